From an optimization exercise on the open Yosys and OpenROAD flow, aimed at small area, a short achievable clock period and few clock cycles per item; shortcuts taken in it are not production practice.
RTL that was checked went through simulation tests only; none was proved equivalent to the original.
Runs are listed by start time; runs that overlapped did not see each other's results, and the first one shown may already differ from the original design.
The series may have gaps, and a smaller design here may also do less where the tests do not look.
No functional check of the RTL was part of runs 3 to 8, 11 and 12.
Power and IR drop assume default switching activity.

==> flow/design.v <==
`default_nettype none
package cacheCfgPkg;
	localparam int TagWidth = 26;
	localparam int IndexWidth = 3;
	localparam int NumSets = 8;  
	localparam int WordsPerBlock = 2;
	localparam int NumWays = 2;
	typedef logic [TagWidth-1:0] tagT;
	typedef logic [IndexWidth-1:0] indexT;
	typedef enum logic [2:0] {
		Idle,
		WriteBack0,  
		WriteBack1,
		Fill0,  
		Fill1
	} ctrlStateT;
endpackage
`default_nettype wire
`default_nettype none
package cpuTypesPkg;
	typedef logic [31:0] wordT;
	typedef struct packed {
		logic [25:0] tag;  
		logic [2:0] index;  
		logic wordSel;  
		logic [1:0] byteOff;  
	} dAddrFieldsT;
	typedef union packed {
		wordT flat;
		dAddrFieldsT fields;
	} dAddrT;
endpackage
`default_nettype wire
`timescale 1ns/1ps
`default_nettype none
import cpuTypesPkg::*;
import cacheCfgPkg::*;
module dcacheWay (
	input logic CLK,
	input logic nRST,
	input cacheCfgPkg::indexT index,
	input logic wordSel,
	input cpuTypesPkg::wordT writeData,
	input cacheCfgPkg::tagT writeTag,
	input logic writeDirty,
	input logic dataWen,
	input logic metaWen,
	output cacheCfgPkg::tagT readTag,
	output logic readValid,
	output logic readDirty,
	output cpuTypesPkg::wordT readData
);
	logic [NumSets-1:0] validBits;
	logic [NumSets-1:0] dirtyBits;
	cacheCfgPkg::tagT tags [NumSets];
	cpuTypesPkg::wordT data [NumSets][WordsPerBlock];
	always_ff @(posedge CLK or negedge nRST) begin
		if (!nRST) begin
			validBits <= '0;
			dirtyBits <= '0;
			for (int s = 0; s < NumSets; s++) begin
				tags[s] <= '0;
				for (int w = 0; w < WordsPerBlock; w++) begin
					data[s][w] <= '0;
				end
			end
		end else begin
			if (dataWen) begin
				data[index][wordSel] <= writeData;
			end
			if (metaWen) begin
				tags[index] <= writeTag;
				dirtyBits[index] <= writeDirty;
				validBits[index] <= 1'b1;
			end
		end
	end
	assign readTag = tags[index];
	assign readValid = validBits[index];
	assign readDirty = dirtyBits[index];
	assign readData = data[index][wordSel];
endmodule
`default_nettype wire
`timescale 1ns/1ps
`default_nettype none
import cpuTypesPkg::*;
import cacheCfgPkg::*;
module dcacheCtrl (
	input logic CLK,
	input logic nRST,
	input logic dmemREN,
	input logic dmemWEN,
	input cpuTypesPkg::dAddrT dmemAddr,
	input cpuTypesPkg::wordT dmemStore,
	output cpuTypesPkg::wordT dmemLoad,
	output logic dhit,
	output logic dREN,
	output logic dWEN,
	output cpuTypesPkg::wordT dAddr,
	output cpuTypesPkg::wordT dStore,
	input cpuTypesPkg::wordT dLoad,
	input logic dwait,
	output cacheCfgPkg::indexT index,
	output logic wordSel,
	output cpuTypesPkg::wordT writeData,
	output cacheCfgPkg::tagT writeTag,
	output logic writeDirty,
	output logic dataWen0,
	output logic metaWen0,
	output logic dataWen1,
	output logic metaWen1,
	input cacheCfgPkg::tagT readTag0,
	input logic readValid0,
	input logic readDirty0,
	input cpuTypesPkg::wordT readData0,
	input cacheCfgPkg::tagT readTag1,
	input logic readValid1,
	input logic readDirty1,
	input cpuTypesPkg::wordT readData1
);
	cacheCfgPkg::ctrlStateT state;
	cacheCfgPkg::ctrlStateT nextState;
	logic [NumSets-1:0] lru;  
	logic [NumWays-1:0] hitVec;
	logic [NumWays-1:0] dataWenVec;
	logic [NumWays-1:0] metaWenVec;
	logic req;
	logic hit;
	logic hitWay;
	logic victim;
	cacheCfgPkg::tagT victimTag;
	logic victimValid;
	logic victimDirty;
	cpuTypesPkg::wordT victimData;
	cacheCfgPkg::tagT reqTag;
	cacheCfgPkg::indexT reqIndex;
	logic inWriteBack;
	logic inFill;
	cpuTypesPkg::dAddrT memAddr;
	assign reqTag = dmemAddr.fields.tag;
	assign reqIndex = dmemAddr.fields.index;
	assign req = dmemREN | dmemWEN;
	assign hitVec[0] = readValid0 && (readTag0 == reqTag);
	assign hitVec[1] = readValid1 && (readTag1 == reqTag);
	assign hit = |hitVec;
	assign hitWay = hitVec[1];  
	assign victim = lru[reqIndex];
	assign victimTag = victim ? readTag1 : readTag0;
	assign victimValid = victim ? readValid1 : readValid0;
	assign victimDirty = victim ? readDirty1 : readDirty0;
	assign victimData = victim ? readData1 : readData0;
	assign inWriteBack = (state == WriteBack0) || (state == WriteBack1);
	assign inFill = (state == Fill0) || (state == Fill1);
	assign dhit = (state == Idle) && req && hit;
	assign dmemLoad = hitWay ? readData1 : readData0;
	assign index = reqIndex;
	always_comb begin
		case (state)
			WriteBack0, Fill0: wordSel = 1'b0;
			WriteBack1, Fill1: wordSel = 1'b1;
			default: wordSel = dmemAddr.fields.wordSel;
		endcase
	end
	assign writeData = inFill ? dLoad : dmemStore;
	assign writeTag = reqTag;
	assign writeDirty = (state == Idle);  
	always_comb begin
		dataWenVec = '0;
		metaWenVec = '0;
		if (dhit && dmemWEN) begin
			dataWenVec[hitWay] = 1'b1;
			metaWenVec[hitWay] = 1'b1;
		end else if (inFill && !dwait) begin
			dataWenVec[victim] = 1'b1;
			metaWenVec[victim] = (state == Fill1);  
		end
	end
	assign dataWen0 = dataWenVec[0];
	assign metaWen0 = metaWenVec[0];
	assign dataWen1 = dataWenVec[1];
	assign metaWen1 = metaWenVec[1];
	always_comb begin
		memAddr.fields.tag = inWriteBack ? victimTag : reqTag;
		memAddr.fields.index = reqIndex;
		memAddr.fields.wordSel = wordSel;
		memAddr.fields.byteOff = 2'b00;
	end
	assign dAddr = memAddr.flat;
	assign dStore = victimData;
	assign dWEN = inWriteBack;
	assign dREN = inFill;
	always_comb begin
		nextState = state;
		case (state)
			Idle: begin
				if (req && !hit) begin
					nextState = (victimValid && victimDirty) ? WriteBack0 : Fill0;
				end
			end
			WriteBack0: begin
				if (!dwait) begin
					nextState = WriteBack1;
				end
			end
			WriteBack1: begin
				if (!dwait) begin
					nextState = Fill0;
				end
			end
			Fill0: begin
				if (!dwait) begin
					nextState = Fill1;
				end
			end
			Fill1: begin
				if (!dwait) begin
					nextState = Idle;  
				end
			end
			default: nextState = Idle;
		endcase
	end
	always_ff @(posedge CLK or negedge nRST) begin
		if (!nRST) begin
			state <= Idle;
			lru <= '0;
		end else begin
			state <= nextState;
			if (dhit) begin
				lru[reqIndex] <= ~hitWay;  
			end
		end
	end
endmodule
`default_nettype wire
`timescale 1ns/1ps
`default_nettype none
import cpuTypesPkg::*;
import cacheCfgPkg::*;
module dcacheTop (
	input logic CLK,
	input logic nRST,
	input logic dmemREN,
	input logic dmemWEN,
	input cpuTypesPkg::dAddrT dmemAddr,
	input cpuTypesPkg::wordT dmemStore,
	output cpuTypesPkg::wordT dmemLoad,
	output logic dhit,
	output logic dREN,
	output logic dWEN,
	output cpuTypesPkg::wordT dAddr,
	output cpuTypesPkg::wordT dStore,
	input cpuTypesPkg::wordT dLoad,
	input logic dwait
);
	cacheCfgPkg::indexT index;
	logic wordSel;
	cpuTypesPkg::wordT writeData;
	cacheCfgPkg::tagT writeTag;
	logic writeDirty;
	logic dataWen0;
	logic metaWen0;
	logic dataWen1;
	logic metaWen1;
	cacheCfgPkg::tagT readTag0;
	cacheCfgPkg::tagT readTag1;
	logic readValid0;
	logic readValid1;
	logic readDirty0;
	logic readDirty1;
	cpuTypesPkg::wordT readData0;
	cpuTypesPkg::wordT readData1;
	dcacheCtrl ctrl (
		.CLK(CLK),
		.nRST(nRST),
		.dmemREN(dmemREN),
		.dmemWEN(dmemWEN),
		.dmemAddr(dmemAddr),
		.dmemStore(dmemStore),
		.dmemLoad(dmemLoad),
		.dhit(dhit),
		.dREN(dREN),
		.dWEN(dWEN),
		.dAddr(dAddr),
		.dStore(dStore),
		.dLoad(dLoad),
		.dwait(dwait),
		.index(index),
		.wordSel(wordSel),
		.writeData(writeData),
		.writeTag(writeTag),
		.writeDirty(writeDirty),
		.dataWen0(dataWen0),
		.metaWen0(metaWen0),
		.dataWen1(dataWen1),
		.metaWen1(metaWen1),
		.readTag0(readTag0),
		.readValid0(readValid0),
		.readDirty0(readDirty0),
		.readData0(readData0),
		.readTag1(readTag1),
		.readValid1(readValid1),
		.readDirty1(readDirty1),
		.readData1(readData1)
	);
	dcacheWay way0 (
		.CLK(CLK),
		.nRST(nRST),
		.index(index),
		.wordSel(wordSel),
		.writeData(writeData),
		.writeTag(writeTag),
		.writeDirty(writeDirty),
		.dataWen(dataWen0),
		.metaWen(metaWen0),
		.readTag(readTag0),
		.readValid(readValid0),
		.readDirty(readDirty0),
		.readData(readData0)
	);
	dcacheWay way1 (
		.CLK(CLK),
		.nRST(nRST),
		.index(index),
		.wordSel(wordSel),
		.writeData(writeData),
		.writeTag(writeTag),
		.writeDirty(writeDirty),
		.dataWen(dataWen1),
		.metaWen(metaWen1),
		.readTag(readTag1),
		.readValid(readValid1),
		.readDirty(readDirty1),
		.readData(readData1)
	);
endmodule
`default_nettype wire
==> flow/run.sh <==
#!/bin/bash
# synth_recipe.tcl (not shown) runs the flow's synth.tcl, then flattens the netlist and writes it again
# the make line also repeats each setting of config.mk as NAME=value (left out here)
make -C /OpenROAD-flow-scripts/flow DESIGN_CONFIG=/design/flow/config.mk WORK_HOME=/design/flow/orfs CLKGATE_MAP_FILE= SYNTH_SCRIPT=/design/flow/synth_recipe.tcl finish
==> flow/config.mk <==
export PLATFORM = sky130hd
export DESIGN_NAME = dcacheTop
export DESIGN_NICKNAME = dcacheTop
export VERILOG_FILES = /design/flow/design.v
export SDC_FILE = /design/flow/constraint.sdc
export NUM_CORES = 4
export LEC_CHECK = 0
export CAP_MARGIN = 20
export CORE_MARGIN = 2
export CORE_UTILIZATION = 40
export SLEW_MARGIN = 20
==> flow/constraint.sdc <==
create_clock -name core_clock -period 7.5 [get_ports {CLK}]
set_input_delay 1.5000 -clock core_clock [delete_from_list [all_inputs] [get_ports {CLK}]]
set_output_delay 1.5000 -clock core_clock [all_outputs]
set_load 0.01 [all_outputs]
==> summary.txt, run 1 <==
status=timing/DRC/antenna clean; Total Wirelength=230,000 um; Setup Buffers After CTS=0; Initial Util=40.3%; Setup Skew=0.0498 ns; worst path cell trace=buf_6, inv_2, ha_1, ha_2, buf_4, nor4_4, buf_4, a21oi_1, a31oi_1, xnor2_1, buf_4, nand4_1, nor3_1, and2_2, buf_12, mux2i_1, buf_4, clkdlybuf4s50_1; flop-to-flop setup slack=2.76 ns; Final Max Slew Viols=0; CTS Buf Count=162; Die X=420 um; Crit path top cell by count=buf_4; site row count=152; DR iter-0 viols=4,863; Root Buffer=clkbuf_16; required time of the critical path=6.00 ns; Hold Crit Class=flip-flop to flip-flop; total die area=176,000 um^2; WL per Instance=28.2 um; Post-Route Setup TNS=0 ns; Vias=48.9k; Die H=420 um; CTS Hold Bufs=0; Layout area overhead=15.9%; crit path launch type=input port; Mean Syn Cell Area=12.3 um^2; vias in the first global route=48.9k; CP Buf/Inv Count=8; most common cell in the synthesized netlist=dfrtp_1; fin util=46.7%; Leakage=0.0369 uW; share of cells above drive strength 1=35.9%; RD Place Congestion=0.897; Core Area=172,000 um^2; Total Power=23,900 uW; family with the most delay on the worst path=buffers and inverters; IO buf count=195; Synth top area share=53.7%; CTS tree=done; initial antenna violation count=5; synth cell count leaders=1,483 x dfrtp_1, 1,440 x mux2_2, 574 x nand2_1, 330 x clkbuf_1, 176 x a21oi_1; Remaining DRCs=0; Top FF cell, synth=dfrtp_1; Synth Cell Area=69,100 um^2; DR pass1 iterations=7; Critical-path top delay cell=clkdlybuf4s50_1; largest cells by area after synthesis=dfrtp_1 54%, mux2_2 23%, nand2_1 3.1%, clkbuf_1 1.8%, a22oi_1 1.4%; area leader, netlist=dfrtp_1; total congestion overflow=0; Boundary Pins=200; DRT antenna net count=0; met1 Track Usage GR=35.6%; arrival time worst endpoint=5.89 ns; Max Clock Freq=0.135 GHz; register bit count reported by yosys=1,483; clock tree sinks=1,483; M3 GR Usage=3.97%; Vias per Instance=6.00; WS Path Type=input port to output pin; Fin. Hold Viols=0; clock buffer depth=3; number of synthesized flops with an enable pin=0; Worst Path Max Fanout=16; H-tree level count=4; HPWL Detailed=142,000 um; most crowded layer after global routing=met2; period utilization=98.5%; Nets=5,829; max incr delay on CP=0.54 ns; worst skew pair latency=0.83 ns; largest net degree at the start of global routing=189; first-pass GRT wire length=338,000 um; post-route cell area=80,100 um^2; GR Util All Layers=26.0%; yosys synthesis warning count=4; max cap viols=0; clock-pin transition on the worst setup and hold timing paths=0.06 ns; Power per Cell Area=299 nW/um^2; Worst setup EP type=output pin; placed cells=7,867; worst-margin pin slew=1.10 ns; Final Non-Filler Cells=8,151; asr flop ratio synth=100%; Mapped Cells=5,603; sequential share of the synthesized area=53.7%; peak supply drop=0.220 mV; placed inst area=74,900 um^2; met2 Resource Use GR=41.9%; # setup viols final=0; Rel. slew slack=26.2%; Distinct cells, synth=85; min cycle time layout=7.39 ns
## path summary, 6_finish.rpt
kind                            cells past startpoint                          start                       endpoint
worst max-delay path                               18                    dmemAddr[3]                   dmemLoad[31]
worst min-delay path                                1  way0.validBits[4]$_DFFE_PN0N_  way0.validBits[4]$_DFFE_PN0N_
worst max register to register                     10    way0.tags[2][6]$_DFFE_PN0P_   way0.data[7][16]$_DFFE_PN0P_
worst min register to register                      1  way0.validBits[4]$_DFFE_PN0N_  way0.validBits[4]$_DFFE_PN0N_
max in group asynchronous                           3                           nRST  way1.dirtyBits[2]$_DFFE_PN0N_
min in group asynchronous                           1                           nRST   way1.tags[1][12]$_DFFE_PN0P_
## registers in the layout, indices dropped and copies added (netlist names)
signal	flops
way0.tags	208
way0.data	512
way0.validBits	8
ctrl.state	3
ctrl.lru	8
way0.dirtyBits	8
way1.data	512
way1.tags	208
way1.validBits	8
way1.dirtyBits	8
## through the flow
step / setup slack, ns / hold slack (ns)
after global placement: -0.0333 / 0.447
after floorplan: 0.0644 / 0.429
after CTS: 0.00461 / 0.468
after detailed placement: -0.00586 / 0.448
final: 0.112 / 0.463
after global routing: -0.0141 / 0.484
## logic make-up after synthesis
family | synth area share, %
flops | 53.7
other cells | 0.00543
buf+inv | 3.43
mux | 25.7
fa+ha+maj | 0.109
compound gates | 10.3
simple gates | 6.12
xor+xnor | 0.608
## what timing repair did
action | CTS | global route
setup endpoints to repair | 1 | 3
resized for setup | 1 | 7
cloned | 0 | 0
pin swaps | 0 | 1
endpoints found under the hold margin | 0 | 0
## area by class of cell
type	instances	area (um^2)
fillers	15500	91500
flip-flops and latches	1483	37100
multi-input cells	3565	30200
clock buffers	245	4780
repair buffers	492	4670
well taps	2310	2890
clock inverters	36	360
inverters	18	75.1
diodes	2	5.00
## per-layer routing
layer | part of all wire (%) | up-vias
li1 | - | 20700
met2 | 47 | 1862
met1 | 43 | 25900
met4 | 3.6 | 0
met3 | 6.5 | 427
met5 | 0 | -
## cell usage in the layout, fill, tap and decap left out, types with 14 or more instances in the layout
cell             instances
a211oi_4                15
a21oi_1                176
a21oi_4                 16
a221o_1                 28
a221oi_1                94
a222oi_1                51
a22o_1                  70
a22oi_1                126
a31oi_1                 74
and3_1                  25
buf_12                  36
buf_4                  259
clkbuf_1                45
clkbuf_16              165
clkbuf_8                35
clkdlybuf4s50_1        191
clkinv_2                19
dfrtp_1               1483
inv_1                   15
mux2_1                  65
mux2_2                1440
mux2i_1                 62
nand2_1                567
nand3_1                 73
nand4_1                 24
nor2_1                 131
nor3_1                  40
o21ai_0                 98
o22a_1                  14
o22ai_1                 24
o311ai_0                48
xnor2_1                 33
## power by group
| part | switching [uW] | leakage (uW) | total (uW) | internal, uW |
|---|---|---|---|---|
| clock | 3340 | 0.00253 | 7830 | 4490 |
| sequential | 684 | 0.0203 | 10000 | 9350 |
| combinational | 3630 | 0.0141 | 6050 | 2430 |
Testbench counts, summed over its fixed seeds: cycles 116,640, items 24,000.
==> run 2: changes to the inputs <==
==> flow/design.v (replaced) <==
`default_nettype none
package cacheCfgPkg;
	localparam int TagWidth = 26;
	localparam int IndexWidth = 3;
	localparam int NumSets = 8;  
	localparam int WordsPerBlock = 2;
	localparam int NumWays = 2;
	typedef logic [TagWidth-1:0] tagT;
	typedef logic [IndexWidth-1:0] indexT;
	typedef enum logic [2:0] {
		Idle,
		WriteBack0,  
		WriteBack1,
		Fill0,  
		Fill1
	} ctrlStateT;
endpackage
`default_nettype wire
`default_nettype none
package cpuTypesPkg;
	typedef logic [31:0] wordT;
	typedef struct packed {
		logic [25:0] tag;  
		logic [2:0] index;  
		logic wordSel;  
		logic [1:0] byteOff;  
	} dAddrFieldsT;
	typedef union packed {
		wordT flat;
		dAddrFieldsT fields;
	} dAddrT;
endpackage
`default_nettype wire
`timescale 1ns/1ps
`default_nettype none
module dcacheTop (
	input logic CLK,
	input logic nRST,
	input logic dmemREN,
	input logic dmemWEN,
	input logic [31:0] dmemAddr,
	input logic [31:0] dmemStore,
	output logic [31:0] dmemLoad,
	output logic dhit,
	output logic dREN,
	output logic dWEN,
	output logic [31:0] dAddr,
	output logic [31:0] dStore,
	input logic [31:0] dLoad,
	input logic dwait
);
	localparam logic [1:0] Idle = 2'd0, WB1 = 2'd1, F0 = 2'd2, F1 = 2'd3;
	logic [1:0] state;
	logic [7:0] valid0, valid1, dirty0, dirty1, lru;
	logic [25:0] tag0 [8];
	logic [25:0] tag1 [8];
	logic [31:0] data0 [8][2];
	logic [31:0] data1 [8][2];
	logic [25:0] reqTag;
	logic [2:0] idx;
	logic ws, req;
	assign reqTag = dmemAddr[31:6];
	assign idx = dmemAddr[5:3];
	assign ws = dmemAddr[2];
	assign req = dmemREN | dmemWEN;
	logic hit0, hit1, hit, v, vdirty, idle;
	assign idle = (state == Idle);
	assign hit0 = valid0[idx] && (tag0[idx] == reqTag);
	assign hit1 = valid1[idx] && (tag1[idx] == reqTag);
	assign hit = hit0 | hit1;
	assign v = lru[idx];
	assign vdirty = v ? dirty1[idx] : dirty0[idx];  
	logic miss;
	assign miss = idle & req & ~hit;
	logic [31:0] w00, w01, w10, w11;
	assign w00 = data0[idx][0];
	assign w01 = data0[idx][1];
	assign w10 = data1[idx][0];
	assign w11 = data1[idx][1];
	logic [31:0] rd0, rd1;
	assign rd0 = ws ? w01 : w00;
	assign rd1 = ws ? w11 : w10;
	logic wbPhase;
	assign wbPhase = (state == WB1);
	assign dhit = (idle & req & hit) | ((state == F1) & ~dwait);
	assign dWEN = (miss & vdirty) | wbPhase;
	assign dREN = (miss & ~vdirty) | (state == F0) | (state == F1);
	logic [25:0] vtag;
	assign vtag = v ? tag1[idx] : tag0[idx];
	assign dAddr = {((idle & vdirty) | wbPhase) ? vtag : reqTag, idx, state[0], 2'b00};
	assign dStore = v ? (wbPhase ? w11 : w10) : (wbPhase ? w01 : w00);
	always_comb begin
		if (state == F1)
			dmemLoad = ws ? dLoad : (v ? w10 : w00);
		else
			dmemLoad = hit1 ? rd1 : rd0;
	end
	logic fillTake, fillWord, fillDone;
	assign fillTake = ~dwait & (((miss & ~vdirty) | (state == F0)) | (state == F1));
	assign fillWord = (state == F1);
	assign fillDone = (state == F1) & ~dwait;
	logic [31:0] fillData;
	assign fillData = (dmemWEN && ws == fillWord) ? dmemStore : dLoad;
	logic storeHit;
	assign storeHit = idle & dmemWEN & hit;
	always_ff @(posedge CLK) begin
		if (storeHit & hit0) data0[idx][ws] <= dmemStore;
		else if (fillTake & ~v) data0[idx][fillWord] <= fillData;
		if (storeHit & hit1) data1[idx][ws] <= dmemStore;
		else if (fillTake & v) data1[idx][fillWord] <= fillData;
		if (fillDone & ~v) tag0[idx] <= reqTag;
		if (fillDone & v) tag1[idx] <= reqTag;
	end
	logic [1:0] nextState;
	always_comb begin
		nextState = state;
		case (state)
			Idle: if (miss & ~dwait) nextState = vdirty ? WB1 : F1;
			WB1: if (~dwait) nextState = F0;
			F0: if (~dwait) nextState = F1;
			default: if (~dwait) nextState = Idle;
		endcase
	end
	always_ff @(posedge CLK or negedge nRST) begin
		if (!nRST) begin
			state <= Idle;
			valid0 <= '0;
			valid1 <= '0;
			dirty0 <= '0;
			dirty1 <= '0;
			lru <= '0;
		end else begin
			state <= nextState;
			if (idle & req & hit) begin
				lru[idx] <= hit0;
				if (dmemWEN) begin
					if (hit0) dirty0[idx] <= 1'b1;
					if (hit1) dirty1[idx] <= 1'b1;
				end
			end
			if (fillDone) begin
				lru[idx] <= ~v;
				if (v) begin
					valid1[idx] <= 1'b1;
					dirty1[idx] <= dmemWEN;
				end else begin
					valid0[idx] <= 1'b1;
					dirty0[idx] <= dmemWEN;
				end
			end
		end
	end
endmodule
`default_nettype wire
==> summary.txt, run 2 <==
status=timing/DRC/antenna clean; Initial Util=40.2% (-0.068 points); area of the multi-input gates=15,200 um^2 (-50%); Mapped Cells=3,605 (-36%); Total Wirelength=190,000 um (-17%); CTS Buf Count=156 (-3.7%); Worst Path Max Fanout=36 (+20); synth cell count leaders=1,440 x edfxtp_1, 267 x a22oi_1, 193 x nor2_1, 170 x mux2i_1, 147 x nand2_1; arrival time worst endpoint=5.83 ns (-0.06 ns); DR iter-0 viols=4,389 (-9.7%); vias in the first global route=35.3k (-28%); WS Path Type=input port to output pin; Hold Crit Class=flip-flop to flip-flop; area leader, netlist=edfxtp_1; Die X=392 um (-6.7%); clock buffer depth=3 (unchanged); initial antenna violation count=3 (-2); worst skew pair latency=0.83 ns (about the same); period utilization=97.8% (-0.75 points); DR pass1 iterations=5 (-2); # setup viols final=0 (unchanged); most frequent cells in the layout=1,440 x edfxtp_1, 267 x a22oi_1, 190 x clkdlybuf4s50_1, 172 x buf_4, 169 x mux2i_1; Regs by FF count=data0 x512, data1 x512; min cycle time layout=7.33 ns (-0.0565 ns); placed cells=5,789 (-26%); sequential share of the synthesized area=73.7% (+20 points); Crit path top cell by count=buf_4; total congestion overflow=0 (unchanged); H-tree level count=4 (unchanged); Layout fillers=12.7k (-18%); Top FF cell, synth=edfxtp_1; Remaining DRCs=0 (unchanged); Sequential Area=44,300 um^2 (+19%); Worst setup EP type=output pin; Critical-path top delay cell=clkdlybuf4s50_1; Boundary Pins=200 (unchanged); Nets=4,041 (-31%); total die area=153,000 um^2 (-13%); Die H=392 um (-6.7%); Leakage=0.0229 uW (-38%); site row count=142 (-6.6%); RD Place Congestion=0.887 (-1.2%); DRT antenna net count=0 (unchanged); Fin. Hold Viols=0 (unchanged); Root Buffer=clkbuf_16; largest cells by area after synthesis=edfxtp_1 72%, a22oi_1 3.3%, mux4_2 3.2%, mux2i_1 2.8%, mux2_2 2.3%; IO buf count=195 (unchanged); asr flop ratio synth=2.83% (-97 points); Vias=36.9k (-24%); Mean Syn Cell Area=16.7 um^2 (+35%); placed inst area=66,000 um^2 (-12%); Max Clock Freq=0.136 GHz (+0.77%); register bit count reported by yosys=1,482 (-0.067%); clock-pin transition on the worst setup and hold timing paths=0.06 ns (about the same); Final Max Slew Viols=0 (unchanged); max cap viols=0 (unchanged); Rel. slew slack=25.7% (-0.58 points); required time of the critical path=6.00 ns (about the same); Setup Buffers After CTS=0 (unchanged); RSZ-0062 raised after global routing=no; peak supply drop=0.235 mV (+6.4%); Synth top area share=72.0% (+18 points); first-pass GRT wire length=266,000 um (-21%); Vias per Instance=6.07 (+1.3%); Setup Skew=0.0506 ns (+0.000818 ns); Layout area overhead=18.3%; largest net degree at the start of global routing=98 (-48%); Final Non-Filler Cells=6,077 (-25%); HPWL Detailed=110,000 um (-23%); WL per Instance=31.3 um (+11%); Power per Cell Area=295 nW/um^2 (-1.3%); most common cell in the synthesized netlist=edfxtp_1; post-route cell area=71,000 um^2 (-11%); max incr delay on CP=0.60 ns (+0.06 ns); Distinct cells, synth=77 (-9.4%); commonest non-fill, non-tap cell in the layout=edfxtp_1; share of cells above drive strength 1=17.7% (-18 points); GR Util All Layers=24.5% (-1.5 points); worst-margin pin slew=1.11 ns (+0.00929 ns); Core Area=149,000 um^2 (-13%); CTS tree=done; number of synthesized flops with an enable pin=1,440 (+1,440); worst path cell trace=buf_8, buf_4, buf_4, mux2i_1, o22ai_1, or3_1, a211oi_2, buf_4, nand4_1, nor4_4, o21ai_0, nand2_1, clkdlybuf4s50_1; Synth Cell Area=60,100 um^2 (-13%); yosys synthesis warning count=1 (-3); crit path launch type=input port; clock tree sinks=1,482 (-0.067%)
## run 2: changes by cell type in the layout (fill, tap and decap cells not counted), moves of 107 or more
cell,change
edfxtp_1,+1440
nand2_1,-422
a22oi_1,+141
mux2_2,-1317
dfrtp_1,-1441
mux2i_1,+107
## run 2: cells by family (layout without fill, tap and decap cells)
family / count (synthesis) / in the layout / synth area share [%]
flops: 1482 / 1482 / 73.7
compound gates: 789 / 789 / 9.52
simple gates: 603 / 603 / 4.79
mux: 445 / 445 / 9.58
buf+inv: 252 / 705 / 1.84
xor+xnor: 24 / 24 / 0.350
fa+ha+maj: 9 / 9 / 0.187
other cells: 1 / 4 / 0.00624
## run 2: layout make-up
| class | instances | share of cell area [%] |
|---|---|---|
| Sequential cell | 1482 | 62.3 |
| Tap cell | 2016 | 3.55 |
| Antenna cell | 2 | 0.00704 |
| Multi-Input combinational cell | 1872 | 21.4 |
| Clock buffer | 203 | 5.81 |
| Timing Repair Buffer | 401 | 5.58 |
| Clock inverter | 83 | 1.23 |
| Inverter | 18 | 0.0951 |
## run 2: per-stage QoR
stage / TNS [ns] / power, uW / util, % / worst slack, ns / hold slack, ns
after floorplan: 0 / 11700 / - / 1.31 / 0.414
after global placement: -0.230 / 13500 / 44.2 / -0.172 / 0.428
after detailed placement: -0.185 / 13500 / 44.2 / -0.159 / 0.434
after CTS: 0 / 21000 / 47.5 / 0.0953 / 0.446
after global routing: 0 / 21500 / 47.5 / 0.00493 / 0.476
final: 0 / 20900 / 47.5 / 0.169 / 0.444
## run 2: path summary, 6_finish.rpt
kind / startpoint / slack [ns] / to / depth (start not counted)
worst max-delay path: dmemAddr[3] / 0.17 / dhit / 13
worst min-delay path: valid1[1]$_DFFE_PN0P_ / 0.44 / valid1[1]$_DFFE_PN0P_ / 2
worst max register to register: tag0[7][12]$_DFFE_PP_ / 2.48 / data1[8][12]$_DFFE_PP_ / 11
worst min register to register: valid1[1]$_DFFE_PN0P_ / 0.44 / valid1[1]$_DFFE_PN0P_ / 2
max in group asynchronous: nRST / 6.37 / state[0]$_DFFE_PN0P_ / 1
min in group asynchronous: nRST / 0.71 / dirty1[3]$_DFF_PN0_ / 1
## run 2: where the power goes
part | internal, uW | switching (uW) | leakage (uW)
Clock | 4250 | 3290 | 0.00241
Sequential | 9670 | 90.6 | 0.0135
Combinational | 1310 | 2340 | 0.00705
Total | 15200 | 5720 | 0.0229
## run 2: repair_timing
| item | in CTS | in global routing |
|---|---|---|
| setup endpoints to repair | 2 | 1 |
| gates resized for setup | 1 | 1 |
| hold buffers | 0 | 0 |
## run 2: per-layer routing
layer,up-vias,global-route usage (%),wire [um]
met1,19200,33.9,76700
met3,346,4.46,17500
li1,15300,-,-
met2,2024,39.4,90400
met4,2,7.64,5720
met5,-,0,7
## run 2: critical path: cells and delay by family
family / cells / cell delay, ns
simple gates: 4 / 1.47
mux: 1 / 0.22
compound gates: 3 / 0.85
buf+inv: 5 / 1.78
Testbench counts for the RTL of run 2, summed over its fixed seeds: cycles 85,752, items 24,000.
==> run 3: changes to the inputs <==
--- a/flow/design.v
+++ b/flow/design.v
@@ -67,4 +67,11 @@
 	assign idle = (state == Idle);
-	assign hit0 = valid0[idx] && (tag0[idx] == reqTag);
-	assign hit1 = valid1[idx] && (tag1[idx] == reqTag);
+	logic [7:0] match0, match1;
+	always_comb begin
+		for (int s = 0; s < 8; s++) begin
+			match0[s] = valid0[s] && (tag0[s] == reqTag);
+			match1[s] = valid1[s] && (tag1[s] == reqTag);
+		end
+	end
+	assign hit0 = match0[idx];
+	assign hit1 = match1[idx];
 	assign hit = hit0 | hit1;
==> summary.txt, run 3 <==
# setup viols final=0 (unchanged); max cap viols=0 (unchanged); Die X=402 um (+2.7%); Distinct cells, synth=64 (-17%); DR iter-0 viols=5,477 (+25%); Regs by FF count=data0 x512, data1 x512; area leader, netlist=edfxtp_1; Top FF cell, synth=edfxtp_1; total congestion overflow=0 (unchanged); clock tree sinks=1,482 (unchanged); RD Place Congestion=0.929 (+4.8%); clock-pin transition on the worst setup and hold timing paths=0.06 ns (about the same); DRT antenna net count=0 (unchanged); Worst setup EP type=output pin; largest cells by area after synthesis=edfxtp_1 68%, xnor2_1 4.7%, a22oi_1 4.5%, mux2i_1 2.2%, mux4_2 2.0%; routed wl met2=103,000 um (+14%); Setup Buffers After CTS=0 (unchanged); worst skew pair latency=0.81 ns (-0.02 ns); commonest non-fill, non-tap cell in the layout=edfxtp_1; Mean Syn Cell Area=15.6 um^2 (-6.7%); post-route cell area=73,800 um^2 (+3.9%); Total Power=21,300 uW (+1.9%); yosys synthesis warning count=1 (unchanged); IO buf count=195 (unchanged); most frequent cells in the layout=1,440 x edfxtp_1, 381 x a22oi_1, 341 x xnor2_1, 176 x buf_4, 170 x clkdlybuf4s50_1; flop-to-flop setup slack=3.00 ns (+0.52 ns); Nets=4,454 (+10%); DR WL met3=23,400 um (+34%); Remaining DRCs=0 (unchanged); vias in the first global route=39.0k (+10%); reg2reg path depth=10 (-1); DR pass1 iterations=8 (+3); H-tree level count=4 (unchanged); Root Buffer=clkbuf_16; Boundary Pins=200 (unchanged); clock buffer depth=3 (unchanged); CTS tree=done; R2R Path End=data1[0][2]$_DFFE_PP_; CTS Buf Count=154 (-1.3%); Initial Util=40.2% (-0.054 points); Hold Crit Class=flip-flop to flip-flop; Vias per Instance=6.27 (+3.3%); WL per Instance=33.7 um (+7.5%); fin util=46.7% (-0.83 points); Fin. Hold Viols=0 (unchanged); Vias=41.0k (+11%); synth cell count leaders=1,440 x edfxtp_1, 381 x a22oi_1, 341 x xnor2_1, 161 x nand2_1, 150 x nor2_1; WS Path Type=input port to output pin; share of cells above drive strength 1=15.5% (-2.2 points); site row count=146 (+2.8%); WHS Endpoint=dirty1[0]$_DFF_PN0_; GR Util All Layers=26.6% (+2.1 points); Setup Skew=0.0448 ns (-0.00583 ns); required time of the critical path=6.00 ns (about the same); arrival time worst endpoint=5.75 ns (-0.08 ns); register bit count reported by yosys=1,482 (unchanged); Worst Path Max Fanout=11 (-69%); asr flop ratio synth=2.83% (unchanged); largest net degree at the start of global routing=77 (-21%); period utilization=96.7% (-1.1 points); top routing layer in use=met5; min cycle time layout=7.25 ns (-0.0814 ns); initial antenna violation count=4 (+1); Final Max Slew Viols=0 (unchanged); Critical-path top delay cell=clkdlybuf4s50_1; Die H=402 um (+2.7%); Post-Route M1 WL=86,000 um (+12%); Synth Cell Area=63,400 um^2 (+5.6%); Core Area=158,000 um^2 (+5.8%); crit path launch type=input port; Total Wirelength=220,000 um (+16%); first-pass GRT wire length=305,000 um (+15%); worst path cell trace=clkdlybuf4s50_1, buf_4, buf_4, xnor2_1, nand4_1, nor4_1, a21oi_1, nor4_2, buf_4, nand3_1, buf_4, a21o_1, nand2_1, clkdlybuf4s50_1; Rel. slew slack=24.1% (-1.6 points); worst-margin pin slew=1.14 ns (+0.0249 ns); reg2reg start=tag1[5][5]$_DFFE_PP_; Layout area overhead=16.4%; Mapped Cells=4,079 (+13%); Power per Cell Area=289 nW/um^2 (-1.9%); status=timing/DRC/antenna clean; Max Clock Freq=0.138 GHz (+1.1%); number of synthesized flops with an enable pin=1,440 (unchanged); RSZ-0062 raised after global routing=no; hold depth=1 (-1); sequential share of the synthesized area=69.8% (-3.9 points); Synth top area share=68.2% (-3.8 points); Leakage=0.0235 uW (+2.6%); total die area=162,000 um^2 (+5.6%); most common cell in the synthesized netlist=edfxtp_1; Final Non-Filler Cells=6,541 (+7.6%); HPWL Detailed=132,000 um (+20%); Crit path top cell by count=buf_4; Min-Delay Startpoint=dirty1[0]$_DFF_PN0_; max incr delay on CP=0.76 ns (+0.16 ns); peak supply drop=0.225 mV (-4.1%); placed cells=6,261 (+8.2%); placed inst area=69,000 um^2 (+4.4%); Post-Route Setup TNS=0 ns (unchanged)
==> run 3: cell count changes after synthesis, moves of 28 or more <==
cell and delta:
nand4_1 +102, o21ai_0 +34, buf_2 +72, mux2_1 -67, xor2_1 +73, xnor2_1 +322
a22oi_1 +114, nor2_1 -43, mux2_4 +60, mux2i_1 -30, mux2_2 -55, mux4_2 -28
==> run 3: critical path: cells and delay by family <==
kind	cells	cell delay, ns
buf+inv	6	2.23
simple gates	5	1.47
compound gates	2	0.43
xor+xnor	1	0.13
==> run 3: logic make-up (layout without fill, tap and decap cells) <==
| logic type | count (synthesis) | after routing | share of synthesized area, % |
|---|---|---|---|
| DFF | 1482 | 1482 | 69.8 |
| xor gates and xnor gates | 419 | 419 | 5.78 |
| buffers and inverters | 309 | 695 | 2.15 |
| muxes | 326 | 326 | 6.90 |
| other | 1 | 5 | 0.00591 |
| and+or+nand+nor | 636 | 636 | 5.10 |
| AOI/OAI and AO/OA | 898 | 898 | 10.1 |
| adders and majority gates | 8 | 8 | 0.158 |
==> run 3: area by class of cell <==
type                            instances  area [um^2]
Antenna cell                            3         7.51
Timing Repair Buffer                  402         3820
Sequential cell                      1482        44300
Inverter                               16         60.1
Clock inverter                         73          753
Tap cell                             2072         2590
Fill cell                           13600        84200
Multi-Input combinational cell       2289        18200
Clock buffer                          204         4110
==> run 3: report_power, final <==
part | internal [uW] | total (uW) | switching (uW) | leakage, uW
clock network | 4160 | 7500 | 3330 | 0.00233
logic | 1490 | 4050 | 2560 | 0.00771
registers | 9660 | 9800 | 141 | 0.0135
==> run 3: how the worst max path moves through the flow <==
stage,start,depth (start not counted),slack (ns),to
after floorplan,dmemAddr[17],12,1.27,data1[11][0]$_DFFE_PP_
after global placement,dmemAddr[30],14,0.1,dhit
after detailed placement,dmemAddr[30],14,0.10,dhit
after CTS,dmemAddr[30],14,0.05,dhit
after global routing,dmemAddr[30],14,0.04,dhit
final,dmemAddr[30],14,0.25,dhit
==> run 3: metrics by stage <==
stage | setup WS (ns) | hold WS [ns]
after detailed placement | 0.103 | 0.489
after floorplan | 1.27 | 0.427
after CTS | 0.0505 | 0.509
after global placement | 0.0981 | 0.487
final | 0.250 | 0.511
after global routing | 0.0405 | 0.538
==> run 3: what timing repair did <==
| action | 4_1_cts | 5_1_grt |
|---|---|---|
| setup endpoints to repair | 0 | 1 |
| hold buffers | 0 | 0 |
| gates resized for setup | 0 | 1 |
==> run 3: per-layer routing <==
layer	vias to the layer above	track usage (%)
met3	386	6.05
met1	21300	36.2
met5	-	0
met2	2544	42.3
met4	6	8.84
li1	16800	-
==> run 4: changes to the inputs <==
--- a/flow/design.v
+++ b/flow/design.v
@@ -51,4 +51,2 @@
 );
-	localparam logic [1:0] Idle = 2'd0, WB1 = 2'd1, F0 = 2'd2, F1 = 2'd3;
-	logic [1:0] state;
 	logic [7:0] valid0, valid1, dirty0, dirty1, lru;
@@ -58,2 +56,6 @@
 	logic [31:0] data1 [8][2];
+	logic hitResp;  
+	logic wb0, wb1, f0, f1;
+	logic [29:0] addrR;  
+	logic [31:0] wordR;  
 	logic [25:0] reqTag;
@@ -65,4 +67,4 @@
 	assign req = dmemREN | dmemWEN;
-	logic hit0, hit1, hit, v, vdirty, idle;
-	assign idle = (state == Idle);
+	logic idle;
+	assign idle = ~(hitResp | wb0 | wb1 | f0 | f1);
 	logic [7:0] match0, match1;
@@ -74,2 +76,3 @@
 	end
+	logic hit0, hit1, hit, v, vdirty;
 	assign hit0 = match0[idx];
@@ -79,4 +82,6 @@
 	assign vdirty = v ? dirty1[idx] : dirty0[idx];  
-	logic miss;
-	assign miss = idle & req & ~hit;
+	logic look, lookHit, lookMiss;
+	assign look = idle & req;
+	assign lookHit = look & hit;
+	assign lookMiss = look & ~hit;
 	logic [31:0] w00, w01, w10, w11;
@@ -86,45 +91,39 @@
 	assign w11 = data1[idx][1];
-	logic [31:0] rd0, rd1;
-	assign rd0 = ws ? w01 : w00;
-	assign rd1 = ws ? w11 : w10;
-	logic wbPhase;
-	assign wbPhase = (state == WB1);
-	assign dhit = (idle & req & hit) | ((state == F1) & ~dwait);
-	assign dWEN = (miss & vdirty) | wbPhase;
-	assign dREN = (miss & ~vdirty) | (state == F0) | (state == F1);
 	logic [25:0] vtag;
 	assign vtag = v ? tag1[idx] : tag0[idx];
-	assign dAddr = {((idle & vdirty) | wbPhase) ? vtag : reqTag, idx, state[0], 2'b00};
-	assign dStore = v ? (wbPhase ? w11 : w10) : (wbPhase ? w01 : w00);
-	always_comb begin
-		if (state == F1)
-			dmemLoad = ws ? dLoad : (v ? w10 : w00);
-		else
-			dmemLoad = hit1 ? rd1 : rd0;
-	end
-	logic fillTake, fillWord, fillDone;
-	assign fillTake = ~dwait & (((miss & ~vdirty) | (state == F0)) | (state == F1));
-	assign fillWord = (state == F1);
-	assign fillDone = (state == F1) & ~dwait;
+	assign dhit = hitResp | (f1 & ~dwait);
+	assign dWEN = wb0 | wb1;
+	assign dREN = f0 | f1;
+	assign dAddr = {addrR, 2'b00};
+	assign dStore = wordR;
+	assign dmemLoad = (f1 & ws) ? dLoad : wordR;
+	logic fillTake, fillDone;
+	assign fillTake = ~dwait & (f0 | f1);
+	assign fillDone = ~dwait & f1;
 	logic [31:0] fillData;
-	assign fillData = (dmemWEN && ws == fillWord) ? dmemStore : dLoad;
+	assign fillData = (dmemWEN && ws == f1) ? dmemStore : dLoad;
 	logic storeHit;
-	assign storeHit = idle & dmemWEN & hit;
+	assign storeHit = lookHit & dmemWEN;
 	always_ff @(posedge CLK) begin
 		if (storeHit & hit0) data0[idx][ws] <= dmemStore;
-		else if (fillTake & ~v) data0[idx][fillWord] <= fillData;
+		else if (fillTake & ~v) data0[idx][f1] <= fillData;
 		if (storeHit & hit1) data1[idx][ws] <= dmemStore;
-		else if (fillTake & v) data1[idx][fillWord] <= fillData;
+		else if (fillTake & v) data1[idx][f1] <= fillData;
 		if (fillDone & ~v) tag0[idx] <= reqTag;
 		if (fillDone & v) tag1[idx] <= reqTag;
-	end
-	logic [1:0] nextState;
-	always_comb begin
-		nextState = state;
-		case (state)
-			Idle: if (miss & ~dwait) nextState = vdirty ? WB1 : F1;
-			WB1: if (~dwait) nextState = F0;
-			F0: if (~dwait) nextState = F1;
-			default: if (~dwait) nextState = Idle;
-		endcase
+		if (look) begin
+			if (hit) wordR <= hit1 ? (ws ? w11 : w10) : (ws ? w01 : w00);
+			else wordR <= v ? w10 : w00;
+			addrR <= {(vdirty ? vtag : reqTag), idx, 1'b0};
+		end else if (~dwait) begin
+			if (wb0) begin
+				wordR <= v ? w11 : w01;
+				addrR[0] <= 1'b1;
+			end
+			if (wb1) addrR <= {reqTag, idx, 1'b0};
+			if (f0) begin
+				wordR <= dLoad;
+				addrR[0] <= 1'b1;
+			end
+		end
 	end
@@ -132,3 +131,7 @@
 		if (!nRST) begin
-			state <= Idle;
+			hitResp <= 1'b0;
+			wb0 <= 1'b0;
+			wb1 <= 1'b0;
+			f0 <= 1'b0;
+			f1 <= 1'b0;
 			valid0 <= '0;
@@ -139,4 +142,23 @@
 		end else begin
-			state <= nextState;
-			if (idle & req & hit) begin
+			hitResp <= lookHit;
+			if (lookMiss) begin
+				wb0 <= vdirty;
+				f0 <= ~vdirty;
+			end
+			if (~dwait) begin
+				if (wb0) begin
+					wb0 <= 1'b0;
+					wb1 <= 1'b1;
+				end
+				if (wb1) begin
+					wb1 <= 1'b0;
+					f0 <= 1'b1;
+				end
+				if (f0) begin
+					f0 <= 1'b0;
+					f1 <= 1'b1;
+				end
+				if (f1) f1 <= 1'b0;
+			end
+			if (lookHit) begin
 				lru[idx] <= hit0;
--- a/flow/config.mk
+++ b/flow/config.mk
@@ -7,2 +7,3 @@
 export LEC_CHECK = 0
+export ABC_CLOCK_PERIOD_IN_PS = 3000
 export CAP_MARGIN = 20
@@ -10,2 +11,4 @@
 export CORE_UTILIZATION = 40
+export SETUP_SLACK_MARGIN = 4.0
 export SLEW_MARGIN = 20
+export TNS_END_PERCENT = 5
==> summary.txt, run 4 <==
IO buf count=195 (unchanged); Core Area=162,000 um^2 (+2.8%); GR Util All Layers=28.4% (+1.8 points); Vias=44.0k (+7.2%); total congestion overflow=0 (unchanged); period utilization=55.8% (-41 points); clock-pin transition on the worst setup and hold timing paths=0.06 ns (about the same); reg2reg start=tag1[1][14]$_DFFE_PP_; Die X=408 um (+1.5%); Synth top area share=69.0% (+0.85 points); Remaining DRCs=0 (unchanged); peak supply drop=0.228 mV (+1.5%); Final Max Slew Viols=0 (unchanged); H-tree level count=4 (unchanged); Root Buffer=clkbuf_16; post-route cell area=82,300 um^2 (+11%); status=timing/DRC/antenna clean; area leader, netlist=edfxtp_1; Setup Skew=0.0856 ns (+0.0408 ns); most frequent cells in the layout=1,501 x edfxtp_1, 345 x a22oi_1, 187 x buf_4, 178 x clkbuf_16, 175 x xor2_1; worst path cell trace=buf_16, ha_4, buf_6, buf_12, buf_16, mux2_4, buf_6; total die area=167,000 um^2 (+2.9%); Post-Route Setup TNS=0 ns (unchanged); HPWL Detailed=138,000 um (+4.8%); largest cells by area after synthesis=edfxtp_1 69%, a22oi_1 4.0%, xnor2_1 3.2%, mux2_2 2.5%, xor2_1 2.4%; CTS Hold Bufs=0 (unchanged); Initial Util=40.2% (+0.068 points); share of cells above drive strength 1=25.1% (+9.7 points); arrival time worst endpoint=2.69 ns (-3.06 ns); Regs by FF count=data0 x512, data1 x512; max cap viols=0 (unchanged); CTS Buf Count=160 (+3.9%); CP Buf/Inv Count=5 (-1); required time of the critical path=6.00 ns (about the same); Total Wirelength=249,000 um (+13%); worst-margin pin slew=1.14 ns (+0.00405 ns); vias in the first global route=41.2k (+5.6%); clock buffer depth=3 (unchanged); first-pass GRT wire length=332,000 um (+8.6%); Min-Delay Startpoint=dirty0[0]$_DFF_PN0_; worst skew pair latency=0.83 ns (+0.02 ns); placed cells=6,357 (+1.5%); Total Power=23,500 uW (+9.9%); RD Place Congestion=0.969 (+4.3%); placed inst area=71,000 um^2 (+3.0%); clock tree sinks=1,547 (+4.4%); Worst Path Max Fanout=8 (-3); commonest non-fill, non-tap cell in the layout=edfxtp_1; number of synthesized flops with an enable pin=1,501 (+4.2%); yosys synthesis warning count=1 (unchanged); family with the most delay on the worst path=buffers and inverters; Critical-path top delay cell=mux2_4; min cycle time layout=4.19 ns (-3.06 ns); Layout area overhead=25.9%; site row count=148 (+1.4%); crit path launch type=input port; WL per Instance=36.0 um (+7.1%); Final Non-Filler Cells=6,912 (+5.7%); Mean Syn Cell Area=15.8 um^2 (+1.9%); Vias per Instance=6.36 (+1.5%); CTS tree=done; register bit count reported by yosys=1,547 (+4.4%); synth cell count leaders=1,501 x edfxtp_1, 349 x a22oi_1, 241 x xnor2_1, 177 x xor2_1, 170 x nor2_1; Die H=408 um (+1.5%); Hold Crit Class=flip-flop to flip-flop; Boundary Pins=200 (unchanged); Top FF cell, synth=edfxtp_1; Leakage=0.0271 uW (+15%); Mapped Cells=4,122 (+1.1%); Rel. slew slack=23.8% (-0.29 points); Distinct cells, synth=68 (+6.3%); RSZ-0062 raised after global routing=yes; DR iter-0 viols=6,983 (+27%); DRT antenna net count=0 (unchanged); max incr delay on CP=0.32 ns (-0.44 ns); WS Path Type=input port to output pin; asr flop ratio synth=2.91% (+0.075 points); Power per Cell Area=285 nW/um^2 (-1.4%); initial antenna violation count=13 (+9); sequential share of the synthesized area=70.8% (+0.95 points); Nets=4,707 (+5.7%); Fin. Hold Viols=0 (unchanged); Worst setup EP type=output pin; most common cell in the synthesized netlist=edfxtp_1; # setup viols final=0 (unchanged); Worst Setup SP=dmemAddr[2]; Max Clock Freq=0.239 GHz (+73%); largest net degree at the start of global routing=101 (+31%); fin util=50.7% (+3.9 points); Synth Cell Area=65,300 um^2 (+3.0%); DR pass1 iterations=7 (-1)
## run 4: changes by cell type in the layout (fill, tap and decap cells not counted), sizes merged, moves of 21 or more
| cell | previous run | this run |
|---|---|---|
| buf | 230 | 435 |
| xnor2 | 341 | 241 |
| xor2 | 78 | 177 |
| edfxtp | 1440 | 1501 |
| clkdlybuf4s50 | 170 | 126 |
| o21ai | 132 | 88 |
| a22oi | 381 | 349 |
| mux2 | 128 | 158 |
| a21oi | 116 | 91 |
| nor2 | 150 | 175 |
| nand4 | 137 | 116 |
## run 4: kinds of logic (layout without fill, tap and decap cells)
logic type | after synthesis | count (layout) | synth area share (%)
flops | 1547 | 1547 | 70.8
compound gates | 854 | 854 | 9.65
simple gates | 632 | 639 | 4.90
xor+xnor | 418 | 418 | 5.60
mux | 348 | 351 | 6.90
buf+inv | 317 | 916 | 2.08
fa+ha+maj | 5 | 5 | 0.0958
other cells | 1 | 7 | 0.00574
## run 4: repair_timing
| item | in CTS | in global routing |
|---|---|---|
| setup endpoints to repair | 2656 | 2450 |
| pin swaps | 84 | 54 |
| setup buffers | 122 | 78 |
| cloned | 38 | 19 |
| resized for setup | 530 | 232 |
## run 4: worst paths after layout
path / endpoint / slack [ns] / depth (start not counted)
setup reg to reg: data1[4][22]$_DFFE_PP_ / 3.82 / 12
setup / recovery: dmemLoad[29] / 3.31 / 7
min in group asynchronous: valid0[7]$_DFFE_PN0P_ / 0.71 / 1
hold reg to reg: dirty0[0]$_DFF_PN0_ / 0.52 / 2
max in group asynchronous: valid0[5]$_DFFE_PN0P_ / 6.32 / 1
hold / removal: dirty0[0]$_DFF_PN0_ / 0.52 / 2
## run 4: area by class of cell
type	instances	area (um^2)
Antenna cell	5	12.5
Clock buffer	202	4190
Clock inverter	91	861
Fill cell	13300	80100
Inverter	28	120
Multi-Input combinational cell	2269	20300
Sequential cell	1547	46200
Tap cell	2175	2720
Timing Repair Buffer	595	7860
## run 4: per-layer routing
metal / up-vias / track usage, % / wire length, um
met1: 22700 / 37.8 / 93100
met4: 12 / 13.5 / 13400
li1: 17500 / - / -
met5: - / 0 / 81
met3: 632 / 7.72 / 30700
met2: 3142 / 43.2 / 112000
## run 4: through the flow
step	hold slack, ns	setup slack (ns)
2_1_floorplan	0.427	3.19
3_3_place_gp	0.489	1.37
3_5_place_dp	0.503	1.32
4_1_cts	0.516	3.35
5_1_grt	0.536	3.31
6_report	0.516	3.31
## run 4: worst reg2reg max path: cells and delay by family, from the launching register on
| family | cells | cell delay (ns) |
|---|---|---|
| AO/OA/AOI/OAI | 2 | 0.50 |
| XOR/XNOR | 1 | 0.21 |
| flip-flops | 1 | 0.48 |
| buffers and inverters | 3 | 0.54 |
| AND/OR/NAND/NOR | 6 | 1.66 |
## run 4: where the power goes
| part | switching [uW] | total, uW | internal, uW |
|---|---|---|---|
| Combinational | 3100 | 5060 | 1960 |
| Clock | 3520 | 7790 | 4280 |
| Sequential | 304 | 10600 | 10300 |
==> run 5: changes to the inputs <==
--- a/flow/design.v
+++ b/flow/design.v
@@ -57,5 +57,9 @@
 	logic hitResp;  
-	logic wb0, wb1, f0, f1;
+	logic hitWay;  
+	logic fillResp;  
+	logic wb0, wb1, f0, f1;  
+	logic drenR, dwenR, dhitR;
 	logic [29:0] addrR;  
-	logic [31:0] wordR;  
+	logic [31:0] loadR;  
+	logic [31:0] storeR;  
 	logic [25:0] reqTag;
@@ -68,3 +72,3 @@
 	logic idle;
-	assign idle = ~(hitResp | wb0 | wb1 | f0 | f1);
+	assign idle = ~(hitResp | fillResp | wb0 | wb1 | f0 | f1);
 	logic [7:0] match0, match1;
@@ -86,15 +90,20 @@
 	assign lookMiss = look & ~hit;
-	logic [31:0] w00, w01, w10, w11;
-	assign w00 = data0[idx][0];
-	assign w01 = data0[idx][1];
-	assign w10 = data1[idx][0];
-	assign w11 = data1[idx][1];
+	logic [31:0] s00, s01, s10, s11;
+	assign s00 = data0[idx][0];
+	assign s01 = data0[idx][1];
+	assign s10 = data1[idx][0];
+	assign s11 = data1[idx][1];
+	logic [31:0] rd0, rd1, vw0, vw1;
+	assign rd0 = ws ? s01 : s00;
+	assign rd1 = ws ? s11 : s10;
+	assign vw0 = v ? s10 : s00;
+	assign vw1 = v ? s11 : s01;
 	logic [25:0] vtag;
 	assign vtag = v ? tag1[idx] : tag0[idx];
-	assign dhit = hitResp | (f1 & ~dwait);
-	assign dWEN = wb0 | wb1;
-	assign dREN = f0 | f1;
+	assign dhit = dhitR;
+	assign dWEN = dwenR;
+	assign dREN = drenR;
 	assign dAddr = {addrR, 2'b00};
-	assign dStore = wordR;
-	assign dmemLoad = (f1 & ws) ? dLoad : wordR;
+	assign dStore = storeR;
+	assign dmemLoad = loadR;
 	logic fillTake, fillDone;
@@ -102,2 +111,16 @@
 	assign fillDone = ~dwait & f1;
+	logic nWb0, nWb1, nF0, nF1;
+	assign nWb0 = (lookMiss & vdirty) | (wb0 & dwait);
+	assign nWb1 = (wb0 & ~dwait) | (wb1 & dwait);
+	assign nF0 = (lookMiss & ~vdirty) | (wb1 & ~dwait) | (f0 & dwait);
+	assign nF1 = (f0 & ~dwait) | (f1 & dwait);
+	logic wbTag;
+	assign wbTag = idle ? vdirty : (wb0 | (wb1 & dwait));
+	always_ff @(posedge CLK) begin
+		addrR <= {(wbTag ? vtag : reqTag), idx, nWb1 | nF1};
+		storeR <= nWb1 ? vw1 : vw0;
+		if (f1 & ws) loadR <= dLoad;
+		else loadR <= (f1 ? v : hit1) ? rd1 : rd0;
+		hitWay <= hit1;
+	end
 	logic [31:0] fillData;
@@ -105,7 +128,7 @@
 	logic storeHit;
-	assign storeHit = lookHit & dmemWEN;
+	assign storeHit = hitResp & dmemWEN;
 	always_ff @(posedge CLK) begin
-		if (storeHit & hit0) data0[idx][ws] <= dmemStore;
+		if (storeHit & ~hitWay) data0[idx][ws] <= dmemStore;
 		else if (fillTake & ~v) data0[idx][f1] <= fillData;
-		if (storeHit & hit1) data1[idx][ws] <= dmemStore;
+		if (storeHit & hitWay) data1[idx][ws] <= dmemStore;
 		else if (fillTake & v) data1[idx][f1] <= fillData;
@@ -113,17 +136,2 @@
 		if (fillDone & v) tag1[idx] <= reqTag;
-		if (look) begin
-			if (hit) wordR <= hit1 ? (ws ? w11 : w10) : (ws ? w01 : w00);
-			else wordR <= v ? w10 : w00;
-			addrR <= {(vdirty ? vtag : reqTag), idx, 1'b0};
-		end else if (~dwait) begin
-			if (wb0) begin
-				wordR <= v ? w11 : w01;
-				addrR[0] <= 1'b1;
-			end
-			if (wb1) addrR <= {reqTag, idx, 1'b0};
-			if (f0) begin
-				wordR <= dLoad;
-				addrR[0] <= 1'b1;
-			end
-		end
 	end
@@ -132,2 +140,3 @@
 			hitResp <= 1'b0;
+			fillResp <= 1'b0;
 			wb0 <= 1'b0;
@@ -136,2 +145,5 @@
 			f1 <= 1'b0;
+			drenR <= 1'b0;
+			dwenR <= 1'b0;
+			dhitR <= 1'b0;
 			valid0 <= '0;
@@ -143,26 +155,15 @@
 			hitResp <= lookHit;
-			if (lookMiss) begin
-				wb0 <= vdirty;
-				f0 <= ~vdirty;
-			end
-			if (~dwait) begin
-				if (wb0) begin
-					wb0 <= 1'b0;
-					wb1 <= 1'b1;
-				end
-				if (wb1) begin
-					wb1 <= 1'b0;
-					f0 <= 1'b1;
-				end
-				if (f0) begin
-					f0 <= 1'b0;
-					f1 <= 1'b1;
-				end
-				if (f1) f1 <= 1'b0;
-			end
-			if (lookHit) begin
-				lru[idx] <= hit0;
+			fillResp <= fillDone;
+			dhitR <= lookHit | fillDone;
+			wb0 <= nWb0;
+			wb1 <= nWb1;
+			f0 <= nF0;
+			f1 <= nF1;
+			dwenR <= nWb0 | nWb1;
+			drenR <= nF0 | nF1;
+			if (hitResp) begin
+				lru[idx] <= ~hitWay;
 				if (dmemWEN) begin
-					if (hit0) dirty0[idx] <= 1'b1;
-					if (hit1) dirty1[idx] <= 1'b1;
+					if (hitWay) dirty1[idx] <= 1'b1;
+					else dirty0[idx] <= 1'b1;
 				end
--- a/flow/config.mk
+++ b/flow/config.mk
@@ -7,3 +7,3 @@
 export LEC_CHECK = 0
-export ABC_CLOCK_PERIOD_IN_PS = 3000
+export ABC_CLOCK_PERIOD_IN_PS = 2500
 export CAP_MARGIN = 20
@@ -11,3 +11,3 @@
 export CORE_UTILIZATION = 40
-export SETUP_SLACK_MARGIN = 4.0
+export SETUP_SLACK_MARGIN = 4.5
 export SLEW_MARGIN = 20
==> summary.txt, run 5 <==
status=timing/DRC/antenna clean; HPWL Detailed=153,000 um (+11%); min cycle time layout=3.40 ns (-0.788 ns); CTS tree=done; DRT antenna net count=0 (unchanged); Post-Route Setup TNS=0 ns (unchanged); max cap viols=0 (unchanged); Worst setup EP type=flip-flop; Max Clock Freq=0.294 GHz (+23%); first-pass GRT wire length=359,000 um (+8.2%); WS Path Type=input port to flip-flop; Critical-path top delay cell=mux4_2; Mean Syn Cell Area=14.8 um^2 (-6.6%); worst-margin pin slew=0.909 ns (-0.231 ns); WL per Instance=37.1 um (+3.0%); CTS Buf Count=165 (+3.1%); arrival time worst endpoint=4.13 ns (+1.44 ns); share of cells above drive strength 1=23.1% (-2.0 points); clock tree sinks=1,584 (+2.4%); largest cells by area after synthesis=edfxtp_1 65%, a22oi_1 4.4%, xor2_1 3.7%, dfxtp_1 2.8%, mux2_2 2.2%; Layout fillers=13.8k (+3.5%); vias in the first global route=44.1k (+7.2%); RSZ-0062 raised after global routing=yes; Fin. Hold Viols=0 (unchanged); sequential share of the synthesized area=69.2% (-1.6 points); RD Place Congestion=0.971 (+0.25%); Distinct cells, synth=85 (+25%); most common cell in the synthesized netlist=edfxtp_1; Hold Crit Class=flip-flop to flip-flop; Setup Skew=0.0576 ns (-0.0280 ns); largest net degree at the start of global routing=76 (-25%); Layout area overhead=24.8%; Nets=5,080 (+7.9%); Remaining DRCs=0 (unchanged); Rel. slew slack=38.7% (+15 points); Top FF cell, synth=edfxtp_1; Crit path top cell by count=buf_8; worst skew pair latency=0.83 ns (about the same); worst path cell trace=buf_16, mux4_2, buf_4, mux2i_4, buf_12, buf_8, nand2_1, buf_8, nor2_1, a21oi_2, a31oi_2; Hold WS=0.471 ns (-0.0454 ns); total congestion overflow=0 (unchanged); Synth Cell Area=67,000 um^2 (+2.6%); asr flop ratio synth=3.09% (+0.18 points); IO buf count=195 (unchanged); area leader, netlist=edfxtp_1; Total Power=24,500 uW (+4.3%); DR iter-0 viols=7,892 (+13%); register bit count reported by yosys=1,584 (+2.4%); DR pass1 iterations=9 (+2); synth cell count leaders=1,440 x edfxtp_1, 395 x a22oi_1, 284 x xor2_1, 225 x nor2_1, 151 x clkbuf_1; GR Util All Layers=30.3% (+1.8 points); Die X=413 um (+1.3%); Leakage=0.0276 uW (+1.9%); Boundary Pins=200 (unchanged); Core Area=167,000 um^2 (+2.7%); initial antenna violation count=11 (-2); Total Wirelength=272,000 um (+9.0%); Vias=47.9k (+8.9%); Final Max Slew Viols=0 (unchanged); clock-pin transition on the worst setup and hold timing paths=0.06 ns (about the same); Die H=413 um (+1.3%); clock buffer depth=3 (unchanged); commonest non-fill, non-tap cell in the layout=edfxtp_1; number of synthesized flops with an enable pin=1,440 (-4.1%); Regs by FF count=data0 x512, data1 x512; site row count=150 (+1.4%); yosys synthesis warning count=1 (unchanged); Worst Path Max Fanout=35 (+27); Initial Util=40.2% (-0.042 points); Power per Cell Area=292 nW/um^2 (+2.5%); Mapped Cells=4,530 (+9.9%); # setup viols final=0 (unchanged); most frequent cells in the layout=1,440 x edfxtp_1, 394 x a22oi_1, 265 x xor2_1, 190 x clkbuf_16, 181 x buf_4; peak supply drop=0.268 mV (+17%); period utilization=45.3% (-11 points); required time of the critical path=8.23 ns (+2.23 ns); crit path launch type=input port; Root Buffer=clkbuf_16; H-tree level count=4 (unchanged); total die area=171,000 um^2 (+2.6%); Vias per Instance=6.55 (+2.9%); Synth top area share=64.5% (-4.5 points); max incr delay on CP=0.58 ns (+0.26 ns)
run 5: per-layer routing:
layer  up-vias  wire length (um)  track usage (%)
li1      19000                 -                -
met1     24400            101000             40.7
met2      3832            119000             45.1
met3       674             36800             8.28
met4        10             15400             15.0
met5         -                57                0
run 5: worst paths after layout:
kind | from | end | slack [ns] | cells after the start
worst max-delay path | dmemAddr[3] | loadR[15]$_DFF_P_ | 4.10 | 11
worst min-delay path | valid1[4]$_DFFE_PN0P_ | valid1[4]$_DFFE_PN0P_ | 0.47 | 1
worst max register to register | tag1[1][18]$_DFFE_PP_ | loadR[0]$_DFF_P_ | 4.58 | 9
worst min register to register | valid1[4]$_DFFE_PN0P_ | valid1[4]$_DFFE_PN0P_ | 0.47 | 1
max in group asynchronous | nRST | drenR$_DFF_PN0_ | 6.07 | 2
min in group asynchronous | nRST | dirty0[6]$_DFF_PN0_ | 0.87 | 2
run 5: worst max-delay path, delay by kind of cell:
kind                   cells  cell delay (ns)
AND/OR/NAND/NOR            2             0.30
buffers and inverters      5             1.02
AO/OA/AOI/OAI              2             0.39
multiplexers               2             0.86
run 5: cells by family (layout without fill, tap and decap cells):
group | count (synthesis) | after routing | synth area share [%]
buf+inv | 352 | 907 | 2.33
other cells | 1 | 3 | 0.00559
flops | 1584 | 1584 | 69.2
simple gates | 913 | 935 | 7.57
compound gates | 973 | 978 | 10.3
fa+ha+maj | 4 | 4 | 0.0747
mux | 285 | 287 | 5.05
xor+xnor | 418 | 418 | 5.46
run 5: stage by stage:
step	setup slack, ns	util, %	instance area [um^2]	std cells
global route	4.14	50.1	83700	7320
floorplan	3.45	-	67500	4531
global placement	1.45	43.1	71800	6729
detailed placement	1.40	43.1	71900	6730
finish	4.10	50.1	83700	7320
CTS	4.23	49.0	81700	7247
run 5: what timing repair did:
| item | in CTS | in global routing |
|---|---|---|
| hold buffers | 0 | 0 |
| resized for setup | 481 | 210 |
| setup endpoints to repair | 2698 | 2490 |
| gates cloned | 50 | 25 |
| setup buffers | 160 | 46 |
| pin swaps | 103 | 75 |
run 5: final cells by class:
type                       count  area [um^2]  area share, %
clock buffer                 209         4410           5.27
multi-input combinational   2624        21400           25.6
tap                         2204         2760           3.30
antenna                        1         2.50        0.00299
sequential                  1584        46400           55.5
timing repair buffer         589         7610           9.09
clock inverter                98         1020           1.22
inverter                      11         58.8         0.0703
run 5: power by group:
group / internal, uW / switching (uW) / total (uW)
registers: 10400 / 357 / 10800
logic: 1940 / 3470 / 5410
clock network: 4570 / 3690 / 8260
total: 16900 / 7520 / 24500
==> run 6: changes to the inputs <==
--- a/flow/design.v
+++ b/flow/design.v
@@ -95,7 +95,2 @@
 	assign s11 = data1[idx][1];
-	logic [31:0] rd0, rd1, vw0, vw1;
-	assign rd0 = ws ? s01 : s00;
-	assign rd1 = ws ? s11 : s10;
-	assign vw0 = v ? s10 : s00;
-	assign vw1 = v ? s11 : s01;
 	logic [25:0] vtag;
@@ -116,2 +111,4 @@
 	assign nF1 = (f0 & ~dwait) | (f1 & dwait);
+	logic loadWay;
+	assign loadWay = f1 ? v : hit1;
 	logic wbTag;
@@ -120,5 +117,15 @@
 		addrR <= {(wbTag ? vtag : reqTag), idx, nWb1 | nF1};
-		storeR <= nWb1 ? vw1 : vw0;
+		case ({v, nWb1})
+			2'b00: storeR <= s00;
+			2'b01: storeR <= s01;
+			2'b10: storeR <= s10;
+			default: storeR <= s11;
+		endcase
 		if (f1 & ws) loadR <= dLoad;
-		else loadR <= (f1 ? v : hit1) ? rd1 : rd0;
+		else case ({loadWay, ws})
+			2'b00: loadR <= s00;
+			2'b01: loadR <= s01;
+			2'b10: loadR <= s10;
+			default: loadR <= s11;
+		endcase
 		hitWay <= hit1;
==> summary.txt, run 6 <==
status=timing/DRC/antenna clean; Regs by FF count=data0 x512, data1 x512; flop-to-flop setup slack=4.19 ns (-0.39 ns); Remaining DRCs=0 (unchanged); Synth Cell Area=65,200 um^2 (-2.8%); WS Path Type=input port to flip-flop; Synth top area share=66.3% (+1.8 points); Die X=408 um (-1.4%); family with the most delay on the worst path=buffers and inverters; WL per Instance=35.5 um (-4.4%); CTS Buf Count=167 (+1.2%); area leader, netlist=edfxtp_1; reg2reg start=tag1[1][3]$_DFFE_PP_; Mapped Cells=4,277 (-5.6%); Fin. Hold Viols=0 (unchanged); Worst setup EP type=flip-flop; most common cell in the synthesized netlist=edfxtp_1; min cycle time layout=3.78 ns (+0.385 ns); Min-Delay Startpoint=valid0[1]$_DFFE_PN0P_; commonest non-fill, non-tap cell in the layout=edfxtp_1; RD Place Congestion=0.938 (-3.4%); share of cells above drive strength 1=22.7% (-0.44 points); worst skew pair latency=0.82 ns (about the same); period utilization=50.4% (+5.1 points); site row count=148 (-1.3%); DRT antenna net count=0 (unchanged); DR iter-0 viols=7,766 (-1.6%); R2R Path End=loadR[10]$_DFF_P_; yosys synthesis warning count=1 (unchanged); synth cell count leaders=1,440 x edfxtp_1, 234 x a22oi_1, 226 x nand2_1, 214 x xnor2_1, 204 x xor2_1; Critical-path top delay cell=nor4_4; Worst Setup SP=dmemAddr[13]; Stages on worst setup path=16 (+5); CTS tree=done; Crit path top cell by count=buf_12; peak supply drop=0.288 mV (+7.5%); Rel. slew slack=30.5% (-8.2 points); Worst Path Max Fanout=9 (-74%); Initial Util=40.2% (about the same); H-tree level count=4 (unchanged); IO buf count=195 (unchanged); Total Wirelength=252,000 um (-7.1%); worst-margin pin slew=1.04 ns (+0.129 ns); Setup Skew=0.0609 ns (+0.00325 ns); asr flop ratio synth=3.09% (unchanged); total die area=166,000 um^2 (-2.8%); Nets=4,898 (-3.6%); RSZ-0062 raised after global routing=yes; crit path launch type=input port; Layout fillers=13.4k (-2.5%); reg2reg path depth=13 (+4); Final Max Slew Viols=0 (unchanged); sequential share of the synthesized area=71.1% (+2.0 points); max cap viols=0 (unchanged); Max Clock Freq=0.264 GHz (-10%); clock-pin transition on the worst setup and hold timing paths=0.06 ns (about the same); Post-Place Setup Slack=1.57 ns (+0.166 ns); most frequent cells in the layout=1,440 x edfxtp_1, 234 x a22oi_1, 227 x buf_4, 206 x xnor2_1, 203 x nand2_1; Power per Cell Area=297 nW/um^2 (+1.5%); Top FF cell, synth=edfxtp_1; Hold Crit Class=flip-flop to flip-flop; Leakage=0.0271 uW (-1.8%); worst path cell trace=buf_12, buf_12, buf_12, xor2_2, nor4_4, nand4_1, nor4_2, o22ai_2, buf_6, o31ai_4, buf_4, buf_6, nand2_8, buf_12, o31ai_4, a31o_2; GR Util All Layers=28.6% (-1.7 points); # setup viols final=0 (unchanged); number of synthesized flops with an enable pin=1,440 (unchanged); Boundary Pins=200 (unchanged); required time of the critical path=8.25 ns (+0.02 ns); Distinct cells, synth=72 (-15%); Vias per Instance=6.34 (-3.2%); Layout area overhead=25.5%; crit path capture=loadR[10]$_DFF_P_; clock buffer depth=3 (unchanged); initial antenna violation count=12 (+1); slack of the critical path=3.72 ns (-0.385 ns); DR pass1 iterations=7 (-2); largest cells by area after synthesis=edfxtp_1 66%, dfxtp_1 2.9%, xnor2_1 2.9%, xor2_1 2.7%, a22oi_1 2.7%; total congestion overflow=0 (unchanged); Root Buffer=clkbuf_16; CP Buf/Inv Count=7 (+2); vias in the first global route=41.7k (-5.4%); Post-Route Setup TNS=0 ns (unchanged); Die H=408 um (-1.4%); first-pass GRT wire length=334,000 um (-6.9%); Vias=45.1k (-5.9%); register bit count reported by yosys=1,584 (unchanged); Mean Syn Cell Area=15.2 um^2 (+3.0%); CTS Hold Bufs=0 (unchanged); Core Area=162,000 um^2 (-2.8%); largest net degree at the start of global routing=78 (+2.6%); HPWL Detailed=137,000 um (-10%); clock tree sinks=1,584 (unchanged); max incr delay on CP=0.36 ns (-0.22 ns); arrival time worst endpoint=4.53 ns (+0.40 ns)
run 6: cell types whose count changed after synthesis, sizes merged, moves of 35 or more:
| cell | before | now |
|---|---|---|
| o21ai | 128 | 163 |
| xor2 | 284 | 204 |
| nor4bb | 43 | 0 |
| xnor2 | 134 | 214 |
| a221oi | 60 | 101 |
| a31oi | 50 | 15 |
| o22ai | 26 | 101 |
| nand4 | 126 | 82 |
| nor4 | 129 | 60 |
| nand2 | 140 | 226 |
| a22oi | 395 | 234 |
run 6: metal layers:
metal	global-route usage (%)	part of all wire (%)	up-vias
met5	0	0.015	-
met1	38.9	37	23000
met3	6.45	12	682
met4	13.4	5.3	6
li1	-	-	17900
met2	43.5	45	3483
run 6: power by group:
group | leakage, uW | switching [uW] | total (uW) | internal [uW]
combinational | 0.0100 | 3110 | 5120 | 2010
clock | 0.00272 | 3640 | 8470 | 4830
sequential | 0.0144 | 288 | 10700 | 10400
run 6: layout make-up:
class                   instances  area [um^2]  share of cell area (%)
diodes                          9         22.5                  0.0275
clock buffers                 218         4530                    5.54
clock inverters                91         1070                    1.31
inverters                      13         85.1                   0.104
multi-input cells            2414        19300                    23.6
flip-flops and latches       1584        46400                    56.7
well taps                    2175         2720                    3.33
repair buffers                613         7650                    9.36
run 6: cells by family (layout without fill, tap and decap cells):
group	Yosys count	count (layout)	synth area share, %
flops	1584	1584	71.1
compound gates	931	932	10.2
simple gates	741	761	5.36
xor+xnor	418	418	5.62
buf+inv	302	935	2.09
mux	296	297	5.52
fa+ha+maj	4	4	0.0768
other cells	1	11	0.00575
run 6: worst reg2reg max path, stage by stage, from the launching register on:
cell and delay, ns:
edfxtp_1 0.44, xor2_1 0.22, nor4_4 0.36, nand4_1 0.20, o41ai_2 0.33, o22ai_2 0.22, buf_6 0.19, o31ai_4 0.27
buf_4 0.19, buf_6 0.11, nand2_8 0.12, buf_12 0.21, o31ai_4 0.22, a31o_2 0.18
run 6: how the worst min path moves through the flow:
stage / cells past startpoint / endpoint
5_1_grt: 1 / valid1[2]$_DFFE_PN0P_
3_3_place_gp: 1 / valid1[0]$_DFFE_PN0P_
2_1_floorplan: 1 / valid0[0]$_DFFE_PN0P_
3_5_place_dp: 1 / valid1[0]$_DFFE_PN0P_
6_report: 1 / valid0[1]$_DFFE_PN0P_
4_1_cts: 1 / valid1[2]$_DFFE_PN0P_
run 6: repair_timing:
action | CTS | global route
setup buffers | 153 | 73
gates cloned | 52 | 21
resized for setup | 389 | 153
pin swaps | 115 | 51
endpoints found under the setup margin | 2699 | 2695
run 6: per-stage QoR:
| stage | hold slack [ns] | std cells | instance area, um^2 | power, uW | utilization [%] |
|---|---|---|---|---|---|
| after CTS | 0.477 | 7014 | 79900 | 23900 | 49.2 |
| after floorplan | 0.420 | 4278 | 65600 | 12700 | - |
| after global routing | 0.506 | 7108 | 81800 | 24800 | 50.4 |
| after detailed placement | 0.449 | 6500 | 70200 | 14600 | 43.3 |
| after global placement | 0.437 | 6499 | 70200 | 14600 | 43.2 |
| final | 0.500 | 7117 | 81800 | 24300 | 50.4 |
==> run 7: changes to the inputs <==
--- a/flow/design.v
+++ b/flow/design.v
@@ -81,2 +81,3 @@
 	logic hit0, hit1, hit, v, vdirty;
+	logic vR;  
 	assign hit0 = match0[idx];
@@ -111,4 +112,7 @@
 	assign nF1 = (f0 & ~dwait) | (f1 & dwait);
-	logic loadWay;
-	assign loadWay = f1 ? v : hit1;
+	logic fillPhase;
+	assign fillPhase = f0 | f1;
+	logic [31:0] rd0, rd1;
+	assign rd0 = ws ? s01 : s00;
+	assign rd1 = ws ? s11 : s10;
 	logic wbTag;
@@ -123,10 +127,5 @@
 		endcase
-		if (f1 & ws) loadR <= dLoad;
-		else case ({loadWay, ws})
-			2'b00: loadR <= s00;
-			2'b01: loadR <= s01;
-			2'b10: loadR <= s10;
-			default: loadR <= s11;
-		endcase
+		if (~(f1 & ~ws)) loadR <= hit1 ? (fillPhase ? dLoad : rd1) : (fillPhase ? dLoad : rd0);
 		hitWay <= hit1;
+		if (idle) vR <= v;
 	end
@@ -138,7 +137,7 @@
 		if (storeHit & ~hitWay) data0[idx][ws] <= dmemStore;
-		else if (fillTake & ~v) data0[idx][f1] <= fillData;
+		else if (fillTake & ~vR) data0[idx][f1] <= fillData;
 		if (storeHit & hitWay) data1[idx][ws] <= dmemStore;
-		else if (fillTake & v) data1[idx][f1] <= fillData;
-		if (fillDone & ~v) tag0[idx] <= reqTag;
-		if (fillDone & v) tag1[idx] <= reqTag;
+		else if (fillTake & vR) data1[idx][f1] <= fillData;
+		if (fillDone & ~vR) tag0[idx] <= reqTag;
+		if (fillDone & vR) tag1[idx] <= reqTag;
 	end
@@ -178,4 +177,4 @@
 			if (fillDone) begin
-				lru[idx] <= ~v;
-				if (v) begin
+				lru[idx] <= ~vR;
+				if (vR) begin
 					valid1[idx] <= 1'b1;
--- a/flow/config.mk
+++ b/flow/config.mk
@@ -10,3 +10,5 @@
 export CORE_MARGIN = 2
-export CORE_UTILIZATION = 40
+export CORE_UTILIZATION = 55
+export CTS_CLUSTER_DIAMETER = 70
+export CTS_CLUSTER_SIZE = 25
 export SETUP_SLACK_MARGIN = 4.5
==> summary.txt, run 7 <==
Worst setup EP type=flip-flop; HPWL Detailed=140,000 um (+2.5%); slack of the critical path=4.00 ns (+0.278 ns); worst path cell trace=buf_6, buf_12, buf_4, xnor2_1, nand4_1, nor3_2, a21oi_2, nor4_4, buf_6, nand2_8, inv_16, buf_12, buf_16, o21a_1, o41ai_2; WL per Instance=38.9 um (+9.6%); initial antenna violation count=8 (-4); Vias per Instance=7.02 (+11%); GR Util All Layers=39.3% (+11 points); Die X=348 um (-15%); Total Power=21,400 uW (-12%); Synth top area share=68.0% (+1.6 points); flop-to-flop setup slack=4.45 ns (+0.26 ns); WHS Endpoint=valid0[2]$_DFFE_PN0P_; max incr delay on CP=0.26 ns (-0.10 ns); worst skew pair latency=0.73 ns (-0.09 ns); R2R Path End=loadR[6]$_DFFE_PN_; H-tree level count=3 (-1); register bit count reported by yosys=1,585 (+0.063%); Regs by FF count=data0 x512, data1 x512; asr flop ratio synth=3.09% (about the same); Layout fillers=8,272 (-38%); placed inst area=69,600 um^2 (-0.88%); Remaining DRCs=0 (unchanged); Nets=4,750 (-3.0%); RSZ-0062 raised after global routing=yes; most common cell in the synthesized netlist=edfxtp_1; Setup Skew=0.0265 ns (-0.0344 ns); family with the most delay on the worst path=buffers and inverters; Total Wirelength=243,000 um (-3.6%); min cycle time layout=3.50 ns (-0.278 ns); max cap viols=0 (unchanged); post-route cell area=78,100 um^2 (-4.5%); Worst Path Max Fanout=7 (-2); required time of the critical path=7.95 ns (-0.30 ns); clock tree sinks=1,585 (+0.063%); DR pass1 iterations=8 (+1); reg2reg path depth=12 (-1); Max Clock Freq=0.285 GHz (+7.9%); peak supply drop=0.244 mV (-15%); total congestion overflow=0 (unchanged); reg2reg start=tag1[0][16]$_DFFE_PP_; period utilization=46.7% (-3.7 points); CTS tree=done; Worst Setup SP=dmemAddr[9]; Die H=348 um (-15%); clock-pin transition on the worst setup and hold timing paths=0.10 ns (+0.04 ns); area leader, netlist=edfxtp_1; sequential share of the synthesized area=71.8% (+0.65 points); DRT antenna net count=0 (unchanged); Layout area overhead=20.0%; Distinct cells, synth=70 (-2.8%); worst-margin pin slew=1.16 ns (+0.124 ns); CP Buf/Inv Count=7 (unchanged); largest net degree at the start of global routing=95 (+22%); Min-Delay Startpoint=valid0[2]$_DFFE_PN0P_; clock buffer depth=3 (unchanged); RD Place Congestion=0.938 (about the same); Fin. Hold Viols=0 (unchanged); most frequent cells in the layout=1,473 x edfxtp_1, 434 x a22oi_1, 240 x nand2_1, 222 x buf_4, 194 x xor2_1; synth cell count leaders=1,473 x edfxtp_1, 435 x a22oi_1, 260 x nand2_1, 209 x xnor2_1, 209 x xor2_1; Critical-path top delay cell=xnor2_1; # setup viols final=0 (unchanged); CTS Buf Count=96 (-43%); Power per Cell Area=274 nW/um^2 (-7.5%); site row count=126 (-15%); WS Path Type=input port to flip-flop; total die area=121,000 um^2 (-27%); share of cells above drive strength 1=21.4% (-1.3 points); Vias=43.9k (-2.6%); status=timing/DRC/antenna clean; crit path launch type=input port; CTS Hold Bufs=0 (unchanged); largest cells by area after synthesis=edfxtp_1 68%, a22oi_1 5.0%, xnor2_1 2.8%, xor2_1 2.8%, dfxtp_1 1.9%; Leakage=0.0257 uW (-5.1%); arrival time worst endpoint=3.96 ns (-0.57 ns); Mapped Cells=4,252 (-0.58%); hold depth=1 (unchanged); Root Buffer=clkbuf_16; vias in the first global route=41.2k (-1.3%); DR iter-0 viols=7,115 (-8.4%); Synth Cell Area=65,100 um^2 (-0.16%); number of synthesized flops with an enable pin=1,473 (+2.3%); Hold Crit Class=flip-flop to flip-flop; IO buf count=195 (unchanged); commonest non-fill, non-tap cell in the layout=edfxtp_1; Mean Syn Cell Area=15.3 um^2 (+0.43%); Rel. slew slack=22.5% (-8.0 points); yosys synthesis warning count=1 (unchanged); Post-Place Setup Slack=1.40 ns (-0.174 ns); Top FF cell, synth=edfxtp_1; Initial Util=55.3% (+15 points); Final Max Slew Viols=0 (unchanged); first-pass GRT wire length=328,000 um (-1.8%); Core Area=118,000 um^2 (-27%); Boundary Pins=200 (unchanged); Post-Route Setup TNS=0 ns (unchanged)
[run 7: layer usage]
layer  GRT usage [%]  share of wire, %
met1            55.3                38
met2            59.5                45
met3            8.65                13
met4            17.0               5.1
met5               0             0.028
[run 7: how the worst max path moves through the flow]
stage                                     end  slack, ns  depth (start not counted)
after detailed placement  loadR[15]$_DFFE_PN_       1.40                         13
final                      loadR[6]$_DFFE_PN_       4.00                         15
after floorplan             addrR[10]$_DFF_P_       3.74                         11
after CTS                   addrR[17]$_DFF_P_       4.08                         12
after global routing       loadR[6]$_DFFE_PN_       3.97                         15
after global placement    loadR[30]$_DFFE_PN_       1.44                         12
[run 7: kinds of logic (layout without fill, tap and decap cells)]
logic type | after synthesis | after routing | synth area share, %
AO/OA/AOI/OAI | 969 | 970 | 10.8
XOR/XNOR | 418 | 418 | 5.63
adder cells (fa/ha/maj) | 4 | 4 | 0.0769
buffers and inverters | 301 | 762 | 1.97
flip-flops | 1585 | 1585 | 71.8
multiplexers | 199 | 203 | 3.82
other | 1 | 4 | 0.00576
AND/OR/NAND/NOR | 775 | 779 | 5.90
[run 7: layout make-up]
| cell class | count | area [um^2] | area share, % |
|---|---|---|---|
| Antenna cell | 2 | 5.00 | 0.00641 |
| Clock buffer | 111 | 2520 | 3.23 |
| Clock inverter | 65 | 798 | 1.02 |
| Inverter | 14 | 111 | 0.143 |
| Multi-Input combinational cell | 2376 | 19100 | 24.4 |
| Sequential cell | 1585 | 46700 | 59.8 |
| Tap cell | 1536 | 1920 | 2.46 |
| Timing Repair Buffer | 571 | 6950 | 8.90 |
| Timing Repair inverter | 1 | 8.76 | 0.0112 |
[run 7: power breakdown]
part	switching [uW]	internal (uW)
registers	292	10500
clock network	3300	2670
logic	2890	1810
total	6480	14900
[run 7: timing repair]
item                                    in CTS  in global routing
setup buffers                              150                 23
pin swaps                                   95                 31
endpoints found under the setup margin    2690               2328
cloned                                      36                  9
gates resized for setup                    521                 96
[run 7: per-stage QoR]
stage / hold slack, ns / util [%] / cells
after floorplan: 0.429 / - / 4253
after global placement: 0.445 / 59.0 / 5863
after detailed placement: 0.459 / 59.1 / 5865
after CTS: 0.479 / 65.6 / 6227
after global routing: 0.491 / 66.3 / 6259
final: 0.480 / 66.3 / 6261
==> run 8: changes to the inputs <==
--- a/flow/design.v
+++ b/flow/design.v
@@ -57,3 +57,2 @@
 	logic hitResp;  
-	logic hitWay;  
 	logic fillResp;  
@@ -61,2 +60,5 @@
 	logic drenR, dwenR, dhitR;
+	logic hitWay;  
+	logic vR;  
+	logic [7:0] setR;  
 	logic [29:0] addrR;  
@@ -80,4 +82,5 @@
 	end
+	logic [7:0] vdSet;
+	assign vdSet = (lru & dirty1) | (~lru & dirty0);  
 	logic hit0, hit1, hit, v, vdirty;
-	logic vR;  
 	assign hit0 = match0[idx];
@@ -86,3 +89,3 @@
 	assign v = lru[idx];
-	assign vdirty = v ? dirty1[idx] : dirty0[idx];  
+	assign vdirty = vdSet[idx];
 	logic look, lookHit, lookMiss;
@@ -112,7 +115,8 @@
 	assign nF1 = (f0 & ~dwait) | (f1 & dwait);
+	logic [31:0] rd0, rd1, fillWord;
+	assign rd0 = ws ? s01 : s00;
+	assign rd1 = ws ? s11 : s10;
+	assign fillWord = (f1 & ~ws) ? (vR ? s10 : s00) : dLoad;
 	logic fillPhase;
 	assign fillPhase = f0 | f1;
-	logic [31:0] rd0, rd1;
-	assign rd0 = ws ? s01 : s00;
-	assign rd1 = ws ? s11 : s10;
 	logic wbTag;
@@ -127,17 +131,30 @@
 		endcase
-		if (~(f1 & ~ws)) loadR <= hit1 ? (fillPhase ? dLoad : rd1) : (fillPhase ? dLoad : rd0);
-		hitWay <= hit1;
-		if (idle) vR <= v;
-	end
-	logic [31:0] fillData;
-	assign fillData = (dmemWEN && ws == f1) ? dmemStore : dLoad;
+		loadR[15:0] <= hit1 ? (fillPhase ? fillWord[15:0] : rd1[15:0]) : (fillPhase ? fillWord[15:0] : rd0[15:0]);
+		loadR[31:16] <= hit0 ? (fillPhase ? fillWord[31:16] : rd0[31:16]) : (fillPhase ? fillWord[31:16] : rd1[31:16]);
+		if (idle) begin
+			hitWay <= hit1;
+			vR <= v;
+			setR <= 8'b1 << idx;
+		end
+	end
 	logic storeHit;
 	assign storeHit = hitResp & dmemWEN;
+	logic [31:0] writeData;
+	assign writeData = (hitResp | (dmemWEN & (ws == f1))) ? dmemStore : dLoad;
+	logic [1:0] we0, we1;
+	always_comb begin
+		for (int k = 0; k < 2; k++) begin
+			we0[k] = (storeHit & ~hitWay & (ws == k)) | (fillTake & ~vR & (f1 == k));
+			we1[k] = (storeHit & hitWay & (ws == k)) | (fillTake & vR & (f1 == k));
+		end
+	end
 	always_ff @(posedge CLK) begin
-		if (storeHit & ~hitWay) data0[idx][ws] <= dmemStore;
-		else if (fillTake & ~vR) data0[idx][f1] <= fillData;
-		if (storeHit & hitWay) data1[idx][ws] <= dmemStore;
-		else if (fillTake & vR) data1[idx][f1] <= fillData;
-		if (fillDone & ~vR) tag0[idx] <= reqTag;
-		if (fillDone & vR) tag1[idx] <= reqTag;
+		for (int s = 0; s < 8; s++) begin
+			for (int k = 0; k < 2; k++) begin
+				if (setR[s] & we0[k]) data0[s][k] <= writeData;
+				if (setR[s] & we1[k]) data1[s][k] <= writeData;
+			end
+			if (setR[s] & fillDone & ~vR) tag0[s] <= addrR[29:4];
+			if (setR[s] & fillDone & vR) tag1[s] <= addrR[29:4];
+		end
 	end
@@ -169,19 +186,21 @@
 			drenR <= nF0 | nF1;
-			if (hitResp) begin
-				lru[idx] <= ~hitWay;
-				if (dmemWEN) begin
-					if (hitWay) dirty1[idx] <= 1'b1;
-					else dirty0[idx] <= 1'b1;
+			for (int s = 0; s < 8; s++) begin
+				if (setR[s] & hitResp) begin
+					lru[s] <= ~hitWay;
+					if (dmemWEN) begin
+						if (hitWay) dirty1[s] <= 1'b1;
+						else dirty0[s] <= 1'b1;
+					end
+				end
+				if (setR[s] & fillDone) begin
+					lru[s] <= ~vR;
+					if (vR) begin
+						valid1[s] <= 1'b1;
+						dirty1[s] <= dmemWEN;
+					end else begin
+						valid0[s] <= 1'b1;
+						dirty0[s] <= dmemWEN;
+					end
 				end
 			end
-			if (fillDone) begin
-				lru[idx] <= ~vR;
-				if (vR) begin
-					valid1[idx] <= 1'b1;
-					dirty1[idx] <= dmemWEN;
-				end else begin
-					valid0[idx] <= 1'b1;
-					dirty0[idx] <= dmemWEN;
-				end
-			end
 		end
==> flow/flow/run.sh (new file) <==
#!/bin/bash
# The standard layout, with every port buffered by a plain buffer
# (sky130_fd_sc_hd__buf_2) instead of the default delay-buffer cell.
set -euo pipefail
export BUFFER_PORTS_ARGS="-buffer_cell sky130_fd_sc_hd__buf_2"
bash standard.sh > standard.log 2>&1
==> flow/standard.sh (new file) <==
#!/bin/bash
# synth_recipe.tcl (not shown) runs the flow's synth.tcl, then flattens the netlist and writes it again
# the make line also repeats each setting of config.mk as NAME=value (left out here)
make -C /OpenROAD-flow-scripts/flow DESIGN_CONFIG=/design/flow/config.mk WORK_HOME=/design/flow/orfs CLKGATE_MAP_FILE= SYNTH_SCRIPT=/design/flow/synth_recipe.tcl "${@:-finish}"
removed: flow/run.sh
==> summary.txt, run 8 <==
status=timing/DRC/antenna clean; CTS Hold Bufs=0 (unchanged); synth cell count leaders=1,450 x edfxtp_1, 320 x xnor2_1, 188 x nor2_1, 178 x nand2_1, 172 x mux2i_1; Leakage=0.0270 uW (+4.8%); Power per Cell Area=315 nW/um^2 (+15%); DRT antenna net count=0 (unchanged); most common cell in the synthesized netlist=edfxtp_1; asr flop ratio synth=3.08% (-0.016 points); DR iter-0 viols=7,999 (+12%); register bit count reported by yosys=1,593 (+0.50%); Remaining DRCs=0 (unchanged); Die X=354 um (+1.8%); Root Buffer=clkbuf_16; site row count=128 (+1.6%); period utilization=46.4% (-0.33 points); Vias per Instance=7.16 (+2.0%); Fin. Hold Viols=0 (unchanged); clock-pin transition on the worst setup and hold timing paths=0.09 ns (about the same); Synth Cell Area=67,400 um^2 (+3.6%); WS Path Type=input port to flip-flop; Top FF cell, synth=edfxtp_1; WL per Instance=43.6 um (+12%); Final Max Slew Viols=0 (unchanged); GR Util All Layers=44.1% (+4.8 points); Distinct cells, synth=86 (+23%); Initial Util=55.4% (+0.12 points); Critical-path top delay cell=or4_4; most frequent cells in the layout=1,450 x edfxtp_1, 216 x xnor2_1, 176 x nand2_1, 176 x nor2_1, 168 x mux2i_1; Layout area overhead=18.4%; Mean Syn Cell Area=15.4 um^2 (+0.67%); yosys synthesis warning count=5 (+4); worst path cell trace=buf_12, xnor2_2, nand4_1, nor4_2, a21oi_2, or4_4, nand4_1, o211ai_1; max cap viols=0 (unchanged); total congestion overflow=0 (unchanged); sequential share of the synthesized area=69.2% (-2.6 points); clock tree sinks=1,593 (+0.50%); RD Place Congestion=0.998 (+6.4%); max incr delay on CP=0.68 ns (+0.42 ns); share of cells above drive strength 1=26.7% (+5.3 points); CTS tree=done; adder-cell share of the synthesized area=0.0186% (-0.058 points); H-tree level count=3 (unchanged); peak supply drop=0.236 mV (-3.2%); Setup Skew=0.0526 ns (+0.0262 ns); Core Area=122,000 um^2 (+3.4%); Regs by FF count=data0 x512, data1 x512; RSZ-0062 raised after global routing=yes; required time of the critical path=8.01 ns (+0.06 ns); vias in the first global route=43.0k (+4.5%); # setup viols final=0 (unchanged); commonest non-fill, non-tap cell in the layout=edfxtp_1; largest cells by area after synthesis=edfxtp_1 65%, xnor2_1 4.2%, mux4_2 2.8%, dfxtp_1 2.8%, mux2i_1 2.6%; Hold WS=0.479 ns (-0.000588 ns); CTS Buf Count=101 (+5.2%); DR pass1 iterations=7 (-1); Post-Route Setup TNS=0 ns (unchanged); number of synthesized flops with an enable pin=1,450 (-1.6%); post-synthesis mux area share=7.94% (+4.1 points); Boundary Pins=200 (unchanged); total die area=125,000 um^2 (+3.5%); Worst setup EP type=flip-flop; Crit path top cell by count=nand4_1; main combinational cell family by area after synthesis=compound AO/OA/AOI/OAI gates; first-pass GRT wire length=371,000 um (+13%); Rel. slew slack=32.3% (+9.8 points); area of the multi-input gates=21,700 um^2 (+14%); worst skew pair latency=0.77 ns (+0.04 ns); Synth top area share=64.6% (-3.4 points); area leader, netlist=edfxtp_1; Die H=354 um (+1.8%); crit path launch type=input port; Sequential Area=46,700 um^2 (about the same); clock buffer depth=3 (unchanged); slack of the critical path=4.02 ns (+0.0244 ns); Layout fillers=8,684 (+5.0%); Nets=4,758 (+0.17%); Worst Path Max Fanout=7 (unchanged); Mapped Cells=4,375 (+2.9%); largest net degree at the start of global routing=58 (-39%); min cycle time layout=3.48 ns (-0.0244 ns); Vias=45.6k (+3.8%); initial antenna violation count=16 (+8); Post-Place Setup Slack=2.20 ns (+0.808 ns); IO buf count=195 (unchanged); Total Wirelength=278,000 um (+14%); XOR/XNOR Fraction of Synth Area=5.41% (-0.22 points); area fraction in and, or, nand and nor cells after synthesis=5.91% (+0.0074 points); fin util=65.6% (-0.74 points); arrival time worst endpoint=3.99 ns (+0.03 ns); compound-cell area share of the yosys netlist=8.93% (-1.9 points); Max Clock Freq=0.287 GHz (+0.70%); worst-margin pin slew=1.01 ns (-0.147 ns); Hold Crit Class=flip-flop to flip-flop; HPWL Detailed=149,000 um (+6.3%)
[run 8: cell count changes after synthesis, sizes merged, moves of 28 or more]
cell    delta
buf       +63
a211oi    +41
xor2     -113
a22oi    -275
mux4      +63
xnor2    +111
and2      +28
nor2      +56
dfxtp     +31
mux2i    +120
nand2     -83
[run 8: report_power, final]
group,internal (uW),switching [uW]
Sequential,11600,1180
Combinational,2120,3880
Clock,2940,3470
Total,16600,8540
[run 8: layout make-up]
cell class                 count  area share, %
timing repair inverter         3         0.0564
clock inverter                77           1.28
multi-input combinational   2450           27.2
sequential                  1593           58.5
clock buffer                 113           3.29
antenna                        5         0.0157
timing repair buffer         476           6.79
tap                         1625           2.55
inverter                      31          0.267
[run 8: stage by stage]
| stage | instances | total power (uW) | instance area, um^2 |
|---|---|---|---|
| final | 6373 | 25200 | 79800 |
| after global routing | 6370 | 25600 | 79800 |
| after CTS | 6340 | 24800 | 79200 |
| after detailed placement | 5985 | 17700 | 70300 |
| after global placement | 5984 | 17600 | 70300 |
| after floorplan | 4376 | 15100 | 68200 |
[run 8: worst max-delay path: cells and delay by family]
kind	cells	cell delay (ns)
xor gates and xnor gates	1	0.16
AOI/OAI and AO/OA	2	0.48
buffers and inverters	1	0.14
and+or+nand+nor	4	1.67
[run 8: path summary, 6_finish.rpt]
kind	start	depth (start not counted)	to	slack [ns]
min in group asynchronous	nRST	2	valid1[6]$_DFFE_PN0P_	0.87
hold / removal	valid1[2]$_DFFE_PN0P_	1	valid1[2]$_DFFE_PN0P_	0.48
setup reg to reg	tag1[1][3]$_DFFE_PP_	7	loadR[9]$_DFF_P_	4.40
hold reg to reg	valid1[2]$_DFFE_PN0P_	1	valid1[2]$_DFFE_PN0P_	0.48
setup / recovery	dmemAddr[22]	8	loadR[9]$_DFF_P_	4.02
max in group asynchronous	nRST	2	valid0[6]$_DFFE_PN0P_	5.96
[run 8: logic make-up after synthesis]
kind of cell	after synthesis
other	1
buffers and inverters	354
DFF	1593
muxes	409
adders and majority gates	1
xor gates and xnor gates	416
and+or+nand+nor	787
AOI/OAI and AO/OA	814
[run 8: per-layer routing]
layer / wire [um] / share of wire (%) / GRT usage (%) / up-vias
met4: 24200 / 8.7 / 31.2 / 12
met3: 35000 / 13 / 11.5 / 901
met2: 123000 / 44 / 66.5 / 3720
met5: 79 / 0.028 / 0 / -
met1: 95100 / 34 / 55.9 / 23200
li1: - / - / - / 17800
[run 8: repair_timing]
| item | 4_1_cts | 5_1_grt |
|---|---|---|
| gates resized for setup | 566 | 72 |
| endpoints found under the hold margin | 0 | 0 |
| gates cloned | 59 | 0 |
| pin swaps | 99 | 22 |
| endpoints found under the setup margin | 2205 | 1282 |
| setup buffers | 106 | 28 |
==> run 9: changes to the inputs <==
--- a/flow/design.v
+++ b/flow/design.v
@@ -131,4 +131,3 @@
 		endcase
-		loadR[15:0] <= hit1 ? (fillPhase ? fillWord[15:0] : rd1[15:0]) : (fillPhase ? fillWord[15:0] : rd0[15:0]);
-		loadR[31:16] <= hit0 ? (fillPhase ? fillWord[31:16] : rd0[31:16]) : (fillPhase ? fillWord[31:16] : rd1[31:16]);
+		loadR <= hit1 ? (fillPhase ? fillWord : rd1) : (fillPhase ? fillWord : rd0);
 		if (idle) begin
@@ -156,4 +155,4 @@
 			end
-			if (setR[s] & fillDone & ~vR) tag0[s] <= addrR[29:4];
-			if (setR[s] & fillDone & vR) tag1[s] <= addrR[29:4];
+			if (setR[s] & fillDone & ~vR) tag0[s] <= reqTag;
+			if (setR[s] & fillDone & vR) tag1[s] <= reqTag;
 		end
==> flow/run.sh (new file) <==
#!/bin/bash
# synth_recipe.tcl (not shown) runs the flow's synth.tcl, then flattens the netlist and writes it again
# the make line also repeats each setting of config.mk as NAME=value (left out here)
make -C /OpenROAD-flow-scripts/flow DESIGN_CONFIG=/design/flow/config.mk WORK_HOME=/design/flow/orfs CLKGATE_MAP_FILE= SYNTH_SCRIPT=/design/flow/synth_recipe.tcl finish
removed: flow/flow/run.sh
removed: flow/standard.sh
==> summary.txt, run 9 <==
area leader, netlist=edfxtp_1; arrival time worst endpoint=1.75 ns (-2.24 ns); Pint=16,100 uW (-3.2%); first-pass GRT wire length=359,000 um (-3.3%); Boundary Pins=200 (unchanged); Final Max Slew Viols=0 (unchanged); hold depth=1 (unchanged); max cap viols=0 (unchanged); IO buf count=195 (unchanged); fin util=65.8% (+0.20 points); Rel. slew slack=30.6% (-1.8 points); Mean Syn Cell Area=15.3 um^2 (-0.71%); RSZ-0062 raised after global routing=yes; Mapped Cells=4,413 (+0.87%); GR Util All Layers=42.0% (-2.1 points); combinational power share=23.7% (about the same); required time of the critical path=6.00 ns (-2.01 ns); vias in the first global route=43.1k (+0.030%); commonest non-fill, non-tap cell in the layout=edfxtp_1; Synth top area share=64.5% (-0.097 points); CTS Hold Bufs=0 (unchanged); family with the most delay on the worst path=flip-flops; Vias per Instance=7.07 (-1.2%); Die X=354 um (about the same); clock tree sinks=1,593 (unchanged); CP Buf/Inv Count=1 (unchanged); main combinational cell family by area after synthesis=compound AO/OA/AOI/OAI gates; XOR/XNOR Fraction of Synth Area=5.40% (-0.0081 points); peak supply drop=0.248 mV (+5.1%); site row count=128 (unchanged); register bit count reported by yosys=1,593 (unchanged); post-synthesis mux area share=6.90% (-1.0 points); H-tree level count=3 (unchanged); largest cells by area after synthesis=edfxtp_1 65%, xor2_1 2.9%, dfxtp_1 2.8%, mux4_2 2.7%, xnor2_1 2.5%; Distinct cells, synth=86 (unchanged); RD Place Congestion=0.956 (-4.2%); DR pass1 iterations=8 (+1); compound-cell area share of the yosys netlist=9.35% (+0.42 points); total congestion overflow=0 (unchanged); initial antenna violation count=28 (+12); total die area=126,000 um^2 (+0.15%); Max Clock Freq=0.307 GHz (+7.0%); max incr delay on CP=0.55 ns (-0.13 ns); largest net degree at the start of global routing=65 (+12%); Stages on worst setup path=1 (-7); Reg power frac=49.0% (-1.7 points); period utilization=43.4% (-3.0 points); synth cell count leaders=1,450 x edfxtp_1, 220 x xor2_1, 208 x nor2_1, 200 x nand2_1, 196 x xnor2_1; Post-Route Setup TNS=0 ns (unchanged); CTS tree=done; Remaining DRCs=0 (unchanged); reg2reg path depth=5 (-2); Min-Delay Startpoint=valid0[7]$_DFFE_PN0P_; Regs by FF count=data0 x512, data1 x512; CTS Buf Count=104 (+3.0%); area fraction in and, or, nand and nor cells after synthesis=6.18% (+0.27 points); HPWL Detailed=137,000 um (-7.8%); WL per Instance=41.3 um (-5.3%); clock-pin transition on the worst setup and hold timing paths=0.10 ns (about the same); Layout area overhead=18.6%; status=timing/DRC/antenna clean; Worst Path Max Fanout=1 (-6); adder-cell share of the synthesized area=0.0185% (-0.000028 points); most common cell in the synthesized netlist=edfxtp_1; reg2reg start=f1$_DFF_PN0_; worst path cell trace=dlygate4sd2_1; worst skew pair latency=0.79 ns (+0.02 ns); asr flop ratio synth=3.08% (unchanged); most frequent cells in the layout=1,450 x edfxtp_1, 216 x xor2_1, 204 x nor2_1, 200 x nand2_1, 178 x a22oi_1; Total Wirelength=266,000 um (-4.3%); Setup Skew=0.0364 ns (-0.0163 ns); WS Path Type=flip-flop to output pin; crit path launch type=flip-flop; Power per Cell Area=299 nW/um^2 (-5.3%); sequential share of the synthesized area=69.1% (-0.10 points); number of synthesized flops with an enable pin=1,450 (unchanged); share of cells above drive strength 1=20.8% (-5.9 points); Root Buffer=clkbuf_16; flop-to-flop setup slack=4.71 ns (+0.31 ns); sw frac=32.7% (-1.2 points); DRT antenna net count=0 (unchanged); yosys synthesis warning count=5 (unchanged); Critical-path top delay cell=dfxtp_1; min cycle time layout=3.25 ns (-0.227 ns); Net Sw Power=7820 uW (-8.3%); R2R Path End=addrR[7]$_DFF_P_; # setup viols final=0 (unchanged); Core Area=122,000 um^2 (unchanged); Leakage=0.0272 uW (+0.85%); Hold Crit Class=flip-flop to flip-flop; Die H=354 um (about the same); Worst setup EP type=output pin; Vias=45.5k (-0.17%); clock buffer depth=3 (unchanged); DR iter-0 viols=7,451 (-6.9%); WHS Endpoint=valid0[7]$_DFFE_PN0P_; Synth Cell Area=67,500 um^2 (+0.15%); Nets=4,816 (+1.2%); Initial Util=55.5% (+0.083 points); Top FF cell, synth=edfxtp_1; worst-margin pin slew=1.04 ns (+0.0268 ns); Fin. Hold Viols=0 (unchanged); Clock Power Share=27.3% (+1.8 points)
[run 9: cell types whose count changed after synthesis, sizes merged, moves of 15 or more]
cell / delta
xnor2: -124
xor2: +124
mux2: -43
nor4: +35
a221oi: -27
buf: +27
nand4: -27
a221o: +22
clkbuf: -22
nand2: +22
nor2: +21
a22oi: +18
o21ai: +15
[run 9: area by class of cell]
class	instances	area, um^2
diodes	9	22.5
clock buffers	112	2710
clock inverters	86	1090
fillers	8673	41700
inverters	31	233
multi-input cells	2474	20500
flip-flops and latches	1593	46700
well taps	1625	2030
repair buffers	508	6770
repair inverters	2	17.5
[run 9: worst max-delay path by stage]
stage	from	endpoint
2_1_floorplan	dmemAddr[5]	storeR[20]$_DFF_P_
3_3_place_gp	dmemAddr[13]	loadR[31]$_DFF_P_
3_5_place_dp	dmemAddr[13]	loadR[31]$_DFF_P_
4_1_cts	loadR[9]$_DFF_P_	dmemLoad[9]
5_1_grt	loadR[6]$_DFF_P_	dmemLoad[6]
6_report	loadR[19]$_DFF_P_	dmemLoad[19]
[run 9: metal layers]
layer	vias up	GRT usage (%)	wire length, um	part of all wire (%)
li1	17900	-	-	-
met1	23200	55.0	93000	35
met2	3605	63.5	119000	45
met3	828	10.4	33300	13
met4	28	26.4	20700	7.8
met5	-	0	175	0.066
[run 9: power by group through the flow]
stage	Combinational, uW	Sequential (uW)	Clock (uW)
CTS	5490	11700	6530
global route	5790	11800	6840
finish	5660	11700	6520
global placement	4860	11800	0
floorplan	2600	11700	0
detailed placement	4900	11800	0
[run 9: cells by family after synthesis]
kind of cell,Yosys count
AND/OR/NAND/NOR,840
AO/OA/AOI/OAI,851
XOR/XNOR,416
other,1
adder cells (fa/ha/maj),1
flip-flops,1593
buffers and inverters,359
multiplexers,352
[run 9: stage by stage]
| stage | power, uW | hold slack, ns | area [um^2] | setup slack [ns] | instances |
|---|---|---|---|---|---|
| floorplan | 14300 | 0.439 | 67900 | 4.22 | 4414 |
| global placement | 16700 | 0.451 | 70800 | 1.86 | 6028 |
| detailed placement | 16700 | 0.456 | 70800 | 1.84 | 6028 |
| CTS | 23700 | 0.478 | 79600 | 4.20 | 6424 |
| global route | 24400 | 0.496 | 80000 | 4.23 | 6435 |
| finish | 23900 | 0.480 | 80000 | 4.25 | 6440 |
[run 9: timing repair]
| item | CTS | global route |
|---|---|---|
| gates cloned | 55 | 2 |
| pin swaps | 79 | 21 |
| endpoints found under the setup margin | 2692 | 1710 |
| setup buffers | 143 | 5 |
| resized for setup | 540 | 67 |
Testbench counts for the RTL of run 9, summed over its fixed seeds: cycles 124,981, items 24,000.
==> run 10: changes to the inputs <==
==> flow/flow/run.sh (new file) <==
#!/bin/bash
# The standard layout, with every port buffered by a plain buffer
# (sky130_fd_sc_hd__buf_2) instead of the default delay-buffer cell.
set -euo pipefail
export BUFFER_PORTS_ARGS="-buffer_cell sky130_fd_sc_hd__buf_2"
bash standard.sh > standard.log 2>&1
==> flow/standard.sh (new file) <==
#!/bin/bash
# synth_recipe.tcl (not shown) runs the flow's synth.tcl, then flattens the netlist and writes it again
# the make line also repeats each setting of config.mk as NAME=value (left out here)
make -C /OpenROAD-flow-scripts/flow DESIGN_CONFIG=/design/flow/config.mk WORK_HOME=/design/flow/orfs CLKGATE_MAP_FILE= SYNTH_SCRIPT=/design/flow/synth_recipe.tcl "${@:-finish}"
removed: flow/run.sh
==> summary.txt, run 10 <==
H-tree level count=3 (unchanged); Setup Skew=0.0507 ns (+0.0144 ns); GR Util All Layers=41.0% (-1.0 points); Vias per Instance=7.06 (-0.11%); Critical-path top delay cell=a211o_4; Nets=4,789 (-0.56%); yosys synthesis warning count=5 (unchanged); HPWL Detailed=135,000 um (-1.6%); DR pass1 iterations=5 (-3); Core Area=122,000 um^2 (unchanged); Initial Util=55.5% (unchanged); Worst Path Max Fanout=6 (+5); WL per Instance=41.1 um (-0.45%); period utilization=43.5% (+0.13 points); placed cells=6,030 (+0.033%); status=timing/DRC/antenna clean; worst-margin pin slew=0.955 ns (-0.0870 ns); # setup viols final=0 (unchanged); register bit count reported by yosys=1,593 (unchanged); number of synthesized flops with an enable pin=1,450 (unchanged); first-pass GRT wire length=351,000 um (-2.3%); peak supply drop=0.248 mV (-0.14%); commonest non-fill, non-tap cell in the layout=edfxtp_1; most frequent cells in the layout=1,450 x edfxtp_1, 217 x xor2_1, 205 x nor2_1, 200 x nand2_1, 177 x a22oi_1; CTS tree=done; crit path launch type=input port; IO buf count=195 (unchanged); Max Clock Freq=0.307 GHz (-0.30%); DRT antenna net count=0 (unchanged); Worst setup EP type=flip-flop; Hold Crit Class=flip-flop to flip-flop; synth cell count leaders=1,450 x edfxtp_1, 220 x xor2_1, 208 x nor2_1, 200 x nand2_1, 196 x xnor2_1; largest cells by area after synthesis=edfxtp_1 65%, xor2_1 2.9%, dfxtp_1 2.8%, mux4_2 2.7%, xnor2_1 2.5%; min cycle time layout=3.26 ns (+0.00963 ns); Layout fillers=8,864 (+2.2%); share of cells above drive strength 1=23.4% (+2.6 points); Synth top area share=64.5% (unchanged); Mean Syn Cell Area=15.3 um^2 (unchanged); required time of the critical path=8.03 ns (+2.03 ns); DR iter-0 viols=7,603 (+2.0%); Top FF cell, synth=edfxtp_1; initial antenna violation count=24 (-14%); site row count=128 (unchanged); Die X=354 um (unchanged); clock buffer depth=3 (unchanged); Fin. Hold Viols=0 (unchanged); max incr delay on CP=0.42 ns (-0.13 ns); CTS Buf Count=104 (unchanged); sequential share of the synthesized area=69.1% (unchanged); worst skew pair latency=0.80 ns (about the same); most common cell in the synthesized netlist=edfxtp_1; largest net degree at the start of global routing=65 (unchanged); Die H=354 um (unchanged); Rel. slew slack=36.4% (+5.8 points); total congestion overflow=0 (unchanged); Synth Cell Area=67,500 um^2 (unchanged); RD Place Congestion=1.05 (+10%); Distinct cells, synth=86 (unchanged); Layout area overhead=16.8%; worst path cell trace=buf_16, xnor2_4, nand4_1, nor4_4, a41oi_4, a211o_4, buf_16, nand4_1, o211ai_1; Power per Cell Area=299 nW/um^2 (about the same); Root Buffer=clkbuf_16; Total Wirelength=264,000 um (-0.85%); Regs by FF count=data0 x512, data1 x512; vias in the first global route=42.3k (-1.7%); max cap viols=0 (unchanged); Vias=45.3k (-0.51%); Remaining DRCs=0 (unchanged); clock-pin transition on the worst setup and hold timing paths=0.09 ns (about the same); asr flop ratio synth=3.08% (unchanged); fin util=64.8% (-0.99 points); Final Non-Filler Cells=6,414 (-0.40%); RSZ-0062 raised after global routing=yes; Post-Route Setup TNS=0 ns (unchanged); Total Power=23,600 uW (-1.4%); Mapped Cells=4,413 (unchanged); area leader, netlist=edfxtp_1; Boundary Pins=200 (unchanged); WS Path Type=input port to flip-flop; total die area=126,000 um^2 (unchanged); clock tree sinks=1,593 (unchanged); Leakage=0.0269 uW (-0.96%); arrival time worst endpoint=3.79 ns (+2.04 ns); Final Max Slew Viols=0 (unchanged)
run 10: final cells by class:
type                    count  area (um^2)  area share, %
multi-input cells        2469        20400           25.9
flip-flops and latches   1593        46600           59.2
clock buffers             113         2670           3.38
clock inverters            85         1140           1.45
well taps                1625         2030           2.58
inverters                  31          198          0.251
diodes                     10         25.0         0.0317
repair buffers            488         5750           7.29
run 10: worst paths after layout:
kind | from | end | slack, ns | cells past startpoint
worst max-delay path | dmemAddr[9] | loadR[13]$_DFF_P_ | 4.24 | 9
worst min-delay path | valid1[1]$_DFFE_PN0P_ | valid1[1]$_DFFE_PN0P_ | 0.47 | 1
worst max register to register | vR$_DFFE_PP_ | data1[9][13]$_DFFE_PP_ | 4.27 | 5
worst min register to register | valid1[1]$_DFFE_PN0P_ | valid1[1]$_DFFE_PN0P_ | 0.47 | 1
max in group asynchronous | nRST | valid1[5]$_DFFE_PN0P_ | 5.92 | 2
min in group asynchronous | nRST | valid0[7]$_DFFE_PN0P_ | 0.89 | 2
run 10: per-layer routing:
metal,track usage (%),vias to the layer above,part of all wire (%)
met1,53.9,23100,36
met5,0,-,0.048
met3,10.0,803,12
met4,24.4,20,7.3
met2,62.5,3581,45
li1,-,17900,-
run 10: repair_timing:
action                                  in CTS  in global routing
hold buffers                                 0                  0
gates cloned                                48                  6
resized for setup                          397                 64
setup buffers                               94                 28
endpoints found under the setup margin    1844               1144
pin swaps                                   75                 31
run 10: worst max-delay path: cells and delay by family:
kind,cells,cell delay [ns]
xor+xnor,1,0.19
simple gates,3,0.75
compound gates,3,1.00
buf+inv,2,0.32
run 10: cell families (layout without fill, tap and decap cells):
group                      Yosys count  count (layout)  share of synthesized area, %
other                                1              12                       0.00556
muxes                              352             352                          6.90
and+or+nand+nor                    840             847                          6.18
xor gates and xnor gates           416             416                          5.40
adders and majority gates            1               1                        0.0185
DFF                               1593            1593                          69.1
buffers and inverters              359             717                          3.04
AOI/OAI and AO/OA                  851             851                          9.35
run 10: power by group:
| group | internal [uW] | switching (uW) | total (uW) | leakage (uW) |
|---|---|---|---|---|
| clock network | 2970 | 3580 | 6540 | 0.00184 |
| registers | 11100 | 516 | 11600 | 0.0144 |
| logic | 1740 | 3650 | 5380 | 0.0106 |
| total | 15800 | 7740 | 23600 | 0.0269 |
run 10: metrics by stage:
stage	setup WS (ns)	hold slack [ns]	instance area [um^2]
6_report	4.24	0.474	78800
3_5_place_dp	2.22	0.453	70100
4_1_cts	4.35	0.474	78100
5_1_grt	4.23	0.486	78800
2_1_floorplan	4.22	0.439	67900
3_3_place_gp	2.24	0.453	70100
==> run 11: changes to the inputs <==
--- a/flow/design.v
+++ b/flow/design.v
@@ -57,2 +57,3 @@
 	logic hitResp;  
+	logic reload;  
 	logic fillResp;  
@@ -66,2 +67,4 @@
 	logic [31:0] storeR;  
+	logic [31:0] fillBuf;
+	logic w0Pend;  
 	logic [25:0] reqTag;
@@ -74,3 +77,3 @@
 	logic idle;
-	assign idle = ~(hitResp | fillResp | wb0 | wb1 | f0 | f1);
+	assign idle = ~(hitResp | reload | fillResp | wb0 | wb1 | f0 | f1);
 	logic [7:0] match0, match1;
@@ -94,2 +97,4 @@
 	assign lookMiss = look & ~hit;
+	logic nReload;
+	assign nReload = lookHit & dmemREN & (hit1 == v);
 	logic [31:0] s00, s01, s10, s11;
@@ -115,6 +120,5 @@
 	assign nF1 = (f0 & ~dwait) | (f1 & dwait);
-	logic [31:0] rd0, rd1, fillWord;
+	logic [31:0] rd0, rd1;
 	assign rd0 = ws ? s01 : s00;
 	assign rd1 = ws ? s11 : s10;
-	assign fillWord = (f1 & ~ws) ? (vR ? s10 : s00) : dLoad;
 	logic fillPhase;
@@ -131,3 +135,7 @@
 		endcase
-		loadR <= hit1 ? (fillPhase ? fillWord : rd1) : (fillPhase ? fillWord : rd0);
+		if (fillPhase) begin
+			if (~(f1 & ~ws)) loadR <= dLoad;
+		end else loadR <= (idle ? ~v : hitWay) ? rd1 : rd0;
+		fillBuf <= fillData;
+		w0Pend <= f0 & ~dwait;
 		if (idle) begin
@@ -140,4 +148,5 @@
 	assign storeHit = hitResp & dmemWEN;
-	logic [31:0] writeData;
-	assign writeData = (hitResp | (dmemWEN & (ws == f1))) ? dmemStore : dLoad;
+	logic [31:0] fillData, writeData;
+	assign fillData = (dmemWEN & (ws == f1)) ? dmemStore : dLoad;
+	assign writeData = hitResp ? dmemStore : fillBuf;
 	logic [1:0] we0, we1;
@@ -145,4 +154,4 @@
 		for (int k = 0; k < 2; k++) begin
-			we0[k] = (storeHit & ~hitWay & (ws == k)) | (fillTake & ~vR & (f1 == k));
-			we1[k] = (storeHit & hitWay & (ws == k)) | (fillTake & vR & (f1 == k));
+			we0[k] = (storeHit & ~hitWay & (ws == k)) | (~vR & (k ? fillResp : w0Pend));
+			we1[k] = (storeHit & hitWay & (ws == k)) | (vR & (k ? fillResp : w0Pend));
 		end
@@ -155,4 +164,4 @@
 			end
-			if (setR[s] & fillDone & ~vR) tag0[s] <= reqTag;
-			if (setR[s] & fillDone & vR) tag1[s] <= reqTag;
+			if (setR[s] & fillResp & ~vR) tag0[s] <= reqTag;
+			if (setR[s] & fillResp & vR) tag1[s] <= reqTag;
 		end
@@ -162,2 +171,3 @@
 			hitResp <= 1'b0;
+			reload <= 1'b0;
 			fillResp <= 1'b0;
@@ -176,5 +186,6 @@
 		end else begin
-			hitResp <= lookHit;
+			hitResp <= (lookHit & ~nReload) | reload;
+			reload <= nReload;
 			fillResp <= fillDone;
-			dhitR <= lookHit | fillDone;
+			dhitR <= (lookHit & ~nReload) | reload | fillDone;
 			wb0 <= nWb0;
@@ -193,3 +204,3 @@
 				end
-				if (setR[s] & fillDone) begin
+				if (setR[s] & fillResp) begin
 					lru[s] <= ~vR;
==> summary.txt, run 11 <==
Worst Setup SP=dmemAddr[3]; Boundary Pins=200 (unchanged); Clock Power Share=25.3% (-2.5 points); largest net degree at the start of global routing=58 (-11%); met1 Track Usage GR=54.6% (+0.67 points); worst skew pair latency=0.76 ns (-0.04 ns); initial antenna violation count=12 (-50%); first-pass GRT wire length=322,000 um (-8.1%); Leakage=0.0265 uW (-1.6%); Core Area=122,000 um^2 (+0.13%); sequential share of the synthesized area=70.5% (+1.4 points); Critical-path top delay cell=a221o_1; IO buf count=195 (unchanged); arrival time worst endpoint=3.90 ns (+0.11 ns); register bit count reported by yosys=1,627 (+2.1%); commonest non-fill, non-tap cell in the layout=edfxtp_1; yosys synthesis warning count=5 (unchanged); Die H=355 um (about the same); # setup viols final=0 (unchanged); total congestion overflow=0 (unchanged); asr flop ratio synth=3.07% (about the same); required time of the critical path=8.09 ns (+0.06 ns); Power per Cell Area=310 nW/um^2 (+3.6%); crit path launch type=input port; Worst setup EP type=flip-flop; peak supply drop=0.250 mV (+0.92%); Pint=16,500 uW (+4.3%); fin util=64.2% (-0.60 points); worst-margin pin slew=1.09 ns (+0.140 ns); DR pass1 iterations=6 (+1); synth cell count leaders=1,482 x edfxtp_1, 258 x xnor2_1, 244 x nand2_1, 164 x a22oi_1, 158 x xor2_1; Vias per Instance=6.84 (-3.1%); CTS Buf Count=98 (-5.8%); Layout area overhead=15.8%; Regs by FF count=data0 x512, data1 x512; vias in the first global route=39.8k (-6.0%); DR iter-0 viols=6,953 (-8.5%); WS Path Type=input port to flip-flop; placed inst area=70,300 um^2 (+0.38%); met2 Resource Use GR=55.9% (-6.7 points); min cycle time layout=3.32 ns (+0.0573 ns); Min-Delay Startpoint=valid1[3]$_DFFE_PN0P_; most common cell in the synthesized netlist=edfxtp_1; RD Place Congestion=0.875 (-17%); worst path cell trace=buf_16, buf_4, buf_16, buf_4, mux2_2, a221oi_1, a31oi_1, a221oi_1, a221o_1, o21ai_0; total die area=126,000 um^2 (+0.11%); Distinct cells, synth=67 (-22%); combinational power share=24.6% (+1.8 points); Synth top area share=65.9% (+1.4 points); Initial Util=55.4% (about the same); Hold Crit Class=flip-flop to flip-flop; Rel. slew slack=26.6% (-9.8 points); most crowded layer after global routing=met2; max incr delay on CP=0.41 ns (about the same); RSZ-0062 raised after global routing=yes; period utilization=44.3% (+0.76 points); Remaining DRCs=0 (unchanged); clock-pin transition on the worst setup and hold timing paths=0.08 ns (about the same); Reg power frac=50.1% (+0.7 points); number of synthesized flops with an enable pin=1,482 (+2.2%); Mapped Cells=4,231 (-4.1%); GR Util All Layers=37.1% (-3.9 points); Setup Skew=0.0412 ns (-0.00957 ns); reg2reg start=hitResp$_DFF_PN0_; H-tree level count=3 (unchanged); max cap viols=0 (unchanged); Die X=355 um (about the same); CTS Hold Bufs=0 (unchanged); Net Sw Power=7720 uW (-0.25%); clock buffer depth=3 (unchanged); clock tree sinks=1,627 (+2.1%); CTS tree=done; site row count=128 (unchanged); area leader, netlist=edfxtp_1; Final Max Slew Viols=0 (unchanged); Max Clock Freq=0.301 GHz (-1.7%); sw frac=31.9% (-0.97 points); Fin. Hold Viols=0 (unchanged); HPWL Detailed=130,000 um (-3.8%); Root Buffer=clkbuf_16; status=timing/DRC/antenna clean; largest cells by area after synthesis=edfxtp_1 66%, mux4_2 3.9%, xnor2_1 3.3%, dfxtp_1 2.8%, mux2_2 2.5%; Hold WS=0.478 ns (+0.00364 ns); most frequent cells in the layout=1,482 x edfxtp_1, 229 x nand2_1, 222 x xnor2_1, 179 x buf_4, 166 x buf_2; DRT antenna net count=0 (unchanged); Vias=42.9k (-5.4%); Total Power=24,200 uW (+2.8%); WL per Instance=37.7 um (-8.1%); Synth Cell Area=67,600 um^2 (+0.11%); Worst Path Max Fanout=6 (unchanged); Total Wirelength=236,000 um (-10%); share of cells above drive strength 1=24.9% (+1.5 points); post-route cell area=78,200 um^2 (-0.79%); Nets=4,658 (-2.7%); Post-Route Setup TNS=0 ns (unchanged); Mean Syn Cell Area=16.0 um^2 (+4.4%); Top FF cell, synth=edfxtp_1; M3 GR Usage=7.91% (-2.1 points)
## run 11: changes by cell type in the layout (fill, tap and decap cells not counted), moves of 38 or more
cell	before	now
mux2_2	72	144
nor2_1	205	138
xor2_1	217	157
xnor2_1	166	222
o21ai_0	104	144
buf_4	141	179
## run 11: worst paths after layout
path,end,slack [ns],depth (start not counted)
setup reg to reg,data0[12][27]$_DFFE_PP_,4.36,6
hold reg to reg,valid1[3]$_DFFE_PN0P_,0.48,1
max in group asynchronous,valid1[6]$_DFFE_PN0P_,5.93,2
min in group asynchronous,wb0$_DFF_PN0_,0.95,2
setup / recovery,addrR[9]$_DFF_P_,4.18,10
hold / removal,valid1[3]$_DFFE_PN0P_,0.48,1
## run 11: critical path, delay by kind of cell
kind	cells	cell delay [ns]
buffers and inverters	4	0.68
AOI/OAI and AO/OA	5	1.31
muxes	1	0.39
## run 11: kinds of logic (layout without fill, tap and decap cells)
family | Yosys count | count (layout) | share of synthesized area (%)
flip-flops | 1627 | 1627 | 70.5
multiplexers | 421 | 421 | 8.71
other | 1 | 3 | 0.00555
buffers and inverters | 327 | 727 | 2.48
XOR/XNOR | 416 | 416 | 5.39
AND/OR/NAND/NOR | 688 | 692 | 4.90
AO/OA/AOI/OAI | 750 | 750 | 7.98
adder cells (fa/ha/maj) | 1 | 1 | 0.0185
## run 11: layer usage
layer | up-vias | share of wire, %
li1 | 17200 | -
met1 | 22300 | 39
met2 | 2914 | 45
met3 | 426 | 13
met4 | 10 | 3.4
met5 | - | 0.025
## run 11: area by class of cell
class                           count  area [um^2]
Antenna cell                        1         2.50
Sequential cell                  1627        47700
Tap cell                         1625         2030
Fill cell                        8810        43700
Multi-Input combinational cell   2282        19500
Timing Repair Buffer              506         5420
Clock buffer                      114         2610
Inverter                           37          213
Timing Repair inverter              4         35.0
Clock inverter                     66          773
## run 11: per-stage QoR
stage | setup WS (ns) | instances
after CTS | 4.14 | 6228
after detailed placement | 2.14 | 5891
final | 4.18 | 6262
after floorplan | 4.00 | 4232
after global placement | 2.12 | 5891
after global routing | 4.15 | 6261
## run 11: power by group through the flow
stage          Sequential (uW)  Combinational (uW)  Clock [uW]
2_1_floorplan            12300                2720           0
3_3_place_gp             12300                5050           0
4_1_cts                  12100                5770        6160
6_report                 12100                5960        6130
3_5_place_dp             12300                5100           0
5_1_grt                  12200                6160        6480
## run 11: timing repair
| item | in CTS | in global routing |
|---|---|---|
| setup buffers | 123 | 27 |
| endpoints found under the setup margin | 577 | 687 |
| resized for setup | 284 | 191 |
| gates cloned | 34 | 5 |
| pin swaps | 35 | 35 |
==> run 12: changes to the inputs <==
--- a/flow/design.v
+++ b/flow/design.v
@@ -66,4 +66,3 @@
 	logic [31:0] loadR;  
-	logic [31:0] storeR;  
-	logic [31:0] fillBuf;
+	logic [31:0] wordR;
 	logic w0Pend;  
@@ -110,3 +109,3 @@
 	assign dAddr = {addrR, 2'b00};
-	assign dStore = storeR;
+	assign dStore = wordR;
 	assign dmemLoad = loadR;
@@ -129,7 +128,8 @@
 		addrR <= {(wbTag ? vtag : reqTag), idx, nWb1 | nF1};
-		case ({v, nWb1})
-			2'b00: storeR <= s00;
-			2'b01: storeR <= s01;
-			2'b10: storeR <= s10;
-			default: storeR <= s11;
+		if (fillPhase) wordR <= fillData;
+		else case ({v, nWb1})
+			2'b00: wordR <= s00;
+			2'b01: wordR <= s01;
+			2'b10: wordR <= s10;
+			default: wordR <= s11;
 		endcase
@@ -138,3 +138,2 @@
 		end else loadR <= (idle ? ~v : hitWay) ? rd1 : rd0;
-		fillBuf <= fillData;
 		w0Pend <= f0 & ~dwait;
@@ -150,3 +149,3 @@
 	assign fillData = (dmemWEN & (ws == f1)) ? dmemStore : dLoad;
-	assign writeData = hitResp ? dmemStore : fillBuf;
+	assign writeData = hitResp ? dmemStore : wordR;
 	logic [1:0] we0, we1;
--- a/flow/config.mk
+++ b/flow/config.mk
@@ -10,3 +10,3 @@
 export CORE_MARGIN = 2
-export CORE_UTILIZATION = 55
+export CORE_UTILIZATION = 65
 export CTS_CLUSTER_DIAMETER = 70
==> summary.txt, run 12 <==
status=timing/DRC/antenna clean; RSZ-0062 raised after global routing=yes; Root Buffer=clkbuf_16; RD Place Congestion=0.943 (+7.8%); IO buf count=195 (unchanged); most common cell in the synthesized netlist=edfxtp_1; arrival time worst endpoint=4.06 ns (+0.16 ns); Vias=44.8k (+4.6%); WS Path Type=input port to flip-flop; period utilization=45.7% (+1.5 points); CTS tree=done; DRT antenna net count=0 (unchanged); yosys synthesis warning count=5 (unchanged); HPWL Detailed=128,000 um (-1.7%); commonest non-fill, non-tap cell in the layout=edfxtp_1; Fin. Hold Viols=0 (unchanged); worst path cell trace=clkbuf_16, buf_16, and2_2, buf_4, a221oi_2, a31oi_1, a211oi_2, a221oi_1, mux2_2; share of cells above drive strength 1=22.2% (-2.7 points); DR pass1 iterations=7 (+1); area leader, netlist=edfxtp_1; first-pass GRT wire length=318,000 um (-1.5%); sequential share of the synthesized area=69.8% (-0.67 points); Post-Route Setup TNS=0 ns (unchanged); Max Clock Freq=0.292 GHz (-3.2%); Vias per Instance=7.36 (+7.5%); peak supply drop=0.364 mV (+45%); GR Util All Layers=43.0% (+5.9 points); total die area=106,000 um^2 (-16%); Layout area overhead=14.4%; clock-pin transition on the worst setup and hold timing paths=0.09 ns (about the same); Sequential Area=47,000 um^2 (-1.3%); required time of the critical path=8.13 ns (+0.04 ns); Mean Syn Cell Area=15.4 um^2 (-3.8%); Distinct cells, synth=74 (+10%); hold depth=1 (unchanged); Layout fillers=6,379 (-28%); initial antenna violation count=15 (+3); # setup viols final=0 (unchanged); Leakage=0.0261 uW (-1.3%); Mapped Cells=4,382 (+3.6%); clock tree sinks=1,595 (-2.0%); largest net degree at the start of global routing=52 (-10%); DR iter-0 viols=8,004 (+15%); clock buffer depth=3 (unchanged); Die H=326 um (-8.1%); site row count=118 (-7.8%); H-tree level count=3 (unchanged); register bit count reported by yosys=1,595 (-2.0%); area of the multi-input gates=19,900 um^2 (+2.3%); Hold Crit Class=flip-flop to flip-flop; Die X=326 um (-8.1%); largest cells by area after synthesis=edfxtp_1 66%, mux4_2 2.8%, mux2i_1 2.7%, xnor2_1 2.7%, xor2_1 2.7%; Initial Util=65.3% (+9.9 points); Worst setup EP type=flip-flop; Worst Path Max Fanout=51 (+45); Setup Skew=0.0265 ns (-0.0147 ns); Remaining DRCs=0 (unchanged); vias in the first global route=41.4k (+4.1%); max incr delay on CP=0.56 ns (+0.15 ns); CTS Buf Count=88 (-10%); number of synthesized flops with an enable pin=1,482 (unchanged); WL per Instance=38.6 um (+2.2%); Boundary Pins=200 (unchanged); Core Area=103,000 um^2 (-15%); total congestion overflow=0 (unchanged); Final Max Slew Viols=0 (unchanged); Top FF cell, synth=edfxtp_1; max cap viols=0 (unchanged); fin util=74.7% (+11 points); Regs by FF count=data0 x512, data1 x512; reg2reg path depth=6 (unchanged); Hold WS=0.474 ns (-0.00407 ns); CTS Hold Bufs=0 (unchanged); crit path launch type=input port; Nets=4,736 (+1.7%); min cycle time layout=3.43 ns (+0.110 ns); Power per Cell Area=329 nW/um^2 (+6.2%); synth cell count leaders=1,482 x edfxtp_1, 272 x nand2_1, 209 x xnor2_1, 207 x xor2_1, 184 x mux2i_1; worst skew pair latency=0.73 ns (-0.03 ns); Rel. slew slack=31.1% (+4.5 points); Total Wirelength=235,000 um (-0.55%); Critical-path top delay cell=a211oi_2; Synth top area share=66.1% (+0.26 points); most frequent cells in the layout=1,482 x edfxtp_1, 258 x nand2_1, 205 x xor2_1, 202 x xnor2_1, 180 x mux2i_1; worst-margin pin slew=1.03 ns (-0.0612 ns); Synth Cell Area=67,300 um^2 (-0.40%); asr flop ratio synth=3.13% (+0.062 points)
run 12: changes by cell type in the layout (fill, tap and decap cells not counted), sizes merged, moves of 32 or more:
cell	change
xor2	+49
buf	-46
mux2i	+36
mux2	-34
dfxtp	-32
mux4	-34
xnor2	-49
run 12: power by group:
group	leakage [uW]	internal (uW)	switching [uW]	total [uW]
registers	0.0146	12100	507	12600
clock network	0.00139	2410	3130	5540
logic	0.0102	2320	4870	7180
run 12: through the flow:
step                      cell area (um^2)  worst slack (ns)  power (uW)  std cells
after floorplan                      67400              3.70       16100       4383
final                                77000              4.07       25300       6093
after detailed placement             69800              1.92       18700       5766
after global placement               69700              1.91       18600       5762
after CTS                            75900              4.20       24900       6044
after global routing                 77000              4.11       25800       6090
run 12: cell type report:
type	instances	area share, %
Inverter	40	0.310
Sequential cell	1595	61.1
Timing Repair Buffer	472	6.69
Timing Repair inverter	1	0.00812
Clock buffer	116	3.05
Clock inverter	48	0.738
Antenna cell	5	0.0162
Multi-Input combinational cell	2436	25.9
Tap cell	1380	2.24
run 12: cell families after synthesis:
| logic type | Yosys count | synth area share (%) |
|---|---|---|
| flip-flops | 1595 | 69.8 |
| AO/OA/AOI/OAI | 865 | 9.30 |
| AND/OR/NAND/NOR | 760 | 5.40 |
| XOR/XNOR | 416 | 5.41 |
| multiplexers | 388 | 7.55 |
| buffers and inverters | 356 | 2.46 |
| adder cells (fa/ha/maj) | 1 | 0.0186 |
| other | 1 | 0.00557 |
run 12: critical path, delay by kind of cell:
family          cells  cell delay (ns)
compound gates      4             1.25
buf+inv             3             0.67
mux                 1             0.30
simple gates        1             0.28
run 12: worst paths after layout:
path                                       start                endpoint  slack, ns
max in group asynchronous                   nRST       hitResp$_DFF_PN0_       5.94
setup / recovery                     dmemAddr[5]       addrR[12]$_DFF_P_       4.07
setup reg to reg               hitResp$_DFF_PN0_  data1[10][3]$_DFFE_PP_       4.40
hold / removal             valid1[3]$_DFFE_PN0P_   valid1[3]$_DFFE_PN0P_       0.47
min in group asynchronous                   nRST   valid0[7]$_DFFE_PN0P_       0.94
hold reg to reg            valid1[3]$_DFFE_PN0P_   valid1[3]$_DFFE_PN0P_       0.47
run 12: routing by layer:
layer  part of all wire, %  vias up  global-route usage [%]
met5                 0.048        -                       0
met4                   6.8       18                    23.5
met3                    14      814                    10.3
met2                    44     3824                    63.1
met1                    35    22500                    60.2
li1                      -    17600                       -
run 12: what timing repair did:
action / CTS / global route
pin swaps: 32 / 31
resized for setup: 373 / 105
gates cloned: 36 / 12
setup endpoints to repair: 973 / 748
setup buffers: 78 / 32
==> run 13: changes to the inputs <==
--- a/flow/design.v
+++ b/flow/design.v
@@ -145,4 +145,9 @@
 	end
-	logic storeHit;
-	assign storeHit = hitResp & dmemWEN;
+	logic [1:0] st0, st1;
+	always_ff @(posedge CLK) begin
+		for (int k = 0; k < 2; k++) begin
+			st0[k] <= lookHit & dmemWEN & hit0 & (ws == k);
+			st1[k] <= lookHit & dmemWEN & hit1 & (ws == k);
+		end
+	end
 	logic [31:0] fillData, writeData;
@@ -153,4 +158,4 @@
 		for (int k = 0; k < 2; k++) begin
-			we0[k] = (storeHit & ~hitWay & (ws == k)) | (~vR & (k ? fillResp : w0Pend));
-			we1[k] = (storeHit & hitWay & (ws == k)) | (vR & (k ? fillResp : w0Pend));
+			we0[k] = st0[k] | (~vR & (k ? fillResp : w0Pend));
+			we1[k] = st1[k] | (vR & (k ? fillResp : w0Pend));
 		end
==> summary.txt, run 13 <==
status=timing/DRC/antenna clean; crit path launch type=input port; Clock Power Share=21.9% (about the same); area leader, netlist=edfxtp_1; period utilization=43.8% (-2.0 points); Worst Path Max Fanout=8 (-84%); Fin. Hold Viols=0 (unchanged); Mapped Cells=4,427 (+1.0%); share of cells above drive strength 1=21.7% (-0.55 points); worst-margin pin slew=1.12 ns (+0.0880 ns); fin util=74.6% (-0.17 points); Vias per Instance=7.44 (+1.1%); Critical-path top delay cell=nor4_2; clock buffer depth=3 (unchanged); required time of the critical path=8.11 ns (-0.02 ns); CTS tree=done; first-pass GRT wire length=329,000 um (+3.6%); worst skew pair latency=0.72 ns (about the same); Total Wirelength=244,000 um (+3.6%); Final Max Slew Viols=0 (unchanged); Remaining DRCs=0 (unchanged); Leakage=0.0263 uW (+0.46%); Synth Cell Area=67,500 um^2 (+0.34%); Crit path top cell by count=buf_12; min cycle time layout=3.28 ns (-0.147 ns); worst path cell trace=buf_12, buf_12, buf_16, clkbuf_8, buf_4, xor2_1, nor4_2, nand4_1, o22ai_1, nor3_2, a21oi_4, buf_6, nor2_4, a32o_1; H-tree level count=3 (unchanged); Worst setup EP type=flip-flop; RSZ-0062 raised after global routing=yes; Pint=16,500 uW (-1.9%); Post-Route Setup TNS=0 ns (unchanged); Hold Crit Class=flip-flop to flip-flop; CTS Hold Bufs=0 (unchanged); Core Area=103,000 um^2 (+0.29%); Rel. slew slack=25.2% (-5.9 points); Net Sw Power=8360 uW (-1.6%); CTS Buf Count=85 (-3.4%); Layout area overhead=14.1%; placed inst area=70,100 um^2 (+0.41%); Die X=326 um (+0.17%); family with the most delay on the worst path=buffers and inverters; GR Util All Layers=44.7% (+1.7 points); site row count=118 (unchanged); DRT antenna net count=0 (unchanged); IO buf count=195 (unchanged); asr flop ratio synth=3.13% (-0.0078 points); Layout fillers=6,397 (+0.28%); WL per Instance=39.6 um (+2.6%); initial antenna violation count=10 (-5); Synth top area share=65.9% (-0.23 points); Nets=4,798 (+1.3%); Vias=45.8k (+2.1%); largest cells by area after synthesis=edfxtp_1 66%, xor2_1 3.4%, mux4_2 2.6%, mux2i_1 2.3%, dfxtp_1 2.0%; post-route cell area=77,100 um^2 (about the same); clock-pin transition on the worst setup and hold timing paths=0.10 ns (about the same); DR iter-0 viols=8,479 (+5.9%); Regs by FF count=data0 x512, data1 x512; Die H=326 um (+0.17%); commonest non-fill, non-tap cell in the layout=edfxtp_1; Top FF cell, synth=edfxtp_1; Max Clock Freq=0.305 GHz (+4.5%); register bit count reported by yosys=1,599 (+0.25%); clock tree sinks=1,599 (+0.25%); total die area=107,000 um^2 (+0.34%); sw frac=33.6% (+0.071 points); arrival time worst endpoint=3.89 ns (-0.17 ns); yosys synthesis warning count=5 (unchanged); Root Buffer=clkbuf_16; RD Place Congestion=0.927 (-1.7%); Power per Cell Area=323 nW/um^2 (-1.9%); # setup viols final=0 (unchanged); vias in the first global route=42.5k (+2.5%); Boundary Pins=200 (unchanged); DR pass1 iterations=7 (unchanged); peak supply drop=0.397 mV (+9.2%); largest net degree at the start of global routing=53 (+1.9%); total congestion overflow=0 (unchanged); max cap viols=0 (unchanged); most common cell in the synthesized netlist=edfxtp_1; most frequent cells in the layout=1,482 x edfxtp_1, 303 x nand2_1, 258 x xor2_1, 176 x buf_4, 174 x a22oi_1; Initial Util=65.4% (about the same); synth cell count leaders=1,482 x edfxtp_1, 314 x nand2_1, 263 x xor2_1, 174 x a22oi_1, 153 x xnor2_1; HPWL Detailed=130,000 um (+1.5%); Setup Skew=0.0297 ns (+0.00321 ns); combinational power share=27.2% (-1.2 points); sequential share of the synthesized area=69.7% (-0.12 points); Mean Syn Cell Area=15.3 um^2 (-0.68%); CP Buf/Inv Count=6 (+3); number of synthesized flops with an enable pin=1,482 (unchanged); Distinct cells, synth=87 (+18%); max incr delay on CP=0.41 ns (-0.15 ns); WS Path Type=input port to flip-flop; Reg power frac=50.8% (+1.0 points)
-- run 13: cell count changes after synthesis, moves of 25 or more --
cell,previous run,this run
nand2_1,272,314
nor2b_1,27,58
a21oi_1,86,114
o21ai_1,7,37
xor2_1,207,263
mux2i_1,184,152
and2_1,32,7
xnor2_1,209,153
buf_6,2,29
-- run 13: layout make-up --
type	instances	area, um^2	share of cell area, %
repair inverters	6	55.1	0.0714
flip-flops and latches	1599	47100	61.1
clock inverters	36	415	0.539
inverters	30	199	0.258
diodes	9	22.5	0.0292
multi-input cells	2480	19800	25.7
well taps	1380	1730	2.24
clock buffers	118	2410	3.13
repair buffers	494	5310	6.89
-- run 13: what timing repair did --
item                                    CTS  global route
pin swaps                                35            27
gates cloned                             41             8
resized for setup                       319            74
setup buffers                            79            37
hold endpoints to repair                  0             0
endpoints found under the setup margin  129           122
-- run 13: cells by family (layout without fill, tap and decap cells) --
logic type	Yosys count	after routing	share of synthesized area (%)
other cells	1	11	0.00555
xor+xnor	416	416	5.39
mux	343	343	6.74
compound gates	892	892	9.51
fa+ha+maj	1	1	0.0185
flops	1599	1599	69.7
simple gates	823	826	5.86
buf+inv	352	684	2.75
-- run 13: per-stage QoR --
stage | hold WS (ns) | std cells | total power [uW] | worst slack [ns]
global route | 0.485 | 6145 | 25300 | 4.19
finish | 0.469 | 6152 | 24900 | 4.22
detailed placement | 0.446 | 5823 | 18700 | 2.12
CTS | 0.468 | 6097 | 24400 | 4.33
global placement | 0.444 | 5823 | 18600 | 2.15
floorplan | 0.431 | 4428 | 16000 | 4.00
-- run 13: path summary, 6_finish.rpt --
kind	start	endpoint	slack (ns)	cells after the start
worst max-delay path	dmemAddr[14]	wb0$_DFF_PN0_	4.22	14
worst min-delay path	valid1[0]$_DFFE_PN0P_	valid1[0]$_DFFE_PN0P_	0.47	1
worst max register to register	hitResp$_DFF_PN0_	loadR[12]$_DFFE_PP_	4.33	8
worst min register to register	valid1[0]$_DFFE_PN0P_	valid1[0]$_DFFE_PN0P_	0.47	1
max in group asynchronous	nRST	hitResp$_DFF_PN0_	5.79	2
min in group asynchronous	nRST	valid1[7]$_DFFE_PN0P_	0.95	2
-- run 13: power groups by stage --
| stage | combinational [uW] | sequential [uW] | clock (uW) |
|---|---|---|---|
| 2_1_floorplan | 3230 | 12700 | 0 |
| 3_3_place_gp | 5840 | 12800 | 0 |
| 3_5_place_dp | 5930 | 12800 | 0 |
| 4_1_cts | 6400 | 12600 | 5420 |
| 5_1_grt | 6910 | 12700 | 5690 |
| 6_report | 6780 | 12600 | 5450 |
-- run 13: metal layers --
metal	wire length, um	up-vias	part of all wire (%)	track usage, %
met2	107000	4364	44	66.7
met3	35900	958	15	11.1
met1	80300	22600	33	59.3
met4	20600	4	8.4	28.8
met5	37	-	0.015	0
li1	-	17800	-	-
-- run 13: worst reg2reg max path, delay by kind of cell (launching register included) --
kind | cells | cell delay (ns)
multiplexers | 2 | 0.92
AND/OR/NAND/NOR | 4 | 1.05
buffers and inverters | 2 | 0.55
flip-flops | 1 | 0.40
Testbench counts for the RTL of run 13, summed over its fixed seeds: cycles 126,219, items 24,000.
==> run 14: changes to the inputs <==
==> flow/design.v: back to that of run 9 <==
==> flow/run.sh (new file) <==
#!/bin/bash
# synth_recipe.tcl (not shown) runs the flow's synth.tcl, then flattens the netlist and writes it again
# the make line also repeats each setting of config.mk as NAME=value (left out here)
make -C /OpenROAD-flow-scripts/flow DESIGN_CONFIG=/design/flow/config.mk WORK_HOME=/design/flow/orfs CLKGATE_MAP_FILE= SYNTH_SCRIPT=/design/flow/synth_recipe.tcl finish
--- a/flow/config.mk
+++ b/flow/config.mk
@@ -10,6 +10,6 @@
 export CORE_MARGIN = 2
-export CORE_UTILIZATION = 65
+export CORE_UTILIZATION = 55
 export CTS_CLUSTER_DIAMETER = 70
 export CTS_CLUSTER_SIZE = 25
-export SETUP_SLACK_MARGIN = 4.5
+export SETUP_SLACK_MARGIN = 5.0
 export SLEW_MARGIN = 20
removed: flow/flow/run.sh
removed: flow/standard.sh
==> summary.txt, run 14 <==
Layout fillers=8,194 (+28%); largest net degree at the start of global routing=65 (+23%); status=timing/DRC/antenna clean; flop-to-flop setup slack=4.72 ns (+0.39 ns); Clock Power Share=26.5% (+4.6 points); Max Clock Freq=0.314 GHz (+3.1%); Synth Cell Area=67,500 um^2 (about the same); crit path launch type=input port; Power per Cell Area=294 nW/um^2 (-9.0%); DRT antenna net count=0 (unchanged); area of the multi-input gates=21,500 um^2 (+8.4%); IO buf count=195 (unchanged); clock-pin transition on the worst setup and hold timing paths=0.10 ns (about the same); Net Sw Power=8250 uW (-1.4%); Layout area overhead=24.7%; area leader, netlist=edfxtp_1; max cap viols=0 (unchanged); Total Wirelength=285,000 um (+17%); Fin. Hold Viols=0 (unchanged); Post-Route Setup TNS=0 ns (unchanged); placed inst area=70,800 um^2 (+1.1%); Rel. slew slack=34.6% (+9.4 points); period utilization=42.5% (-1.3 points); Core Area=122,000 um^2 (+18%); initial antenna violation count=30 (+20); vias in the first global route=44.3k (+4.3%); DR pass1 iterations=7 (unchanged); CTS Buf Count=104 (+22%); commonest non-fill, non-tap cell in the layout=edfxtp_1; sequential share of the synthesized area=69.1% (-0.62 points); peak supply drop=0.255 mV (-36%); WS Path Type=input port to flip-flop; GR Util All Layers=44.7% (about the same); Mean Syn Cell Area=15.3 um^2 (+0.26%); Synth top area share=64.5% (-1.4 points); arrival time worst endpoint=3.92 ns (+0.03 ns); clock buffer depth=3 (unchanged); most common cell in the synthesized netlist=edfxtp_1; Mapped Cells=4,413 (-0.32%); worst skew pair latency=0.79 ns (+0.07 ns); Regs by FF count=data0 x512, data1 x512; Reg power frac=47.5% (-3.3 points); share of cells above drive strength 1=26.7% (+5.0 points); Root Buffer=clkbuf_16; CTS Hold Bufs=0 (unchanged); total die area=126,000 um^2 (+18%); Hold Crit Class=flip-flop to flip-flop; worst-margin pin slew=0.981 ns (-0.141 ns); first-pass GRT wire length=379,000 um (+15%); register bit count reported by yosys=1,593 (-0.38%); Sequential Area=46,700 um^2 (-0.82%); largest cells by area after synthesis=edfxtp_1 65%, xor2_1 2.9%, dfxtp_1 2.8%, mux4_2 2.7%, xnor2_1 2.5%; Setup Skew=0.0446 ns (+0.0148 ns); sw frac=33.4% (-0.28 points); Vias per Instance=7.19 (-3.3%); H-tree level count=3 (unchanged); site row count=128 (+8.5%); WL per Instance=43.0 um (+8.7%); max incr delay on CP=0.53 ns (+0.12 ns); RSZ-0062 raised after global routing=yes; Nets=5,001 (+4.2%); number of synthesized flops with an enable pin=1,450 (-2.2%); synth cell count leaders=1,450 x edfxtp_1, 220 x xor2_1, 208 x nor2_1, 200 x nand2_1, 196 x xnor2_1; DR iter-0 viols=8,309 (-2.0%); combinational power share=25.9% (-1.3 points); Pint=16,500 uW (-0.11%); RD Place Congestion=0.956 (+3.1%); Critical-path top delay cell=a211o_4; Remaining DRCs=0 (unchanged); worst path cell trace=buf_12, xnor2_4, nand4_1, nor3_4, nand4_1, a211o_4, buf_12, a221o_1, nand3_2; Initial Util=55.5% (-9.9 points); Final Max Slew Viols=0 (unchanged); Worst setup EP type=flip-flop; Top FF cell, synth=edfxtp_1; # setup viols final=0 (unchanged); total congestion overflow=0 (unchanged); CTS tree=done; HPWL Detailed=137,000 um (+5.9%); Worst Path Max Fanout=20 (+12); min cycle time layout=3.18 ns (-0.0979 ns); most frequent cells in the layout=1,450 x edfxtp_1, 214 x xor2_1, 202 x nor2_1, 197 x nand2_1, 184 x buf_4; yosys synthesis warning count=5 (unchanged); post-route cell area=84,200 um^2 (+9.3%); Distinct cells, synth=86 (-1.1%); Die H=354 um (+8.6%); Vias=47.7k (+4.3%); clock tree sinks=1,593 (-0.38%); asr flop ratio synth=3.08% (-0.051 points); required time of the critical path=8.23 ns (+0.12 ns); Boundary Pins=200 (unchanged); Die X=354 um (+8.6%); Leakage=0.0290 uW (+10%)
-- run 14: metal layers --
| metal | wire (um) | track usage (%) |
|---|---|---|
| met5 | 128 | 0 |
| met3 | 39400 | 12.7 |
| met4 | 25400 | 31.3 |
| met1 | 96200 | 57.3 |
| met2 | 124000 | 66.1 |
-- run 14: final cells by class --
| cell class | instances | area share (%) |
|---|---|---|
| diodes | 17 | 0.0505 |
| clock buffers | 112 | 3.21 |
| clock inverters | 86 | 1.29 |
| inverters | 31 | 0.314 |
| multi-input cells | 2478 | 25.5 |
| flip-flops and latches | 1593 | 55.5 |
| well taps | 1625 | 2.42 |
| repair buffers | 684 | 11.6 |
| repair inverters | 7 | 0.0817 |
-- run 14: kinds of logic (layout without fill, tap and decap cells) --
group / count (synthesis) / after routing / synth area share, %
buffers and inverters: 359 / 920 / 3.04
xor gates and xnor gates: 416 / 416 / 5.40
muxes: 352 / 354 / 6.90
and+or+nand+nor: 840 / 854 / 6.18
AOI/OAI and AO/OA: 851 / 851 / 9.35
other: 1 / 19 / 0.00556
adders and majority gates: 1 / 1 / 0.0185
DFF: 1593 / 1593 / 69.1
-- run 14: path summary, 6_finish.rpt --
kind / start / endpoint / cells after the start
worst min-delay path: valid0[7]$_DFFE_PN0P_ / valid0[7]$_DFFE_PN0P_ / 1
worst max-delay path: dmemAddr[7] / loadR[8]$_DFF_P_ / 9
max in group asynchronous: nRST / valid1[5]$_DFFE_PN0P_ / 2
worst min register to register: valid0[7]$_DFFE_PN0P_ / valid0[7]$_DFFE_PN0P_ / 1
min in group asynchronous: nRST / valid0[7]$_DFFE_PN0P_ / 2
worst max register to register: tag1[4][1]$_DFFE_PP_ / loadR[8]$_DFF_P_ / 8
-- run 14: power by group through the flow --
stage          Sequential, uW  Combinational, uW  Clock, uW
2_1_floorplan           11700               2600          0
3_5_place_dp            11800               4900          0
4_1_cts                 11700               5980       6530
5_1_grt                 11800               6490       6840
3_3_place_gp            11800               4860          0
6_report                11800               6410       6560
-- run 14: metrics by stage --
step	hold slack, ns	total power, uW	std cells	setup slack (ns)	util [%]
2_1_floorplan	0.439	14300	4414	4.22	-
3_3_place_gp	0.451	16700	6028	1.86	58.2
3_5_place_dp	0.456	16700	6028	1.84	58.2
4_1_cts	0.478	24200	6579	4.38	68.4
5_1_grt	0.496	25200	6623	4.35	69.1
6_report	0.480	24700	6633	4.32	69.2
-- run 14: repair_timing --
action                                   CTS  global route
endpoints found under the setup margin  2709          2429
pin swaps                                150            65
setup buffers                            255            30
gates resized for setup                  919           156
cloned                                    98             7
-- run 14: worst max-delay path, delay by kind of cell --
kind                   cells  cell delay, ns
AO/OA/AOI/OAI              2            0.88
buffers and inverters      2            0.35
XOR/XNOR                   1            0.21
AND/OR/NAND/NOR            4            0.92
Testbench counts for the RTL of run 14, summed over its fixed seeds: cycles 124,981, items 24,000.
==> run 15: changes to the inputs <==
==> flow/design.v: back to that of run 13 <==
==> flow/flow/run.sh (new file) <==
#!/bin/bash
# The standard layout, with every port buffered by a plain buffer
# (sky130_fd_sc_hd__buf_2) instead of the default delay-buffer cell.
set -euo pipefail
export BUFFER_PORTS_ARGS="-buffer_cell sky130_fd_sc_hd__buf_2"
bash standard.sh > standard.log 2>&1
==> flow/standard.sh (new file) <==
#!/bin/bash
# synth_recipe.tcl (not shown) runs the flow's synth.tcl, then flattens the netlist and writes it again
# the make line also repeats each setting of config.mk as NAME=value (left out here)
make -C /OpenROAD-flow-scripts/flow DESIGN_CONFIG=/design/flow/config.mk WORK_HOME=/design/flow/orfs CLKGATE_MAP_FILE= SYNTH_SCRIPT=/design/flow/synth_recipe.tcl "${@:-finish}"
--- a/flow/config.mk
+++ b/flow/config.mk
@@ -10,6 +10,7 @@
 export CORE_MARGIN = 2
-export CORE_UTILIZATION = 55
-export CTS_CLUSTER_DIAMETER = 70
-export CTS_CLUSTER_SIZE = 25
-export SETUP_SLACK_MARGIN = 5.0
+export CORE_UTILIZATION = 65
+export CTS_BUF_LIST = sky130_fd_sc_hd__clkbuf_8
+export CTS_CLUSTER_DIAMETER = 55
+export CTS_CLUSTER_SIZE = 18
+export SETUP_SLACK_MARGIN = 4.5
 export SLEW_MARGIN = 20
removed: flow/run.sh
==> summary.txt, run 15 <==
share of cells above drive strength 1=22.1% (-4.7 points); CTS Buf Count=139 (+34%); Core Area=103,000 um^2 (-15%); Post-Route Setup TNS=0 ns (unchanged); Final Non-Filler Cells=6,191 (-6.7%); clock buffer depth=3 (unchanged); yosys synthesis warning count=5 (unchanged); sw frac=33.6% (+0.28 points); peak supply drop=0.412 mV (+62%); largest net degree at the start of global routing=56 (-14%); CTS tree=done; asr flop ratio synth=3.13% (+0.051 points); RD Place Congestion=0.927 (-3.0%); Vias per Instance=7.35 (+2.2%); min cycle time layout=3.29 ns (+0.102 ns); Clock Power Share=22.2% (-4.3 points); Nets=4,807 (-3.9%); initial antenna violation count=8 (-73%); vias in the first global route=42.0k (-5.2%); first-pass GRT wire length=323,000 um (-15%); most common cell in the synthesized netlist=edfxtp_1; area leader, netlist=edfxtp_1; Die X=326 um (-7.9%); Die H=326 um (-7.9%); Leakage=0.0261 uW (-10%); commonest non-fill, non-tap cell in the layout=edfxtp_1; period utilization=43.8% (+1.4 points); Power per Cell Area=324 nW/um^2 (+10%); site row count=118 (-7.8%); Pint=16,400 uW (-0.43%); register bit count reported by yosys=1,599 (+0.38%); CTS Hold Bufs=0 (unchanged); number of synthesized flops with an enable pin=1,482 (+2.2%); sequential share of the synthesized area=69.7% (+0.62 points); IO buf count=195 (unchanged); H-tree level count=4 (+1); RSZ-0062 raised after global routing=yes; Mapped Cells=4,427 (+0.32%); Vias=45.5k (-4.6%); Synth top area share=65.9% (+1.4 points); status=timing/DRC/antenna clean; synth cell count leaders=1,482 x edfxtp_1, 314 x nand2_1, 263 x xor2_1, 174 x a22oi_1, 153 x xnor2_1; largest cells by area after synthesis=edfxtp_1 66%, xor2_1 3.4%, mux4_2 2.6%, mux2i_1 2.3%, dfxtp_1 2.0%; crit path launch type=input port; combinational power share=26.7% (+0.8 points); total die area=107,000 um^2 (-15%); clock tree sinks=1,599 (+0.38%); Rel. slew slack=24.9% (-9.7 points); Total Wirelength=239,000 um (-16%); required time of the critical path=8.22 ns (about the same); clock-pin transition on the worst setup and hold timing paths=0.08 ns (-0.02 ns); Hold Crit Class=flip-flop to flip-flop; Layout area overhead=13.2%; GR Util All Layers=43.9% (-0.75 points); DR pass1 iterations=8 (+1); most frequent cells in the layout=1,482 x edfxtp_1, 302 x nand2_1, 261 x xor2_1, 174 x a22oi_1, 170 x buf_2; Regs by FF count=data0 x512, data1 x512; Net Sw Power=8320 uW (+0.85%); Worst setup EP type=flip-flop; Final Max Slew Viols=0 (unchanged); WS Path Type=input port to flip-flop; Initial Util=65.4% (+9.9 points); arrival time worst endpoint=4.01 ns (+0.09 ns); worst-margin pin slew=1.13 ns (+0.146 ns); Reg power frac=51.1% (+3.6 points); HPWL Detailed=130,000 um (-5.5%); Synth Cell Area=67,500 um^2 (about the same); total congestion overflow=0 (unchanged); # setup viols final=0 (unchanged); Setup Skew=0.0385 ns (-0.00611 ns); Distinct cells, synth=87 (+1.2%); Max Clock Freq=0.304 GHz (-3.1%); Fin. Hold Viols=0 (unchanged); WL per Instance=38.7 um (-10%); DR iter-0 viols=8,077 (-2.8%); Remaining DRCs=0 (unchanged); Boundary Pins=200 (unchanged); Top FF cell, synth=edfxtp_1; max cap viols=0 (unchanged); Root Buffer=clkbuf_8; worst skew pair latency=0.89 ns (+0.10 ns); Worst Path Max Fanout=52 (+160%); DRT antenna net count=0 (unchanged); Mean Syn Cell Area=15.3 um^2 (-0.26%); placed cells=5,823 (-3.4%)
-- run 15: path summary, 6_finish.rpt --
kind | startpoint | endpoint | slack [ns] | cells past startpoint
worst max-delay path | dmemAddr[4] | addrR[16]$_DFF_P_ | 4.21 | 8
min in group asynchronous | nRST | valid1[7]$_DFFE_PN0P_ | 0.80 | 2
max in group asynchronous | nRST | hitResp$_DFF_PN0_ | 5.95 | 2
worst min register to register | valid1[0]$_DFFE_PN0P_ | valid1[0]$_DFFE_PN0P_ | 0.47 | 1
worst min-delay path | valid1[0]$_DFFE_PN0P_ | valid1[0]$_DFFE_PN0P_ | 0.47 | 1
worst max register to register | hitResp$_DFF_PN0_ | loadR[21]$_DFFE_PP_ | 4.43 | 8
-- run 15: critical path, cell delays in order --
cell     delay (ns)
buf_16         0.14
inv_16         0.21
buf_16         0.22
mux4_2         0.59
mux2i_4        0.29
mux2i_4        0.11
buf_4          0.29
o21ai_1        0.47
-- run 15: stage by stage --
step | hold slack [ns] | util, % | area [um^2] | total power [uW] | worst slack [ns]
after floorplan | 0.431 | - | 67700 | 16000 | 4.00
after global placement | 0.444 | 67.8 | 70100 | 18600 | 2.15
after detailed placement | 0.446 | 67.8 | 70100 | 18700 | 2.12
after CTS | 0.465 | 72.8 | 75200 | 24400 | 4.38
after global routing | 0.488 | 73.9 | 76400 | 25300 | 4.28
final | 0.467 | 73.9 | 76400 | 24700 | 4.21
-- run 15: kinds of logic (layout without fill, tap and decap cells) --
group / Yosys count / count (layout) / share of synthesized area, %
AO/OA/AOI/OAI: 892 / 892 / 9.51
XOR/XNOR: 416 / 416 / 5.39
adder cells (fa/ha/maj): 1 / 1 / 0.0185
buffers and inverters: 352 / 727 / 2.75
flip-flops: 1599 / 1599 / 69.7
multiplexers: 343 / 343 / 6.74
other: 1 / 7 / 0.00555
AND/OR/NAND/NOR: 823 / 826 / 5.86
-- run 15: cell type report --
type / instances / area [um^2]
Fill cell: 6535 / 26900
Timing Repair inverter: 5 / 43.8
Clock buffer: 145 / 2000
Tap cell: 1380 / 1730
Sequential cell: 1599 / 47100
Timing Repair Buffer: 450 / 4640
Inverter: 30 / 185
Clock inverter: 97 / 967
Multi-Input combinational cell: 2480 / 19800
Antenna cell: 5 / 12.5
-- run 15: per-layer routing --
metal,GRT usage (%),wire length (um)
met3,9.79,33600
met5,0,71
met2,66.1,107000
met1,59.5,80600
met4,26.4,17700
-- run 15: power groups by stage --
stage	clock network, uW	logic (uW)	registers [uW]
2_1_floorplan	0	3230	12700
3_3_place_gp	0	5840	12800
3_5_place_dp	0	5930	12800
4_1_cts	5460	6300	12600
5_1_grt	5760	6770	12700
6_report	5480	6620	12600
-- run 15: timing repair --
item                       4_1_cts  5_1_grt
setup endpoints to repair      129      120
setup buffers                   41       38
pin swaps                       25       21
gates cloned                    31       10
gates resized for setup        229      127
Testbench counts for the RTL of run 15, summed over its fixed seeds: cycles 126,219, items 24,000.
==> run 16: changes to the inputs <==
--- a/flow/config.mk
+++ b/flow/config.mk
@@ -12,4 +12,4 @@
 export CTS_BUF_LIST = sky130_fd_sc_hd__clkbuf_8
-export CTS_CLUSTER_DIAMETER = 55
-export CTS_CLUSTER_SIZE = 18
+export CTS_CLUSTER_DIAMETER = 50
+export CTS_CLUSTER_SIZE = 16
 export SETUP_SLACK_MARGIN = 4.5
==> summary.txt, run 16 <==
status=timing/DRC/antenna clean; combinational power share=26.4% (-0.3 points); Total Wirelength=238,000 um (-0.46%); worst skew pair latency=0.89 ns (about the same); WL per Instance=38.4 um (-0.54%); required time of the critical path=8.23 ns (about the same); largest cells by area after synthesis=edfxtp_1 66%, xor2_1 3.4%, mux4_2 2.6%, mux2i_1 2.3%, dfxtp_1 2.0%; GR Util All Layers=44.0% (+0.070 points); Synth top area share=65.9% (unchanged); most frequent cells in the layout=1,482 x edfxtp_1, 303 x nand2_1, 261 x xor2_1, 174 x a22oi_1, 173 x buf_2; largest net degree at the start of global routing=56 (unchanged); synth cell count leaders=1,482 x edfxtp_1, 314 x nand2_1, 263 x xor2_1, 174 x a22oi_1, 153 x xnor2_1; arrival time worst endpoint=4.00 ns (about the same); Top FF cell, synth=edfxtp_1; clock buffer depth=3 (unchanged); HPWL Detailed=130,000 um (unchanged); Hold Crit Class=flip-flop to flip-flop; asr flop ratio synth=3.13% (unchanged); peak supply drop=0.411 mV (about the same); Rel. slew slack=25.1% (+0.21 points); CTS Hold Bufs=0 (unchanged); number of synthesized flops with an enable pin=1,482 (unchanged); Boundary Pins=200 (unchanged); min cycle time layout=3.27 ns (-0.0144 ns); WS Path Type=input port to flip-flop; Synth Cell Area=67,500 um^2 (unchanged); sw frac=33.4% (-0.22 points); CTS Buf Count=147 (+5.8%); vias in the first global route=42.3k (+0.77%); Die X=326 um (unchanged); site row count=118 (unchanged); Worst setup EP type=flip-flop; yosys synthesis warning count=5 (unchanged); crit path launch type=input port; clock-pin transition on the worst setup and hold timing paths=0.09 ns (about the same); RSZ-0062 raised after global routing=yes; Leakage=0.0260 uW (about the same); Clock Power Share=23.1% (+0.9 points); Root Buffer=clkbuf_8; DRT antenna net count=0 (unchanged); total congestion overflow=0 (unchanged); Final Max Slew Viols=0 (unchanged); Mapped Cells=4,427 (unchanged); sequential share of the synthesized area=69.7% (unchanged); commonest non-fill, non-tap cell in the layout=edfxtp_1; RD Place Congestion=0.927 (unchanged); Net Sw Power=8360 uW (+0.51%); Reg power frac=50.5% (-0.6 points); clock tree sinks=1,599 (unchanged); Post-Route Setup TNS=0 ns (unchanged); Final Non-Filler Cells=6,196 (+0.081%); Mean Syn Cell Area=15.3 um^2 (unchanged); total die area=107,000 um^2 (unchanged); Fin. Hold Viols=0 (unchanged); initial antenna violation count=8 (unchanged); Remaining DRCs=0 (unchanged); Setup Skew=0.0383 ns (-0.000190 ns); # setup viols final=0 (unchanged); H-tree level count=4 (unchanged); Max Clock Freq=0.306 GHz (+0.44%); register bit count reported by yosys=1,599 (unchanged); placed cells=5,823 (unchanged); share of cells above drive strength 1=21.9% (-0.18 points); DR iter-0 viols=8,049 (-0.35%); Power per Cell Area=328 nW/um^2 (+1.2%); Die H=326 um (unchanged); Initial Util=65.4% (unchanged); max cap viols=0 (unchanged); worst-margin pin slew=1.12 ns (-0.00316 ns); Regs by FF count=data0 x512, data1 x512; IO buf count=195 (unchanged); Nets=4,802 (-0.10%); Vias=45.3k (-0.36%); Layout area overhead=13.1% (about the same); Core Area=103,000 um^2 (unchanged); Vias per Instance=7.32 (-0.44%); period utilization=43.6% (-0.19 points); Worst Path Max Fanout=17 (-67%); Pint=16,700 uW (+1.5%); most common cell in the synthesized netlist=edfxtp_1; area leader, netlist=edfxtp_1; DR pass1 iterations=6 (-2); first-pass GRT wire length=324,000 um (+0.25%); CTS tree=done; Distinct cells, synth=87 (unchanged)
-- run 16: worst max-delay path, stage by stage --
cell and delay (ns):
buf_16 0.15, nor2b_4 0.23, buf_4 0.22, a22o_1 0.27, a221oi_2 0.29, nor2_2 0.10
mux2_2 0.27, o211ai_1 0.70, o21ai_1 0.14
-- run 16: area by class of cell --
cell class / instances / area [um^2]
well taps: 1380 / 1730
inverters: 30 / 195
multi-input cells: 2480 / 19600
diodes: 7 / 17.5
flip-flops and latches: 1599 / 47100
clock buffers: 159 / 2190
fillers: 6563 / 27000
repair buffers: 437 / 4450
repair inverters: 5 / 46.3
clock inverters: 99 / 1040
-- run 16: worst paths after layout --
kind | depth (start not counted) | end | start | slack, ns
max | 9 | wordR[18]$_DFF_P_ | dmemAddr[4] | 4.23
min | 1 | valid1[0]$_DFFE_PN0P_ | valid1[0]$_DFFE_PN0P_ | 0.46
max reg2reg | 8 | loadR[21]$_DFFE_PP_ | hitResp$_DFF_PN0_ | 4.45
min reg2reg | 1 | valid1[0]$_DFFE_PN0P_ | valid1[0]$_DFFE_PN0P_ | 0.46
max in group asynchronous | 2 | hitResp$_DFF_PN0_ | nRST | 5.94
min in group asynchronous | 2 | valid1[6]$_DFFE_PN0P_ | nRST | 0.81
-- run 16: through the flow --
step | setup WS, ns | total power, uW | instance area, um^2 | util (%) | hold WS [ns]
after floorplan | 4.00 | 16000 | 67700 | - | 0.431
after global placement | 2.15 | 18600 | 70100 | 67.8 | 0.444
after detailed placement | 2.12 | 18700 | 70100 | 67.8 | 0.446
after CTS | 4.39 | 24700 | 75600 | 73.2 | 0.466
after global routing | 4.25 | 25500 | 76400 | 73.9 | 0.484
final | 4.23 | 25000 | 76400 | 73.9 | 0.463
-- run 16: metal layers --
layer	vias up	global-route usage, %	part of all wire (%)
li1	17800	-	-
met5	-	0	0.025
met4	8	26.6	7.0
met2	4039	66.3	45
met3	774	11.2	14
met1	22700	58.4	34
-- run 16: power by group through the flow --
stage | combinational (uW) | clock [uW] | sequential (uW)
after floorplan | 3230 | 0 | 12700
after global placement | 5840 | 0 | 12800
after detailed placement | 5930 | 0 | 12800
after CTS | 6310 | 5750 | 12600
after global routing | 6750 | 6070 | 12700
final | 6600 | 5790 | 12600
-- run 16: timing repair --
action	in CTS	in global routing
setup buffers	39	28
cloned	33	7
gates resized for setup	241	71
pin swaps	25	25
setup endpoints to repair	129	112
-- run 16: cells by family (layout without fill, tap and decap cells) --
| group | Yosys count | in the layout | synth area share [%] |
|---|---|---|---|
| adder cells (fa/ha/maj) | 1 | 1 | 0.0185 |
| other | 1 | 9 | 0.00555 |
| AO/OA/AOI/OAI | 892 | 892 | 9.51 |
| buffers and inverters | 352 | 730 | 2.75 |
| XOR/XNOR | 416 | 416 | 5.39 |
| multiplexers | 343 | 343 | 6.74 |
| AND/OR/NAND/NOR | 823 | 826 | 5.86 |
| flip-flops | 1599 | 1599 | 69.7 |
==> run 17: changes to the inputs <==
--- a/flow/design.v
+++ b/flow/design.v
@@ -105,3 +105,4 @@
 	assign vtag = v ? tag1[idx] : tag0[idx];
-	assign dhit = dhitR;
+	logic fastEnd;
+	assign dhit = dhitR | (fastEnd & ~dwait);
 	assign dWEN = dwenR;
@@ -155,2 +156,4 @@
 	assign writeData = hitResp ? dmemStore : wordR;
+	logic [31:0] writeData1;
+	assign writeData1 = hitResp ? dmemStore : fillData;
 	logic [1:0] we0, we1;
@@ -158,4 +161,4 @@
 		for (int k = 0; k < 2; k++) begin
-			we0[k] = st0[k] | (~vR & (k ? fillResp : w0Pend));
-			we1[k] = st1[k] | (vR & (k ? fillResp : w0Pend));
+			we0[k] = st0[k] | (~vR & (k ? fillDone : w0Pend));
+			we1[k] = st1[k] | (vR & (k ? fillDone : w0Pend));
 		end
@@ -165,7 +168,7 @@
 			for (int k = 0; k < 2; k++) begin
-				if (setR[s] & we0[k]) data0[s][k] <= writeData;
-				if (setR[s] & we1[k]) data1[s][k] <= writeData;
+				if (setR[s] & we0[k]) data0[s][k] <= k ? writeData1 : writeData;
+				if (setR[s] & we1[k]) data1[s][k] <= k ? writeData1 : writeData;
 			end
-			if (setR[s] & fillResp & ~vR) tag0[s] <= reqTag;
-			if (setR[s] & fillResp & vR) tag1[s] <= reqTag;
+			if (setR[s] & fillDone & ~vR) tag0[s] <= reqTag;
+			if (setR[s] & fillDone & vR) tag1[s] <= reqTag;
 		end
@@ -177,2 +180,3 @@
 			fillResp <= 1'b0;
+			fastEnd <= 1'b0;
 			wb0 <= 1'b0;
@@ -192,4 +196,5 @@
 			reload <= nReload;
-			fillResp <= fillDone;
-			dhitR <= (lookHit & ~nReload) | reload | fillDone;
+			fillResp <= fillDone & ~fastEnd;
+			fastEnd <= nF1 & (dmemWEN | ~ws);
+			dhitR <= (lookHit & ~nReload) | reload | (fillDone & ~fastEnd);
 			wb0 <= nWb0;
@@ -208,3 +213,3 @@
 				end
-				if (setR[s] & fillResp) begin
+				if (setR[s] & fillDone) begin
 					lru[s] <= ~vR;
==> summary.txt, run 17 <==
Layout area overhead=13.1% (about the same); Synth top area share=65.2% (-0.68 points); compound-cell area share of the yosys netlist=9.45% (-0.059 points); Nets=4,883 (+1.7%); Die H=328 um (+0.51%); DR iter-0 viols=7,913 (-1.7%); Total Wirelength=239,000 um (+0.14%); CTS tree=done; Worst setup EP type=output pin; GR Util All Layers=43.8% (-0.24 points); Synth Cell Area=68,200 um^2 (+1.0%); clock buffer depth=3 (unchanged); Distinct cells, synth=80 (-8.0%); Layout fillers=6,443 (-1.8%); peak supply drop=0.278 mV (-32%); Worst Path Max Fanout=2 (-15); clock-pin transition on the worst setup and hold timing paths=0.09 ns (about the same); asr flop ratio synth=3.19% (+0.061 points); Post-Place Setup Slack=1.97 ns (-0.151 ns); Die X=328 um (+0.51%); commonest non-fill, non-tap cell in the layout=edfxtp_1; Setup Skew=0.0336 ns (-0.00470 ns); Final Max Slew Viols=0 (unchanged); Worst Setup SP=dwait; area leader, netlist=edfxtp_1; XOR/XNOR Fraction of Synth Area=5.34% (-0.055 points); crit path capture=dhit; main combinational cell family by area after synthesis=compound AO/OA/AOI/OAI gates; Core Area=104,000 um^2 (+0.43%); first-pass GRT wire length=324,000 um (about the same); post-synthesis mux area share=7.61% (+0.87 points); Boundary Pins=200 (unchanged); Leakage=0.0266 uW (+2.3%); hold depth=1 (unchanged); Stages on worst setup path=4 (-5); Top FF cell, synth=edfxtp_1; Fin. Hold Viols=0 (unchanged); status=timing/DRC/antenna clean; reg2reg path depth=6 (-2); adder-cell share of the synthesized area=0.0183% (-0.00019 points); synth cell count leaders=1,482 x edfxtp_1, 334 x nand2_1, 302 x xor2_1, 182 x mux2i_1, 165 x o21ai_0; CTS Buf Count=147 (unchanged); total congestion overflow=0 (unchanged); HPWL Detailed=135,000 um (+4.1%); R2R Path End=data0[11][31]$_DFFE_PP_; RD Place Congestion=0.951 (+2.5%); RSZ-0062 raised after global routing=yes; Critical-path top delay cell=a21o_1; Root Buffer=clkbuf_8; DRT antenna net count=0 (unchanged); share of cells above drive strength 1=23.0% (+1.2 points); total die area=108,000 um^2 (+1.0%); min cycle time layout=3.44 ns (+0.167 ns); Mapped Cells=4,493 (+1.5%); area fraction in and, or, nand and nor cells after synthesis=5.66% (-0.20 points); Initial Util=65.7% (+0.40 points); max cap viols=0 (unchanged); WS Path Type=input port to output pin; Regs by FF count=data0 x512, data1 x512; register bit count reported by yosys=1,600 (+0.063%); initial antenna violation count=27 (+19); WL per Instance=38.0 um (-1.2%); # setup viols final=0 (unchanged); crit path launch type=input port; Hold Crit Class=flip-flop to flip-flop; required time of the critical path=6.00 ns (-2.23 ns); number of synthesized flops with an enable pin=1,482 (unchanged); largest net degree at the start of global routing=53 (-5.4%); reg2reg start=f1$_DFF_PN0_; Power per Cell Area=313 nW/um^2 (-4.6%); Post-Route Setup TNS=0 ns (unchanged); H-tree level count=4 (unchanged); most common cell in the synthesized netlist=edfxtp_1; Mean Syn Cell Area=15.2 um^2 (-0.44%); DR pass1 iterations=8 (+2); fin util=74.4% (+0.47 points); family with the most delay on the worst path=buffers and inverters; vias in the first global route=42.3k (-0.040%); largest cells by area after synthesis=edfxtp_1 65%, xor2_1 3.9%, mux2i_1 2.7%, mux2_2 2.6%, mux4_2 2.3%; Rel. slew slack=27.9% (+2.8 points); slack of the critical path=4.06 ns (-0.167 ns); max incr delay on CP=0.15 ns (-0.55 ns); flop-to-flop setup slack=4.48 ns (+0.03 ns); worst path cell trace=buf_12, inv_4, a21o_1, buf_2; worst skew pair latency=0.91 ns (+0.02 ns); worst-margin pin slew=1.08 ns (-0.0432 ns); post-route cell area=77,200 um^2 (+1.1%); most frequent cells in the layout=1,482 x edfxtp_1, 324 x nand2_1, 296 x xor2_1, 179 x mux2i_1, 170 x buf_2; placed inst area=70,900 um^2 (+1.1%); arrival time worst endpoint=1.94 ns (-2.06 ns); Max Clock Freq=0.291 GHz (-4.9%); IO buf count=195 (unchanged); CP Buf/Inv Count=3 (+1); Vias=45.6k (+0.49%); Remaining DRCs=0 (unchanged); yosys synthesis warning count=5 (unchanged); sequential share of the synthesized area=69.0% (-0.68 points); Vias per Instance=7.26 (-0.87%); site row count=118 (unchanged); period utilization=45.9% (+2.2 points); clock tree sinks=1,600 (+0.063%)
[run 17: cell types whose count changed in the layout (fill, tap and decap cells not counted), moves of 20 or more]
cell	previous run	this run
mux2_2	99	125
nand2_1	303	324
xor2_1	261	296
xnor2_1	149	112
o21ai_0	130	154
mux2i_1	150	179
nand3_1	41	61
a22oi_1	174	127
buf_4	144	164
mux2_4	2	32
[run 17: per-stage QoR]
step	power (uW)	std cells	hold WS, ns
after detailed placement	17900	5892	0.448
after floorplan	15400	4494	0.415
after global routing	24700	6272	0.482
final	24100	6281	0.465
after global placement	17800	5892	0.431
after CTS	23700	6236	0.464
[run 17: worst min-delay path by stage]
| stage | startpoint | endpoint | slack, ns |
|---|---|---|---|
| 3_3_place_gp | fastEnd$_DFF_PN0_ | fillResp$_DFF_PN0_ | 0.43 |
| 6_report | fastEnd$_DFF_PN0_ | fillResp$_DFF_PN0_ | 0.46 |
| 4_1_cts | fastEnd$_DFF_PN0_ | fillResp$_DFF_PN0_ | 0.46 |
| 5_1_grt | fastEnd$_DFF_PN0_ | fillResp$_DFF_PN0_ | 0.48 |
| 2_1_floorplan | fastEnd$_DFF_PN0_ | fillResp$_DFF_PN0_ | 0.42 |
| 3_5_place_dp | fastEnd$_DFF_PN0_ | fillResp$_DFF_PN0_ | 0.45 |
[run 17: cells by family (layout without fill, tap and decap cells)]
family,count (synthesis),in the layout
adders and majority gates,1,1
xor gates and xnor gates,416,416
and+or+nand+nor,817,822
DFF,1600,1600
other,1,13
AOI/OAI and AO/OA,891,891
muxes,411,411
buffers and inverters,356,747
[run 17: repair_timing]
item	CTS	global route
pin swaps	20	26
cloned	29	5
gates resized for setup	173	185
hold buffers	0	0
endpoints found under the setup margin	465	543
setup buffers	57	29
[run 17: power by group]
part / leakage, uW / switching (uW) / internal, uW / total [uW]
registers: 0.0146 / 623 / 11700 / 12300
logic: 0.0103 / 4180 / 1920 / 6100
clock network: 0.00168 / 3120 / 2590 / 5700
[run 17: per-layer routing]
layer / track usage, % / routed length (um) / vias up
li1: - / - / 18100
met1: 56.4 / 80100 / 22600
met2: 65.2 / 106000 / 3991
met3: 11.9 / 32200 / 864
met4: 30.4 / 20600 / 24
met5: 0 / 166 / -
[run 17: layout make-up]
class | instances | area, um^2 | area share, %
Timing Repair Buffer | 453 | 4490 | 5.81
Antenna cell | 11 | 27.5 | 0.0357
Tap cell | 1380 | 1730 | 2.24
Clock inverter | 98 | 990 | 1.28
Timing Repair inverter | 2 | 17.5 | 0.0227
Sequential cell | 1600 | 47100 | 61.0
Multi-Input combinational cell | 2543 | 20400 | 26.5
Inverter | 34 | 196 | 0.254
Clock buffer | 160 | 2200 | 2.85
Testbench counts for the RTL of run 17, summed over its fixed seeds: cycles 115,975, items 24,000.
==> run 18: changes to the inputs <==
--- a/flow/design.v
+++ b/flow/design.v
@@ -105,3 +105,3 @@
 	assign vtag = v ? tag1[idx] : tag0[idx];
-	logic fastEnd;
+	logic fastEnd, loadW1;
 	assign dhit = dhitR | (fastEnd & ~dwait);
@@ -111,3 +111,3 @@
 	assign dStore = wordR;
-	assign dmemLoad = loadR;
+	assign dmemLoad = loadW1 ? dLoad : loadR;
 	logic fillTake, fillDone;
@@ -181,2 +181,3 @@
 			fastEnd <= 1'b0;
+			loadW1 <= 1'b0;
 			wb0 <= 1'b0;
@@ -197,3 +198,4 @@
 			fillResp <= fillDone & ~fastEnd;
-			fastEnd <= nF1 & (dmemWEN | ~ws);
+			fastEnd <= nF1;
+			loadW1 <= nF1 & ~dmemWEN & ws;
 			dhitR <= (lookHit & ~nReload) | reload | (fillDone & ~fastEnd);
==> summary.txt, run 18 <==
Die X=328 um (about the same); Synth top area share=65.3% (about the same); HPWL Detailed=133,000 um (-1.9%); peak supply drop=0.274 mV (-1.4%); area leader, netlist=edfxtp_1; most common cell in the synthesized netlist=edfxtp_1; GR Util All Layers=44.2% (+0.38 points); combinational power share=25.7% (+0.4 points); total die area=108,000 um^2 (about the same); flop-to-flop setup slack=4.47 ns (about the same); top routing layer in use=met5; Initial Util=65.7% (about the same); Hold Crit Class=flip-flop to flip-flop; Post-Place Setup Slack=2.08 ns (+0.114 ns); Remaining DRCs=0 (unchanged); yosys synthesis warning count=5 (unchanged); clock-pin transition on the worst setup and hold timing paths=0.09 ns (about the same); CTS Hold Bufs=0 (unchanged); register bit count reported by yosys=1,600 (unchanged); IO buf count=195 (unchanged); Core Area=104,000 um^2 (unchanged); Rel. slew slack=25.2% (-2.7 points); Vias per Instance=7.30 (+0.68%); routed wl met2=103,000 um (-2.4%); reg2reg path depth=4 (-2); Worst Path Max Fanout=16 (+14); WL per Instance=37.7 um (-0.80%); # setup viols final=0 (unchanged); Worst Setup SP=loadW1$_DFF_PN0_; largest cells by area after synthesis=edfxtp_1 65%, mux2_2 3.3%, xor2_1 3.0%, xnor2_1 2.4%, mux4_2 2.3%; DR iter-0 viols=8,028 (+1.5%); Boundary Pins=200 (unchanged); Net Sw Power=7740 uW (-2.3%); Top FF cell, synth=edfxtp_1; DR WL met3=36,300 um (+13%); largest net degree at the start of global routing=101 (+91%); Mapped Cells=4,536 (+0.96%); initial antenna violation count=13 (-52%); min cycle time layout=3.62 ns (+0.182 ns); Regs by FF count=data0 x512, data1 x512; Vias=46.0k (+0.97%); Power per Cell Area=305 nW/um^2 (-2.4%); Reg power frac=51.2% (about the same); Total Wirelength=237,000 um (-0.51%); Fin. Hold Viols=0 (unchanged); max cap viols=0 (unchanged); Distinct cells, synth=79 (-1.3%); Final Max Slew Viols=0 (unchanged); site row count=118 (unchanged); Clock Power Share=23.2% (-0.4 points); CTS tree=done; Max Clock Freq=0.276 GHz (-5.0%); number of synthesized flops with an enable pin=1,482 (unchanged); Post-Route M1 WL=83,300 um (+4.0%); asr flop ratio synth=3.19% (unchanged); clock buffer depth=3 (unchanged); most frequent cells in the layout=1,482 x edfxtp_1, 276 x nand2_1, 229 x xor2_1, 183 x xnor2_1, 181 x nor2_1; RD Place Congestion=0.937 (-1.4%); Die H=328 um (about the same); Root Buffer=clkbuf_8; synth cell count leaders=1,482 x edfxtp_1, 281 x nand2_1, 233 x xor2_1, 201 x mux2_2, 197 x nor2_1; slack of the critical path=3.88 ns (-0.182 ns); Setup Skew=0.0386 ns (+0.00501 ns); Post-Route Setup TNS=0 ns (unchanged); sequential share of the synthesized area=69.1% (about the same); period utilization=48.3% (+2.4 points); Synth Cell Area=68,200 um^2 (about the same); status=timing/DRC/antenna clean; Leakage=0.0261 uW (-2.0%); R2R Path End=data0[11][16]$_DFFE_PP_; Layout area overhead=12.4%; DRT antenna net count=0 (unchanged); Mean Syn Cell Area=15.0 um^2 (-1.0%); Worst setup EP type=output pin; first-pass GRT wire length=329,000 um (+1.4%); crit path launch type=flip-flop; crit path capture=dmemLoad[5]; total congestion overflow=0 (unchanged); worst-margin pin slew=1.12 ns (+0.0421 ns); sw frac=33.1% (+0.26 points); vias in the first global route=43.0k (+1.6%); worst skew pair latency=0.89 ns (-0.02 ns); RSZ-0062 raised after global routing=yes; reg2reg start=f1$_DFF_PN0_; clock tree sinks=1,600 (unchanged); DR pass1 iterations=7 (-1); share of cells above drive strength 1=22.7% (-0.31 points); Pint=15,600 uW (-3.5%); WS Path Type=flip-flop to output pin; required time of the critical path=6.00 ns (about the same); commonest non-fill, non-tap cell in the layout=edfxtp_1; Nets=4,902 (+0.39%); arrival time worst endpoint=2.12 ns (+0.18 ns); CTS Buf Count=146 (-0.68%); H-tree level count=4 (unchanged)
==> run 18: cell count changes after synthesis, sizes merged, moves of 25 or more <==
cell,before,now
xnor2,114,183
xor2,302,233
nor2,137,200
nand2,335,281
mux2,159,201
mux2i,182,146
a22oi,128,154
a21oi,98,123
==> run 18: worst min-delay path by stage <==
stage | startpoint | endpoint | slack [ns] | cells past startpoint
2_1_floorplan | valid1[4]$_DFFE_PN0P_ | valid1[4]$_DFFE_PN0P_ | 0.43 | 1
3_3_place_gp | valid1[4]$_DFFE_PN0P_ | valid1[4]$_DFFE_PN0P_ | 0.45 | 1
3_5_place_dp | valid1[4]$_DFFE_PN0P_ | valid1[4]$_DFFE_PN0P_ | 0.45 | 1
4_1_cts | valid1[4]$_DFFE_PN0P_ | valid1[4]$_DFFE_PN0P_ | 0.47 | 1
5_1_grt | valid1[5]$_DFFE_PN0P_ | valid1[5]$_DFFE_PN0P_ | 0.48 | 1
6_report | valid1[4]$_DFFE_PN0P_ | valid1[4]$_DFFE_PN0P_ | 0.47 | 1
==> run 18: cells by family (layout without fill, tap and decap cells) <==
logic type,Yosys count,after routing,synth area share (%)
other,1,13,0.00550
AND/OR/NAND/NOR,816,816,5.62
XOR/XNOR,416,416,5.34
flip-flops,1600,1600,69.1
adder cells (fa/ha/maj),1,1,0.0183
multiplexers,416,416,7.74
AO/OA/AOI/OAI,921,921,9.63
buffers and inverters,365,736,2.53
==> run 18: worst max-delay path, stage by stage (launching register included) <==
cell and delay [ns]:
dfrtp_4 0.51, buf_12 0.22, mux2_2 0.35, buf_2 0.14
==> run 18: what timing repair did <==
action	in CTS	in global routing
gates cloned	24	0
gates resized for setup	241	4
setup buffers	88	1
setup endpoints to repair	515	506
endpoints found under the hold margin	0	0
pin swaps	32	0
==> run 18: metrics by stage <==
step | instances | power, uW | hold slack, ns | utilization (%) | area (um^2)
finish | 6299 | 23400 | 0.469 | 73.8 | 76600
global route | 6290 | 23900 | 0.484 | 73.8 | 76600
CTS | 6288 | 23100 | 0.467 | 73.8 | 76600
detailed placement | 5919 | 17500 | 0.446 | 68.5 | 71100
global placement | 5919 | 17400 | 0.446 | 68.5 | 71100
floorplan | 4538 | 15100 | 0.431 | - | 68500
==> run 18: power groups by stage <==
stage	clock, uW	sequential (uW)	combinational (uW)
5_1_grt	5710	12000	6170
2_1_floorplan	0	12000	3140
3_3_place_gp	0	12100	5330
6_report	5410	12000	6000
4_1_cts	5400	11900	5790
3_5_place_dp	0	12100	5410
==> run 18: layout make-up <==
cell class                      instances  area, um^2
Clock buffer                          157        2160
Inverter                               36         204
Multi-Input combinational cell       2573       20300
Tap cell                             1380        1730
Clock inverter                        100         813
Timing Repair Buffer                  442        4230
Fill cell                            6680       27200
Timing Repair inverter                  1        8.76
Sequential cell                      1600       47100
Antenna cell                           10        25.0
==> run 18: per-layer routing <==
layer,up-vias,GRT usage (%)
met1,22900,61.7
li1,18200,-
met4,12,23.7
met2,4157,63.6
met5,-,0
met3,766,12.4
Testbench counts for the RTL of run 18, summed over its fixed seeds: cycles 111,156, items 24,000.

port drivers added, routing unchanged:
The flow's constraints put no driver on any port. The routed layouts listed below were extracted and timed again, unchanged, in two steps. Step 1, drivers: a clkbuf_16 drives CLK and a buf_2 each remaining input, both assumed. Step 2 moves the port delays by t, midway between the first and last clock arrival at a register: inputs arrive t later, outputs are due t later. That takes back most of the time a late clock gives input paths. Three values: no drivers, after step 1, after step 2; two values: the first two.
| run | shift t [ns] | setup slack, ns | worst hold slack (ns) | latest minus earliest clock arrival (ns) | worst slew at a driven data input, ns |
|---|---|---|---|---|---|
| run 1 | 0.887 | 0.112 / 0.001 / 0.001 | 0.463 / 0.463 / 0.463 | 0.050 / 0.050 | 0.16 |
| run 2 | 0.883 | 0.169 / 0.116 / 0.116 | 0.444 / 0.444 / 0.444 | 0.050 / 0.051 | 0.20 |
| run 3 | 0.879 | 0.250 / 0.214 / 0.214 | 0.511 / 0.511 / 0.511 | 0.045 / 0.045 | 0.17 |
| run 4 | 0.881 | 3.315 / 3.254 / 2.431 | 0.516 / 0.516 / 0.516 | 0.086 / 0.086 | 0.34 |
| run 5 | 0.901 | 4.103 / 3.905 / 3.004 | 0.471 / 0.471 / 0.471 | 0.074 / 0.074 | 0.32 |
| run 6 | 0.869 | 3.718 / 3.574 / 2.704 | 0.500 / 0.500 / 0.500 | 0.065 / 0.065 | 0.32 |
| run 7 | 0.800 | 3.996 / 3.851 / 3.051 | 0.480 / 0.480 / 0.480 | 0.031 / 0.032 | 0.28 |
| run 8 | 0.828 | 4.021 / 4.026 / 3.198 | 0.479 / 0.479 / 0.479 | 0.053 / 0.053 | 0.33 |
| run 9 | 0.857 | 4.248 / 4.000 / 3.144 | 0.480 / 0.480 / 0.480 | 0.037 / 0.037 | 0.45 |
| run 10 | 0.861 | 4.238 / 3.941 / 3.080 | 0.474 / 0.474 / 0.474 | 0.052 / 0.053 | 0.39 |
| run 11 | 0.815 | 4.181 / 3.886 / 3.071 | 0.478 / 0.478 / 0.478 | 0.047 / 0.047 | 0.42 |
| run 12 | 0.802 | 4.070 / 3.908 / 3.106 | 0.474 / 0.474 / 0.474 | 0.038 / 0.038 | 0.39 |
| run 13 | 0.788 | 4.217 / 3.831 / 3.043 | 0.469 / 0.469 / 0.469 | 0.034 / 0.034 | 0.56 |
| run 14 | 0.863 | 4.315 / 4.049 / 3.186 | 0.480 / 0.480 / 0.480 | 0.044 / 0.045 | 0.48 |
| run 15 | 0.947 | 4.213 / 3.996 / 3.049 | 0.467 / 0.467 / 0.467 | 0.039 / 0.039 | 0.43 |
| run 16 | 0.942 | 4.227 / 3.937 / 2.995 | 0.463 / 0.463 / 0.463 | 0.044 / 0.044 | 0.44 |
| run 17 | 0.964 | 4.060 / 3.888 / 2.924 | 0.465 / 0.465 / 0.465 | 0.039 / 0.039 | 0.41 |
| run 18 | 0.957 | 3.878 / 3.750 / 2.794 | 0.469 / 0.469 / 0.469 | 0.045 / 0.045 | 0.35 |
After both steps setup and hold are still met in every run listed. For run 16, which loses most, drivers alone change the setup slack by -0.290 ns; drivers and shift together by -1.232 ns.
